This is an optimization exercise on Yosys and OpenROAD, whose aim is small area, a short achievable clock period and few clock cycles, not a production implementation.
Function was checked by simulation only, so behaviour that the tests miss may differ from the original.
Order is by start time. A run may have started before the one above it ended, and the first run may already hold edits.
The series may have gaps, and a smaller design here may also do less where the tests do not look.
Power is estimated from default activity; no workload was simulated.

==> design/flow/design.v <==
`timescale 1ns/1ps
`default_nettype none
module reg_file (
    input  wire        clock,
    input  wire        reset,
    input  wire [4:0]  rd_addr_a,
    input  wire [4:0]  rd_addr_b,
    input  wire        mw_reg_write,
    input  wire [4:0]  mw_dest,
    input  wire [31:0] mw_data,
    output logic [31:0] rd_data_a,
    output logic [31:0] rd_data_b
);
    logic [31:0] regs [0:31];
    logic        wr_en;
    assign wr_en = mw_reg_write && (mw_dest != 5'd0);
    always_ff @(posedge clock or posedge reset) begin
        if (reset) begin
            for (int i = 0; i < 32; i++) begin
                regs[i] <= 32'd0;
            end
        end else if (wr_en) begin
            regs[mw_dest] <= mw_data;
        end
    end
    always_comb begin
        if (rd_addr_a == 5'd0) begin
            rd_data_a = 32'd0;
        end else if (wr_en && mw_dest == rd_addr_a) begin
            rd_data_a = mw_data;
        end else begin
            rd_data_a = regs[rd_addr_a];
        end
        if (rd_addr_b == 5'd0) begin
            rd_data_b = 32'd0;
        end else if (wr_en && mw_dest == rd_addr_b) begin
            rd_data_b = mw_data;
        end else begin
            rd_data_b = regs[rd_addr_b];
        end
    end
endmodule
`default_nettype wire
`timescale 1ns/1ps
`default_nettype none
module fetch_stage #(
    parameter [31:0] RESET_PC = 32'h0000_0000
) (
    input  wire         clock,
    input  wire         reset,
    input  wire [31:0]  inst,
    input  wire         stall,
    input  wire         branch_taken,
    input  wire [31:0]  branch_target,
    output logic [31:0] pc,
    output logic [31:0] fd_instr,
    output logic [31:0] fd_pc_plus_4
);
    logic [31:0] pc_plus_4;
    assign pc_plus_4 = pc + 32'd4;
    always_ff @(posedge clock or posedge reset) begin
        if (reset) begin
            pc       <= RESET_PC;
            fd_instr <= 32'h0000_0000;
        end else if (!stall) begin
            pc       <= branch_taken ? branch_target : pc_plus_4;
            fd_instr <= branch_taken ? 32'h0000_0000 : inst;   
        end
    end
    always_ff @(posedge clock) begin
        if (!stall) begin
            fd_pc_plus_4 <= pc_plus_4;
        end
    end
endmodule
`default_nettype wire
`timescale 1ns/1ps
`default_nettype none
module decode_stage (
    input  wire         clock,
    input  wire         reset,
    input  wire [31:0]  fd_instr,
    input  wire [31:0]  fd_pc_plus_4,
    input  wire         xm_reg_write,
    input  wire         xm_mem_read,
    input  wire [4:0]   xm_dest,
    input  wire [31:0]  xm_result,
    input  wire         mw_reg_write,
    input  wire [4:0]   mw_dest,
    input  wire [31:0]  mw_data,
    output logic        stall,
    output logic        branch_taken,
    output logic [31:0] branch_target,
    output logic [2:0]  dx_alu_op,
    output logic        dx_use_imm,
    output logic        dx_reg_write,
    output logic        dx_mem_read,
    output logic        dx_mem_write,
    output logic [4:0]  dx_dest,
    output logic [4:0]  dx_rs,
    output logic [4:0]  dx_rt,
    output logic [31:0] dx_rs_data,
    output logic [31:0] dx_rt_data,
    output logic [31:0] dx_imm
);
    logic [5:0]  opcode;
    logic [5:0]  funct;
    logic [4:0]  rs;
    logic [4:0]  rt;
    logic [4:0]  rd;
    logic [15:0] imm;
    logic [4:0]  dest;
    logic [31:0] imm_ext;
    logic [31:0] rf_rs_data;
    logic [31:0] rf_rt_data;
    logic [31:0] rs_val;
    logic [31:0] rt_val;
    logic [2:0]  alu_op;
    logic        use_imm;
    logic        reg_write;
    logic        mem_read;
    logic        mem_write;
    logic        is_beq;
    logic        uses_rt;
    logic        hit_x;
    logic        hit_m;
    assign opcode  = fd_instr[31:26];
    assign rs      = fd_instr[25:21];
    assign rt      = fd_instr[20:16];
    assign rd      = fd_instr[15:11];
    assign funct   = fd_instr[5:0];
    assign imm     = fd_instr[15:0];
    assign imm_ext = {{16{imm[15]}}, imm};
    reg_file i_reg_file (
        .clock        (clock),
        .reset        (reset),
        .rd_addr_a    (rs),
        .rd_addr_b    (rt),
        .mw_reg_write (mw_reg_write),
        .mw_dest      (mw_dest),
        .mw_data      (mw_data),
        .rd_data_a    (rf_rs_data),
        .rd_data_b    (rf_rt_data)
    );
    always_comb begin
        alu_op    = 3'd0;
        use_imm   = 1'b0;
        reg_write = 1'b0;
        mem_read  = 1'b0;
        mem_write = 1'b0;
        is_beq    = 1'b0;
        uses_rt   = 1'b0;
        dest      = 5'd0;
        case (opcode)
            6'h00: begin
                dest      = rd;
                uses_rt   = 1'b1;
                reg_write = 1'b1;
                case (funct)
                    6'h20: alu_op = 3'd0;
                    6'h22: alu_op = 3'd1;
                    6'h24: alu_op = 3'd2;
                    6'h25:  alu_op = 3'd3;
                    6'h2a: alu_op = 3'd4;
                    default: reg_write = 1'b0;   
                endcase
            end
            6'h08: begin
                use_imm   = 1'b1;
                reg_write = 1'b1;
                dest      = rt;
            end
            6'h23: begin
                use_imm   = 1'b1;
                reg_write = 1'b1;
                mem_read  = 1'b1;
                dest      = rt;
            end
            6'h2b: begin
                use_imm   = 1'b1;
                mem_write = 1'b1;
                uses_rt   = 1'b1;   
            end
            6'h04: begin
                is_beq  = 1'b1;
                uses_rt = 1'b1;
            end
            default: begin
            end
        endcase
    end
    always_comb begin
        if (rs != 5'd0 && xm_reg_write && xm_dest == rs) begin
            rs_val = xm_result;
        end else if (rs != 5'd0 && mw_reg_write && mw_dest == rs) begin
            rs_val = mw_data;
        end else begin
            rs_val = rf_rs_data;
        end
        if (rt != 5'd0 && xm_reg_write && xm_dest == rt) begin
            rt_val = xm_result;
        end else if (rt != 5'd0 && mw_reg_write && mw_dest == rt) begin
            rt_val = mw_data;
        end else begin
            rt_val = rf_rt_data;
        end
    end
    assign hit_x = (dx_dest != 5'd0) && (dx_dest == rs || (uses_rt && dx_dest == rt));
    assign hit_m = (xm_dest != 5'd0) && (xm_dest == rs || (uses_rt && xm_dest == rt));
    assign stall = (dx_mem_read && hit_x)
                || (is_beq && dx_reg_write && hit_x)
                || (is_beq && xm_mem_read && hit_m);
    assign branch_taken  = is_beq && (rs_val == rt_val) && !stall;
    assign branch_target = fd_pc_plus_4 + {imm_ext[29:0], 2'b00};
    always_ff @(posedge clock or posedge reset) begin
        if (reset) begin
            dx_alu_op    <= 3'd0;
            dx_use_imm   <= 1'b0;
            dx_reg_write <= 1'b0;
            dx_mem_read  <= 1'b0;
            dx_mem_write <= 1'b0;
            dx_dest      <= 5'd0;
            dx_rs        <= 5'd0;
            dx_rt        <= 5'd0;
        end else if (stall) begin
            dx_reg_write <= 1'b0;   
            dx_mem_read  <= 1'b0;
            dx_mem_write <= 1'b0;
            dx_dest      <= 5'd0;
            dx_rs        <= 5'd0;
            dx_rt        <= 5'd0;
        end else begin
            dx_alu_op    <= alu_op;
            dx_use_imm   <= use_imm;
            dx_reg_write <= reg_write;
            dx_mem_read  <= mem_read;
            dx_mem_write <= mem_write;
            dx_dest      <= dest;
            dx_rs        <= rs;
            dx_rt        <= rt;
        end
    end
    always_ff @(posedge clock) begin
        dx_rs_data <= rf_rs_data;
        dx_rt_data <= rf_rt_data;
        dx_imm     <= imm_ext;
    end
endmodule
`default_nettype wire
`timescale 1ns/1ps
`default_nettype none
module execute_stage (
    input  wire         clock,
    input  wire         reset,
    input  wire [2:0]   dx_alu_op,
    input  wire         dx_use_imm,
    input  wire         dx_reg_write,
    input  wire         dx_mem_read,
    input  wire         dx_mem_write,
    input  wire [4:0]   dx_dest,
    input  wire [4:0]   dx_rs,
    input  wire [4:0]   dx_rt,
    input  wire [31:0]  dx_rs_data,
    input  wire [31:0]  dx_rt_data,
    input  wire [31:0]  dx_imm,
    input  wire         mw_reg_write,
    input  wire [4:0]   mw_dest,
    input  wire [31:0]  mw_data,
    output logic        xm_reg_write,
    output logic        xm_mem_read,
    output logic [4:0]  xm_dest,
    output logic [31:0] xm_result,
    output logic [31:0] xm_store_data,
    output logic        xm_mem_write
);
    logic [31:0] op_a;
    logic [31:0] op_b;
    logic [31:0] rt_val;
    logic [31:0] result;
    always_comb begin
        if (dx_rs != 5'd0 && xm_reg_write && xm_dest == dx_rs) begin
            op_a = xm_result;
        end else if (dx_rs != 5'd0 && mw_reg_write && mw_dest == dx_rs) begin
            op_a = mw_data;
        end else begin
            op_a = dx_rs_data;
        end
        if (dx_rt != 5'd0 && xm_reg_write && xm_dest == dx_rt) begin
            rt_val = xm_result;
        end else if (dx_rt != 5'd0 && mw_reg_write && mw_dest == dx_rt) begin
            rt_val = mw_data;
        end else begin
            rt_val = dx_rt_data;
        end
    end
    assign op_b = dx_use_imm ? dx_imm : rt_val;   
    always_comb begin
        case (dx_alu_op)
            3'd1: result = op_a - op_b;
            3'd2: result = op_a & op_b;
            3'd3:  result = op_a | op_b;
            3'd4: result = {31'b0, $signed(op_a) < $signed(op_b)};
            default:  result = op_a + op_b;   
        endcase
    end
    always_ff @(posedge clock or posedge reset) begin
        if (reset) begin
            xm_reg_write <= 1'b0;
            xm_mem_read  <= 1'b0;
            xm_dest      <= 5'd0;
            xm_mem_write <= 1'b0;
        end else begin
            xm_reg_write <= dx_reg_write;
            xm_mem_read  <= dx_mem_read;
            xm_dest      <= dx_dest;
            xm_mem_write <= dx_mem_write;
        end
    end
    always_ff @(posedge clock) begin
        xm_result     <= result;
        xm_store_data <= rt_val;
    end
endmodule
`default_nettype wire
`timescale 1ns/1ps
`default_nettype none
module mem_wb_stage (
    input  wire         clock,
    input  wire         reset,
    input  wire         xm_reg_write,
    input  wire         xm_mem_read,
    input  wire [4:0]   xm_dest,
    input  wire [31:0]  xm_result,
    input  wire [31:0]  xm_store_data,
    input  wire         xm_mem_write,
    input  wire [31:0]  dout,
    output logic        mem_read,
    output logic        mem_write,
    output logic [31:0] addr,
    output logic [31:0] din,
    output logic        mw_reg_write,
    output logic [4:0]  mw_dest,
    output logic [31:0] mw_data
);
    logic        mw_is_load;
    logic [31:0] mw_load_data;
    logic [31:0] mw_alu_result;
    assign mem_read  = xm_mem_read;
    assign mem_write = xm_mem_write;
    assign addr      = xm_result;
    assign din       = xm_store_data;
    always_ff @(posedge clock or posedge reset) begin
        if (reset) begin
            mw_reg_write <= 1'b0;
            mw_dest      <= 5'd0;
            mw_is_load   <= 1'b0;
        end else begin
            mw_reg_write <= xm_reg_write;
            mw_dest      <= xm_dest;
            mw_is_load   <= xm_mem_read;
        end
    end
    always_ff @(posedge clock) begin
        mw_load_data  <= dout;   
        mw_alu_result <= xm_result;
    end
    assign mw_data = mw_is_load ? mw_load_data : mw_alu_result;
endmodule
`default_nettype wire
`timescale 1ns/1ps
`default_nettype none
module mips_core #(
    parameter [31:0] RESET_PC = 32'h0000_0000
) (
    input  wire         clock,
    input  wire         reset,
    output logic [31:0] pc,
    input  wire  [31:0] inst,
    output logic        mem_read,
    output logic        mem_write,
    output logic [31:0] addr,
    output logic [31:0] din,
    input  wire  [31:0] dout
);
    logic        stall;
    logic        branch_taken;
    logic [31:0] branch_target;
    logic [31:0] fd_instr;
    logic [31:0] fd_pc_plus_4;
    logic [2:0]  dx_alu_op;
    logic        dx_use_imm;
    logic        dx_reg_write;
    logic        dx_mem_read;
    logic        dx_mem_write;
    logic [4:0]  dx_dest;
    logic [4:0]  dx_rs;
    logic [4:0]  dx_rt;
    logic [31:0] dx_rs_data;
    logic [31:0] dx_rt_data;
    logic [31:0] dx_imm;
    logic        xm_reg_write;
    logic        xm_mem_read;
    logic [4:0]  xm_dest;
    logic [31:0] xm_result;
    logic [31:0] xm_store_data;
    logic        xm_mem_write;
    logic        mw_reg_write;
    logic [4:0]  mw_dest;
    logic [31:0] mw_data;
    fetch_stage #(
        .RESET_PC (RESET_PC)
    ) i_fetch (
        .clock         (clock),
        .reset         (reset),
        .inst          (inst),
        .stall         (stall),
        .branch_taken  (branch_taken),
        .branch_target (branch_target),
        .pc            (pc),
        .fd_instr      (fd_instr),
        .fd_pc_plus_4  (fd_pc_plus_4)
    );
    decode_stage i_decode (
        .clock         (clock),
        .reset         (reset),
        .fd_instr      (fd_instr),
        .fd_pc_plus_4  (fd_pc_plus_4),
        .xm_reg_write  (xm_reg_write),
        .xm_mem_read   (xm_mem_read),
        .xm_dest       (xm_dest),
        .xm_result     (xm_result),
        .mw_reg_write  (mw_reg_write),
        .mw_dest       (mw_dest),
        .mw_data       (mw_data),
        .stall         (stall),
        .branch_taken  (branch_taken),
        .branch_target (branch_target),
        .dx_alu_op     (dx_alu_op),
        .dx_use_imm    (dx_use_imm),
        .dx_reg_write  (dx_reg_write),
        .dx_mem_read   (dx_mem_read),
        .dx_mem_write  (dx_mem_write),
        .dx_dest       (dx_dest),
        .dx_rs         (dx_rs),
        .dx_rt         (dx_rt),
        .dx_rs_data    (dx_rs_data),
        .dx_rt_data    (dx_rt_data),
        .dx_imm        (dx_imm)
    );
    execute_stage i_execute (
        .clock         (clock),
        .reset         (reset),
        .dx_alu_op     (dx_alu_op),
        .dx_use_imm    (dx_use_imm),
        .dx_reg_write  (dx_reg_write),
        .dx_mem_read   (dx_mem_read),
        .dx_mem_write  (dx_mem_write),
        .dx_dest       (dx_dest),
        .dx_rs         (dx_rs),
        .dx_rt         (dx_rt),
        .dx_rs_data    (dx_rs_data),
        .dx_rt_data    (dx_rt_data),
        .dx_imm        (dx_imm),
        .mw_reg_write  (mw_reg_write),
        .mw_dest       (mw_dest),
        .mw_data       (mw_data),
        .xm_reg_write  (xm_reg_write),
        .xm_mem_read   (xm_mem_read),
        .xm_dest       (xm_dest),
        .xm_result     (xm_result),
        .xm_store_data (xm_store_data),
        .xm_mem_write  (xm_mem_write)
    );
    mem_wb_stage i_mem_wb (
        .clock         (clock),
        .reset         (reset),
        .xm_reg_write  (xm_reg_write),
        .xm_mem_read   (xm_mem_read),
        .xm_dest       (xm_dest),
        .xm_result     (xm_result),
        .xm_store_data (xm_store_data),
        .xm_mem_write  (xm_mem_write),
        .dout          (dout),
        .mem_read      (mem_read),
        .mem_write     (mem_write),
        .addr          (addr),
        .din           (din),
        .mw_reg_write  (mw_reg_write),
        .mw_dest       (mw_dest),
        .mw_data       (mw_data)
    );
endmodule
`default_nettype wire
==> design/flow/run.sh <==
#!/bin/bash
# synth_recipe.tcl (not shown) runs the flow's synth.tcl, then flattens the netlist and writes it again
# the make line also repeats each setting of config.mk as NAME=value (left out here)
make -C /OpenROAD-flow-scripts/flow DESIGN_CONFIG=/design/flow/config.mk WORK_HOME=/design/flow/orfs CLKGATE_MAP_FILE= SYNTH_SCRIPT=/design/flow/synth_recipe.tcl finish
==> design/flow/config.mk <==
export PLATFORM = sky130hd
export DESIGN_NAME = mips_core
export DESIGN_NICKNAME = mips_core
export VERILOG_FILES = /design/flow/design.v
export SDC_FILE = /design/flow/constraint.sdc
export NUM_CORES = 4
export LEC_CHECK = 0
export CAP_MARGIN = 20
export CORE_MARGIN = 2
export CORE_UTILIZATION = 22
export PLACE_DENSITY = 0.35
export SLEW_MARGIN = 20
==> design/flow/constraint.sdc <==
create_clock -name core_clock -period 7.5 [get_ports {clock}]
set_input_delay 1.5000 -clock core_clock [delete_from_list [all_inputs] [get_ports {clock}]]
set_output_delay 1.5000 -clock core_clock [all_outputs]
set_load 0.01 [all_outputs]
==> impl_results.md, run 1 <==
* Site Rows at 210
* Final setup violation count at 0
* Synth Flop Type: dfrtp_1
* Max_cap viols at 0
* Hold buffers post-CTS at 0
* RePlAce Congestion at 0.945
* Layout cell share with drive strength beyond 1 at 11.7%
* Area Overhead vs Synth at 20.0%
* Largest net degree at the start of global routing at 153
* VDD IR max at 0.000138 V
* Status: no timing/DRC/antenna violations
* Final worst-path cycle share at 98.0%
* Hold path startpoint: i_decode.dx_mem_write$_DFF_PP0_
* Post-synth top area cell: dfrtp_1
* Critical Path RT at 8230 ps
* Antenna violations before repair at 59
* Total Neg Setup Slack at 0 ps
* DIE WIDTH at 576 um
* Synth cell types at 113
* Final layout net count at 8473
* Most common cell after layout, fill and taps aside: dfrtp_1
* CTS Buffer Depth at 4
* DR vias at 72700
* Tmin final at 7350 ps
* Sequential element share of the synthesized area at 45.1%
* Pleak at 37.6 nW
* Routed WL at 460 mm
* Input/output buffers at 163
* Slowest CP cell: nor2_4
* Setup bufs post-CTS at 0
* Worst-skew pair later-pin latency at 890 ps
* Final Hold Fails at 0
* Skew final at 83.9 ps
* Post-CTS Resized at 0
* Die H at 576 um
* Post-synth EDFFs at 32
* Warnings from Yosys at 6
* Critical path class: reg2reg
* Clock H-tree levels at 4
* Root Buffer: clkbuf_16
* Max Clk Rate at 136 MHz
* Slew @ Worst Pin at 1280 ps
* Dpl cells at 12400
* Commonest non-fill, non-tap cells in the layout: dfrtp_1 (1082), nand2_1 (787), nor2_1 (772)
* Initial Util at 22.1%
* Number of fill cells at 35000
* CP peak stage delay at 1150 ps
* DRC viols at 0
* Core ar. at 326000 um^2
* Drt pass-1 iters at 7
* Die Area at 332000 um^2
* Synthesized cell area at 72000 um^2
* Non-Filler Instances at 12800
* Setup crit end kind: flip-flop
* Async S/R FF share, synth at 82.0%
* Num ports at 164
* Crit. Startpoint: i_fetch.fd_instr[22]$_DFFE_PP0N_
* Gr usage total at 26.9%
* Vias in the first global route at 69000
* Seq cells post-synth at 1333
* Worst-path clk slew at 60 ps
* CP cell instances: nand2b_1 -> nor2_4 -> buf_4 -> a22o_1 -> nor4_1 -> buf_4 -> a211oi_1 -> o21ai_0 -> a21boi_0 -> o32ai_2 -> nor4_1 -> a31oi_1 -> and4b_2 -> buf_4 -> o21ai_0
* Crit path top cell by count: buf_4
* Power per cell area at 213 nW/um^2
* Slew Viols, Final at 0
* Crit path max fanout at 43
* Yosys top cell area share at 38.0%
* Wire per inst at 35.9 um
* CP arrival at 8080 ps
* Total grt overflow at 0
* Pwr Total at 18.4 mW
* Unrepaired setup endpoints after global routing: false
* Startpoint types: flip-flop
* Synthesized instance count at 8293
* Vias per inst at 5.68
* Worst Hold Slack at 350 ps
* Post-route ant nets at 0
* Hpwl dp at 309 mm
* Average instance area after synthesis at 8.68 um^2
* Initial drt markers at 9653
* CTS tree: done
* Worst hold-check path type: reg2reg
* Total CTS buffers at 178
* Worst r2r src: i_fetch.fd_instr[22]$_DFFE_PP0N_
* First-pass GRT wire length at 620 mm
* Worst rel slew slack at 14.8%
* Clk sink count at 1333
* Synth area leaders: dfrtp_1 (38%), dfxtp_1 (5.8%), and3_1 (5.4%), a21oi_1 (5.1%), o21ai_0 (4.6%)
worst max-delay path: cells and delay by family, from the launching register on:
family | cells | cell delay [ps]
AND/OR/NAND/NOR | 5 | 3440
AO/OA/AOI/OAI | 7 | 1720
flip-flops | 1 | 980
buffers and inverters | 3 | 980
cell type report:
| type | instances | area, um^2 | share of cell area [%] |
|---|---|---|---|
| timing repair buffer | 570 | 5190 | 6.01 |
| sequential | 1333 | 32500 | 37.6 |
| clock buffer | 266 | 5310 | 6.15 |
| inverter | 157 | 596 | 0.690 |
| tap | 4346 | 5440 | 6.30 |
| antenna | 48 | 120 | 0.139 |
| multi-input combinational | 6038 | 36600 | 42.3 |
| clock inverter | 48 | 646 | 0.748 |
cell usage after synthesis (22+ instances only):
cell type / number
a2111oi_0: 176
a211oi_1: 35
a21o_1: 26
a21oi_1: 740
a221oi_1: 92
a22o_1: 22
a22oi_1: 234
a31oi_1: 22
a32o_1: 23
and2_1: 24
and3_1: 622
buf_1: 30
buf_2: 139
buf_4: 26
buf_6: 40
clkbuf_1: 527
dfrtp_1: 1093
dfxtp_1: 208
edfxtp_1: 32
ha_1: 126
inv_1: 156
mux2i_1: 75
nand2_1: 795
nand2b_1: 57
nand3_1: 376
nand3b_1: 29
nand4_1: 173
nor2_1: 831
nor2b_1: 22
nor3_1: 57
nor4_1: 54
o211ai_1: 27
o21a_1: 27
o21ai_0: 668
o21ai_1: 39
o21bai_1: 27
o221ai_1: 34
o22ai_1: 71
xnor2_1: 83
xor2_1: 41
where the power goes:
| part | internal (mW) | switching [mW] | leakage, nW |
|---|---|---|---|
| combinational | 0.527 | 1.34 | 17.4 |
| clock | 5.39 | 3.61 | 2.94 |
| sequential | 7.33 | 0.199 | 17.2 |
| total | 13.2 | 5.14 | 37.6 |
final timing paths:
check	slack, ps	cells after the start	end
setup / recovery	150	15	i_fetch.fd_instr[17]$_DFFE_PP0N_
hold / removal	350	0	i_execute.xm_mem_write$_DFF_PP0_
setup reg to reg	150	15	i_fetch.fd_instr[17]$_DFFE_PP0N_
hold reg to reg	350	0	i_execute.xm_mem_write$_DFF_PP0_
max in group asynchronous	4450	4	i_decode.i_reg_file.regs[7][14]$_DFFE_PP0P_
min in group asynchronous	1350	2	i_decode.i_reg_file.regs[23][13]$_DFFE_PP0P_
layer usage:
layer / track usage (%) / vias up / share of wire [%]
li1: - / 30200 / -
met1: 36.0 / 36800 / 42
met2: 40.0 / 4529 / 43
met3: 5.70 / 1122 / 8.8
met4: 15.1 / 10 / 6.4
met5: 0 / - / 0.018
registers in the layout, summed over array words and instances, names as in the netlist, 5 cells and up:
register and count:
i_decode.dx_rs 5, i_decode.dx_imm 16, i_decode.dx_dest 5, i_decode.dx_rs_data 32, i_decode.dx_rt_data 32, i_decode.i_reg_file.regs 992, i_mem_wb.mw_dest 5, i_mem_wb.mw_alu_result 32
i_mem_wb.mw_load_data 32, i_fetch.pc 32, i_execute.xm_result 32, i_fetch.fd_instr 32, i_execute.xm_dest 5, i_fetch.fd_pc_plus_4 32, i_execute.xm_store_data 32, i_decode.dx_rt 5
metrics by stage:
| step | cell area [um^2] | utilization [%] | setup slack (ps) |
|---|---|---|---|
| after floorplan | 72000 | - | -9080 |
| after global placement | 80200 | 24.6 | 190 |
| after detailed placement | 80200 | 24.6 | 486 |
| after CTS | 86200 | 26.4 | 452 |
| after global routing | 86200 | 26.4 | 243 |
| final | 86400 | 26.5 | 148 |
cells by family after synthesis:
kind of cell | count (synthesis) | synth area share, %
AND/OR/NAND/NOR | 3218 | 22.1
AO/OA/AOI/OAI | 2470 | 21.9
flip-flops | 1333 | 45.1
buffers and inverters | 922 | 5.66
adder cells (fa/ha/maj) | 129 | 2.27
XOR/XNOR | 124 | 1.51
multiplexers | 97 | 1.39
Testbench counts, summed over its fixed seeds: cycles 209,942.
==> run 2, diff against run 1 <==
==> design/flow/design.v (replaced) <==
`timescale 1ns/1ps
`default_nettype none
module reg_file (
    input  wire        clock,
    input  wire        reset,
    input  wire [4:0]  rd_addr_a,
    input  wire [4:0]  rd_addr_b,
    input  wire        wr_en,
    input  wire [4:0]  wr_addr,
    input  wire [31:0] wr_data,
    output logic [31:0] rd_data_a,
    output logic [31:0] rd_data_b
);
    logic [31:0] regs [1:31];
    logic [31:1] valid;
    always_ff @(posedge clock or posedge reset) begin
        if (reset) begin
            valid <= '0;
        end else if (wr_en && wr_addr != 5'd0) begin
            valid[wr_addr] <= 1'b1;
        end
    end
    always_ff @(posedge clock) begin
        if (wr_en && wr_addr != 5'd0) begin
            regs[wr_addr] <= wr_data;
        end
    end
    logic [31:0] va;
    logic [31:0] vb;
    assign va = {valid, 1'b0};
    assign vb = {valid, 1'b0};
    always_comb begin
        rd_data_a = (rd_addr_a == 5'd0) ? 32'd0 : (regs[rd_addr_a] & {32{va[rd_addr_a]}});
        rd_data_b = (rd_addr_b == 5'd0) ? 32'd0 : (regs[rd_addr_b] & {32{vb[rd_addr_b]}});
    end
endmodule
`default_nettype wire
`timescale 1ns/1ps
`default_nettype none
module mips_core #(
    parameter [31:0] RESET_PC = 32'h0000_0000
) (
    input  wire         clock,
    input  wire         reset,
    output logic [31:0] pc,
    input  wire  [31:0] inst,
    output logic        mem_read,
    output logic        mem_write,
    output logic [31:0] addr,
    output logic [31:0] din,
    input  wire  [31:0] dout
);
    logic [31:2] pc_q;
    logic [5:0]  opcode;
    logic [5:0]  funct;
    logic [4:0]  rs;
    logic [4:0]  rt;
    logic [4:0]  rd;
    logic [31:0] imm_ext;
    assign opcode  = inst[31:26];
    assign rs      = inst[25:21];
    assign rt      = inst[20:16];
    assign rd      = inst[15:11];
    assign funct   = inst[5:0];
    assign imm_ext = {{16{inst[15]}}, inst[15:0]};
    logic is_rtype, is_add, is_sub, is_and, is_or, is_slt;
    logic is_addi, is_lw, is_sw, is_beq;
    logic d_reg_write;
    logic [4:0] d_dest;
    assign is_rtype = (opcode == 6'h00);
    assign is_add   = is_rtype && (funct == 6'h20);
    assign is_sub   = is_rtype && (funct == 6'h22);
    assign is_and   = is_rtype && (funct == 6'h24);
    assign is_or    = is_rtype && (funct == 6'h25);
    assign is_slt   = is_rtype && (funct == 6'h2a);
    assign is_addi  = (opcode == 6'h08);
    assign is_lw    = (opcode == 6'h23);
    assign is_sw    = (opcode == 6'h2b);
    assign is_beq   = (opcode == 6'h04);
    assign d_dest      = is_rtype ? rd : rt;
    assign d_reg_write = (is_add || is_sub || is_and || is_or || is_slt || is_addi || is_lw)
                      && (d_dest != 5'd0);
    logic        x_reg_write;
    logic [4:0]  x_dest;
    logic        x_lw;
    logic        x_sw;
    logic        x_sub;      
    logic [1:0]  x_sel;      
    logic [31:0] x_a;
    logic [31:0] x_b;        
    logic [31:0] x_sd;       
    logic [31:0] x_result;   
    logic [31:0] rf_a;
    logic [31:0] rf_b;
    reg_file i_reg_file (
        .clock     (clock),
        .reset     (reset),
        .rd_addr_a (rs),
        .rd_addr_b (rt),
        .wr_en     (x_reg_write),
        .wr_addr   (x_dest),
        .wr_data   (x_result),
        .rd_data_a (rf_a),
        .rd_data_b (rf_b)
    );
    logic [31:0] rs_val;
    logic [31:0] rt_val;
    assign rs_val = (x_reg_write && x_dest == rs) ? x_result : rf_a;
    assign rt_val = (x_reg_write && x_dest == rt) ? x_result : rf_b;
    logic        taken;
    logic [31:2] pc_plus_4;
    logic [31:2] target;
    assign taken     = is_beq && (rs_val == rt_val);
    assign pc_plus_4 = pc_q + 30'd1;
    assign target    = pc_plus_4 + imm_ext[29:0];
    always_ff @(posedge clock or posedge reset) begin
        if (reset) begin
            pc_q <= RESET_PC[31:2];
        end else begin
            pc_q <= taken ? target : pc_plus_4;
        end
    end
    assign pc = {pc_q, 2'b00};
    logic d_sub;
    assign d_sub = is_sub || is_slt;
    always_ff @(posedge clock or posedge reset) begin
        if (reset) begin
            x_reg_write <= 1'b0;
            x_lw        <= 1'b0;
            x_sw        <= 1'b0;
        end else begin
            x_reg_write <= d_reg_write;
            x_lw        <= is_lw;
            x_sw        <= is_sw;
        end
    end
    always_ff @(posedge clock) begin
        x_dest <= d_dest;
        x_sub  <= d_sub;
        x_sel  <= is_and ? 2'd1 : is_or ? 2'd2 : is_slt ? 2'd3 : 2'd0;
        x_a    <= rs_val;
        x_b    <= (is_addi || is_lw || is_sw) ? imm_ext : (d_sub ? ~rt_val : rt_val);
        x_sd   <= rt_val;
    end
    logic [31:0] sum;
    logic        lt;
    logic [31:0] alu;
    assign sum = x_a + x_b + {31'd0, x_sub};
    assign lt  = (x_a[31] == x_b[31]) ? x_a[31] : sum[31];
    always_comb begin
        case (x_sel)
            2'd1:    alu = x_a & x_b;
            2'd2:    alu = x_a | x_b;
            2'd3:    alu = {31'd0, lt};
            default: alu = sum;
        endcase
    end
    assign x_result  = x_lw ? dout : alu;
    assign mem_read  = x_lw;
    assign mem_write = x_sw;
    assign addr      = sum;
    assign din       = x_sd;
endmodule
`default_nettype wire
==> run 2 against run 1 <==
Net effect:
- non-clock buffer count fell by 205
- synthesized cell count decreased by 52%
- combinational power increased by about 10%
- die area fell by 18%
- wire length shrank 46%
- sequential power decreased by 3.5%
- flip-flop and latch count down 173
- register-to-register slack gained 740 ps
- global-route usage fell by 9.1 points
- largest power group is now registers
- highest routed layer unchanged
==> impl_results.md, run 2 <==
* DRC viols at 0
* Skew final at 36.3 ps
* Wire per inst at 31.4 um
* Initial drt markers at 3053
* Post-synth EDFFs at 992
* Post-synth top area cell: edfxtp_1
* Status: no timing/DRC/antenna violations
* First-pass GRT wire length at 336 mm
* Max Clk Rate at 151 MHz
* VDD IR max at 0.000219 V
* Unrepaired setup endpoints after global routing: false
* Reg power frac at 45.5%
* Total grt overflow at 0
* RePlAce Congestion at 0.807
* Synthesized cell area at 59200 um^2
* Top cells by count, synth: edfxtp_1 (992), mux4_2 (477), a21oi_1 (231)
* Root Buffer: clkbuf_16
* DR vias at 38400
* Layout cell share with drive strength beyond 1 at 22.9%
* Slew Viols, Final at 0
* Worst-skew pair later-pin latency at 800 ps
* Max_cap viols at 0
* Total CTS buffers at 137
* CP arrival at 7290 ps
* Seq cells post-synth at 1160
* Commonest non-fill, non-tap cells in the layout: edfxtp_1 (992), mux4_2 (477), a21oi_1 (226)
* Setup crit end kind: flip-flop
* Clock power share at 41.6%
* Vias per inst at 4.89
* Final Hold Fails at 0
* Pleak at 23.8 nW
* Num ports at 164
* Worst rel slew slack at 24.9%
* Sequential element share of the synthesized area at 56.6%
* Buf/Inv on CP at 2
* CP top delay family: compound AO/OA/AOI/OAI gates
* Synth cell types at 83
* Worst hold-check path type: reg2reg
* Dpl ws at 196 ps
* Hold buffers post-CTS at 0
* CP peak stage delay at 910 ps
* Tmin final at 6610 ps
* Critical Path RT at 8180 ps
* Largest net degree at the start of global routing at 65
* Final setup violation count at 0
* Hold Path Cell Cnt at 1
* Synth area leaders: edfxtp_1 (50%), mux4_2 (18%), dfxtp_1 (3.5%), mux2i_1 (3.4%), dfrtp_1 (2.7%)
* CTS Buffer Depth at 3
* Synthesized instance count at 3950
* Gr usage total at 17.8%
* Core ar. at 268000 um^2
* Worst-path clk slew at 60 ps
* Antenna violations before repair at 6
* Area Overhead vs Synth at 19.0%
* Clock H-tree levels at 4
* Comb pwr share at 12.8%
* Drt pass-1 iters at 5
* Final WS setup at 887 ps
* Average instance area after synthesis at 15.0 um^2
* Clk sink count at 1160
* Reg2Reg Depth at 17
* Most common cell after layout, fill and taps aside: edfxtp_1
* Crit path top cell by count: fa_1
* Async S/R FF share, synth at 5.52%
* Synth Flop Type: edfxtp_1
* Routed WL at 247 mm
* Slew @ Worst Pin at 1130 ps
* Sw Ratio at 26.1%
* Hpwl dp at 158 mm
* CTS tree: done
* Yosys top cell area share at 50.3%
* Die Area at 273000 um^2
* Top reg by flops: i_reg_file.regs
* Worst Hold Slack at 497 ps
* Final layout net count at 4374
* Final worst-path cycle share at 88.2%
* Post-CTS Resized at 0
* Startpoint types: flip-flop
* Number of cells on the critical path at 17
* Slowest CP cell: a21oi_1
* Power per cell area at 227 nW/um^2
* Total Neg Setup Slack at 0 ps
* Site Rows at 190
* Pint at 11.8 mW
* Input/output buffers at 161
* Post-route ant nets at 0
* Vias in the first global route at 39100
* Critical path class: reg2reg
* Initial Util at 22.1%
* DIE WIDTH at 523 um
* Number of flip-flops in the largest register at 992
* NetSw at 4.17 mW
* Top-count cell post-synth: edfxtp_1
* Setup bufs post-CTS at 0
* Warnings from Yosys at 2
* Pwr Total at 16.0 mW
* Die H at 523 um
* CP cell instances: fa_1 -> inv_1 -> fa_1 -> nor2b_1 -> o31a_1 -> o21ai_1 -> a41oi_1 -> o21a_1 -> a31oi_1 -> xnor2_1 -> a21oi_1 -> o21ai_0 -> a2111o_1 -> or4_1 -> nor3b_4 -> buf_12 -> mux2_2
* Crit path max fanout at 29
## run 2: cell count changes after synthesis, moves of 553 or more
cell | before | now
dfrtp_1 | 1093 | 64
edfxtp_1 | 32 | 992
nor2_1 | 831 | 219
and3_1 | 622 | 23
nand2_1 | 795 | 205
o21ai_0 | 668 | 115
## run 2: logic make-up after synthesis
logic type	synth area share [%]
flops	56.6
compound gates	8.16
mux	22.4
simple gates	5.14
buf+inv	3.11
xor+xnor	2.26
fa+ha+maj	2.34
other cells	0.00634
## run 2: worst paths after layout
kind                                               endpoint                              from  slack [ps]
hold reg to reg            i_reg_file.valid[16]$_DFFE_PP0P_  i_reg_file.valid[16]$_DFFE_PP0P_         500
setup / recovery                          pc_q[4]$_DFF_PP0_                    x_a[0]$_DFF_P_         890
max in group asynchronous                    x_lw$_DFF_PP0_                             reset        5580
setup reg to reg                          pc_q[4]$_DFF_PP0_                    x_a[0]$_DFF_P_         890
min in group asynchronous                 pc_q[4]$_DFF_PP0_                             reset        1300
hold / removal             i_reg_file.valid[16]$_DFFE_PP0P_  i_reg_file.valid[16]$_DFFE_PP0P_         500
## run 2: power by group through the flow
stage          clock [mW]  sequential (mW)  combinational [mW]
2_1_floorplan           0             7.39                1.17
3_3_place_gp            0             7.41                2.08
3_5_place_dp            0             7.41                2.07
4_1_cts              6.84             7.27                2.07
5_1_grt              7.07             7.27                2.19
6_report             6.65             7.27                2.05
## run 2: final cells by class
| cell class | instances | area, um^2 |
|---|---|---|
| multi-input cells | 2398 | 24200 |
| diodes | 2 | 5.00 |
| flip-flops and latches | 1160 | 33500 |
| repair buffers | 365 | 3460 |
| fillers | 27400 | 197000 |
| clock inverters | 58 | 663 |
| well taps | 3552 | 4440 |
| clock buffers | 187 | 3700 |
| inverters | 137 | 519 |
## run 2: routing by layer
| layer | track usage, % | vias up | routed length (um) |
|---|---|---|---|
| li1 | - | 16300 | - |
| met1 | 23.6 | 20800 | 109000 |
| met2 | 30.8 | 1109 | 123000 |
| met3 | 2.37 | 240 | 10400 |
| met4 | 3.77 | 4 | 4930 |
| met5 | 0 | - | 27 |
## run 2: through the flow
step / instances / instance area (um^2) / util (%)
after global routing: 7858 / 70400 / 26.3
after floorplan: 3951 / 59200 / -
after detailed placement: 7612 / 66100 / 24.7
final: 7859 / 70400 / 26.3
after CTS: 7857 / 70400 / 26.3
after global placement: 7611 / 66000 / 24.7
Testbench counts for the RTL of run 2, summed over its fixed seeds: cycles 163,619.
==> run 3, diff against run 2 <==
--- a/design/flow/design.v
+++ b/design/flow/design.v
@@ -69,2 +69,4 @@
     logic [4:0] d_dest;
+    logic d_use_imm;
+    logic d_sub;
     assign is_rtype = (opcode == 6'h00);
@@ -82,12 +84,28 @@
                       && (d_dest != 5'd0);
+    assign d_use_imm   = is_addi || is_lw || is_sw;
+    assign d_sub       = is_sub || is_slt;
+    logic        x_valid;       
     logic        x_reg_write;
-    logic [4:0]  x_dest;
     logic        x_lw;
     logic        x_sw;
-    logic        x_sub;      
-    logic [1:0]  x_sel;      
+    logic        x_beq;
+    logic        x_pred;        
+    logic [4:0]  x_dest;
+    logic        x_sub;
+    logic [1:0]  x_sel;         
+    logic        x_fwd_a;       
+    logic        x_fwd_b;       
+    logic        x_fwd_sd;      
     logic [31:0] x_a;
-    logic [31:0] x_b;        
-    logic [31:0] x_sd;       
-    logic [31:0] x_result;   
+    logic [31:0] x_b;           
+    logic [31:0] x_sd;          
+    logic [31:2] x_alt_pc;      
+    logic        m_reg_write;
+    logic        m_lw;
+    logic        m_sw;
+    logic [4:0]  m_dest;
+    logic [31:0] m_res;
+    logic [31:0] m_sd;
+    logic [31:0] m_result;      
+    assign m_result = m_lw ? dout : m_res;
     logic [31:0] rf_a;
@@ -99,5 +117,5 @@
         .rd_addr_b (rt),
-        .wr_en     (x_reg_write),
-        .wr_addr   (x_dest),
-        .wr_data   (x_result),
+        .wr_en     (m_reg_write),
+        .wr_addr   (m_dest),
+        .wr_data   (m_result),
         .rd_data_a (rf_a),
@@ -107,8 +125,12 @@
     logic [31:0] rt_val;
-    assign rs_val = (x_reg_write && x_dest == rs) ? x_result : rf_a;
-    assign rt_val = (x_reg_write && x_dest == rt) ? x_result : rf_b;
-    logic        taken;
+    assign rs_val = (m_reg_write && m_dest == rs) ? m_result : rf_a;
+    assign rt_val = (m_reg_write && m_dest == rt) ? m_result : rf_b;
+    logic x_wr_live;
+    assign x_wr_live = x_valid && x_reg_write;
+    logic        pred;
     logic [31:2] pc_plus_4;
     logic [31:2] target;
-    assign taken     = is_beq && (rs_val == rt_val);
+    logic        mispredict;
+    logic        taken;
+    assign pred      = is_beq && inst[15];
     assign pc_plus_4 = pc_q + 30'd1;
@@ -118,4 +140,6 @@
             pc_q <= RESET_PC[31:2];
+        end else if (mispredict) begin
+            pc_q <= x_alt_pc;
         end else begin
-            pc_q <= taken ? target : pc_plus_4;
+            pc_q <= pred ? target : pc_plus_4;
         end
@@ -123,13 +147,7 @@
     assign pc = {pc_q, 2'b00};
-    logic d_sub;
-    assign d_sub = is_sub || is_slt;
-    always_ff @(posedge clock or posedge reset) begin
-        if (reset) begin
-            x_reg_write <= 1'b0;
-            x_lw        <= 1'b0;
-            x_sw        <= 1'b0;
+    always_ff @(posedge clock or posedge reset) begin
+        if (reset) begin
+            x_valid <= 1'b0;
         end else begin
-            x_reg_write <= d_reg_write;
-            x_lw        <= is_lw;
-            x_sw        <= is_sw;
+            x_valid <= !mispredict;
         end
@@ -137,9 +155,22 @@
     always_ff @(posedge clock) begin
-        x_dest <= d_dest;
-        x_sub  <= d_sub;
-        x_sel  <= is_and ? 2'd1 : is_or ? 2'd2 : is_slt ? 2'd3 : 2'd0;
-        x_a    <= rs_val;
-        x_b    <= (is_addi || is_lw || is_sw) ? imm_ext : (d_sub ? ~rt_val : rt_val);
-        x_sd   <= rt_val;
-    end
+        x_reg_write <= d_reg_write;
+        x_lw        <= is_lw;
+        x_sw        <= is_sw;
+        x_beq       <= is_beq;
+        x_pred      <= pred;
+        x_dest      <= d_dest;
+        x_sub       <= d_sub;
+        x_sel       <= is_and ? 2'd1 : is_or ? 2'd2 : is_slt ? 2'd3 : 2'd0;
+        x_fwd_a     <= x_wr_live && x_dest == rs;
+        x_fwd_b     <= x_wr_live && x_dest == rt && !d_use_imm;
+        x_fwd_sd    <= x_wr_live && x_dest == rt;
+        x_a         <= rs_val;
+        x_b         <= d_use_imm ? imm_ext : rt_val;
+        x_sd        <= rt_val;
+        x_alt_pc    <= pred ? pc_plus_4 : target;
+    end
+    logic [31:0] op_a;
+    logic [31:0] op_b;
+    logic [31:0] sd;
+    logic [31:0] op_b_eff;
     logic [31:0] sum;
@@ -147,8 +178,12 @@
     logic [31:0] alu;
-    assign sum = x_a + x_b + {31'd0, x_sub};
-    assign lt  = (x_a[31] == x_b[31]) ? x_a[31] : sum[31];
+    assign op_a     = x_fwd_a  ? m_result : x_a;
+    assign op_b     = x_fwd_b  ? m_result : x_b;
+    assign sd       = x_fwd_sd ? m_result : x_sd;
+    assign op_b_eff = x_sub ? ~op_b : op_b;
+    assign sum      = op_a + op_b_eff + {31'd0, x_sub};
+    assign lt       = (op_a[31] != op_b[31]) ? op_a[31] : sum[31];
     always_comb begin
         case (x_sel)
-            2'd1:    alu = x_a & x_b;
-            2'd2:    alu = x_a | x_b;
+            2'd1:    alu = op_a & op_b;
+            2'd2:    alu = op_a | op_b;
             2'd3:    alu = {31'd0, lt};
@@ -157,7 +192,24 @@
     end
-    assign x_result  = x_lw ? dout : alu;
-    assign mem_read  = x_lw;
-    assign mem_write = x_sw;
-    assign addr      = sum;
-    assign din       = x_sd;
+    assign taken      = x_beq && (op_a == op_b);
+    assign mispredict = x_valid && x_beq && (taken != x_pred);
+    always_ff @(posedge clock or posedge reset) begin
+        if (reset) begin
+            m_reg_write <= 1'b0;
+            m_lw        <= 1'b0;
+            m_sw        <= 1'b0;
+        end else begin
+            m_reg_write <= x_valid && x_reg_write;
+            m_lw        <= x_valid && x_lw;
+            m_sw        <= x_valid && x_sw;
+        end
+    end
+    always_ff @(posedge clock) begin
+        m_dest <= x_dest;
+        m_res  <= alu;
+        m_sd   <= sd;
+    end
+    assign mem_read  = m_lw;
+    assign mem_write = m_sw;
+    assign addr      = m_res;
+    assign din       = m_sd;
 endmodule
--- a/design/flow/config.mk
+++ b/design/flow/config.mk
@@ -7,2 +7,3 @@
 export LEC_CHECK = 0
+export ABC_CLOCK_PERIOD_IN_PS = 3000
 export CAP_MARGIN = 20
@@ -11,2 +12,3 @@
 export PLACE_DENSITY = 0.35
+export SETUP_SLACK_MARGIN = 4
 export SLEW_MARGIN = 20
==> run 3 against run 2 <==
Net effect:
- still clean on timing, DRC and antenna
- cell area increased by 11%
- global-route usage decreased by 1.9 points
- critical path depth decreased by 2
- synthesized cell count shrank 0.81%
- maximum frequency up 81%
- core utilization is 1.6 points higher
- via count shrank 0.86%
- clock power increased by 17%
- flip-flop and latch count rose by 108
- sequential share of layout area decreased by 1.8 points
- critical endpoint is now m_res[25]$_DFF_P_
- highest routed layer is now met4
==> impl_results.md, run 3 <==
* Hold EP: m_dest[2]$_DFF_P_
* Startpoint types: input pin
* Root Buffer: clkbuf_16
* Total Neg Setup Slack at 0 ps
* Skew final at 78.8 ps
* Drt pass-1 iters at 5
* Initial drt markers at 2869
* Final worst-path cycle share at 48.6%
* Worst-skew pair later-pin latency at 860 ps
* Most common cell after layout, fill and taps aside: edfxtp_1
* DRC viols at 0
* Reg2Reg Depth at 16
* Synth area leaders: edfxtp_1 (48%), mux4_2 (22%), dfxtp_1 (6.8%), ha_1 (2.8%), dfrtp_1 (2.6%)
* Num ports at 164
* Worst hold-check path type: reg2reg
* Pleak at 26.4 nW
* Synth Flop Type: edfxtp_1
* Commonest non-fill, non-tap cells in the layout: edfxtp_1 (992), mux4_2 (594), buf_4 (252)
* Post-synth EDFFs at 992
* Max Clk Rate at 274 MHz
* Clock H-tree levels at 4
* Input/output buffers at 161
* Core ar. at 279000 um^2
* VDD IR max at 0.000147 V
* Final setup violation count at 0
* Vias per inst at 4.68
* Critical Path RT at 8180 ps
* CTS Buffer Depth at 4
* CP arrival at 4320 ps
* Slowest CP cell: ha_4
* Gr usage total at 15.9%
* Hpwl dp at 134 mm
* First-pass GRT wire length at 321 mm
* Final layout net count at 4509
* Setup crit end kind: flip-flop
* Die Area at 285000 um^2
* Sequential element share of the synthesized area at 57.7%
* R2r setup slk at 3870 ps
* Worst rel slew slack at 26.2%
* Post-route ant nets at 0
* Hold buffers post-CTS at 0
* Wire per inst at 28.4 um
* Tmin final at 3640 ps
* Async S/R FF share, synth at 5.13%
* Warnings from Yosys at 2
* Worst-path clk slew at 60 ps
* Synthesized cell area at 61800 um^2
* Die H at 534 um
* DR vias at 38100
* Layout cell share with drive strength beyond 1 at 36.1%
* DIE WIDTH at 534 um
* Number of flip-flops in the largest register at 992
* Worst r2r src: m_lw$_DFF_PP0_
* Top-count cell post-synth: edfxtp_1
* CTS tree: done
* Antenna violations before repair at 9
* Seq cells post-synth at 1268
* Pwr Total at 19.3 mW
* Top reg by flops: i_reg_file.regs
* CP peak stage delay at 320 ps
* Slew @ Worst Pin at 1110 ps
* Hold Path Cell Cnt at 0
* Final Hold Fails at 0
* Clk sink count at 1268
* Crit path max fanout at 6
* Max_cap viols at 0
* Slew Viols, Final at 0
* Top cells by count, synth: edfxtp_1 (992), mux4_2 (594), nor2_1 (243)
* Unrepaired setup endpoints after global routing: true
* Synth cell types at 74
* Power per cell area at 248 nW/um^2
* Area Overhead vs Synth at 26.4%
* Yosys top cell area share at 48.2%
* Routed WL at 231 mm
* Synthesized instance count at 3918
* CP cell instances: clkdlybuf4s15_1 -> mux2i_4 -> nand2_1 -> o21ai_2 -> xnor2_2 -> ha_4 -> nand4_1 -> buf_4 -> o32ai_4 -> a31oi_4 -> buf_12 -> and3b_2 -> o31ai_4 -> xnor2_1 -> o221ai_1
* Hold path startpoint: x_dest[2]$_DFF_P_
* Largest net degree at the start of global routing at 73
* Site Rows at 194
* Average instance area after synthesis at 15.8 um^2
* Post-synth top area cell: edfxtp_1
* Vias in the first global route at 39800
* Number of fill cells at 28100
* Status: no timing/DRC/antenna violations
* RePlAce Congestion at 0.817
* Initial Util at 22.1%
* Total grt overflow at 0
* Critical path class: in2reg
* Total CTS buffers at 158
* Worst r2r dst: m_res[25]$_DFF_P_
## run 3: changes by cell type after synthesis, moves of 30 or more
cell      previous run  this run
a21oi_1            231       184
mux4_2             477       594
ha_1               106       136
clkbuf_1           102       146
buf_4               45         6
dfxtp_1            104       211
a211oi_1            66         8
nor3_1              54        21
mux2i_1            203       161
## run 3: kinds of logic (layout without fill, tap and decap cells)
kind of cell	count (synthesis)	in the layout	share of synthesized area [%]
other	1	8	0.00607
DFF	1268	1268	57.7
xor gates and xnor gates	137	137	1.94
adders and majority gates	138	138	2.82
muxes	777	777	24.7
buffers and inverters	389	890	2.58
and+or+nand+nor	610	610	4.36
AOI/OAI and AO/OA	598	598	5.90
## run 3: stage by stage
stage                     worst slack (ps)  instances  hold WS, ps  util, %  cell area [um^2]
after CTS                             3840       8094          413     27.5             76800
after detailed placement              1600       7645          400     24.5             68500
after global routing                  3720       8147          420     27.9             78100
after floorplan                       3400       3919          364        -             62500
after global placement                1590       7642          410     24.5             68400
final                                 3860       8150          411     27.9             78100
## run 3: report_power, final
part	internal, mW	switching [mW]	total [mW]
Combinational	1.46	1.88	3.34
Clock	4.66	3.14	7.80
Sequential	8.03	0.159	8.19
## run 3: what timing repair did
item | CTS | global route
endpoints found under the setup margin | 341 | 186
cloned | 6 | 5
resized for setup | 438 | 168
setup buffers | 168 | 42
pin swaps | 102 | 83
## run 3: layer usage
| layer | share of wire [%] | wire length (um) | vias up | track usage (%) |
|---|---|---|---|---|
| met3 | 4.3 | 9980 | 280 | 2.07 |
| met1 | 44 | 103000 | 20500 | 21.2 |
| met5 | 0 | 0 | - | 0 |
| met2 | 49 | 113000 | 954 | 27.1 |
| met4 | 2.3 | 5400 | 0 | 4.03 |
| li1 | - | - | 16400 | - |
## run 3: worst max-delay path, delay by kind of cell
family | cells | cell delay, ps
AO/OA/AOI/OAI | 5 | 830
AND/OR/NAND/NOR | 3 | 600
buffers and inverters | 3 | 570
adder cells (fa/ha/maj) | 1 | 320
XOR/XNOR | 2 | 280
multiplexers | 1 | 210
## run 3: how the worst max path moves through the flow
stage	from	endpoint	slack, ps	cells after the start
2_1_floorplan	dout[7]	m_res[20]$_DFF_P_	3400	14
3_3_place_gp	dout[25]	pc_q[19]$_DFF_PP0_	1590	13
3_5_place_dp	dout[25]	pc_q[24]$_DFF_PP0_	1600	13
4_1_cts	dout[18]	m_res[31]$_DFF_P_	3840	15
5_1_grt	m_lw$_DFF_PP0_	pc_q[7]$_DFF_PP0_	3720	18
6_report	dout[15]	m_res[25]$_DFF_P_	3860	15
## run 3: final cells by class
class	count	area, um^2	area share (%)
clock inverters	68	815	1.04
clock buffers	207	4350	5.57
flip-flops and latches	1268	35700	45.7
multi-input cells	2262	27200	34.8
repair buffers	487	4870	6.24
inverters	128	480	0.616
diodes	6	15.0	0.0192
well taps	3724	4660	5.97
Testbench counts for the RTL of run 3, summed over its fixed seeds: cycles 169,856.
==> run 4, diff against run 3 <==
--- a/design/flow/design.v
+++ b/design/flow/design.v
@@ -27,9 +27,13 @@
     end
-    logic [31:0] va;
-    logic [31:0] vb;
-    assign va = {valid, 1'b0};
-    assign vb = {valid, 1'b0};
+    logic [31:1] sel_a;
+    logic [31:1] sel_b;
     always_comb begin
-        rd_data_a = (rd_addr_a == 5'd0) ? 32'd0 : (regs[rd_addr_a] & {32{va[rd_addr_a]}});
-        rd_data_b = (rd_addr_b == 5'd0) ? 32'd0 : (regs[rd_addr_b] & {32{vb[rd_addr_b]}});
+        rd_data_a = 32'd0;
+        rd_data_b = 32'd0;
+        for (int i = 1; i < 32; i++) begin
+            sel_a[i]  = (rd_addr_a == 5'(i)) && valid[i];
+            sel_b[i]  = (rd_addr_b == 5'(i)) && valid[i];
+            rd_data_a = rd_data_a | (regs[i] & {32{sel_a[i]}});
+            rd_data_b = rd_data_b | (regs[i] & {32{sel_b[i]}});
+        end
     end
@@ -93,7 +97,4 @@
     logic [4:0]  x_dest;
-    logic        x_sub;
+    logic        x_sub;         
     logic [1:0]  x_sel;         
-    logic        x_fwd_a;       
-    logic        x_fwd_b;       
-    logic        x_fwd_sd;      
     logic [31:0] x_a;
@@ -102,2 +103,3 @@
     logic [31:2] x_alt_pc;      
+    logic [31:0] alu;           
     logic        m_reg_write;
@@ -123,8 +125,16 @@
     );
+    logic        x_wr_live;
+    logic        fwd_x_a;
+    logic        fwd_x_b;
     logic [31:0] rs_val;
     logic [31:0] rt_val;
-    assign rs_val = (m_reg_write && m_dest == rs) ? m_result : rf_a;
-    assign rt_val = (m_reg_write && m_dest == rt) ? m_result : rf_b;
-    logic x_wr_live;
     assign x_wr_live = x_valid && x_reg_write;
+    assign fwd_x_a   = x_wr_live && x_dest == rs;
+    assign fwd_x_b   = x_wr_live && x_dest == rt;
+    assign rs_val = fwd_x_a ? alu
+                  : (m_reg_write && m_dest == rs) ? m_result : rf_a;
+    assign rt_val = fwd_x_b ? alu
+                  : (m_reg_write && m_dest == rt) ? m_result : rf_b;
+    logic stall;
+    assign stall = x_valid && x_lw && x_reg_write && (x_dest == rs || x_dest == rt);
     logic        pred;
@@ -133,4 +143,3 @@
     logic        mispredict;
-    logic        taken;
-    assign pred      = is_beq && inst[15];
+    assign pred      = is_beq && inst[15] && !stall;
     assign pc_plus_4 = pc_q + 30'd1;
@@ -142,3 +151,3 @@
             pc_q <= x_alt_pc;
-        end else begin
+        end else if (!stall) begin
             pc_q <= pred ? target : pc_plus_4;
@@ -151,3 +160,3 @@
         end else begin
-            x_valid <= !mispredict;
+            x_valid <= !mispredict && !stall;
         end
@@ -163,7 +172,4 @@
         x_sel       <= is_and ? 2'd1 : is_or ? 2'd2 : is_slt ? 2'd3 : 2'd0;
-        x_fwd_a     <= x_wr_live && x_dest == rs;
-        x_fwd_b     <= x_wr_live && x_dest == rt && !d_use_imm;
-        x_fwd_sd    <= x_wr_live && x_dest == rt;
         x_a         <= rs_val;
-        x_b         <= d_use_imm ? imm_ext : rt_val;
+        x_b         <= d_use_imm ? imm_ext : (d_sub ? ~rt_val : rt_val);
         x_sd        <= rt_val;
@@ -171,19 +177,10 @@
     end
-    logic [31:0] op_a;
-    logic [31:0] op_b;
-    logic [31:0] sd;
-    logic [31:0] op_b_eff;
     logic [31:0] sum;
     logic        lt;
-    logic [31:0] alu;
-    assign op_a     = x_fwd_a  ? m_result : x_a;
-    assign op_b     = x_fwd_b  ? m_result : x_b;
-    assign sd       = x_fwd_sd ? m_result : x_sd;
-    assign op_b_eff = x_sub ? ~op_b : op_b;
-    assign sum      = op_a + op_b_eff + {31'd0, x_sub};
-    assign lt       = (op_a[31] != op_b[31]) ? op_a[31] : sum[31];
+    assign sum = x_a + x_b + {31'd0, x_sub};
+    assign lt  = (x_a[31] == x_b[31]) ? x_a[31] : sum[31];
     always_comb begin
         case (x_sel)
-            2'd1:    alu = op_a & op_b;
-            2'd2:    alu = op_a | op_b;
+            2'd1:    alu = x_a & x_b;
+            2'd2:    alu = x_a | x_b;
             2'd3:    alu = {31'd0, lt};
@@ -192,4 +189,3 @@
     end
-    assign taken      = x_beq && (op_a == op_b);
-    assign mispredict = x_valid && x_beq && (taken != x_pred);
+    assign mispredict = x_valid && x_beq && ((x_a == x_b) != x_pred);
     always_ff @(posedge clock or posedge reset) begin
@@ -208,3 +204,3 @@
         m_res  <= alu;
-        m_sd   <= sd;
+        m_sd   <= x_sd;
     end
==> design/flow/flow/run.sh (new file) <==
#!/bin/bash
# Own layout flow: the standard ORFS flow (standard.sh), all steps and the
# standard synthesis, with two changes passed as make variables:
#  - the port buffers are buf_4 instead of the delay cell buffer_ports picks;
#  - CTS inserts no dummy loads.
# The make output goes to flow_make.log; each ORFS step logs under orfs/logs/.
set -euo pipefail
bash standard.sh \
  "BUFFER_PORTS_ARGS=-buffer_cell sky130_fd_sc_hd__buf_4" \
  "CTS_ARGS=-sink_clustering_enable -repair_clock_nets -dont_use_dummy_load" \
  finish > flow_make.log 2>&1
==> design/flow/standard.sh (new file) <==
#!/bin/bash
# synth_recipe.tcl (not shown) runs the flow's synth.tcl, then flattens the netlist and writes it again
# the make line also repeats each setting of config.mk as NAME=value (left out here)
make -C /OpenROAD-flow-scripts/flow DESIGN_CONFIG=/design/flow/config.mk WORK_HOME=/design/flow/orfs CLKGATE_MAP_FILE= SYNTH_SCRIPT=/design/flow/synth_recipe.tcl "${@:-finish}"
removed: design/flow/run.sh
==> run 4 against run 3 <==
Net effect:
- clock skew rose by 26 ps
- critical endpoint is now x_a[7]$_DFF_P_
- highest routed layer is now met5
- maximum frequency increased by 0.23%
- cell area decreased by 7.7%
- largest power group unchanged
==> impl_results.md, run 4 <==
* Status: no timing/DRC/antenna violations
* Antenna violations before repair at 25
* Critical path class: in2reg
* Async S/R FF share, synth at 5.14%
* Skew final at 104 ps
* Post-Place Cell Area at 64100 um^2
* Initial Util at 22.1%
* DR vias at 50500
* Sequential element share of the synthesized area at 61.4%
* Post-synth top area cell: edfxtp_1
* Hold EP: m_sd[7]$_DFF_P_
* Max Clk Rate at 275 MHz
* Synth cell types at 96
* Worst rel slew slack at 13.7%
* Yosys top cell area share at 51.4%
* Top reg by flops: i_reg_file.regs
* Max_cap viols at 0
* Hold Path Cell Cnt at 0
* Final WS setup at 3860 ps
* Input/output buffers at 161
* Final layout net count at 5265
* Hold path startpoint: x_sd[7]$_DFF_P_
* Unrepaired setup endpoints after global routing: true
* Worst Hold Slack at 323 ps
* Vias in the first global route at 47800
* Clk sink count at 1265
* Worst hold-check path type: reg2reg
* Seq cells post-synth at 1265
* Worst-path clk slew at 60 ps
* Wire per inst at 41.1 um
* Hpwl dp at 217 mm
* Num ports at 164
* Tmin final at 3640 ps
* Slew @ Worst Pin at 1300 ps
* Met3 Use GR at 8.17%
* Site Rows at 188
* Final worst-path cycle share at 48.5%
* Die H at 517 um
* Final Hold Fails at 0
* Initial drt markers at 8969
* Synthesized cell area at 57900 um^2
* Area occupied by multi-input gates at 22800 um^2
* Number of flip-flops in the largest register at 992
* Layout cell share with drive strength beyond 1 at 23.0%
* Crit path max fanout at 16
* Synth area leaders: edfxtp_1 (51%), a22oi_1 (8.6%), dfxtp_1 (7.2%), dfrtp_1 (2.8%), ha_1 (2.3%)
* Power per cell area at 238 nW/um^2
* Final setup violation count at 0
* Top-count cell post-synth: edfxtp_1
* CP arrival at 4400 ps
* Slew Viols, Final at 0
* DRC viols at 0
* Reg2Reg Depth at 18
* Compound-Gate Fraction of Synth Area at 18.9%
* Largest net degree at the start of global routing at 66
* Drt pass-1 iters at 9
* Worst-skew pair later-pin latency at 850 ps
* Final instance area at 72100 um^2
* Clock H-tree levels at 4
* Total grt overflow at 0
* Root Buffer: clkbuf_16
* CTS Buffer Depth at 3
* Startpoint types: input pin
* Gr usage total at 25.6%
* Mux cell area share after synthesis at 1.31%
* Met1 Use GR at 32.2%
* R2r setup slk at 3900 ps
* Area Overhead vs Synth at 24.5%
* Post-synth EDFFs at 992
* VDD IR max at 0.000258 V
* Number of fill cells at 27000
* First-pass GRT wire length at 459 mm
* DIE WIDTH at 517 um
* Total Neg Setup Slack at 0 ps
* Post-route ant nets at 0
* CTS tree: done
* Die Area at 267000 um^2
* Crit. Startpoint: inst[24]
* Busiest layer in global routing: met2
* Total CTS buffers at 153
* Worst r2r src: pc_q[2]$_DFFE_PP0P_
* Adder-Cell Fraction of Synth Area at 2.39%
* Synthesized instance count at 4732
* Vias per inst at 5.86
* Worst r2r dst: pc_q[30]$_DFFE_PP0P_
* Critical Path RT at 8260 ps
* Routed WL at 354 mm
* Commonest non-fill, non-tap cells in the layout: edfxtp_1 (992), a22oi_1 (664), buf_4 (456)
* Simple-gate share of the synthesized area at 11.0%
* Synth Flop Type: edfxtp_1
* Grt met2 use at 38.6%
* Most common cell after layout, fill and taps aside: edfxtp_1
* Seq. cell area at 35600 um^2
* Pleak at 25.2 nW
* Dpl ws at 2100 ps
* Average instance area after synthesis at 12.2 um^2
* Largest family of logic cells by synthesized area: compound AO/OA/AOI/OAI gates
* Warnings from Yosys at 2
* Setup crit end kind: flip-flop
* Top cells by count, synth: edfxtp_1 (992), a22oi_1 (667), nand2_1 (249)
* Core ar. at 262000 um^2
* RePlAce Congestion at 0.933
* Post-synthesis xor/xnor area fraction at 1.45%
## run 4: worst max-delay path: stages
cell and delay (ps):
buf_4 170, nor3_1 350, and3_4 560, buf_4 550, a22o_1 210, a221oi_1 50, nand3_1 100, nor4_1 60
a21oi_1 510, nor2_1 120, a21oi_1 170
## run 4: how the worst max path moves through the flow
stage                     cells after the start                                end
after CTS                                     3  i_reg_file.regs[23][12]$_DFFE_PP_
final                                        11                     x_a[7]$_DFF_P_
after floorplan                              11               pc_q[30]$_DFFE_PP0P_
after global placement                       12                    x_b[29]$_DFF_P_
after detailed placement                     11                     x_b[6]$_DFF_P_
after global routing                         17               x_alt_pc[31]$_DFF_P_
## run 4: cell type report
class / count / share of cell area (%)
repair buffers: 543 / 6.82
well taps: 3515 / 6.10
clock buffers: 153 / 5.31
diodes: 10 / 0.0347
flip-flops and latches: 1265 / 49.4
inverters: 126 / 0.679
multi-input cells: 3001 / 31.6
## run 4: kinds of logic after synthesis
| group | Yosys count |
|---|---|
| other cells | 1 |
| flops | 1265 |
| xor+xnor | 96 |
| mux | 70 |
| fa+ha+maj | 109 |
| buf+inv | 474 |
| simple gates | 1230 |
| compound gates | 1487 |
## run 4: what timing repair did
item / in CTS / in global routing
pin swaps: 80 / 86
gates resized for setup: 295 / 188
hold buffers: 0 / 0
setup buffers: 121 / 75
gates cloned: 6 / 7
setup endpoints to repair: 385 / 213
## run 4: power breakdown
group	internal, mW	switching, mW
registers	7.85	0.218
logic	1.16	1.54
clock network	3.55	2.85
## run 4: per-layer routing
layer,share of wire [%],up-vias
met1,39,25800
met4,6.9,18
met3,11,1147
met5,0.034,-
met2,43,4048
li1,-,19500
## run 4: per-stage QoR
stage / std cells / utilization [%] / total power [mW]
3_5_place_dp: 8241 / 24.5 / 10.2
6_report: 8613 / 27.5 / 17.2
4_1_cts: 8521 / 26.8 / 17.0
2_1_floorplan: 4733 / - / 9.46
3_3_place_gp: 8237 / 24.4 / 10.2
5_1_grt: 8606 / 27.5 / 17.8
Testbench counts for the RTL of run 4, summed over its fixed seeds: cycles 176,560.
==> run 5, diff against run 4 <==
--- a/design/flow/design.v
+++ b/design/flow/design.v
@@ -98,6 +98,7 @@
     logic        x_sub;         
+    logic        x_use_imm;     
     logic [1:0]  x_sel;         
     logic [31:0] x_a;
-    logic [31:0] x_b;           
-    logic [31:0] x_sd;          
+    logic [31:0] x_rt;          
+    logic [15:0] x_imm;
     logic [31:2] x_alt_pc;      
@@ -173,8 +174,11 @@
         x_a         <= rs_val;
-        x_b         <= d_use_imm ? imm_ext : (d_sub ? ~rt_val : rt_val);
-        x_sd        <= rt_val;
+        x_use_imm   <= d_use_imm;
+        x_rt        <= rt_val;
+        x_imm       <= inst[15:0];
         x_alt_pc    <= pred ? pc_plus_4 : target;
     end
+    logic [31:0] x_b;           
     logic [31:0] sum;
     logic        lt;
+    assign x_b = x_use_imm ? {{16{x_imm[15]}}, x_imm} : (x_rt ^ {32{x_sub}});
     assign sum = x_a + x_b + {31'd0, x_sub};
@@ -189,3 +193,3 @@
     end
-    assign mispredict = x_valid && x_beq && ((x_a == x_b) != x_pred);
+    assign mispredict = x_valid && x_beq && ((x_a == x_rt) != x_pred);
     always_ff @(posedge clock or posedge reset) begin
@@ -204,3 +208,3 @@
         m_res  <= alu;
-        m_sd   <= x_sd;
+        m_sd   <= x_rt;
     end
==> design/flow/flow/run.sh (replaced) <==
#!/bin/bash
# Own layout flow: the standard ORFS flow (standard.sh), all steps and the
# standard synthesis, with two changes passed as make variables:
#  - the port buffers are buf_4 instead of the delay cell buffer_ports picks;
#  - CTS uses clkbuf_8 only and inserts no dummy loads.
# The make output goes to flow_make.log; each ORFS step logs under orfs/logs/.
set -euo pipefail
bash standard.sh \
  "BUFFER_PORTS_ARGS=-buffer_cell sky130_fd_sc_hd__buf_4" \
  "CTS_ARGS=-sink_clustering_enable -repair_clock_nets -dont_use_dummy_load -buf_list sky130_fd_sc_hd__clkbuf_8" \
  finish > flow_make.log 2>&1
==> run 5 against run 4 <==
Net effect:
- still clean
- sequential power shrank 0.5%
- power shrank 5.6%
- global-route usage grew 0.15 points
- wire length shrank 1.4%
- via count shrank 2.1%
- first-iteration DRC count shrank 2.4%
- non-clock buffer count shrank 16
- cell area shrank 3.7%
- count of clock-buffer cells in the layout grew 64
- hold slack gained 73 ps
- area after synthesis shrank 2.4%
- critical path depth shrank 1
- critical endpoint is now x_a[13]$_DFF_P_
- largest cell class unchanged
- highest routed layer unchanged
==> impl_results.md, run 5 <==
* Critical Path RT at 8410 ps
* Input/output buffers at 161
* Worst rel slew slack at 17.6%
* Post-synth EDFFs at 992
* Unrepaired setup endpoints after global routing: true
* Tmin final at 3790 ps
* Drt pass-1 iters at 9
* Most common cell after layout, fill and taps aside: edfxtp_1
* Startpoint types: input pin
* Max_cap viols at 0
* Die Area at 261000 um^2
* Gr usage total at 25.7%
* Layout cell share with drive strength beyond 1 at 24.7%
* Synth Flop Type: edfxtp_1
* Final worst-path cycle share at 50.5%
* First-pass GRT wire length at 453 mm
* Worst-skew pair later-pin latency at 1010 ps
* Async S/R FF share, synth at 5.20%
* Area Overhead vs Synth at 22.9%
* Hpwl dp at 213 mm
* Crit path max fanout at 12
* Seq cells post-synth at 1250
* Num ports at 164
* Clk sink count at 1250
* Buf/Inv on CP at 2
* CTS Buffer Depth at 3
* DIE WIDTH at 511 um
* Critical path class: in2reg
* DRC viols at 0
* Synth cell types at 85
* Synthesized instance count at 4513
* Largest net degree at the start of global routing at 66
* Post-synth top area cell: edfxtp_1
* R2r setup slk at 3780 ps
* Number of flip-flops in the largest register at 992
* Total CTS buffers at 217
* Root Buffer: clkbuf_8
* Final setup violation count at 0
* Pleak at 24.2 nW
* Non-Filler Instances at 8319
* CP top delay family: simple AND/OR/NAND/NOR gates
* Average instance area after synthesis at 12.5 um^2
* CP arrival at 4690 ps
* Synthesized cell area at 56500 um^2
* CTS tree: done
* Post-Place Cell Area at 62700 um^2
* Max Clk Rate at 264 MHz
* Vias per inst at 5.94
* Initial drt markers at 8750
* Synth area leaders: edfxtp_1 (53%), a22oi_1 (7.7%), dfxtp_1 (6.8%), dfrtp_1 (2.9%), a221oi_1 (2.7%)
* RePlAce Congestion at 0.905
* Routed WL at 350 mm
* Total Neg Setup Slack at 0 ps
* Status: no timing/DRC/antenna violations
* Sequential element share of the synthesized area at 62.4%
* Final layout net count at 5095
* Power per cell area at 233 nW/um^2
* CP cell instances: buf_4 -> nor3b_1 -> and3_2 -> buf_4 -> a22oi_1 -> nand4_1 -> nor3_1 -> a21oi_1 -> nor2_1 -> a21oi_1
* Antenna violations before repair at 21
* Warnings from Yosys at 2
* Post-route ant nets at 0
* Commonest non-fill, non-tap cells in the layout: edfxtp_1 (992), a22oi_1 (572), buf_4 (450)
* Final instance area at 69400 um^2
* Slew @ Worst Pin at 1240 ps
* Hold buffers post-CTS at 0
* Vias in the first global route at 47200
* Dpl cells at 7909
* Setup crit end kind: flip-flop
* Top reg by flops: i_reg_file.regs
* Top-count cell post-synth: edfxtp_1
* DR vias at 49500
* Site Rows at 186
* CP peak stage delay at 720 ps
* VDD IR max at 0.000195 V
* Skew final at 96.2 ps
* Core ar. at 256000 um^2
* Final Hold Fails at 0
* Slowest CP cell: and3_2
* Top cells by count, synth: edfxtp_1 (992), a22oi_1 (578), nor2_1 (262)
* Initial Util at 22.0%
* Slew Viols, Final at 0
* Die H at 511 um
* Worst hold-check path type: reg2reg
* Total grt overflow at 0
* Yosys top cell area share at 52.7%
* Wire per inst at 42.0 um
* Clock H-tree levels at 4
* Worst-path clk slew at 60 ps
[run 5: logic make-up (layout without fill, tap and decap cells)]
group | count (synthesis) | count (layout) | synth area share [%]
AOI/OAI and AO/OA | 1480 | 1480 | 19.6
DFF | 1250 | 1250 | 62.4
and+or+nand+nor | 977 | 977 | 8.69
buffers and inverters | 484 | 888 | 3.37
xor gates and xnor gates | 162 | 162 | 2.51
adders and majority gates | 109 | 109 | 2.45
muxes | 50 | 50 | 0.974
other | 1 | 19 | 0.00664
[run 5: area by class of cell]
cell class              instances  area, um^2
diodes                         17        42.5
clock buffers                 217        2990
fillers                     26300      187000
inverters                     144         552
multi-input cells            2780       21700
flip-flops and latches       1250       35300
well taps                    3384        4230
repair buffers                527        4550
[run 5: path summary, 6_finish.rpt]
check                                   from             endpoint  depth (start not counted)
max                                 inst[22]      x_a[13]$_DFF_P_                         10
min                        x_dest[1]$_DFF_P_    m_dest[1]$_DFF_P_                          0
max reg2reg                m_dest[2]$_DFF_P_      x_rt[7]$_DFF_P_                          9
min reg2reg                x_dest[1]$_DFF_P_    m_dest[1]$_DFF_P_                          0
max in group asynchronous              reset  pc_q[9]$_DFFE_PP0P_                          4
min in group asynchronous              reset    x_valid$_DFF_PP0_                          3
[run 5: stage by stage]
stage	total power, mW	setup slack, ps	utilization, %	hold WS [ps]
6_report	16.2	3710	27.1	396
5_1_grt	16.9	3730	27.1	399
4_1_cts	16.0	3780	26.6	393
3_5_place_dp	10.4	2410	24.5	388
3_3_place_gp	10.4	1830	24.4	389
2_1_floorplan	9.51	3920	-	373
[run 5: power breakdown]
group / total (mW) / internal, mW / switching [mW]
clock network: 5.24 / 2.52 / 2.73
registers: 8.03 / 7.78 / 0.247
logic: 2.93 / 1.31 / 1.62
total: 16.2 / 11.6 / 4.60
[run 5: layer usage]
| metal | vias up | GRT usage [%] | wire, um |
|---|---|---|---|
| li1 | 18700 | - | - |
| met1 | 25600 | 34.5 | 143000 |
| met2 | 4084 | 36.2 | 142000 |
| met3 | 1075 | 8.78 | 42000 |
| met4 | 18 | 13.4 | 22000 |
| met5 | - | 0.128 | 291 |
[run 5: repair_timing]
action,4_1_cts,5_1_grt
gates resized for setup,320,160
endpoints found under the setup margin,496,152
endpoints found under the hold margin,0,0
setup buffers,121,54
pin swaps,119,120
Testbench counts for the RTL of run 5, summed over its fixed seeds: cycles 176,560.
==> run 6, diff against run 5 <==
==> design/flow/flow/run.sh (replaced) <==
#!/bin/bash
# Own layout flow: the standard ORFS flow (standard.sh), all steps and the
# standard synthesis, with two changes passed as make variables:
#  - the port buffers start as buf_1 instead of the delay cell buffer_ports
#    picks (repair resizes them where timing needs it);
#  - CTS uses clkbuf_8 only and inserts no dummy loads.
# The make output goes to flow_make.log; each ORFS step logs under orfs/logs/.
set -euo pipefail
bash standard.sh \
  "BUFFER_PORTS_ARGS=-buffer_cell sky130_fd_sc_hd__buf_1" \
  "CTS_ARGS=-sink_clustering_enable -repair_clock_nets -dont_use_dummy_load -buf_list sky130_fd_sc_hd__clkbuf_8" \
  finish > flow_make.log 2>&1
--- a/design/flow/config.mk
+++ b/design/flow/config.mk
@@ -10,4 +10,4 @@
 export CORE_MARGIN = 2
-export CORE_UTILIZATION = 22
-export PLACE_DENSITY = 0.35
+export CORE_UTILIZATION = 30
+export PLACE_DENSITY = 0.45
 export SETUP_SLACK_MARGIN = 4
==> run 6 against run 5 <==
Net effect:
- critical path type unchanged
- still clean
- synthesized cell count did not move
- largest cell class unchanged
- wire length fell by 12%
- critical endpoint is now x_a[4]$_DFF_P_
- sequential power barely moved
- non-clock buffer count fell by 94
- via count barely moved
==> impl_results.md, run 6 <==
* Status: no timing/DRC/antenna violations
* Site Rows at 159
* Reg2Reg Depth at 3
* Initial Util at 30.1%
* Synth Flop Type: edfxtp_1
* Die H at 438 um
* Drt pass-1 iters at 14
* Max Clk Rate at 263 MHz
* Critical Path RT at 8380 ps
* Top reg by flops: i_reg_file.regs
* Top cells by count, synth: edfxtp_1 (992), a22oi_1 (578), nor2_1 (262)
* Clock power share at 31.8%
* Worst r2r dst: i_reg_file.regs[24][26]$_DFFE_PP_
* Area Overhead vs Synth at 17.7%
* Crit path max fanout at 17
* DIE WIDTH at 438 um
* Worst hold-check path type: reg2reg
* Clock H-tree levels at 4
* Synth area leaders: edfxtp_1 (53%), a22oi_1 (7.7%), dfxtp_1 (6.8%), dfrtp_1 (2.9%), a221oi_1 (2.7%)
* Top-count cell post-synth: edfxtp_1
* Routed WL at 309 mm
* Vias per inst at 6.76
* Worst-path clk slew at 60 ps
* Worst rel slew slack at 17.5%
* DRC viols at 0
* CTS Buffer Depth at 3
* Hold path startpoint: x_dest[1]$_DFF_P_
* Post-synth EDFFs at 992
* Total CTS buffers at 207
* Die Area at 192000 um^2
* Most common cell after layout, fill and taps aside: edfxtp_1
* Warnings from Yosys at 2
* Slew @ Worst Pin at 1240 ps
* Final setup violation count at 0
* Slew Viols, Final at 0
* Sw Ratio at 28.0%
* Root Buffer: clkbuf_8
* Synthesized instance count at 4513
* CP arrival at 4680 ps
* Clk sink count at 1250
* Layout cell share with drive strength beyond 1 at 19.1%
* Antenna violations before repair at 14
* Yosys top cell area share at 52.7%
* Tmin final at 3800 ps
* Max_cap viols at 0
* Initial drt markers at 9764
* Core ar. at 187000 um^2
* Final Util at 35.5%
* Final worst-path cycle share at 50.7%
* Critical path class: in2reg
* Number of fill cells at 18300
* Gr usage total at 30.7%
* Skew final at 100 ps
* Number of flip-flops in the largest register at 992
* Vias in the first global route at 45900
* Wire per inst at 42.2 um
* Startpoint types: input pin
* Pwr Total at 15.8 mW
* Final Hold Fails at 0
* RePlAce Congestion at 0.932
* Synthesized cell area at 56500 um^2
* Total grt overflow at 0
* Sequential element share of the synthesized area at 62.4%
* Async S/R FF share, synth at 5.20%
* Final layout net count at 4994
* Pleak at 23.0 nW
* Hpwl dp at 176 mm
* Unrepaired setup endpoints after global routing: true
* Synth cell types at 85
* Input/output buffers at 161
* Worst-skew pair later-pin latency at 980 ps
* Setup crit end kind: flip-flop
* Total Neg Setup Slack at 0 ps
* VDD IR max at 0.000171 V
* Power per cell area at 237 nW/um^2
* Largest net degree at the start of global routing at 66
* Pint at 11.4 mW
* Worst r2r src: m_reg_write$_DFF_PP0_
* DR vias at 49500
* Hold EP: m_dest[1]$_DFF_P_
* Num ports at 164
* Post-route ant nets at 0
* Average instance area after synthesis at 12.5 um^2
* NetSw at 4.41 mW
* Seq cells post-synth at 1250
* CTS tree: done
* Commonest non-fill, non-tap cells in the layout: edfxtp_1 (992), a22oi_1 (572), nor2_1 (208)
* Post-synth top area cell: edfxtp_1
* First-pass GRT wire length at 403 mm
* Reg power frac at 50.9%
* R2r setup slk at 3760 ps
* Hold Path Cell Cnt at 0
* Comb pwr share at 17.3%
## run 6: timing repair
| item | 4_1_cts | 5_1_grt |
|---|---|---|
| pin swaps | 78 | 101 |
| setup buffers | 77 | 52 |
| setup endpoints to repair | 164 | 140 |
| gates resized for setup | 259 | 218 |
| gates cloned | 2 | 3 |
| hold buffers | 0 | 0 |
## run 6: worst max-delay path by stage
stage | from | end | slack (ps)
after floorplan | inst[0] | pc_q[28]$_DFFE_PP0P_ | 3920
after global placement | inst[17] | x_rt[17]$_DFF_P_ | 2450
after detailed placement | inst[17] | x_rt[17]$_DFF_P_ | 2430
after CTS | x_sub$_DFF_P_ | x_rt[21]$_DFF_P_ | 3850
after global routing | x_sub$_DFF_P_ | x_rt[21]$_DFF_P_ | 3750
final | inst[23] | x_a[4]$_DFF_P_ | 3700
## run 6: cell families (layout without fill, tap and decap cells)
group / after synthesis / in the layout / share of synthesized area, %
buf+inv: 484 / 784 / 3.37
mux: 50 / 50 / 0.974
fa+ha+maj: 109 / 109 / 2.45
flops: 1250 / 1250 / 62.4
xor+xnor: 162 / 162 / 2.51
other cells: 1 / 11 / 0.00664
compound gates: 1480 / 1480 / 19.6
simple gates: 977 / 980 / 8.69
## run 6: power groups by stage
stage               clock [mW]  sequential, mW  combinational [mW]
floorplan                    0            8.09                1.42
global placement             0            8.15                2.05
detailed placement           0            8.16                2.06
CTS                       5.06            8.02                2.39
global route              5.34            8.04                2.99
finish                    5.02            8.03                2.73
## run 6: layout make-up
class                           count  area (um^2)  area share [%]
Timing Repair Buffer              433         3100            4.66
Sequential cell                  1250        35300            53.1
Antenna cell                        9         22.5          0.0339
Inverter                          144          546           0.820
Tap cell                         2495         3120            4.69
Clock buffer                      207         2850            4.28
Multi-Input combinational cell   2783        21600            32.4
## run 6: critical path, cell delays in order
cell	delay, ps
buf_2	280
nor3b_4	650
and3_4	520
buf_6	470
buf_4	350
a22oi_1	140
nand4_1	160
nor4_1	70
a21oi_1	270
nor2_1	90
a21oi_1	130
## run 6: metal layers
layer / wire length [um] / global-route usage [%] / part of all wire, %
met1: 115000 / 40.6 / 37
met2: 123000 / 43.1 / 40
met3: 46100 / 11.0 / 15
met4: 24400 / 18.2 / 7.9
met5: 147 / 0 / 0.048
## run 6: through the flow
step	setup slack, ps	instance area (um^2)	cells	hold slack (ps)
detailed placement	2430	60400	6971	385
floorplan	3920	56600	4514	373
CTS	3850	65100	7257	390
global route	3750	66500	7314	400
global placement	2450	60400	6968	394
finish	3700	66500	7321	389
==> run 7, diff against run 6 <==
--- a/design/flow/design.v
+++ b/design/flow/design.v
@@ -98,7 +98,6 @@
     logic        x_sub;         
-    logic        x_use_imm;     
     logic [1:0]  x_sel;         
     logic [31:0] x_a;
-    logic [31:0] x_rt;          
-    logic [15:0] x_imm;
+    logic [31:0] x_b;           
+    logic [31:0] x_sd;          
     logic [31:2] x_alt_pc;      
@@ -174,11 +173,8 @@
         x_a         <= rs_val;
-        x_use_imm   <= d_use_imm;
-        x_rt        <= rt_val;
-        x_imm       <= inst[15:0];
+        x_b         <= d_use_imm ? imm_ext : (d_sub ? ~rt_val : rt_val);
+        x_sd        <= rt_val;
         x_alt_pc    <= pred ? pc_plus_4 : target;
     end
-    logic [31:0] x_b;           
     logic [31:0] sum;
     logic        lt;
-    assign x_b = x_use_imm ? {{16{x_imm[15]}}, x_imm} : (x_rt ^ {32{x_sub}});
     assign sum = x_a + x_b + {31'd0, x_sub};
@@ -193,3 +189,3 @@
     end
-    assign mispredict = x_valid && x_beq && ((x_a == x_rt) != x_pred);
+    assign mispredict = x_valid && x_beq && ((x_a == x_b) != x_pred);
     always_ff @(posedge clock or posedge reset) begin
@@ -208,3 +204,3 @@
         m_res  <= alu;
-        m_sd   <= x_rt;
+        m_sd   <= x_sd;
     end
==> run 7 against run 6 <==
Net effect:
- still clean
- hold slack got worse by 71 ps
- count of clock-buffer cells in the layout did not move
- setup slack better by 130 ps
- core utilization rose by 0.28 points
- cell area increased by 3.4%
- cell count increased by 5.1%
- critical path depth fell by 1
- maximum frequency increased by 3.6%
- global-route usage up 1.4 points
- sequential share of layout area shrank 1.3 points
- largest power group unchanged
==> impl_results.md, run 7 <==
* Hold path startpoint: x_sd[10]$_DFF_P_
* Reg2Reg Depth at 15
* Tmin final at 3670 ps
* Final Util at 35.8%
* Slew Viols, Final at 0
* First-pass GRT wire length at 432 mm
* VDD IR max at 0.000163 V
* Unrepaired setup endpoints after global routing: true
* Final setup violation count at 0
* Final layout net count at 5327
* Adder-Cell Fraction of Synth Area at 2.39%
* Initial drt markers at 10700
* Pleak at 24.1 nW
* CTS Buffer Depth at 3
* Number of fill cells at 18800
* Synth area leaders: edfxtp_1 (51%), a22oi_1 (8.6%), dfxtp_1 (7.2%), dfrtp_1 (2.8%), ha_1 (2.3%)
* Most common cell after layout, fill and taps aside: edfxtp_1
* Seq. cell area at 35600 um^2
* Average instance area after synthesis at 12.2 um^2
* Warnings from Yosys at 2
* Post-synthesis xor/xnor area fraction at 1.45%
* Power per cell area at 229 nW/um^2
* Startpoint types: input pin
* Async S/R FF share, synth at 5.14%
* Core ar. at 192000 um^2
* Antenna violations before repair at 39
* Worst r2r src: pc_q[10]$_DFFE_PP0P_
* Total CTS buffers at 207
* Worst r2r dst: pc_q[31]$_DFFE_PP0P_
* Wire per inst at 42.9 um
* Seq cells post-synth at 1265
* Post-route ant nets at 0
* Setup crit end kind: flip-flop
* CP arrival at 4520 ps
* Root Buffer: clkbuf_8
* Final WS setup at 3830 ps
* Simple-gate share of the synthesized area at 11.0%
* Total grt overflow at 0
* Slowest CP cell: a21oi_1
* Routed WL at 330 mm
* Site Rows at 161
* DRC viols at 0
* Synthesized cell area at 57900 um^2
* Final worst-path cycle share at 48.9%
* Gr usage total at 32.2%
* RePlAce Congestion at 0.983
* Worst Hold Slack at 319 ps
* Top-count cell post-synth: edfxtp_1
* Num ports at 164
* Post-Place Cell Area at 62400 um^2
* Final Hold Fails at 0
* Slew @ Worst Pin at 1230 ps
* Crit path capture: x_a[11]$_DFF_P_
* Dpl cells at 7282
* CP peak stage delay at 640 ps
* Synth Flop Type: edfxtp_1
* Crit path top cell by count: a21oi_1
* Worst hold-check path type: reg2reg
* Worst-path clk slew at 60 ps
* Layout cell share with drive strength beyond 1 at 20.8%
* Synth cell types at 96
* DR vias at 52200
* Drt pass-1 iters at 10
* Pwr Total at 15.7 mW
* CTS tree: done
* Vias per inst at 6.78
* Hold buffers post-CTS at 0
* Input/output buffers at 161
* Max Clk Rate at 272 MHz
* Worst rel slew slack at 18.3%
* Non-Filler Instances at 7692
* Post-synth EDFFs at 992
* Critical Path RT at 8350 ps
* Top cells by count, synth: edfxtp_1 (992), a22oi_1 (667), nand2_1 (249)
* Worst-skew pair later-pin latency at 1010 ps
* Initial Util at 30.1%
* CP cell instances: clkbuf_2 -> nor2b_1 -> and3_4 -> buf_4 -> a22oi_1 -> nand4_1 -> nor4_1 -> a21oi_1 -> nor2_1 -> a21oi_1
* Clk sink count at 1265
* Synthesized instance count at 4732
* Largest net degree at the start of global routing at 66
* Yosys top cell area share at 51.4%
* Commonest non-fill, non-tap cells in the layout: edfxtp_1 (992), a22oi_1 (663), buf_4 (340)
* Top reg by flops: i_reg_file.regs
* Crit path max fanout at 17
* Largest family of logic cells by synthesized area: compound AO/OA/AOI/OAI gates
* Clock H-tree levels at 4
* Hpwl dp at 198 mm
* Crit. Startpoint: inst[24]
* Dpl ws at 1770 ps
* Die H at 443 um
* R2r setup slk at 3850 ps
* Die Area at 197000 um^2
* Post-synth top area cell: edfxtp_1
* Area occupied by multi-input gates at 22600 um^2
* Number of flip-flops in the largest register at 992
* Critical path class: in2reg
* Max_cap viols at 0
* Final instance area at 68800 um^2
* Vias in the first global route at 48000
* Mux cell area share after synthesis at 1.31%
* DIE WIDTH at 443 um
* Compound-Gate Fraction of Synth Area at 18.9%
* Area Overhead vs Synth at 18.7%
* Status: no timing/DRC/antenna violations
* Total Neg Setup Slack at 0 ps
* Sequential element share of the synthesized area at 61.4%
* Skew final at 132 ps
==> run 7: cell count changes in the layout (fill, tap and decap cells not counted), moves of 28 or more <==
cell | previous run | this run
a21oi_1 | 172 | 131
a22o_1 | 170 | 84
o21ai_1 | 37 | 9
nand3_1 | 147 | 203
nor2_1 | 208 | 176
xor2_1 | 76 | 39
and3_1 | 10 | 110
a221oi_1 | 171 | 77
o21ai_0 | 46 | 111
buf_4 | 204 | 340
a22oi_1 | 572 | 663
nand2_1 | 139 | 237
==> run 7: area by class of cell <==
class / instances / share of cell area [%]
Sequential cell: 1265 / 51.8
Clock buffer: 207 / 4.14
Timing Repair Buffer: 548 / 5.81
Antenna cell: 16 / 0.0582
Tap cell: 2526 / 4.60
Multi-Input combinational cell: 3004 / 32.9
Inverter: 126 / 0.693
==> run 7: how the worst min path moves through the flow <==
stage | endpoint | slack, ps | cells after the start
floorplan | m_sd[0]$_DFF_P_ | 310 | 0
global placement | m_sd[9]$_DFF_P_ | 310 | 0
detailed placement | m_sd[23]$_DFF_P_ | 310 | 0
CTS | m_sd[10]$_DFF_P_ | 320 | 0
global route | m_sd[10]$_DFF_P_ | 320 | 0
finish | m_sd[10]$_DFF_P_ | 320 | 0
==> run 7: critical path, delay by kind of cell <==
family | cells | cell delay [ps]
and+or+nand+nor | 5 | 1190
buffers and inverters | 2 | 850
AOI/OAI and AO/OA | 3 | 930
==> run 7: layer usage <==
| layer | up-vias | GRT usage [%] | part of all wire (%) |
|---|---|---|---|
| met4 | 36 | 18.0 | 7.4 |
| met5 | - | 0.928 | 0.096 |
| li1 | 19600 | - | - |
| met2 | 5314 | 45.6 | 40 |
| met1 | 25800 | 41.0 | 37 |
| met3 | 1451 | 13.6 | 16 |
==> run 7: cell families (layout without fill, tap and decap cells) <==
logic type | Yosys count | count (layout)
flops | 1265 | 1265
other cells | 1 | 18
mux | 70 | 70
xor+xnor | 96 | 96
fa+ha+maj | 109 | 109
buf+inv | 474 | 881
compound gates | 1487 | 1487
simple gates | 1230 | 1240
==> run 7: report_power, final <==
group / switching, mW / leakage [nW] / internal (mW)
Clock: 2.67 / 1.49 / 2.41
Sequential: 0.240 / 11.7 / 7.85
Combinational: 1.49 / 10.9 / 1.05
==> run 7: what timing repair did <==
action,in CTS,in global routing
gates cloned,7,3
resized for setup,265,171
setup endpoints to repair,202,131
setup buffers,114,62
pin swaps,78,69
Testbench counts for the RTL of run 7, summed over its fixed seeds: cycles 176,560.
==> run 8, diff against run 7 <==
--- a/design/flow/design.v
+++ b/design/flow/design.v
@@ -27,13 +27,9 @@
     end
-    logic [31:1] sel_a;
-    logic [31:1] sel_b;
+    logic [31:0] va;
+    logic [31:0] vb;
+    assign va = {valid, 1'b0};
+    assign vb = {valid, 1'b0};
     always_comb begin
-        rd_data_a = 32'd0;
-        rd_data_b = 32'd0;
-        for (int i = 1; i < 32; i++) begin
-            sel_a[i]  = (rd_addr_a == 5'(i)) && valid[i];
-            sel_b[i]  = (rd_addr_b == 5'(i)) && valid[i];
-            rd_data_a = rd_data_a | (regs[i] & {32{sel_a[i]}});
-            rd_data_b = rd_data_b | (regs[i] & {32{sel_b[i]}});
-        end
+        rd_data_a = (rd_addr_a == 5'd0) ? 32'd0 : (regs[rd_addr_a] & {32{va[rd_addr_a]}});
+        rd_data_b = (rd_addr_b == 5'd0) ? 32'd0 : (regs[rd_addr_b] & {32{vb[rd_addr_b]}});
     end
@@ -98,6 +94,7 @@
     logic        x_sub;         
+    logic        x_use_imm;     
     logic [1:0]  x_sel;         
     logic [31:0] x_a;
-    logic [31:0] x_b;           
-    logic [31:0] x_sd;          
+    logic [31:0] x_rt;          
+    logic [15:0] x_imm;
     logic [31:2] x_alt_pc;      
@@ -173,8 +170,11 @@
         x_a         <= rs_val;
-        x_b         <= d_use_imm ? imm_ext : (d_sub ? ~rt_val : rt_val);
-        x_sd        <= rt_val;
+        x_use_imm   <= d_use_imm;
+        x_rt        <= rt_val;
+        x_imm       <= inst[15:0];
         x_alt_pc    <= pred ? pc_plus_4 : target;
     end
+    logic [31:0] x_b;           
     logic [31:0] sum;
     logic        lt;
+    assign x_b = x_use_imm ? {{16{x_imm[15]}}, x_imm} : (x_rt ^ {32{x_sub}});
     assign sum = x_a + x_b + {31'd0, x_sub};
@@ -189,3 +189,3 @@
     end
-    assign mispredict = x_valid && x_beq && ((x_a == x_b) != x_pred);
+    assign mispredict = x_valid && x_beq && ((x_a == x_rt) != x_pred);
     always_ff @(posedge clock or posedge reset) begin
@@ -204,3 +204,3 @@
         m_res  <= alu;
-        m_sd   <= x_sd;
+        m_sd   <= x_rt;
     end
==> run 8 against run 7 <==
Net effect:
- still clean
- first-iteration DRC count is 68% lower
- area after synthesis is 6.9% higher
- power is 5.9% higher
- cell count is 9.8% lower
- maximum frequency is 2.7% higher
- count of clock-buffer cells in the layout is 10 higher
- highest routed layer unchanged
==> impl_results.md, run 8 <==
* Top cells by count, synth: edfxtp_1 (992), mux4_2 (595), nor2_1 (262)
* Worst rel slew slack at 28.6%
* Async S/R FF share, synth at 5.20%
* Slew @ Worst Pin at 1040 ps
* Synthesized instance count at 3921
* Reg2Reg Depth at 15
* Num ports at 164
* CTS Buffer Depth at 3
* Seq cells post-synth at 1250
* Max_cap viols at 0
* Final worst-path cycle share at 47.6%
* Critical Path RT at 8320 ps
* Largest net degree at the start of global routing at 95
* Area Overhead vs Synth at 15.6%
* Final setup violation count at 0
* Total Neg Setup Slack at 0 ps
* Hpwl dp at 124 mm
* Initial drt markers at 3471
* Gr usage total at 20.6%
* Die H at 458 um
* Worst hold-check path type: reg2reg
* Critical path class: reg2reg
* Startpoint types: flip-flop
* Crit path capture: i_reg_file.valid[15]$_DFFE_PP0P_
* First-pass GRT wire length at 306 mm
* Post-synth top area cell: edfxtp_1
* Worst r2r src: m_dest[1]$_DFF_P_
* Average instance area after synthesis at 15.8 um^2
* Warnings from Yosys at 2
* Die Area at 210000 um^2
* Post-synth EDFFs at 992
* Final layout net count at 4425
* Vias in the first global route at 39400
* Site Rows at 166
* Synthesized cell area at 61900 um^2
* Crit path max fanout at 6
* Total grt overflow at 0
* Crit. Startpoint: m_dest[1]$_DFF_P_
* Worst-skew pair later-pin latency at 980 ps
* Core ar. at 205000 um^2
* Slew Viols, Final at 0
* Input/output buffers at 161
* Root Buffer: clkbuf_8
* RePlAce Congestion at 0.870
* DR vias at 38700
* Slowest CP cell: or4b_4
* Yosys top cell area share at 48.1%
* DRC viols at 0
* Routed WL at 219 mm
* Initial Util at 30.2%
* Dpl ws at 1970 ps
* Tmin final at 3570 ps
* Synth Flop Type: edfxtp_1
* Drt pass-1 iters at 6
* Power per cell area at 233 nW/um^2
* Synth cell types at 92
* CP cell instances: inv_4 -> ha_4 -> nor2_4 -> o21ai_2 -> a21oi_1 -> a31oi_1 -> nor2_2 -> nand3_1 -> ha_1 -> or4_4 -> nor2_4 -> a41oi_2 -> nor4b_4 -> or4b_4 -> o21bai_1
* CP arrival at 4400 ps
* CTS tree: done
* Skew final at 102 ps
* Pleak at 24.1 nW
* Setup crit end kind: flip-flop
* Final Hold Fails at 0
* Unrepaired setup endpoints after global routing: true
* Clk sink count at 1250
* Antenna violations before repair at 3
* Number of flip-flops in the largest register at 992
* R2r setup slk at 3930 ps
* Total CTS buffers at 217
* Top-count cell post-synth: edfxtp_1
* Clock H-tree levels at 4
* Vias per inst at 5.57
* DIE WIDTH at 458 um
* Synth area leaders: edfxtp_1 (48%), mux4_2 (22%), dfxtp_1 (6.2%), mux2i_1 (2.8%), dfrtp_1 (2.6%)
* Status: no timing/DRC/antenna violations
* Commonest non-fill, non-tap cells in the layout: edfxtp_1 (992), mux4_2 (595), nor2_1 (221), clkbuf_8 (221), dfxtp_1 (181)
* Crit path top cell by count: nor2_4
* Final WS setup at 3930 ps
* Post-route ant nets at 0
* Wire per inst at 31.6 um
* Top reg by flops: i_reg_file.regs
* Worst r2r dst: i_reg_file.valid[15]$_DFFE_PP0P_
* Max Clk Rate at 280 MHz
* Worst-path clk slew at 50 ps
* VDD IR max at 0.000139 V
* CP peak stage delay at 560 ps
* Layout cell share with drive strength beyond 1 at 31.5%
* Sequential element share of the synthesized area at 57.0%
* Most common cell after layout, fill and taps aside: edfxtp_1
==> run 8: cell type report <==
type                       instances  area (um^2)
antenna                            3         7.51
clock buffer                     217         2990
fill                           19500       133000
inverter                         162          617
multi-input combinational       2252        26300
sequential                      1250        35300
tap                             2688         3360
timing repair buffer             367         2900
==> run 8: report_power, final <==
group / leakage [nW] / switching (mW) / internal, mW
combinational: 11.1 / 2.00 / 1.39
clock: 1.56 / 2.57 / 2.52
sequential: 11.5 / 0.211 / 7.96
==> run 8: timing repair <==
action	CTS	global route
setup endpoints to repair	188	132
hold buffers	0	0
resized for setup	206	152
setup buffers	70	31
gates cloned	10	2
pin swaps	68	73
==> run 8: through the flow <==
step / std cells / util (%) / power (mW) / hold WS, ps / instance area [um^2]
floorplan: 3922 / - / 10.2 / 366 / 62400
global placement: 6606 / 32.1 / 11.2 / 396 / 65700
detailed placement: 6606 / 32.1 / 11.2 / 396 / 65800
CTS: 6903 / 34.5 / 16.6 / 382 / 70600
global route: 6939 / 34.9 / 17.4 / 377 / 71500
finish: 6939 / 34.9 / 16.6 / 378 / 71500
==> run 8: per-layer routing <==
layer | GRT usage (%) | up-vias | wire length [um]
met5 | 0 | - | 13
met2 | 34.5 | 1332 | 107000
met4 | 7.33 | 2 | 8520
met1 | 27.2 | 20700 | 91300
met3 | 2.92 | 386 | 12300
li1 | - | 16200 | -
==> run 8: cell families (layout without fill, tap and decap cells) <==
logic type / after synthesis / count (layout) / synth area share [%]
multiplexers: 781 / 781 / 24.7
adder cells (fa/ha/maj): 109 / 109 / 2.24
AND/OR/NAND/NOR: 619 / 619 / 4.57
buffers and inverters: 420 / 746 / 3.11
AO/OA/AOI/OAI: 587 / 587 / 6.18
flip-flops: 1250 / 1250 / 57.0
XOR/XNOR: 154 / 154 / 2.18
other: 1 / 5 / 0.00606
==> run 8: worst min path at each step <==
| stage | start | end | depth (start not counted) |
|---|---|---|---|
| after floorplan | x_dest[1]$_DFF_P_ | m_dest[1]$_DFF_P_ | 0 |
| after CTS | x_rt[5]$_DFF_P_ | m_sd[5]$_DFF_P_ | 0 |
| after global placement | x_dest[1]$_DFF_P_ | m_dest[1]$_DFF_P_ | 0 |
| final | x_rt[5]$_DFF_P_ | m_sd[5]$_DFF_P_ | 0 |
| after detailed placement | x_rt[15]$_DFF_P_ | m_sd[15]$_DFF_P_ | 0 |
| after global routing | x_rt[5]$_DFF_P_ | m_sd[5]$_DFF_P_ | 0 |
==> run 8: critical path, delay by kind of cell (launching register included) <==
kind,cells,cell delay [ps]
buffers and inverters,1,40
and+or+nand+nor,7,2000
adders and majority gates,2,490
DFF,1,370
AOI/OAI and AO/OA,5,540
Testbench counts for the RTL of run 8, summed over its fixed seeds: cycles 176,560.
==> run 9, diff against run 8 <==
--- a/design/flow/design.v
+++ b/design/flow/design.v
@@ -27,9 +27,13 @@
     end
-    logic [31:0] va;
-    logic [31:0] vb;
-    assign va = {valid, 1'b0};
-    assign vb = {valid, 1'b0};
+    logic [31:1] sel_a;
+    logic [31:1] sel_b;
     always_comb begin
-        rd_data_a = (rd_addr_a == 5'd0) ? 32'd0 : (regs[rd_addr_a] & {32{va[rd_addr_a]}});
-        rd_data_b = (rd_addr_b == 5'd0) ? 32'd0 : (regs[rd_addr_b] & {32{vb[rd_addr_b]}});
+        rd_data_a = 32'd0;
+        rd_data_b = 32'd0;
+        for (int i = 1; i < 32; i++) begin
+            sel_a[i]  = (rd_addr_a == 5'(i)) && valid[i];
+            sel_b[i]  = (rd_addr_b == 5'(i)) && valid[i];
+            rd_data_a = rd_data_a | (regs[i] & {32{sel_a[i]}});
+            rd_data_b = rd_data_b | (regs[i] & {32{sel_b[i]}});
+        end
     end
--- a/design/flow/config.mk
+++ b/design/flow/config.mk
@@ -10,4 +10,4 @@
 export CORE_MARGIN = 2
-export CORE_UTILIZATION = 30
-export PLACE_DENSITY = 0.45
+export CORE_UTILIZATION = 35
+export PLACE_DENSITY = 0.5
 export SETUP_SLACK_MARGIN = 4
==> run 9 against run 8 <==
Net effect:
- maximum frequency decreased by 8.2%
- flip-flop and latch count unchanged
- global-route usage increased by 14 points
- still clean
- largest power group unchanged
- clock skew increased by 63 ps
- combinational power decreased by 17%
- sequential power decreased by 2%
- area after synthesis decreased by 8.7%
- synthesized cell count increased by 15%
- count of clock-buffer cells in the layout decreased by 16
- non-clock buffer count increased by 133
- power decreased by 5.2%
==> impl_results.md, run 9 <==
* Top cells by count, synth: edfxtp_1 (992), a22oi_1 (578), nor2_1 (262)
* Synthesized cell area at 56500 um^2
* Hold EP: m_dest[2]$_DFF_P_
* Pleak at 23.3 nW
* Top-count cell post-synth: edfxtp_1
* Status: no timing/DRC/antenna violations
* Skew final at 165 ps
* Final setup violation count at 0
* Sw Ratio at 28.2%
* Total Neg Setup Slack at 0 ps
* Clock H-tree levels at 4
* Worst hold-check path type: reg2reg
* Worst rel slew slack at 18.5%
* DR vias at 49700
* Wire per inst at 42.7 um
* Num ports at 164
* Average instance area after synthesis at 12.5 um^2
* Dpl cells at 6635
* CP arrival at 4730 ps
* Gr usage total at 34.8%
* Worst-skew pair later-pin latency at 1040 ps
* Slew Viols, Final at 0
* Worst r2r dst: x_a[21]$_DFF_P_
* Hold Path Cell Cnt at 0
* Yosys top cell area share at 52.7%
* Max_cap viols at 0
* Non-Filler Instances at 7058
* Max Clk Rate at 257 MHz
* Synthesized instance count at 4513
* Top reg by flops: i_reg_file.regs
* Root Buffer: clkbuf_8
* Unrepaired setup endpoints after global routing: true
* Synth area leaders: edfxtp_1 (53%), a22oi_1 (7.7%), dfxtp_1 (6.8%), dfrtp_1 (2.9%), a221oi_1 (2.7%)
* VDD IR max at 0.000200 V
* Most common cell after layout, fill and taps aside: edfxtp_1
* Power per cell area at 237 nW/um^2
* Crit path max fanout at 26
* Worst-path clk slew at 60 ps
* Largest net degree at the start of global routing at 66
* Post-synth EDFFs at 992
* Comb pwr share at 17.9%
* Hpwl dp at 168 mm
* Final worst-path cycle share at 51.9%
* CTS Buffer Depth at 3
* Hold path startpoint: x_dest[2]$_DFF_P_
* Number of flip-flops in the largest register at 992
* Initial Util at 35.2%
* Pint at 11.3 mW
* Routed WL at 302 mm
* Vias in the first global route at 45500
* Post-route ant nets at 0
* Final Hold Fails at 0
* Synth cell types at 85
* Layout cell share with drive strength beyond 1 at 20.3%
* Total CTS buffers at 201
* Die H at 406 um
* Site Rows at 147
* Reg power frac at 50.8%
* Drt pass-1 iters at 14
* Setup crit end kind: flip-flop
* Seq cells post-synth at 1250
* Synth Flop Type: edfxtp_1
* Core ar. at 160000 um^2
* Clock power share at 31.3%
* NetSw at 4.45 mW
* Initial drt markers at 11000
* Worst r2r src: x_sub$_DFF_P_
* CTS tree: done
* DIE WIDTH at 406 um
* Clk sink count at 1250
* Slew @ Worst Pin at 1220 ps
* R2r setup slk at 3750 ps
* Die Area at 165000 um^2
* Total grt overflow at 0
* Commonest non-fill, non-tap cells in the layout: edfxtp_1 (992), a22oi_1 (571), buf_4 (280)
* RePlAce Congestion at 0.952
* First-pass GRT wire length at 391 mm
* Area Overhead vs Synth at 18.0%
* Async S/R FF share, synth at 5.20%
* Final layout net count at 5058
* DRC viols at 0
* Post-synth top area cell: edfxtp_1
* Startpoint types: input pin
* Warnings from Yosys at 2
* Input/output buffers at 161
* Reg2Reg Depth at 15
* Tmin final at 3890 ps
* Critical path class: in2reg
* Critical Path RT at 8340 ps
* Sequential element share of the synthesized area at 62.4%
* Antenna violations before repair at 23
* Vias per inst at 7.04
==> run 9: per-stage QoR <==
| stage | hold slack, ps | setup WS [ps] | cell area [um^2] | utilization (%) | total power, mW |
|---|---|---|---|---|---|
| after floorplan | 373 | 3920 | 56600 | - | 9.51 |
| after global placement | 389 | 1990 | 59900 | 37.4 | 10.2 |
| after detailed placement | 390 | 2090 | 59900 | 37.4 | 10.2 |
| after CTS | 398 | 3740 | 64700 | 40.3 | 15.4 |
| after global routing | 397 | 3670 | 66600 | 41.6 | 16.3 |
| final | 396 | 3610 | 66700 | 41.6 | 15.8 |
==> run 9: routing by layer <==
layer	vias up	global-route usage, %	wire length, um
met4	16	23.1	27200
met5	-	0.357	144
met2	5226	47.5	118000
met1	24300	44.2	106000
li1	18600	-	-
met3	1536	15.2	50300
==> run 9: how the worst max path moves through the flow <==
stage,from,end,slack [ps],depth (start not counted)
6_report,inst[24],x_a[27]$_DFF_P_,3610,12
4_1_cts,inst[24],x_a[27]$_DFF_P_,3740,12
3_5_place_dp,inst[27],x_alt_pc[4]$_DFF_P_,2090,8
5_1_grt,x_sub$_DFF_P_,m_res[29]$_DFF_P_,3670,16
3_3_place_gp,x_sub$_DFF_P_,x_a[20]$_DFF_P_,1990,15
2_1_floorplan,inst[0],pc_q[28]$_DFFE_PP0P_,3920,12
==> run 9: power groups by stage <==
stage	combinational, mW	clock, mW	sequential [mW]
finish	2.82	4.94	8.02
global route	3.05	5.23	8.04
CTS	2.42	4.94	8.01
detailed placement	2.05	0	8.14
global placement	2.03	0	8.13
floorplan	1.42	0	8.09
==> run 9: worst max-delay path, stage by stage <==
cell      delay, ps
clkbuf_2        180
nor2_4          420
and3_2          550
buf_6           600
a22o_1          220
a221oi_1         50
nand4_1         150
nor3_1           80
a21oi_1         520
nor2_1          100
a21oi_1         170
a31o_2          120
==> run 9: timing repair <==
item                                    in CTS  in global routing
setup buffers                               89                109
hold buffers                                 0                  0
cloned                                       1                  6
endpoints found under the setup margin     218                199
pin swaps                                   74                134
gates resized for setup                    275                225
==> run 9: cell families (layout without fill, tap and decap cells) <==
kind of cell / after synthesis / in the layout / synth area share, %
mux: 50 / 50 / 0.974
simple gates: 977 / 983 / 8.69
buf+inv: 484 / 845 / 3.37
fa+ha+maj: 109 / 109 / 2.45
xor+xnor: 162 / 162 / 2.51
flops: 1250 / 1250 / 62.4
other cells: 1 / 19 / 0.00664
compound gates: 1480 / 1480 / 19.6
==> run 9: area by class of cell <==
class / instances / area (um^2)
Fill cell: 15100 / 93700
Sequential cell: 1250 / 35300
Multi-Input combinational cell: 2786 / 21700
Timing Repair Buffer: 500 / 3570
Clock buffer: 201 / 2770
Tap cell: 2160 / 2700
Inverter: 144 / 551
Antenna cell: 17 / 42.5
Testbench counts for the RTL of run 9, summed over its fixed seeds: cycles 176,560.
==> run 10, diff against run 9 <==
--- a/design/flow/config.mk
+++ b/design/flow/config.mk
@@ -7,7 +7,7 @@
 export LEC_CHECK = 0
-export ABC_CLOCK_PERIOD_IN_PS = 3000
+export ABC_CLOCK_PERIOD_IN_PS = 2000
 export CAP_MARGIN = 20
 export CORE_MARGIN = 2
-export CORE_UTILIZATION = 35
-export PLACE_DENSITY = 0.5
+export CORE_UTILIZATION = 30
+export PLACE_DENSITY = 0.45
 export SETUP_SLACK_MARGIN = 4
==> run 10 against run 9 <==
Net effect:
- cell area fell by 0.23%
- via count decreased by 0.35%
- cell count is 3.7% higher
- sequential share of layout area is 0.12 points higher
- register-to-register slack about the same
- core utilization decreased by 6.1 points
- still clean on timing, DRC and antenna
- combinational power fell by 3%
- maximum frequency increased by 2.3%
- clock skew fell by 65 ps
- count of clock-buffer cells in the layout grew 6
- global-route usage decreased by 4.1 points
==> impl_results.md, run 10 <==
* Commonest non-fill, non-tap cells in the layout: edfxtp_1 (992), a22oi_1 (572), nor2_1 (208)
* Critical path class: in2reg
* Die Area at 192000 um^2
* Sw Ratio at 28.0%
* CP cell instances: buf_2 -> nor3b_4 -> and3_4 -> buf_6 -> buf_4 -> a22oi_1 -> nand4_1 -> nor4_1 -> a21oi_1 -> nor2_1 -> a21oi_1
* Vias per inst at 6.76
* Pint at 11.4 mW
* Dpl cells at 6971
* Worst-skew pair later-pin latency at 980 ps
* Status: no timing/DRC/antenna violations
* Initial drt markers at 9764
* Die H at 438 um
* Clock power share at 31.8%
* First-pass GRT wire length at 403 mm
* Final Hold Fails at 0
* Synth Flop Type: edfxtp_1
* Worst rel slew slack at 17.5%
* Synthesized instance count at 4513
* Dpl ws at 2430 ps
* Non-Filler Instances at 7321
* Worst-path clk slew at 60 ps
* Total grt overflow at 0
* CP peak stage delay at 650 ps
* Root Buffer: clkbuf_8
* DRC viols at 0
* Setup crit end kind: flip-flop
* Slew Viols, Final at 0
* Average instance area after synthesis at 12.5 um^2
* Top-count cell post-synth: edfxtp_1
* Slowest CP cell: nor3b_4
* Final layout net count at 4994
* Antenna violations before repair at 14
* Input/output buffers at 161
* Final Util at 35.5%
* Worst hold-check path type: reg2reg
* Post-synth top area cell: edfxtp_1
* Async S/R FF share, synth at 5.20%
* Synth area leaders: edfxtp_1 (53%), a22oi_1 (7.7%), dfxtp_1 (6.8%), dfrtp_1 (2.9%), a221oi_1 (2.7%)
* Yosys top cell area share at 52.7%
* RePlAce Congestion at 0.932
* CTS Buffer Depth at 3
* Slew @ Worst Pin at 1240 ps
* Gr usage total at 30.7%
* Top cells by count, synth: edfxtp_1 (992), a22oi_1 (578), nor2_1 (262)
* Routed WL at 309 mm
* Power per cell area at 237 nW/um^2
* Final WS setup at 3700 ps
* Startpoint types: input pin
* Comb pwr share at 17.3%
* R2r setup slk at 3760 ps
* Post-route ant nets at 0
* Drt pass-1 iters at 14
* Crit path top cell by count: a21oi_1
* Site Rows at 159
* VDD IR max at 0.000171 V
* Post-synth EDFFs at 992
* Skew final at 100 ps
* Max_cap viols at 0
* Area Overhead vs Synth at 17.7%
* Layout cell share with drive strength beyond 1 at 19.1%
* Vias in the first global route at 45900
* CTS tree: done
* Post-Place Cell Area at 60400 um^2
* Worst Hold Slack at 389 ps
* Most common cell after layout, fill and taps aside: edfxtp_1
* Pwr Total at 15.8 mW
* Sequential element share of the synthesized area at 62.4%
* Seq cells post-synth at 1250
* Unrepaired setup endpoints after global routing: true
* Wire per inst at 42.2 um
* CP top delay family: simple AND/OR/NAND/NOR gates
* Max Clk Rate at 263 MHz
* DR vias at 49500
* Total Neg Setup Slack at 0 ps
* DIE WIDTH at 438 um
* Hpwl dp at 176 mm
* Final worst-path cycle share at 50.7%
* Final instance area at 66500 um^2
* Initial Util at 30.1%
* CP arrival at 4680 ps
* Largest net degree at the start of global routing at 66
* Clk sink count at 1250
* Clock H-tree levels at 4
* Core ar. at 187000 um^2
* Critical Path RT at 8380 ps
* Num ports at 164
* Total CTS buffers at 207
* Crit path max fanout at 17
* Synth cell types at 85
* NetSw at 4.41 mW
* Tmin final at 3800 ps
* Warnings from Yosys at 2
* Top reg by flops: i_reg_file.regs
* Number of flip-flops in the largest register at 992
* Buf/Inv on CP at 3
* Reg power frac at 50.9%
* Final setup violation count at 0
* Pleak at 23.0 nW
* Synthesized cell area at 56500 um^2
-- run 10: power by group through the flow --
| stage | registers, mW | logic, mW | clock network (mW) |
|---|---|---|---|
| finish | 8.03 | 2.73 | 5.02 |
| global route | 8.04 | 2.99 | 5.34 |
| CTS | 8.02 | 2.39 | 5.06 |
| detailed placement | 8.16 | 2.06 | 0 |
| global placement | 8.15 | 2.05 | 0 |
| floorplan | 8.09 | 1.42 | 0 |
-- run 10: final cells by class --
| cell class | instances | area (um^2) |
|---|---|---|
| Timing Repair Buffer | 433 | 3100 |
| Tap cell | 2495 | 3120 |
| Sequential cell | 1250 | 35300 |
| Fill cell | 18300 | 121000 |
| Clock buffer | 207 | 2850 |
| Multi-Input combinational cell | 2783 | 21600 |
| Antenna cell | 9 | 22.5 |
| Inverter | 144 | 546 |
-- run 10: cell families after synthesis --
group | after synthesis | share of synthesized area, %
AO/OA/AOI/OAI | 1480 | 19.6
XOR/XNOR | 162 | 2.51
adder cells (fa/ha/maj) | 109 | 2.45
buffers and inverters | 484 | 3.37
flip-flops | 1250 | 62.4
multiplexers | 50 | 0.974
other | 1 | 0.00664
AND/OR/NAND/NOR | 977 | 8.69
-- run 10: worst paths after layout --
kind                                       startpoint                                end  cells after the start
worst max-delay path                         inst[23]                     x_a[4]$_DFF_P_                     11
worst min-delay path                x_dest[1]$_DFF_P_                  m_dest[1]$_DFF_P_                      0
worst max register to register  m_reg_write$_DFF_PP0_  i_reg_file.regs[24][26]$_DFFE_PP_                      3
worst min register to register      x_dest[1]$_DFF_P_                  m_dest[1]$_DFF_P_                      0
max in group asynchronous                       reset                     m_lw$_DFF_PP0_                      3
min in group asynchronous                       reset    i_reg_file.valid[4]$_DFFE_PP0P_                      3
-- run 10: per-layer routing --
metal  vias up  track usage (%)  wire [um]
met5         -                0        147
met2      4925             43.1     123000
met3      1441             11.0      46100
li1      18500                -          -
met4        11             18.2      24400
met1     24600             40.6     115000
-- run 10: worst register-to-register path: cells and delay by family, from the launching register on --
kind | cells | cell delay, ps
buffers and inverters | 1 | 830
flip-flops | 1 | 800
AND/OR/NAND/NOR | 2 | 1680
-- run 10: what timing repair did --
action	CTS	global route
hold buffers	0	0
setup buffers	77	52
cloned	2	3
setup endpoints to repair	164	140
resized for setup	259	218
pin swaps	78	101
==> run 11, diff against run 10 <==
--- a/design/flow/design.v
+++ b/design/flow/design.v
@@ -27,13 +27,9 @@
     end
-    logic [31:1] sel_a;
-    logic [31:1] sel_b;
+    logic [31:0] va;
+    logic [31:0] vb;
+    assign va = {valid, 1'b0};
+    assign vb = {valid, 1'b0};
     always_comb begin
-        rd_data_a = 32'd0;
-        rd_data_b = 32'd0;
-        for (int i = 1; i < 32; i++) begin
-            sel_a[i]  = (rd_addr_a == 5'(i)) && valid[i];
-            sel_b[i]  = (rd_addr_b == 5'(i)) && valid[i];
-            rd_data_a = rd_data_a | (regs[i] & {32{sel_a[i]}});
-            rd_data_b = rd_data_b | (regs[i] & {32{sel_b[i]}});
-        end
+        rd_data_a = (rd_addr_a == 5'd0) ? 32'd0 : (regs[rd_addr_a] & {32{va[rd_addr_a]}});
+        rd_data_b = (rd_addr_b == 5'd0) ? 32'd0 : (regs[rd_addr_b] & {32{vb[rd_addr_b]}});
     end
--- a/design/flow/config.mk
+++ b/design/flow/config.mk
@@ -7,7 +7,7 @@
 export LEC_CHECK = 0
-export ABC_CLOCK_PERIOD_IN_PS = 2000
+export ABC_CLOCK_PERIOD_IN_PS = 3000
 export CAP_MARGIN = 20
 export CORE_MARGIN = 2
-export CORE_UTILIZATION = 30
-export PLACE_DENSITY = 0.45
+export CORE_UTILIZATION = 35
+export PLACE_DENSITY = 0.5
 export SETUP_SLACK_MARGIN = 4
==> run 11 against run 10 <==
Net effect:
- still clean on timing, DRC and antenna
- setup slack improved by 250 ps
- hold slack hardly changed
- cell count shrank 10%
- non-clock buffer count fell by 59
- die area is 6.1% lower
- sequential share of layout area shrank 3.1 points
- global-route usage fell by 8.4 points
==> impl_results.md, run 11 <==
* Status: no timing/DRC/antenna violations
* Slew Viols, Final at 0
* Worst rel slew slack at 23.6%
* Post-route ant nets at 0
* Root Buffer: clkbuf_8
* Synth cell types at 92
* Layout cell share with drive strength beyond 1 at 30.5%
* Initial drt markers at 3899
* Antenna violations before repair at 5
* Async S/R FF share, synth at 5.20%
* Top-count cell post-synth: edfxtp_1
* Die Area at 180000 um^2
* CP peak stage delay at 570 ps
* Crit path max fanout at 5
* Dpl ws at 2260 ps
* Top reg by flops: i_reg_file.regs
* Unrepaired setup endpoints after global routing: true
* Wire per inst at 31.1 um
* CTS tree: done
* DIE WIDTH at 424 um
* Final layout net count at 4423
* Clock power share at 30.1%
* Post-Place Cell Area at 65500 um^2
* Reg power frac at 49.7%
* Area Overhead vs Synth at 14.2%
* Slowest CP cell: or4b_4
* Clk sink count at 1250
* Area occupied by multi-input gates at 26100 um^2
* Input/output buffers at 161
* Final setup violation count at 0
* Final WS setup at 3950 ps
* Slew @ Worst Pin at 1110 ps
* Hold buffers post-CTS at 0
* Total CTS buffers at 207
* Critical path class: reg2reg
* Clock H-tree levels at 4
* Pint at 11.7 mW
* Total Neg Setup Slack at 0 ps
* Seq cells post-synth at 1250
* Synth area leaders: edfxtp_1 (48%), mux4_2 (22%), dfxtp_1 (6.2%), mux2i_1 (2.8%), dfrtp_1 (2.6%)
* Synthesized instance count at 3921
* Number of flip-flops in the largest register at 992
* Routed WL at 205 mm
* Yosys top cell area share at 48.1%
* Die H at 424 um
* Total grt overflow at 0
* Worst-skew pair later-pin latency at 990 ps
* CP arrival at 4330 ps
* Worst hold-check path type: reg2reg
* CP top delay family: simple AND/OR/NAND/NOR gates
* Max_cap viols at 0
* NetSw at 4.65 mW
* First-pass GRT wire length at 287 mm
* Crit path top cell by count: nor2_4
* Num ports at 164
* Critical Path RT at 8270 ps
* DRC viols at 0
* Final Hold Fails at 0
* Final instance area at 70700 um^2
* CP cell instances: inv_4 -> ha_4 -> nor2_4 -> o21ai_1 -> a21oi_1 -> a31oi_1 -> nor2_2 -> nand2_1 -> ha_1 -> or4_4 -> nor2_4 -> a41oi_2 -> nor4b_4 -> or4b_4 -> o21bai_1
* Pleak at 23.9 nW
* Pwr Total at 16.4 mW
* Power per cell area at 232 nW/um^2
* Startpoint types: flip-flop
* Hpwl dp at 122 mm
* Sw Ratio at 28.4%
* Site Rows at 154
* Synthesized cell area at 61900 um^2
* Max Clk Rate at 282 MHz
* VDD IR max at 0.000146 V
* Worst-path clk slew at 60 ps
* DR vias at 38800
* Top cells by count, synth: edfxtp_1 (992), mux4_2 (595), nor2_1 (262)
* Skew final at 142 ps
* Comb pwr share at 20.1%
* Commonest non-fill, non-tap cells in the layout: edfxtp_1 (992), mux4_2 (595), nor2_1 (223)
* Number of fill cells at 16100
* Initial Util at 35.2%
* Synth Flop Type: edfxtp_1
* CTS Buffer Depth at 3
* Post-synth EDFFs at 992
* Sequential element share of the synthesized area at 57.0%
* Buf/Inv on CP at 1
* Vias in the first global route at 39000
* Warnings from Yosys at 2
* Drt pass-1 iters at 8
* Most common cell after layout, fill and taps aside: edfxtp_1
* Average instance area after synthesis at 15.8 um^2
* Seq. cell area at 35300 um^2
* Final worst-path cycle share at 47.4%
* Largest net degree at the start of global routing at 104
* RePlAce Congestion at 0.875
* Setup crit end kind: flip-flop
* Vias per inst at 5.88
* Tmin final at 3550 ps
* Post-synth top area cell: edfxtp_1
* Gr usage total at 22.3%
* Core ar. at 176000 um^2
==> run 11: changes by cell type in the layout (fill, tap and decap cells not counted), moves of 33 or more <==
| cell | change |
|---|---|
| a22o_1 | -165 |
| nand4_1 | -105 |
| and3_4 | -37 |
| a222oi_1 | -64 |
| mux4_2 | +595 |
| buf_4 | -38 |
| nor4_1 | -33 |
| o22ai_1 | +34 |
| nand3_1 | -109 |
| mux2i_1 | +159 |
| a22oi_1 | -564 |
| a221oi_1 | -169 |
==> run 11: worst paths after layout <==
kind | startpoint | end | slack (ps) | depth (start not counted)
max | m_dest[0]$_DFF_P_ | i_reg_file.valid[31]$_DFFE_PP0P_ | 3950 | 15
min | x_dest[3]$_DFF_P_ | m_dest[3]$_DFF_P_ | 390 | 0
max reg2reg | m_dest[0]$_DFF_P_ | i_reg_file.valid[31]$_DFFE_PP0P_ | 3950 | 15
min reg2reg | x_dest[3]$_DFF_P_ | m_dest[3]$_DFF_P_ | 390 | 0
max in group asynchronous | reset | pc_q[6]$_DFFE_PP0P_ | 5960 | 3
min in group asynchronous | reset | pc_q[25]$_DFFE_PP0P_ | 860 | 3
==> run 11: layout make-up <==
cell class / instances / area share [%]
clock buffer: 207 / 4.03
multi-input combinational: 2253 / 36.9
tap: 2340 / 4.14
sequential: 1250 / 50.0
antenna: 4 / 0.0142
inverter: 162 / 0.871
timing repair buffer: 374 / 4.04
==> run 11: logic make-up after synthesis <==
group / synth area share, %
AND/OR/NAND/NOR: 4.57
flip-flops: 57.0
multiplexers: 24.7
adder cells (fa/ha/maj): 2.24
AO/OA/AOI/OAI: 6.18
buffers and inverters: 3.11
XOR/XNOR: 2.18
other: 0.00606
==> run 11: through the flow <==
stage          utilization (%)  hold WS [ps]  std cells
2_1_floorplan                -           366       3922
3_3_place_gp              37.2           387       6264
3_5_place_dp              37.2           388       6266
4_1_cts                   39.5           393       6530
5_1_grt                   40.2           394       6589
6_report                  40.2           389       6590
==> run 11: per-layer routing <==
layer  vias up  share of wire (%)  global-route usage [%]
li1      16200                  -                       -
met1     20700                 41                    29.6
met2      1504                 48                    36.6
met3       387                6.2                    3.47
met4         2                4.2                    9.07
met5         -             0.0054                       0
==> run 11: repair_timing <==
action | CTS | global route
resized for setup | 160 | 138
setup endpoints to repair | 172 | 119
pin swaps | 49 | 76
setup buffers | 54 | 51
cloned | 3 | 5
==> run 11: power by group through the flow <==
stage | Clock [mW] | Combinational, mW | Sequential, mW
after global placement | 0 | 2.81 | 8.29
after detailed placement | 0 | 2.83 | 8.30
final | 4.93 | 3.30 | 8.14
after floorplan | 0 | 1.94 | 8.26
after CTS | 5.06 | 3.08 | 8.15
after global routing | 5.33 | 3.57 | 8.16
Testbench counts for the RTL of run 11, summed over its fixed seeds: cycles 176,560.
==> run 12, diff against run 11 <==
--- a/design/flow/design.v
+++ b/design/flow/design.v
@@ -18,4 +18,6 @@
             valid <= '0;
-        end else if (wr_en && wr_addr != 5'd0) begin
-            valid[wr_addr] <= 1'b1;
+        end else begin
+            for (int i = 1; i < 32; i++) begin
+                if (wr_en && wr_addr == 5'(i)) valid[i] <= 1'b1;
+            end
         end
==> run 12 against run 11 <==
Net effect:
- largest power group unchanged
- core utilization up 0.056 points
- flip-flop and latch count unchanged
- critical endpoint is now pc_q[28]$_DFFE_PP0P_
- still clean
- clock power about the same
==> impl_results.md, run 12 <==
* Status: no timing/DRC/antenna violations
* Number of fill cells at 16000
* Synth area leaders: edfxtp_1 (48%), mux4_2 (21%), dfxtp_1 (6.3%), mux2i_1 (3.3%), dfrtp_1 (2.6%)
* Startpoint types: flip-flop
* Die Area at 180000 um^2
* Synth Flop Type: edfxtp_1
* First-pass GRT wire length at 293 mm
* Routed WL at 209 mm
* Warnings from Yosys at 2
* RePlAce Congestion at 0.900
* Seq cells post-synth at 1250
* Hpwl dp at 120 mm
* DIE WIDTH at 424 um
* Power per cell area at 233 nW/um^2
* DRC viols at 0
* Initial drt markers at 3858
* Post-synth top area cell: edfxtp_1
* Slew Viols, Final at 0
* Final setup violation count at 0
* Most common cell after layout, fill and taps aside: edfxtp_1
* Total Neg Setup Slack at 0 ps
* Reg power frac at 49.7%
* Worst-skew pair later-pin latency at 970 ps
* Sequential element share of the synthesized area at 57.2%
* Die H at 424 um
* Input/output buffers at 161
* Synthesized instance count at 3959
* Area Overhead vs Synth at 14.5%
* Gr usage total at 22.9%
* Comb pwr share at 20.3%
* Average instance area after synthesis at 15.6 um^2
* Vias in the first global route at 38900
* Largest net degree at the start of global routing at 120
* Crit path max fanout at 4
* Vias per inst at 5.89
* Synthesized cell area at 61700 um^2
* DR vias at 39000
* NetSw at 4.72 mW
* Dpl cells at 6282
* Initial Util at 35.1%
* VDD IR max at 0.000174 V
* Post-synth EDFFs at 992
* Synth cell types at 86
* Root Buffer: clkbuf_8
* Site Rows at 154
* Layout cell share with drive strength beyond 1 at 30.5%
* Post-route ant nets at 0
* Number of flip-flops in the largest register at 992
* Async S/R FF share, synth at 5.20%
* CTS Buffer Depth at 3
* Commonest non-fill, non-tap cells in the layout: edfxtp_1 (992), mux4_2 (574), nor2_1 (219)
* Unrepaired setup endpoints after global routing: true
* Slew @ Worst Pin at 1100 ps
* Setup crit end kind: flip-flop
* Pleak at 24.3 nW
* Core ar. at 176000 um^2
* Clock power share at 30.1%
* Sw Ratio at 28.7%
* Top cells by count, synth: edfxtp_1 (992), mux4_2 (574), nor2_1 (259)
* Critical path class: reg2reg
* Final layout net count at 4445
* Antenna violations before repair at 1
* Total grt overflow at 0
* Hold buffers post-CTS at 0
* Skew final at 102 ps
* Critical Path RT at 8390 ps
* Worst-path clk slew at 60 ps
* Total CTS buffers at 207
* Max_cap viols at 0
* Wire per inst at 31.5 um
* Non-Filler Instances at 6622
* Worst rel slew slack at 24.8%
* CP arrival at 4590 ps
* Yosys top cell area share at 48.3%
* Clock H-tree levels at 4
* Final Hold Fails at 0
* Clk sink count at 1250
* Pwr Total at 16.5 mW
* CTS tree: done
* Final worst-path cycle share at 49.3%
* Worst hold-check path type: reg2reg
* Num ports at 164
* Tmin final at 3700 ps
* Pint at 11.8 mW
* Drt pass-1 iters at 6
* Top reg by flops: i_reg_file.regs
* Max Clk Rate at 270 MHz
* Top-count cell post-synth: edfxtp_1
[run 12: final cells by class]
class | instances | area, um^2 | area share, %
antenna | 2 | 5.00 | 0.00709
clock buffer | 207 | 2850 | 4.03
inverter | 151 | 603 | 0.854
multi-input combinational | 2292 | 26000 | 36.8
sequential | 1250 | 35300 | 50.0
tap | 2340 | 2930 | 4.15
timing repair buffer | 380 | 2920 | 4.13
[run 12: path summary, 6_finish.rpt]
| check | start | end | slack, ps | depth (start not counted) |
|---|---|---|---|---|
| setup / recovery | pc_q[7]$_DFFE_PP0P_ | pc_q[28]$_DFFE_PP0P_ | 3800 | 14 |
| min in group asynchronous | reset | pc_q[21]$_DFFE_PP0P_ | 830 | 3 |
| hold / removal | x_alt_pc[7]$_DFF_P_ | pc_q[7]$_DFFE_PP0P_ | 380 | 2 |
| setup reg to reg | pc_q[7]$_DFFE_PP0P_ | pc_q[28]$_DFFE_PP0P_ | 3800 | 14 |
| max in group asynchronous | reset | pc_q[3]$_DFFE_PP0P_ | 5870 | 3 |
| hold reg to reg | x_alt_pc[7]$_DFF_P_ | pc_q[7]$_DFFE_PP0P_ | 380 | 2 |
[run 12: critical path: stages (launching register included)]
cell and delay (ps):
dfrtp_2 400, nand4_1 80, buf_4 150, or4_4 570, nor2_4 160, xor2_4 90, ha_4 160, a21o_1 180
a211o_1 270, or3b_4 390, o21ai_4 210, o21ai_2 100, a221o_1 390, a2111o_1 390, nand3_1 70
[run 12: stage by stage]
step,util (%),setup WS [ps],hold slack [ps],cell area (um^2)
4_1_cts,39.6,3820,370,69500
6_report,40.2,3800,384,70600
2_1_floorplan,-,3790,373,62100
3_3_place_gp,37.1,1900,392,65200
5_1_grt,40.2,3690,391,70600
3_5_place_dp,37.1,2060,390,65200
[run 12: logic make-up (layout without fill, tap and decap cells)]
logic type / count (synthesis) / in the layout / share of synthesized area (%)
flip-flops: 1250 / 1250 / 57.2
multiplexers: 789 / 789 / 24.5
AND/OR/NAND/NOR: 645 / 645 / 4.87
other: 1 / 4 / 0.00608
adder cells (fa/ha/maj): 97 / 97 / 2.00
AO/OA/AOI/OAI: 607 / 608 / 6.35
XOR/XNOR: 151 / 151 / 2.14
buffers and inverters: 419 / 738 / 2.94
[run 12: layer usage]
layer	share of wire [%]	vias to the layer above	GRT usage [%]
li1	-	16300	-
met2	48	1586	37.5
met5	0	-	0
met3	6.7	327	4.14
met4	2.7	0	6.64
met1	43	20700	31.0
[run 12: timing repair]
item,in CTS,in global routing
endpoints found under the setup margin,135,107
resized for setup,158,166
pin swaps,43,70
setup buffers,79,41
gates cloned,7,4
[run 12: power groups by stage]
stage	Combinational, mW	Sequential (mW)	Clock [mW]
floorplan	1.93	8.26	0
global placement	2.81	8.31	0
detailed placement	2.82	8.31	0
CTS	3.09	8.18	5.08
global route	3.61	8.21	5.33
finish	3.34	8.18	4.95
Testbench counts for the RTL of run 12, summed over its fixed seeds: cycles 176,560.
==> run 13, diff against run 12 <==
--- a/design/flow/design.v
+++ b/design/flow/design.v
@@ -18,6 +18,4 @@
             valid <= '0;
-        end else begin
-            for (int i = 1; i < 32; i++) begin
-                if (wr_en && wr_addr == 5'(i)) valid[i] <= 1'b1;
-            end
+        end else if (wr_en && wr_addr != 5'd0) begin
+            valid[wr_addr] <= 1'b1;
         end
--- a/design/flow/config.mk
+++ b/design/flow/config.mk
@@ -10,4 +10,4 @@
 export CORE_MARGIN = 2
-export CORE_UTILIZATION = 35
-export PLACE_DENSITY = 0.5
+export CORE_UTILIZATION = 40
+export PLACE_DENSITY = 0.55
 export SETUP_SLACK_MARGIN = 4
==> run 13 against run 12 <==
Net effect:
- still clean
- die area is 12% lower
- power decreased by 1.3%
- critical path depth increased by 2
- cell area about the same
- area after synthesis up 0.34%
- via count increased by 0.55%
- hold slack lost 8.8 ps
- register-to-register slack better by 150 ps
- clock power decreased by 3%
- flip-flop and latch count stayed put
- cell count decreased by 5.0%
- highest routed layer unchanged
==> impl_results.md, run 13 <==
* Status: no timing/DRC/antenna violations
* Area Overhead vs Synth at 14.1%
* Final setup violation count at 0
* Final layout net count at 4418
* Worst-path clk slew at 60 ps
* Dpl cells at 5954
* Synthesized cell area at 61900 um^2
* Skew final at 76.2 ps
* CTS tree: done
* Power per cell area at 230 nW/um^2
* Crit path max fanout at 5
* Non-Filler Instances at 6289
* Total grt overflow at 0
* Seq. cell area at 35300 um^2
* Startpoint types: flip-flop
* CP arrival at 4260 ps
* Input/output buffers at 161
* Vias in the first global route at 38400
* Final Util at 45.9%
* Worst-skew pair later-pin latency at 940 ps
* Top-count cell post-synth: edfxtp_1
* Top cells by count, synth: edfxtp_1 (992), mux4_2 (595), nor2_1 (262)
* Top reg by flops: i_reg_file.regs
* Average instance area after synthesis at 15.8 um^2
* DR vias at 39200
* Gr usage total at 25.6%
* Total Neg Setup Slack at 0 ps
* Max Clk Rate at 282 MHz
* Most common cell after layout, fill and taps aside: edfxtp_1
* Worst rel slew slack at 18.0%
* Vias per inst at 6.23
* Post-synth top area cell: edfxtp_1
* Num ports at 164
* Die Area at 158000 um^2
* Post-route ant nets at 0
* Antenna violations before repair at 2
* Die H at 397 um
* Pleak at 24.0 nW
* Sequential element share of the synthesized area at 57.0%
* Total CTS buffers at 200
* Site Rows at 144
* Hpwl dp at 114 mm
* Unrepaired setup endpoints after global routing: true
* Final instance area at 70600 um^2
* Largest net degree at the start of global routing at 102
* Clk sink count at 1250
* Synth cell types at 92
* Pwr Total at 16.3 mW
* VDD IR max at 0.000141 V
* Max_cap viols at 0
* Synth Flop Type: edfxtp_1
* Warnings from Yosys at 2
* Async S/R FF share, synth at 5.20%
* Number of fill cells at 13400
* Initial Util at 40.2%
* Tmin final at 3550 ps
* Slew @ Worst Pin at 1200 ps
* CTS Buffer Depth at 3
* Post-Place Cell Area at 64900 um^2
* Routed WL at 205 mm
* First-pass GRT wire length at 286 mm
* Synthesized instance count at 3921
* Initial drt markers at 4152
* Final worst-path cycle share at 47.4%
* Area occupied by multi-input gates at 26300 um^2
* Critical Path RT at 8210 ps
* Number of flip-flops in the largest register at 992
* Slew Viols, Final at 0
* Commonest non-fill, non-tap cells in the layout: edfxtp_1 (992), mux4_2 (595), nor2_1 (220)
* DIE WIDTH at 397 um
* Final Hold Fails at 0
* Setup crit end kind: flip-flop
* Core ar. at 154000 um^2
* DRC viols at 0
* Root Buffer: clkbuf_8
* RePlAce Congestion at 0.906
* Wire per inst at 32.7 um
* Worst Hold Slack at 375 ps
* Drt pass-1 iters at 7
* Critical path class: reg2reg
* Seq cells post-synth at 1250
* Synth area leaders: edfxtp_1 (48%), mux4_2 (22%), dfxtp_1 (6.2%), mux2i_1 (2.8%), dfrtp_1 (2.6%)
* Yosys top cell area share at 48.1%
* Clock H-tree levels at 4
* Final WS setup at 3950 ps
* Layout cell share with drive strength beyond 1 at 31.0%
* Post-synth EDFFs at 992
* Dpl ws at 2270 ps
* Worst hold-check path type: reg2reg
## run 13: worst max-delay path, cell delays in order, from the launching register on
cell	delay, ps
dfxtp_4	380
buf_4	150
buf_12	130
xnor2_1	150
o21ai_4	190
inv_1	60
ha_1	320
a21oi_1	160
nor2_1	90
o41ai_4	350
buf_4	190
a21oi_4	80
or4_4	530
and4_4	210
o21ai_4	160
buf_12	140
a31oi_1	70
## run 13: path summary, 6_finish.rpt
check / start / endpoint / slack [ps] / cells after the start
setup reg to reg: x_sub$_DFF_P_ / x_rt[31]$_DFF_P_ / 3950 / 16
min in group asynchronous: reset / pc_q[22]$_DFFE_PP0P_ / 610 / 2
hold / removal: x_dest[4]$_DFF_P_ / m_dest[4]$_DFF_P_ / 380 / 0
max in group asynchronous: reset / i_reg_file.valid[17]$_DFFE_PP0P_ / 5830 / 3
setup / recovery: x_sub$_DFF_P_ / x_rt[31]$_DFF_P_ / 3950 / 16
hold reg to reg: x_dest[4]$_DFF_P_ / m_dest[4]$_DFF_P_ / 380 / 0
## run 13: final cells by class
cell class | count | area share [%]
flip-flops and latches | 1250 | 50.0
clock buffers | 200 | 3.90
well taps | 2044 | 3.62
inverters | 162 | 0.872
diodes | 4 | 0.0142
repair buffers | 377 | 4.31
multi-input cells | 2252 | 37.3
## run 13: repair_timing
item | CTS | global route
gates cloned | 10 | 3
pin swaps | 43 | 88
setup buffers | 54 | 64
hold buffers | 0 | 0
setup endpoints to repair | 154 | 122
gates resized for setup | 170 | 171
## run 13: kinds of logic after synthesis
logic type | after synthesis | share of synthesized area (%)
fa+ha+maj | 109 | 2.24
compound gates | 587 | 6.18
other cells | 1 | 0.00606
xor+xnor | 154 | 2.18
mux | 781 | 24.7
simple gates | 619 | 4.57
buf+inv | 420 | 3.11
flops | 1250 | 57.0
## run 13: power breakdown
part | total (mW) | leakage (nW) | internal, mW | switching, mW
Combinational | 3.29 | 11.1 | 1.35 | 1.94
Sequential | 8.17 | 11.5 | 7.96 | 0.208
Clock | 4.81 | 1.44 | 2.33 | 2.48
## run 13: per-layer routing
metal	routed length [um]	global-route usage (%)	up-vias
met3	17600	4.82	405
met1	83300	35.3	20800
met2	95900	40.5	1816
met5	0	0	-
met4	8590	9.66	0
li1	-	-	16200
Testbench counts for the RTL of run 13, summed over its fixed seeds: cycles 176,560.
==> run 14, diff against run 13 <==
--- a/design/flow/config.mk
+++ b/design/flow/config.mk
@@ -10,5 +10,5 @@
 export CORE_MARGIN = 2
-export CORE_UTILIZATION = 40
-export PLACE_DENSITY = 0.55
-export SETUP_SLACK_MARGIN = 4
+export CORE_UTILIZATION = 35
+export PLACE_DENSITY = 0.5
+export SETUP_SLACK_MARGIN = 4.3
 export SLEW_MARGIN = 20
==> run 14 against run 13 <==
Net effect:
- first-iteration DRC count down 4.2%
- cell count is 6.6% higher
- die area grew 14%
- critical path depth unchanged
- non-clock buffer count is 108 higher
- core utilization is 4.0 points lower
- hold slack better by 4.2 ps
- sequential share of layout area fell by 2.1 points
- cell area rose by 4.5%
- critical path type unchanged
- critical endpoint is now x_a[18]$_DFF_P_
==> impl_results.md, run 14 <==
* Status: no timing/DRC/antenna violations
* DR vias at 39600
* Dpl ws at 2290 ps
* Skew final at 111 ps
* Routed WL at 214 mm
* RePlAce Congestion at 0.912
* Sequential element share of the synthesized area at 57.0%
* Commonest non-fill, non-tap cells in the layout: edfxtp_1 (992), mux4_2 (595), buf_4 (211)
* Worst rel slew slack at 24.5%
* Async S/R FF share, synth at 5.20%
* Clock H-tree levels at 4
* Slew @ Worst Pin at 1100 ps
* Area Overhead vs Synth at 19.2%
* Worst-skew pair later-pin latency at 980 ps
* VDD IR max at 0.000177 V
* Top cells by count, synth: edfxtp_1 (992), mux4_2 (595), nor2_1 (262)
* Synth area leaders: edfxtp_1 (48%), mux4_2 (22%), dfxtp_1 (6.2%), mux2i_1 (2.8%), dfrtp_1 (2.6%)
* Total Neg Setup Slack at 0 ps
* Num ports at 164
* Drt pass-1 iters at 7
* Worst hold-check path type: reg2reg
* Slowest CP cell: or4_1
* Slew Viols, Final at 0
* Die Area at 180000 um^2
* Top reg by flops: i_reg_file.regs
* Post-route ant nets at 0
* Post-synth EDFFs at 992
* Die H at 424 um
* Total grt overflow at 0
* Vias per inst at 5.90
* Pwr Total at 17.0 mW
* Setup crit end kind: flip-flop
* Startpoint types: flip-flop
* Final setup violation count at 0
* Synth cell types at 92
* Power per cell area at 231 nW/um^2
* Number of flip-flops in the largest register at 992
* DRC viols at 0
* Final worst-path cycle share at 47.0%
* Final layout net count at 4537
* Total CTS buffers at 208
* DIE WIDTH at 424 um
* Worst-path clk slew at 60 ps
* Top-count cell post-synth: edfxtp_1
* Root Buffer: clkbuf_8
* First-pass GRT wire length at 298 mm
* Max_cap viols at 0
* CP arrival at 4340 ps
* Gr usage total at 23.2%
* Post-synth top area cell: edfxtp_1
* Warnings from Yosys at 2
* Crit path max fanout at 5
* Wire per inst at 31.9 um
* CP peak stage delay at 490 ps
* Antenna violations before repair at 2
* CTS tree: done
* Critical Path RT at 8310 ps
* Synthesized instance count at 3921
* Average instance area after synthesis at 15.8 um^2
* Tmin final at 3530 ps
* Input/output buffers at 161
* Max Clk Rate at 284 MHz
* Largest net degree at the start of global routing at 95
* Most common cell after layout, fill and taps aside: edfxtp_1
* Core ar. at 176000 um^2
* Critical path class: reg2reg
* Initial Util at 35.2%
* Clk sink count at 1250
* Site Rows at 154
* Final Hold Fails at 0
* Unrepaired setup endpoints after global routing: true
* Vias in the first global route at 39700
* Final WS setup at 3970 ps
* Synth Flop Type: edfxtp_1
* Initial drt markers at 3978
* Yosys top cell area share at 48.1%
* Hold buffers post-CTS at 0
* Final Util at 41.9%
* CP cell instances: buf_12 -> xnor2_4 -> o21ai_4 -> fa_2 -> inv_2 -> fa_2 -> nor2b_2 -> o31a_1 -> o31ai_4 -> buf_6 -> a21o_1 -> buf_6 -> a21oi_4 -> or4_1 -> o2111a_2 -> a21oi_2
* Layout cell share with drive strength beyond 1 at 36.7%
* Synthesized cell area at 61900 um^2
* Hpwl dp at 119 mm
* CTS Buffer Depth at 3
* Pleak at 25.0 nW
* Seq cells post-synth at 1250
-- run 14: cell types whose count changed in the layout (fill, tap and decap cells not counted), sizes merged --
| cell | delta |
|---|---|
| bufbuf | -1 |
| diode | +1 |
| o211a | +1 |
| nand2b | +1 |
| buf | +105 |
| clkbuf | +12 |
| a21oi | +1 |
| inv | -1 |
| clkinv | +1 |
-- run 14: worst max-delay path: cells and delay by family (launching register included) --
kind | cells | cell delay [ps]
AOI/OAI and AO/OA | 7 | 1260
adders and majority gates | 2 | 570
and+or+nand+nor | 2 | 540
buffers and inverters | 4 | 530
DFF | 1 | 420
xor gates and xnor gates | 1 | 120
-- run 14: kinds of logic (layout without fill, tap and decap cells) --
| logic type | count (synthesis) | count (layout) | synth area share, % |
|---|---|---|---|
| AO/OA/AOI/OAI | 587 | 589 | 6.18 |
| XOR/XNOR | 154 | 154 | 2.18 |
| adder cells (fa/ha/maj) | 109 | 109 | 2.24 |
| buffers and inverters | 420 | 855 | 3.11 |
| flip-flops | 1250 | 1250 | 57.0 |
| multiplexers | 781 | 781 | 24.7 |
| other | 1 | 7 | 0.00606 |
| AND/OR/NAND/NOR | 619 | 620 | 4.57 |
-- run 14: final cells by class --
| class | instances | area [um^2] |
|---|---|---|
| tap | 2340 | 2930 |
| sequential | 1250 | 35300 |
| fill | 15800 | 102000 |
| multi-input combinational | 2255 | 27600 |
| timing repair buffer | 485 | 4370 |
| clock buffer | 208 | 2860 |
| antenna | 5 | 12.5 |
| inverter | 162 | 624 |
-- run 14: through the flow --
stage               std cells  hold WS (ps)  cell area, um^2
CTS                      6618           382            71900
finish                   6705           380            73800
floorplan                3922           366            63000
detailed placement       6258           375            65600
global route             6704           388            73800
global placement         6254           372            65600
-- run 14: per-layer routing --
layer / track usage, % / vias up / wire, um
met5: 0 / - / 0
met4: 8.55 / 0 / 7970
met3: 3.29 / 376 / 14500
met2: 37.1 / 1569 / 101000
met1: 32.1 / 21200 / 90100
li1: - / 16400 / -
-- run 14: worst paths after layout --
check,start,endpoint,slack (ps),cells after the start
min,x_dest[1]$_DFF_P_,m_dest[1]$_DFF_P_,380,0
min reg2reg,x_dest[1]$_DFF_P_,m_dest[1]$_DFF_P_,380,0
max in group asynchronous,reset,pc_q[10]$_DFFE_PP0P_,5930,3
max,x_sub$_DFF_P_,x_a[18]$_DFF_P_,3970,16
min in group asynchronous,reset,pc_q[18]$_DFFE_PP0P_,550,2
max reg2reg,x_sub$_DFF_P_,x_a[18]$_DFF_P_,3970,16
-- run 14: power by group --
part | switching [mW] | internal (mW)
registers | 0.184 | 7.96
clock network | 2.53 | 2.42
logic | 2.21 | 1.71
-- run 14: what timing repair did --
action                                  in CTS  in global routing
setup buffers                              137                 74
gates resized for setup                    384                231
endpoints found under the hold margin        0                  0
cloned                                      15                  7
endpoints found under the setup margin     234                150
pin swaps                                  142                172

separate check: timing with driven ports:
No port has a modelled driver above. Below, the same layouts with a new extraction and two added sets of constraints.
Step 1 (the two cells are an assumption about what drives the block):
set clk [get_ports {clock}]
set_driving_cell -lib_cell sky130_fd_sc_hd__clkbuf_16 $clk
set_driving_cell -lib_cell sky130_fd_sc_hd__buf_2 [delete_from_list [all_inputs] $clk]
Step 2 moves the port delays by t, midway between the first and last clock arrival at a register: inputs arrive t later, outputs are due t later. That takes back most of the time a late clock gives input paths.
Three values: ideal ports, drivers, drivers and shift; two values: the first two.
run	t (ns)	setup slack, ns	pins driven straight from the clock port
run 1	0.966	0.148 / 0.148 / 0.148	1
run 2	0.874	0.887 / 0.887 / 0.197	1
run 3	0.909	3.855 / 3.803 / 2.894	1
run 4	0.893	3.864 / 3.810 / 2.917	1
run 5	1.052	3.713 / 3.756 / 2.704	1
run 6	1.016	3.695 / 3.757 / 2.741	1
run 7	1.028	3.829 / 3.821 / 2.793	1
run 8	0.996	3.927 / 3.927 / 3.021	1
run 9	1.044	3.608 / 3.655 / 2.611	1
run 10	1.016	3.695 / 3.757 / 2.741	1
run 11	1.011	3.948 / 3.948 / 3.022	1
run 12	0.995	3.801 / 3.801 / 3.003	1
run 13	0.974	3.949 / 3.949 / 3.012	1
run 14	0.998	3.973 / 3.973 / 3.110	1
After both steps setup and hold are still met in every run listed. For run 7, which loses most, drivers alone change the setup slack by -0.008 ns; drivers and shift together by -1.036 ns.
